This design comes from an exercise in tuning for small area, a short achievable clock period and few clock cycles per item on the open sky130 flow, not from production work. Where RTL was checked, it was by simulation tests only, not by an equivalence proof against the original. Runs are listed by start time; runs that overlapped did not see each other's results, and the first one shown may already differ from the original design. Not every run is shown, and edits may drop behaviour that the tests do not exercise. The RTL of runs 2, 3, 6 and 11 was laid out without a check of its function. Power and IR drop assume default switching activity.

**design.v**
```verilog
package sasl_pkg;
    localparam logic [8:0]  ANGLE_IN_MAX = 9'd360;
    localparam logic [7:0]  ANGLE_MAX    = 8'd180;
    localparam logic [7:0]  ANGLE_HOME   = 8'd90;
    localparam logic [7:0]  RAMP_STEP_RST     = 8'd3;
    localparam logic [15:0] RAMP_INTERVAL_RST = 16'd8;
    localparam logic [11:0] PULSE_MIN_RST     = 12'd1000;
    localparam logic [11:0] PULSE_MAX_RST     = 12'd2000;
    localparam int          RECIP_SHIFT = 24;
    localparam logic [18:0] RECIP_45    = 19'd372828;
    typedef enum logic [1:0] {
        CFG_RAMP_STEP     = 2'd0,
        CFG_RAMP_INTERVAL = 2'd1,
        CFG_PULSE_MIN     = 2'd2,
        CFG_PULSE_MAX     = 2'd3
    } cfg_idx_t;
    typedef enum logic {
        OP_TICK       = 1'b0,
        OP_SET_TARGET = 1'b1
    } op_t;
    typedef struct packed {
        logic               operation;
        logic signed [15:0] raw_angle;
    } cmd_t;
    typedef struct packed {
        logic [7:0]  target_angle;
        logic [7:0]  current_angle;
        logic [11:0] target_pulse_us;
        logic [11:0] drive_pulse_us;
        logic        drive_updated;
    } res_t;
endpackage
module servo_angle_slew_limiter_core (
    input  logic                 clk,
    input  logic                 rst_n,
    input  logic                 cmd_valid,
    output logic                 cmd_stall,
    input  sasl_pkg::cmd_t       cmd,
    output logic                 res_valid,
    input  logic                 res_stall,
    output sasl_pkg::res_t       res,
    input  logic                 cfg_valid,
    output logic                 cfg_ready,
    input  sasl_pkg::cfg_idx_t   cfg_index,
    input  logic [15:0]          cfg_data
);
    logic [7:0]  ramp_step_reg;
    logic [15:0] ramp_interval_reg;
    logic [11:0] pulse_min_reg;
    logic [11:0] pulse_max_reg;
    logic [7:0]  angle_now_reg,  angle_now_next;
    logic [7:0]  angle_goal_reg, angle_goal_next;
    logic [15:0] ms_cnt_reg,     ms_cnt_next;
    logic        moved_next;
    logic        s1_valid_reg, s2_valid_reg, res_valid_reg;
    logic [7:0]  s1_goal_reg, s1_now_reg, s2_goal_reg, s2_now_reg;
    logic        s1_moved_reg, s2_moved_reg;
    logic [17:0] s2_goal_x_reg, s2_now_x_reg;
    sasl_pkg::res_t res_reg, res_next;
    logic        out_free, s2_free, s1_free, accept;
    logic [12:0] span;
    logic        span_neg;
    logic [11:0] span_mag;
    logic [19:0] goal_prod, now_prod;
    logic [36:0] goal_q_prod, now_q_prod;
    logic [11:0] goal_q, now_q;
    logic [8:0]  clamp_ang;
    logic [9:0]  clamp_inc;
    logic [15:0] cnt_inc;
    logic [7:0]  gap;
    assign cfg_ready = 1'b1;
    assign out_free  = !res_valid_reg || !res_stall;
    assign s2_free   = !s2_valid_reg || out_free;
    assign s1_free   = !s1_valid_reg || s2_free;
    assign cmd_stall = !s1_free;
    assign accept    = cmd_valid && s1_free;
    assign res_valid = res_valid_reg;
    assign res       = res_reg;
    always_ff @(posedge clk or negedge rst_n)
    begin
        if (!rst_n)
        begin
            ramp_step_reg     <= sasl_pkg::RAMP_STEP_RST;
            ramp_interval_reg <= sasl_pkg::RAMP_INTERVAL_RST;
            pulse_min_reg     <= sasl_pkg::PULSE_MIN_RST;
            pulse_max_reg     <= sasl_pkg::PULSE_MAX_RST;
        end
        else if (cfg_valid && cfg_ready)
        begin
            unique case (cfg_index)
                sasl_pkg::CFG_RAMP_STEP:     ramp_step_reg     <= cfg_data[7:0];
                sasl_pkg::CFG_RAMP_INTERVAL: ramp_interval_reg <= cfg_data;
                sasl_pkg::CFG_PULSE_MIN:     pulse_min_reg     <= cfg_data[11:0];
                sasl_pkg::CFG_PULSE_MAX:     pulse_max_reg     <= cfg_data[11:0];
                default: ;
            endcase
        end
    end
    always_comb
    begin
        angle_now_next  = angle_now_reg;
        angle_goal_next = angle_goal_reg;
        ms_cnt_next     = ms_cnt_reg;
        moved_next      = 1'b0;
        cnt_inc         = ms_cnt_reg + 16'd1;
        gap             = 8'd0;
        if (cmd.raw_angle[15])
            clamp_ang = 9'd0;
        else if (cmd.raw_angle[14:0] > {6'd0, sasl_pkg::ANGLE_IN_MAX})
            clamp_ang = sasl_pkg::ANGLE_IN_MAX;
        else
            clamp_ang = cmd.raw_angle[8:0];
        clamp_inc = {1'b0, clamp_ang} + 10'd1;
        if (cmd.operation == sasl_pkg::OP_SET_TARGET)
        begin
            if (clamp_ang > {1'b0, sasl_pkg::ANGLE_MAX})
                angle_goal_next = clamp_inc[8:1];
            else
                angle_goal_next = clamp_ang[7:0];
        end
        else if (cnt_inc >= ramp_interval_reg)
        begin
            ms_cnt_next = 16'd0;
            if (angle_now_reg != angle_goal_reg && ramp_step_reg != 8'd0)
            begin
                moved_next = 1'b1;
                if (angle_goal_reg > angle_now_reg)
                begin
                    gap = angle_goal_reg - angle_now_reg;
                    angle_now_next = (gap <= ramp_step_reg) ? angle_goal_reg
                                   : angle_now_reg + ramp_step_reg;
                end
                else
                begin
                    gap = angle_now_reg - angle_goal_reg;
                    angle_now_next = (gap <= ramp_step_reg) ? angle_goal_reg
                                   : angle_now_reg - ramp_step_reg;
                end
            end
        end
        else
        begin
            ms_cnt_next = cnt_inc;
        end
    end
    always_ff @(posedge clk or negedge rst_n)
    begin
        if (!rst_n)
        begin
            angle_now_reg  <= sasl_pkg::ANGLE_HOME;
            angle_goal_reg <= sasl_pkg::ANGLE_HOME;
            ms_cnt_reg     <= 16'd0;
            s1_valid_reg   <= 1'b0;
            s2_valid_reg   <= 1'b0;
            res_valid_reg  <= 1'b0;
        end
        else
        begin
            if (accept)
            begin
                angle_now_reg  <= angle_now_next;
                angle_goal_reg <= angle_goal_next;
                ms_cnt_reg     <= ms_cnt_next;
            end
            if (s1_free)
                s1_valid_reg <= accept;
            if (s2_free)
                s2_valid_reg <= s1_valid_reg;
            if (out_free)
                res_valid_reg <= s2_valid_reg;
        end
    end
    assign span     = {1'b0, pulse_max_reg} - {1'b0, pulse_min_reg};
    assign span_neg = span[12];
    assign span_mag = span_neg ? 12'(-span) : span[11:0];
    assign goal_prod = s1_goal_reg * span_mag;
    assign now_prod  = s1_now_reg  * span_mag;
    assign goal_q_prod = s2_goal_x_reg * sasl_pkg::RECIP_45;
    assign now_q_prod  = s2_now_x_reg  * sasl_pkg::RECIP_45;
    assign goal_q      = goal_q_prod[sasl_pkg::RECIP_SHIFT +: 12];
    assign now_q       = now_q_prod[sasl_pkg::RECIP_SHIFT +: 12];
    always_comb
    begin
        res_next.target_angle    = s2_goal_reg;
        res_next.current_angle   = s2_now_reg;
        res_next.drive_updated   = s2_moved_reg;
        res_next.target_pulse_us = span_neg ? pulse_min_reg - goal_q
                                            : pulse_min_reg + goal_q;
        res_next.drive_pulse_us  = span_neg ? pulse_min_reg - now_q
                                            : pulse_min_reg + now_q;
    end
    always_ff @(posedge clk)
    begin
        if (accept)
        begin
            s1_goal_reg  <= angle_goal_next;
            s1_now_reg   <= angle_now_next;
            s1_moved_reg <= moved_next;
        end
        if (s2_free && s1_valid_reg)
        begin
            s2_goal_reg   <= s1_goal_reg;
            s2_now_reg    <= s1_now_reg;
            s2_moved_reg  <= s1_moved_reg;
            s2_goal_x_reg <= goal_prod[19:2];
            s2_now_x_reg  <= now_prod[19:2];
        end
        if (out_free && s2_valid_reg)
            res_reg <= res_next;
    end
endmodule
module servo_slew_limiter (
    input  logic        clk,
    input  logic        rst_n,
    input  logic        cmd_valid,
    output logic        cmd_stall,
    input  logic        cmd_op,
    input  logic [15:0] cmd_raw_angle,
    output logic        res_valid,
    input  logic        res_stall,
    output logic [7:0]  res_target_angle,
    output logic [7:0]  res_current_angle,
    output logic [11:0] res_target_pulse_us,
    output logic [11:0] res_drive_pulse_us,
    output logic        res_drive_updated,
    input  logic        cfg_valid,
    output logic        cfg_ready,
    input  logic [1:0]  cfg_index,
    input  logic [15:0] cfg_data
);
    sasl_pkg::cmd_t     cmd;
    sasl_pkg::res_t     res;
    sasl_pkg::cfg_idx_t cfg_idx;
    assign cmd.operation = cmd_op;
    assign cmd.raw_angle = cmd_raw_angle;
    assign cfg_idx       = sasl_pkg::cfg_idx_t'(cfg_index);
    assign res_target_angle    = res.target_angle;
    assign res_current_angle   = res.current_angle;
    assign res_target_pulse_us = res.target_pulse_us;
    assign res_drive_pulse_us  = res.drive_pulse_us;
    assign res_drive_updated   = res.drive_updated;
    servo_angle_slew_limiter_core u_core (
        .clk       (clk),
        .rst_n     (rst_n),
        .cmd_valid (cmd_valid),
        .cmd_stall (cmd_stall),
        .cmd       (cmd),
        .res_valid (res_valid),
        .res_stall (res_stall),
        .res       (res),
        .cfg_valid (cfg_valid),
        .cfg_ready (cfg_ready),
        .cfg_index (cfg_idx),
        .cfg_data  (cfg_data)
    );
endmodule
```
**run.sh**
```bash
#!/bin/bash
# synth_recipe.tcl (not shown) runs the flow's synth.tcl, then flattens the netlist and writes it again
# the make line also repeats each setting of config.mk as NAME=value (left out here)
make -C /OpenROAD-flow-scripts/flow DESIGN_CONFIG=/design/flow/config.mk WORK_HOME=/design/flow/orfs CLKGATE_MAP_FILE= SYNTH_SCRIPT=/design/flow/synth_recipe.tcl finish
```
**config.mk**
```make
export PLATFORM = sky130hd
export DESIGN_NAME = servo_slew_limiter
export DESIGN_NICKNAME = servo_slew_limiter
export VERILOG_FILES = /design/flow/design.v
export SDC_FILE = /design/flow/constraint.sdc
export NUM_CORES = 4
export LEC_CHECK = 0
export CAP_MARGIN = 20
export CORE_MARGIN = 2
export CORE_UTILIZATION = 40
export PLACE_DENSITY = 0.6
export SLEW_MARGIN = 20
```
**constraint.sdc**
```tcl
create_clock -name core_clock -period 9.0 [get_ports {clk}]
set_input_delay 1.8000 -clock core_clock [delete_from_list [all_inputs] [get_ports {clk}]]
set_output_delay 1.8000 -clock core_clock [all_outputs]
set_load 0.01 [all_outputs]
```
==> flow_metrics.py, run 1 <==
metrics = {
    "outcome": {
        "outcome": "no timing/DRC/antenna violations",
    },
    "sta": {
        "finalWorstSetupSlack_ns": 0.550,
        "fmax_mhz": 118,
        "hold_violations": 0,
        "whs_ns": 0.422,
        "slew_headroom": 0.292,
        "fin_worst_skew_ns": 0.0123,
        "worst_slew_pin_slew_ns": 1.06,
        "setup_tns_ns": 0,
        "finalCriticalPeriod_ns": 8.45,
        "post-route-period-util": 0.939,
        "finalSetupViolations": 0,
        "rsz0062_at_grt": "no",
        "drv_slew": 0,
    },
    "logic_synthesis": {
        "synthesis.area_sq_mm": 0.0270,
        "yosys_warnings": 1,
        "synth_async_sr_flop_share": 0.428,
        "synth_ff_type": "edfxtp_1",
        "ys_seq_area_frac": 0.202,
        "syn_nets": 3530,
        "yosys_register_bits": 194,
        "synth_edf_count": 111,
        "synth_area_per_cell_sq_um": 9.86,
        "yosysUniqueCellTypes": 80,
        "netlist_instances": 2736,
    },
    "global_routing": {
        "grt_usage": 0.197,
        "grt_max_degree": 61,
        "grt_pass1_vias": 20037,
        "grt_overflow": 0,
        "antenna_found_initial": 1,
        "grt_pass1_wl_mm": 107,
    },
    "route": {
        "wl_mm": 66.9,
        "via_per_inst": 5.19,
        "dr.pass1.iters": 5,
        "drc": 0,
        "drt_iter0_drc": 1044,
        "num_vias": 19137,
        "drtAntennaViolNets": 0,
        "wl_per_cell_um": 18.1,
    },
    "worst_setup_path": {
        "startpoint_type": "register",
        "critPathArrivalTime_ns": 8.69,
        "crit_slowest_cell": "fa_1",
        "cp_max_fo": 6,
        "cp_common_cell": "fa_1",
        "cp_slowest_stage_delay_ns": 0.55,
        "critical_path_class": "reg2reg",
        "crit_path_end_kind": "register",
        "cp.required_ns": 9.24,
    },
    "clocking": {
        "cts_tree": "built",
        "cts_htree_levels": 4,
        "cts_root_buf": "clkbuf_16",
        "cts.sinks": 194,
        "cts_buffer_depth": 2,
        "worstSkewPairLatency_ns": 0.50,
        "path_clk_slew_ns": 0.08,
        "cts_made_buffers": 17,
    },
    "place": {
        "dpl.hpwl_mm": 55.0,
        "port_buffers": 82,
        "preCtsSetupSlack_ns": 0.453,
        "gp_congestion": 0.979,
    },
    "floorplan": {
        "initial_core_util": 0.403,
        "core-area_sq_mm": 0.0669,
        "die_y_um": 264,
        "rows": 95,
        "floorplan.die_area_sq_mm": 0.0696,
        "ios": 84,
        "die_w_um": 264,
    },
    "finish": {
        "area_growth_syn_to_layout_pct": 9.18,
        "final_cell_mix": "550 x inv_1, 441 x ha_1, 313 x fa_1",
        "drive_above_1_share": 0.0615,
        "layout_commonest_cell": "inv_1",
        "largest_reg_flops": 41,
        "nets": 3592,
    },
    "job": {
        "maxCapViolCount": 0,
    },
    "worst_hold_path": {
        "worst_hold_path_type": "reg2reg",
    },
}
-- cells by family after synthesis --
family / share of synthesized area
adders and majority gates: 0.437
xor gates and xnor gates: 0.0485
AOI/OAI and AO/OA: 0.0947
buffers and inverters: 0.0857
DFF: 0.202
other: 0.000139
muxes: 0.0273
and+or+nand+nor: 0.105
-- metrics by stage --
step,cell area [sq um],std cells,util
floorplan,27000,2736,-
finish,29500,3686,0.440
global route,29500,3685,0.440
detailed placement,28900,3651,0.431
global placement,28900,3651,0.431
CTS,29400,3683,0.440
-- final cells by class --
| class | count | area [sq um] |
|---|---|---|
| Antenna cell | 2 | 5.00 |
| Clock buffer | 20 | 447 |
| Clock inverter | 12 | 140 |
| Fill cell | 6333 | 37500 |
| Inverter | 550 | 2060 |
| Multi-Input combinational cell | 1930 | 19300 |
| Sequential cell | 194 | 5440 |
| Tap cell | 873 | 1090 |
| Timing Repair Buffer | 105 | 991 |
-- cell usage after synthesis (all sizes together) (60+ instances only) --
library cell | count | area share
edfxtp | 111 | 0.12
fa | 313 | 0.23
o21ai | 87 | 0.016
a21oi | 97 | 0.018
and2 | 76 | 0.018
inv | 550 | 0.077
ha | 441 | 0.20
xnor2 | 93 | 0.030
mux2 | 61 | 0.025
nand2 | 198 | 0.028
dfrtp | 60 | 0.056
nor2 | 98 | 0.014
-- worst max-delay path: cells and delay by family (launching register included) --
kind / cells / cell delay (ns)
compound gates: 9 / 1.93
xor+xnor: 3 / 0.75
fa+ha+maj: 8 / 3.68
buf+inv: 4 / 0.25
flops: 1 / 0.51
simple gates: 5 / 1.07
-- final timing paths --
check                                                   from                                  end  slack (ns)  cells after the start
setup / recovery           u_core.s2_now_x_reg[10]$_DFFE_PP_         u_core.res_reg[12]$_DFFE_PP_        0.55                     29
hold / removal               u_core.s2_goal_reg[2]$_DFFE_PP_         u_core.res_reg[35]$_DFFE_PP_        0.42                      0
setup reg to reg           u_core.s2_now_x_reg[10]$_DFFE_PP_         u_core.res_reg[12]$_DFFE_PP_        0.55                     29
hold reg to reg              u_core.s2_goal_reg[2]$_DFFE_PP_         u_core.res_reg[35]$_DFFE_PP_        0.42                      0
max in group asynchronous                              rst_n  u_core.pulse_max_reg[2]$_DFFE_PN0P_        6.67                      2
min in group asynchronous                              rst_n      u_core.s2_valid_reg$_DFFE_PN0P_        1.22                      1
-- per-layer routing --
metal  routed length, um  vias up  track usage
li1                    -     9108            -
met1               29600     9501        0.256
met2               31400      437        0.323
met3                4110       91       0.0467
met4                1780        0       0.0657
met5                   0        -            0
-- timing repair --
action                     CTS  global route
setup endpoints to repair    0             2
setup buffers                0             1
hold buffers                 0             0
gates resized for setup      0             1
Testbench counts, summed over its fixed seeds: cycles 24,024, items 24,000.
Power of run 1 is not shown: default switching activity piles up to over one toggle a cycle in this logic, so the estimate is an artifact.
==> run 2, diff against run 1 <==
==> design.v (replaced) <==
package sasl_pkg;
    localparam logic [7:0]  ANGLE_HOME        = 8'd90;
    localparam logic [7:0]  RAMP_STEP_RST     = 8'd3;
    localparam logic [15:0] RAMP_INTERVAL_RST = 16'd8;
    localparam logic [11:0] PULSE_MIN_RST     = 12'd1000;
    localparam logic [11:0] PULSE_MAX_RST     = 12'd2000;
endpackage
module servo_angle_slew_limiter_core (
    input  logic        clk,
    input  logic        rst_n,
    input  logic        cmd_valid,
    output logic        cmd_stall,
    input  logic        cmd_op,
    input  logic [15:0] cmd_raw_angle,
    output logic        res_valid,
    input  logic        res_stall,
    output logic [7:0]  res_target_angle,
    output logic [7:0]  res_current_angle,
    output logic [11:0] res_target_pulse_us,
    output logic [11:0] res_drive_pulse_us,
    output logic        res_drive_updated,
    input  logic        cfg_valid,
    output logic        cfg_ready,
    input  logic [1:0]  cfg_index,
    input  logic [15:0] cfg_data
);
    logic [7:0]  step_r;
    logic [15:0] itv_r;
    logic [11:0] pmin_r, pmax_r;
    logic [19:0] kx_r;
    logic        neg_r;
    logic [7:0]  rem_r;
    logic [4:0]  seq_r;
    logic        busy;
    logic [7:0]  now_r, goal_r;
    logic [15:0] cnt_r;
    logic        s1_valid_r, s1_goal_r, s1_moved_r;
    logic [7:0]  x_r;     
    logic        res_valid_r, res_moved_r;
    logic [7:0]  res_goal_r, res_now_r;
    logic [11:0] pg_s_r, pg_t_r, pn_s_r, pn_t_r;
    logic        pg_c_r, pn_c_r;
    logic        accept, xfer, out_free;
    assign cfg_ready = 1'b1;
    assign busy      = (seq_r != 5'd0);
    assign out_free  = !res_valid_r || !res_stall;
    assign xfer      = s1_valid_r && out_free;
    assign cmd_stall = busy || (s1_valid_r && res_valid_r && res_stall);
    assign accept    = cmd_valid && !cmd_stall;
    always_ff @(posedge clk or negedge rst_n)
    begin
        if (!rst_n)
        begin
            step_r <= sasl_pkg::RAMP_STEP_RST;
            itv_r  <= sasl_pkg::RAMP_INTERVAL_RST;
            pmin_r <= sasl_pkg::PULSE_MIN_RST;
            pmax_r <= sasl_pkg::PULSE_MAX_RST;
        end
        else if (cfg_valid)
        begin
            case (cfg_index)
                2'd0: step_r <= cfg_data[7:0];
                2'd1: itv_r  <= cfg_data;
                2'd2: pmin_r <= cfg_data[11:0];
                2'd3: pmax_r <= cfg_data[11:0];
            endcase
        end
    end
    always_ff @(posedge clk or negedge rst_n)
    begin
        if (!rst_n)
            seq_r <= 5'd23;
        else if (cfg_valid)
            seq_r <= 5'd23;
        else if (busy)
            seq_r <= seq_r - 5'd1;
    end
    logic [12:0] span;
    logic [11:0] mx_div;
    logic [8:0]  trial;
    logic        qbit;
    assign span   = {1'b0, pmax_r} - {1'b0, pmin_r};
    assign mx_div = span[11:0] ^ {12{span[12]}};
    assign trial  = {rem_r, kx_r[19]};
    assign qbit   = (trial >= 9'd180);
    always_ff @(posedge clk)
    begin
        if (seq_r == 5'd23)
        begin
            neg_r <= span[12];
            rem_r <= {1'b0, mx_div[11:5]};
            kx_r  <= {mx_div[4:0], span[12] ? 15'h7fff : 15'd179};
        end
        else if (seq_r > 5'd2)
        begin
            rem_r <= qbit ? 8'(trial - 9'd180) : trial[7:0];
            kx_r  <= {kx_r[18:0], qbit ^ neg_r};
        end
    end
    logic [11:0] mac_s, mac_t;
    logic        mac_c;
    logic [12:0] pg_sum, pn_sum;
    sasl_pulse_mac u_mac (
        .x    (x_r),
        .k    (kx_r),
        .pmin (pmin_r),
        .neg  (neg_r),
        .s    (mac_s),
        .t    (mac_t),
        .c    (mac_c)
    );
    assign pg_sum = {pg_s_r, 1'b1} + {pg_t_r, pg_c_r};
    assign pn_sum = {pn_s_r, 1'b1} + {pn_t_r, pn_c_r};
    assign res_valid           = res_valid_r;
    assign res_target_angle    = res_goal_r;
    assign res_current_angle   = res_now_r;
    assign res_target_pulse_us = pg_sum[12:1];
    assign res_drive_pulse_us  = pn_sum[12:1];
    assign res_drive_updated   = res_moved_r;
    logic        raw_big, raw_mid;
    logic [8:0]  raw_half;
    logic [7:0]  goal_set;
    logic [15:0] cnt_inc;
    logic        fire, up, snap_up, snap_dn;
    logic [8:0]  now_up, now_dn;
    logic [7:0]  now_step;
    logic        move;
    assign raw_big  = (cmd_raw_angle[14:0] > 15'd360);
    assign raw_mid  = (cmd_raw_angle[8:0] > 9'd180);
    assign raw_half = {1'b0, cmd_raw_angle[8:1]} + {8'd0, cmd_raw_angle[0]};
    assign goal_set = cmd_raw_angle[15] ? 8'd0
                    : raw_big           ? 8'd180
                    : raw_mid           ? raw_half[7:0]
                    :                     cmd_raw_angle[7:0];
    assign cnt_inc  = cnt_r + 16'd1;
    assign fire     = (cnt_inc >= itv_r);
    assign up       = (goal_r > now_r);
    assign now_up   = {1'b0, now_r} + {1'b0, step_r};
    assign now_dn   = {1'b0, now_r} - {1'b0, step_r};
    assign snap_up  = now_up[8] | (now_up[7:0] >= goal_r);
    assign snap_dn  = now_dn[8] | (now_dn[7:0] <= goal_r);
    assign now_step = up ? (snap_up ? goal_r : now_up[7:0])
                         : (snap_dn ? goal_r : now_dn[7:0]);
    assign move     = fire && (now_r != goal_r) && (step_r != 8'd0);
    always_ff @(posedge clk or negedge rst_n)
    begin
        if (!rst_n)
        begin
            now_r       <= sasl_pkg::ANGLE_HOME;
            goal_r      <= sasl_pkg::ANGLE_HOME;
            cnt_r       <= 16'd0;
            s1_valid_r  <= 1'b0;
            res_valid_r <= 1'b0;
        end
        else
        begin
            if (accept)
            begin
                if (cmd_op)
                    goal_r <= goal_set;
                else
                begin
                    cnt_r <= fire ? 16'd0 : cnt_inc;
                    if (move)
                        now_r <= now_step;
                end
            end
            if (accept)
                s1_valid_r <= 1'b1;
            else if (xfer)
                s1_valid_r <= 1'b0;
            if (xfer)
                res_valid_r <= 1'b1;
            else if (!res_stall)
                res_valid_r <= 1'b0;
        end
    end
    always_ff @(posedge clk)
    begin
        if (accept)
        begin
            s1_goal_r  <= cmd_op;
            s1_moved_r <= !cmd_op && move;
            x_r        <= cmd_op ? goal_set : (move ? now_step : now_r);
        end
        else if (seq_r == 5'd3)
            x_r <= goal_r;
        else if (seq_r == 5'd2)
            x_r <= now_r;
        if (xfer)
        begin
            res_goal_r  <= goal_r;
            res_now_r   <= now_r;
            res_moved_r <= s1_moved_r;
        end
        if ((xfer && s1_goal_r) || seq_r == 5'd2)
        begin
            pg_s_r <= mac_s;
            pg_t_r <= mac_t;
            pg_c_r <= mac_c;
        end
        if ((xfer && !s1_goal_r) || seq_r == 5'd1)
        begin
            pn_s_r <= mac_s;
            pn_t_r <= mac_t;
            pn_c_r <= mac_c;
        end
    end
endmodule
module sasl_pulse_mac (
    input  logic [7:0]  x,
    input  logic [19:0] k,
    input  logic [11:0] pmin,
    input  logic        neg,
    output logic [11:0] s,
    output logic [11:0] t,
    output logic        c
);
    logic w1, w2, w3, w4, w5, w6, w7, w8, w9, w10, w11, w12, w13, w14, w15, w16, w17, w18, w19, w20, w21, w22, w23, w24, w25, w26, w27, w28, w29, w30, w31, w32, w33, w34, w35, w36, w37, w38, w39, w40, w41, w42, w43, w44, w45, w46, w47, w48, w49, w50, w51, w52, w53, w54, w55, w56, w57, w58, w59, w60, w61, w62, w63, w64, w65, w66, w67, w68, w69, w70, w71, w72, w73, w74, w75, w76, w77, w78, w79, w80, w81, w82, w83, w84, w85, w86, w87, w88, w89, w90, w91, w92, w93, w94, w95, w96, w97, w98, w99, w100, w101, w102, w103, w104, w105, w106, w107, w108, w109, w110, w111, w112, w113, w114, w115, w116, w117, w118, w119, w120, w121, w122, w123, w124, w125, w126, w127, w128, w129, w130, w131, w132, w133, w134, w135, w136, w137, w138, w139, w140, w141, w142, w143, w144, w145, w146, w147, w148, w149, w150, w151, w152, w153, w154, w155, w156, w157, w158, w159, w160, w161, w162, w163, w164, w165, w166, w167, w168, w169, w170, w171, w172, w173, w174, w175, w176, w177, w178, w179, w180, w181, w182, w183, w184, w185, w186, w187, w188, w189, w190, w191, w192, w193, w194, w195, w196, w197, w198, w199, w200, w201, w202, w203, w204, w205, w206, w207, w208, w209, w210, w211, w212, w213, w214, w215, w216, w217, w218, w219, w220, w221, w222, w223, w224, w225, w226, w227, w228, w229, w230, w231, w232, w233, w234, w235, w236, w237, w238, w239, w240, w241, w242, w243, w244, w245, w246, w247, w248, w249, w250, w251, w252, w253, w254, w255, w256, w257, w258, w259, w260, w261, w262, w263, w264, w265, w266, w267, w268, w269, w270, w271, w272, w273, w274, w275, w276, w277, w278, w279, w280, w281, w282, w283, w284, w285, w286, w287, w288, w289, w290, w291, w292;
    logic [14:0] lo_a, lo_b;
    logic [15:0] lo_sum;
    assign w1 = (x[0] & k[5]) ^ (x[1] & k[4]);
    assign w2 = (x[0] & k[5]) & (x[1] & k[4]);
    assign w3 = (x[0] & k[6]) ^ (x[1] & k[5]) ^ (x[2] & k[4]);
    assign w4 = ((x[0] & k[6]) & (x[1] & k[5])) | ((x[0] & k[6]) & (x[2] & k[4])) | ((x[1] & k[5]) & (x[2] & k[4]));
    assign w5 = (x[3] & k[3]) ^ (x[4] & k[2]);
    assign w6 = (x[3] & k[3]) & (x[4] & k[2]);
    assign w7 = (x[0] & k[7]) ^ (x[1] & k[6]) ^ (x[2] & k[5]);
    assign w8 = ((x[0] & k[7]) & (x[1] & k[6])) | ((x[0] & k[7]) & (x[2] & k[5])) | ((x[1] & k[6]) & (x[2] & k[5]));
    assign w9 = (x[3] & k[4]) ^ (x[4] & k[3]) ^ (x[5] & k[2]);
    assign w10 = ((x[3] & k[4]) & (x[4] & k[3])) | ((x[3] & k[4]) & (x[5] & k[2])) | ((x[4] & k[3]) & (x[5] & k[2]));
    assign w11 = (x[6] & k[1]) ^ (x[7] & k[0]);
    assign w12 = (x[6] & k[1]) & (x[7] & k[0]);
    assign w13 = (x[0] & k[8]) ^ (x[1] & k[7]) ^ (x[2] & k[6]);
    assign w14 = ((x[0] & k[8]) & (x[1] & k[7])) | ((x[0] & k[8]) & (x[2] & k[6])) | ((x[1] & k[7]) & (x[2] & k[6]));
    assign w15 = (x[3] & k[5]) ^ (x[4] & k[4]) ^ (x[5] & k[3]);
    assign w16 = ((x[3] & k[5]) & (x[4] & k[4])) | ((x[3] & k[5]) & (x[5] & k[3])) | ((x[4] & k[4]) & (x[5] & k[3]));
    assign w17 = (x[6] & k[2]) ^ (x[7] & k[1]) ^ neg;
    assign w18 = ((x[6] & k[2]) & (x[7] & k[1])) | ((x[6] & k[2]) & neg) | ((x[7] & k[1]) & neg);
    assign w19 = (x[0] & k[9]) ^ (x[1] & k[8]) ^ (x[2] & k[7]);
    assign w20 = ((x[0] & k[9]) & (x[1] & k[8])) | ((x[0] & k[9]) & (x[2] & k[7])) | ((x[1] & k[8]) & (x[2] & k[7]));
    assign w21 = (x[3] & k[6]) ^ (x[4] & k[5]) ^ (x[5] & k[4]);
    assign w22 = ((x[3] & k[6]) & (x[4] & k[5])) | ((x[3] & k[6]) & (x[5] & k[4])) | ((x[4] & k[5]) & (x[5] & k[4]));
    assign w23 = (x[6] & k[3]) ^ (x[7] & k[2]) ^ neg;
    assign w24 = ((x[6] & k[3]) & (x[7] & k[2])) | ((x[6] & k[3]) & neg) | ((x[7] & k[2]) & neg);
    assign w25 = (x[0] & k[10]) ^ (x[1] & k[9]) ^ (x[2] & k[8]);
    assign w26 = ((x[0] & k[10]) & (x[1] & k[9])) | ((x[0] & k[10]) & (x[2] & k[8])) | ((x[1] & k[9]) & (x[2] & k[8]));
    assign w27 = (x[3] & k[7]) ^ (x[4] & k[6]) ^ (x[5] & k[5]);
    assign w28 = ((x[3] & k[7]) & (x[4] & k[6])) | ((x[3] & k[7]) & (x[5] & k[5])) | ((x[4] & k[6]) & (x[5] & k[5]));
    assign w29 = (x[6] & k[4]) ^ (x[7] & k[3]) ^ neg;
    assign w30 = ((x[6] & k[4]) & (x[7] & k[3])) | ((x[6] & k[4]) & neg) | ((x[7] & k[3]) & neg);
    assign w31 = (x[0] & k[11]) ^ (x[1] & k[10]) ^ (x[2] & k[9]);
    assign w32 = ((x[0] & k[11]) & (x[1] & k[10])) | ((x[0] & k[11]) & (x[2] & k[9])) | ((x[1] & k[10]) & (x[2] & k[9]));
    assign w33 = (x[3] & k[8]) ^ (x[4] & k[7]) ^ (x[5] & k[6]);
    assign w34 = ((x[3] & k[8]) & (x[4] & k[7])) | ((x[3] & k[8]) & (x[5] & k[6])) | ((x[4] & k[7]) & (x[5] & k[6]));
    assign w35 = (x[6] & k[5]) ^ (x[7] & k[4]) ^ neg;
    assign w36 = ((x[6] & k[5]) & (x[7] & k[4])) | ((x[6] & k[5]) & neg) | ((x[7] & k[4]) & neg);
    assign w37 = (x[0] & k[12]) ^ (x[1] & k[11]) ^ (x[2] & k[10]);
    assign w38 = ((x[0] & k[12]) & (x[1] & k[11])) | ((x[0] & k[12]) & (x[2] & k[10])) | ((x[1] & k[11]) & (x[2] & k[10]));
    assign w39 = (x[3] & k[9]) ^ (x[4] & k[8]) ^ (x[5] & k[7]);
    assign w40 = ((x[3] & k[9]) & (x[4] & k[8])) | ((x[3] & k[9]) & (x[5] & k[7])) | ((x[4] & k[8]) & (x[5] & k[7]));
    assign w41 = (x[6] & k[6]) ^ (x[7] & k[5]) ^ neg;
    assign w42 = ((x[6] & k[6]) & (x[7] & k[5])) | ((x[6] & k[6]) & neg) | ((x[7] & k[5]) & neg);
    assign w43 = (x[0] & k[13]) ^ (x[1] & k[12]) ^ (x[2] & k[11]);
    assign w44 = ((x[0] & k[13]) & (x[1] & k[12])) | ((x[0] & k[13]) & (x[2] & k[11])) | ((x[1] & k[12]) & (x[2] & k[11]));
    assign w45 = (x[3] & k[10]) ^ (x[4] & k[9]) ^ (x[5] & k[8]);
    assign w46 = ((x[3] & k[10]) & (x[4] & k[9])) | ((x[3] & k[10]) & (x[5] & k[8])) | ((x[4] & k[9]) & (x[5] & k[8]));
    assign w47 = (x[6] & k[7]) ^ (x[7] & k[6]) ^ neg;
    assign w48 = ((x[6] & k[7]) & (x[7] & k[6])) | ((x[6] & k[7]) & neg) | ((x[7] & k[6]) & neg);
    assign w49 = (x[0] & k[14]) ^ (x[1] & k[13]) ^ (x[2] & k[12]);
    assign w50 = ((x[0] & k[14]) & (x[1] & k[13])) | ((x[0] & k[14]) & (x[2] & k[12])) | ((x[1] & k[13]) & (x[2] & k[12]));
    assign w51 = (x[3] & k[11]) ^ (x[4] & k[10]) ^ (x[5] & k[9]);
    assign w52 = ((x[3] & k[11]) & (x[4] & k[10])) | ((x[3] & k[11]) & (x[5] & k[9])) | ((x[4] & k[10]) & (x[5] & k[9]));
    assign w53 = (x[6] & k[8]) ^ (x[7] & k[7]) ^ neg;
    assign w54 = ((x[6] & k[8]) & (x[7] & k[7])) | ((x[6] & k[8]) & neg) | ((x[7] & k[7]) & neg);
    assign w55 = (x[0] & k[15]) ^ (x[1] & k[14]) ^ (x[2] & k[13]);
    assign w56 = ((x[0] & k[15]) & (x[1] & k[14])) | ((x[0] & k[15]) & (x[2] & k[13])) | ((x[1] & k[14]) & (x[2] & k[13]));
    assign w57 = (x[3] & k[12]) ^ (x[4] & k[11]) ^ (x[5] & k[10]);
    assign w58 = ((x[3] & k[12]) & (x[4] & k[11])) | ((x[3] & k[12]) & (x[5] & k[10])) | ((x[4] & k[11]) & (x[5] & k[10]));
    assign w59 = (x[6] & k[9]) ^ (x[7] & k[8]) ^ pmin[0];
    assign w60 = ((x[6] & k[9]) & (x[7] & k[8])) | ((x[6] & k[9]) & pmin[0]) | ((x[7] & k[8]) & pmin[0]);
    assign w61 = (x[0] & k[16]) ^ (x[1] & k[15]) ^ (x[2] & k[14]);
    assign w62 = ((x[0] & k[16]) & (x[1] & k[15])) | ((x[0] & k[16]) & (x[2] & k[14])) | ((x[1] & k[15]) & (x[2] & k[14]));
    assign w63 = (x[3] & k[13]) ^ (x[4] & k[12]) ^ (x[5] & k[11]);
    assign w64 = ((x[3] & k[13]) & (x[4] & k[12])) | ((x[3] & k[13]) & (x[5] & k[11])) | ((x[4] & k[12]) & (x[5] & k[11]));
    assign w65 = (x[6] & k[10]) ^ (x[7] & k[9]) ^ pmin[1];
    assign w66 = ((x[6] & k[10]) & (x[7] & k[9])) | ((x[6] & k[10]) & pmin[1]) | ((x[7] & k[9]) & pmin[1]);
    assign w67 = (x[0] & k[17]) ^ (x[1] & k[16]) ^ (x[2] & k[15]);
    assign w68 = ((x[0] & k[17]) & (x[1] & k[16])) | ((x[0] & k[17]) & (x[2] & k[15])) | ((x[1] & k[16]) & (x[2] & k[15]));
    assign w69 = (x[3] & k[14]) ^ (x[4] & k[13]) ^ (x[5] & k[12]);
    assign w70 = ((x[3] & k[14]) & (x[4] & k[13])) | ((x[3] & k[14]) & (x[5] & k[12])) | ((x[4] & k[13]) & (x[5] & k[12]));
    assign w71 = (x[6] & k[11]) ^ (x[7] & k[10]) ^ pmin[2];
    assign w72 = ((x[6] & k[11]) & (x[7] & k[10])) | ((x[6] & k[11]) & pmin[2]) | ((x[7] & k[10]) & pmin[2]);
    assign w73 = (x[0] & k[18]) ^ (x[1] & k[17]) ^ (x[2] & k[16]);
    assign w74 = ((x[0] & k[18]) & (x[1] & k[17])) | ((x[0] & k[18]) & (x[2] & k[16])) | ((x[1] & k[17]) & (x[2] & k[16]));
    assign w75 = (x[3] & k[15]) ^ (x[4] & k[14]) ^ (x[5] & k[13]);
    assign w76 = ((x[3] & k[15]) & (x[4] & k[14])) | ((x[3] & k[15]) & (x[5] & k[13])) | ((x[4] & k[14]) & (x[5] & k[13]));
    assign w77 = (x[6] & k[12]) ^ (x[7] & k[11]) ^ pmin[3];
    assign w78 = ((x[6] & k[12]) & (x[7] & k[11])) | ((x[6] & k[12]) & pmin[3]) | ((x[7] & k[11]) & pmin[3]);
    assign w79 = (x[0] & k[19]) ^ (x[1] & k[18]) ^ (x[2] & k[17]);
    assign w80 = ((x[0] & k[19]) & (x[1] & k[18])) | ((x[0] & k[19]) & (x[2] & k[17])) | ((x[1] & k[18]) & (x[2] & k[17]));
    assign w81 = (x[3] & k[16]) ^ (x[4] & k[15]) ^ (x[5] & k[14]);
    assign w82 = ((x[3] & k[16]) & (x[4] & k[15])) | ((x[3] & k[16]) & (x[5] & k[14])) | ((x[4] & k[15]) & (x[5] & k[14]));
    assign w83 = (x[6] & k[13]) ^ (x[7] & k[12]) ^ pmin[4];
    assign w84 = ((x[6] & k[13]) & (x[7] & k[12])) | ((x[6] & k[13]) & pmin[4]) | ((x[7] & k[12]) & pmin[4]);
    assign w85 = (x[1] & k[19]) ^ (x[2] & k[18]) ^ (x[3] & k[17]);
    assign w86 = ((x[1] & k[19]) & (x[2] & k[18])) | ((x[1] & k[19]) & (x[3] & k[17])) | ((x[2] & k[18]) & (x[3] & k[17]));
    assign w87 = (x[4] & k[16]) ^ (x[5] & k[15]) ^ (x[6] & k[14]);
    assign w88 = ((x[4] & k[16]) & (x[5] & k[15])) | ((x[4] & k[16]) & (x[6] & k[14])) | ((x[5] & k[15]) & (x[6] & k[14]));
    assign w89 = (x[7] & k[13]) ^ pmin[5] ^ (neg & x[0]);
    assign w90 = ((x[7] & k[13]) & pmin[5]) | ((x[7] & k[13]) & (neg & x[0])) | (pmin[5] & (neg & x[0]));
    assign w91 = (x[2] & k[19]) ^ (x[3] & k[18]) ^ (x[4] & k[17]);
    assign w92 = ((x[2] & k[19]) & (x[3] & k[18])) | ((x[2] & k[19]) & (x[4] & k[17])) | ((x[3] & k[18]) & (x[4] & k[17]));
    assign w93 = (x[5] & k[16]) ^ (x[6] & k[15]) ^ (x[7] & k[14]);
    assign w94 = ((x[5] & k[16]) & (x[6] & k[15])) | ((x[5] & k[16]) & (x[7] & k[14])) | ((x[6] & k[15]) & (x[7] & k[14]));
    assign w95 = pmin[6] ^ (neg & ~x[1]) ^ (neg & ~x[0]);
    assign w96 = (pmin[6] & (neg & ~x[1])) | (pmin[6] & (neg & ~x[0])) | ((neg & ~x[1]) & (neg & ~x[0]));
    assign w97 = (x[3] & k[19]) ^ (x[4] & k[18]) ^ (x[5] & k[17]);
    assign w98 = ((x[3] & k[19]) & (x[4] & k[18])) | ((x[3] & k[19]) & (x[5] & k[17])) | ((x[4] & k[18]) & (x[5] & k[17]));
    assign w99 = (x[6] & k[16]) ^ (x[7] & k[15]) ^ pmin[7];
    assign w100 = ((x[6] & k[16]) & (x[7] & k[15])) | ((x[6] & k[16]) & pmin[7]) | ((x[7] & k[15]) & pmin[7]);
    assign w101 = (x[4] & k[19]) ^ (x[5] & k[18]) ^ (x[6] & k[17]);
    assign w102 = ((x[4] & k[19]) & (x[5] & k[18])) | ((x[4] & k[19]) & (x[6] & k[17])) | ((x[5] & k[18]) & (x[6] & k[17]));
    assign w103 = (x[0] & k[3]) ^ (x[1] & k[2]);
    assign w104 = (x[0] & k[3]) & (x[1] & k[2]);
    assign w105 = (x[0] & k[4]) ^ (x[1] & k[3]) ^ (x[2] & k[2]);
    assign w106 = ((x[0] & k[4]) & (x[1] & k[3])) | ((x[0] & k[4]) & (x[2] & k[2])) | ((x[1] & k[3]) & (x[2] & k[2]));
    assign w107 = (x[3] & k[1]) ^ (x[4] & k[0]);
    assign w108 = (x[3] & k[1]) & (x[4] & k[0]);
    assign w109 = w1 ^ (x[2] & k[3]) ^ (x[3] & k[2]);
    assign w110 = (w1 & (x[2] & k[3])) | (w1 & (x[3] & k[2])) | ((x[2] & k[3]) & (x[3] & k[2]));
    assign w111 = (x[4] & k[1]) ^ (x[5] & k[0]) ^ neg;
    assign w112 = ((x[4] & k[1]) & (x[5] & k[0])) | ((x[4] & k[1]) & neg) | ((x[5] & k[0]) & neg);
    assign w113 = w3 ^ w5 ^ (x[5] & k[1]);
    assign w114 = (w3 & w5) | (w3 & (x[5] & k[1])) | (w5 & (x[5] & k[1]));
    assign w115 = (x[6] & k[0]) ^ neg ^ w2;
    assign w116 = ((x[6] & k[0]) & neg) | ((x[6] & k[0]) & w2) | (neg & w2);
    assign w117 = w7 ^ w9 ^ w11;
    assign w118 = (w7 & w9) | (w7 & w11) | (w9 & w11);
    assign w119 = neg ^ w4 ^ w6;
    assign w120 = (neg & w4) | (neg & w6) | (w4 & w6);
    assign w121 = w13 ^ w15 ^ w17;
    assign w122 = (w13 & w15) | (w13 & w17) | (w15 & w17);
    assign w123 = w8 ^ w10 ^ w12;
    assign w124 = (w8 & w10) | (w8 & w12) | (w10 & w12);
    assign w125 = w19 ^ w21 ^ w23;
    assign w126 = (w19 & w21) | (w19 & w23) | (w21 & w23);
    assign w127 = w14 ^ w16 ^ w18;
    assign w128 = (w14 & w16) | (w14 & w18) | (w16 & w18);
    assign w129 = w25 ^ w27 ^ w29;
    assign w130 = (w25 & w27) | (w25 & w29) | (w27 & w29);
    assign w131 = w20 ^ w22 ^ w24;
    assign w132 = (w20 & w22) | (w20 & w24) | (w22 & w24);
    assign w133 = w31 ^ w33 ^ w35;
    assign w134 = (w31 & w33) | (w31 & w35) | (w33 & w35);
    assign w135 = w26 ^ w28 ^ w30;
    assign w136 = (w26 & w28) | (w26 & w30) | (w28 & w30);
    assign w137 = w37 ^ w39 ^ w41;
    assign w138 = (w37 & w39) | (w37 & w41) | (w39 & w41);
    assign w139 = w32 ^ w34 ^ w36;
    assign w140 = (w32 & w34) | (w32 & w36) | (w34 & w36);
    assign w141 = w43 ^ w45 ^ w47;
    assign w142 = (w43 & w45) | (w43 & w47) | (w45 & w47);
    assign w143 = w38 ^ w40 ^ w42;
    assign w144 = (w38 & w40) | (w38 & w42) | (w40 & w42);
    assign w145 = w49 ^ w51 ^ w53;
    assign w146 = (w49 & w51) | (w49 & w53) | (w51 & w53);
    assign w147 = w44 ^ w46 ^ w48;
    assign w148 = (w44 & w46) | (w44 & w48) | (w46 & w48);
    assign w149 = w55 ^ w57 ^ w59;
    assign w150 = (w55 & w57) | (w55 & w59) | (w57 & w59);
    assign w151 = w50 ^ w52 ^ w54;
    assign w152 = (w50 & w52) | (w50 & w54) | (w52 & w54);
    assign w153 = w61 ^ w63 ^ w65;
    assign w154 = (w61 & w63) | (w61 & w65) | (w63 & w65);
    assign w155 = w56 ^ w58 ^ w60;
    assign w156 = (w56 & w58) | (w56 & w60) | (w58 & w60);
    assign w157 = w67 ^ w69 ^ w71;
    assign w158 = (w67 & w69) | (w67 & w71) | (w69 & w71);
    assign w159 = w62 ^ w64 ^ w66;
    assign w160 = (w62 & w64) | (w62 & w66) | (w64 & w66);
    assign w161 = w73 ^ w75 ^ w77;
    assign w162 = (w73 & w75) | (w73 & w77) | (w75 & w77);
    assign w163 = w68 ^ w70 ^ w72;
    assign w164 = (w68 & w70) | (w68 & w72) | (w70 & w72);
    assign w165 = w79 ^ w81 ^ w83;
    assign w166 = (w79 & w81) | (w79 & w83) | (w81 & w83);
    assign w167 = w74 ^ w76 ^ w78;
    assign w168 = (w74 & w76) | (w74 & w78) | (w76 & w78);
    assign w169 = w85 ^ w87 ^ w89;
    assign w170 = (w85 & w87) | (w85 & w89) | (w87 & w89);
    assign w171 = w80 ^ w82 ^ w84;
    assign w172 = (w80 & w82) | (w80 & w84) | (w82 & w84);
    assign w173 = w91 ^ w93 ^ w95;
    assign w174 = (w91 & w93) | (w91 & w95) | (w93 & w95);
    assign w175 = w86 ^ w88 ^ w90;
    assign w176 = (w86 & w88) | (w86 & w90) | (w88 & w90);
    assign w177 = w97 ^ w99 ^ (neg & ~x[2]);
    assign w178 = (w97 & w99) | (w97 & (neg & ~x[2])) | (w99 & (neg & ~x[2]));
    assign w179 = w92 ^ w94 ^ w96;
    assign w180 = (w92 & w94) | (w92 & w96) | (w94 & w96);
    assign w181 = w101 ^ (x[7] & k[16]) ^ pmin[8];
    assign w182 = (w101 & (x[7] & k[16])) | (w101 & pmin[8]) | ((x[7] & k[16]) & pmin[8]);
    assign w183 = (neg & ~x[3]) ^ w98 ^ w100;
    assign w184 = ((neg & ~x[3]) & w98) | ((neg & ~x[3]) & w100) | (w98 & w100);
    assign w185 = (x[5] & k[19]) ^ (x[6] & k[18]) ^ (x[7] & k[17]);
    assign w186 = ((x[5] & k[19]) & (x[6] & k[18])) | ((x[5] & k[19]) & (x[7] & k[17])) | ((x[6] & k[18]) & (x[7] & k[17]));
    assign w187 = pmin[9] ^ (neg & ~x[4]) ^ w102;
    assign w188 = (pmin[9] & (neg & ~x[4])) | (pmin[9] & w102) | ((neg & ~x[4]) & w102);
    assign w189 = (x[6] & k[19]) ^ (x[7] & k[18]) ^ pmin[10];
    assign w190 = ((x[6] & k[19]) & (x[7] & k[18])) | ((x[6] & k[19]) & pmin[10]) | ((x[7] & k[18]) & pmin[10]);
    assign w191 = (x[0] & k[2]) ^ (x[1] & k[1]);
    assign w192 = (x[0] & k[2]) & (x[1] & k[1]);
    assign w193 = w103 ^ (x[2] & k[1]) ^ (x[3] & k[0]);
    assign w194 = (w103 & (x[2] & k[1])) | (w103 & (x[3] & k[0])) | ((x[2] & k[1]) & (x[3] & k[0]));
    assign w195 = w105 ^ w107 ^ neg;
    assign w196 = (w105 & w107) | (w105 & neg) | (w107 & neg);
    assign w197 = w109 ^ w111 ^ w106;
    assign w198 = (w109 & w111) | (w109 & w106) | (w111 & w106);
    assign w199 = w113 ^ w115 ^ w110;
    assign w200 = (w113 & w115) | (w113 & w110) | (w115 & w110);
    assign w201 = w117 ^ w119 ^ w114;
    assign w202 = (w117 & w119) | (w117 & w114) | (w119 & w114);
    assign w203 = w121 ^ w123 ^ w118;
    assign w204 = (w121 & w123) | (w121 & w118) | (w123 & w118);
    assign w205 = w125 ^ w127 ^ w122;
    assign w206 = (w125 & w127) | (w125 & w122) | (w127 & w122);
    assign w207 = w129 ^ w131 ^ w126;
    assign w208 = (w129 & w131) | (w129 & w126) | (w131 & w126);
    assign w209 = w133 ^ w135 ^ w130;
    assign w210 = (w133 & w135) | (w133 & w130) | (w135 & w130);
    assign w211 = w137 ^ w139 ^ w134;
    assign w212 = (w137 & w139) | (w137 & w134) | (w139 & w134);
    assign w213 = w141 ^ w143 ^ w138;
    assign w214 = (w141 & w143) | (w141 & w138) | (w143 & w138);
    assign w215 = w145 ^ w147 ^ w142;
    assign w216 = (w145 & w147) | (w145 & w142) | (w147 & w142);
    assign w217 = w149 ^ w151 ^ w146;
    assign w218 = (w149 & w151) | (w149 & w146) | (w151 & w146);
    assign w219 = w153 ^ w155 ^ w150;
    assign w220 = (w153 & w155) | (w153 & w150) | (w155 & w150);
    assign w221 = w157 ^ w159 ^ w154;
    assign w222 = (w157 & w159) | (w157 & w154) | (w159 & w154);
    assign w223 = w161 ^ w163 ^ w158;
    assign w224 = (w161 & w163) | (w161 & w158) | (w163 & w158);
    assign w225 = w165 ^ w167 ^ w162;
    assign w226 = (w165 & w167) | (w165 & w162) | (w167 & w162);
    assign w227 = w169 ^ w171 ^ w166;
    assign w228 = (w169 & w171) | (w169 & w166) | (w171 & w166);
    assign w229 = w173 ^ w175 ^ w170;
    assign w230 = (w173 & w175) | (w173 & w170) | (w175 & w170);
    assign w231 = w177 ^ w179 ^ w174;
    assign w232 = (w177 & w179) | (w177 & w174) | (w179 & w174);
    assign w233 = w181 ^ w183 ^ w178;
    assign w234 = (w181 & w183) | (w181 & w178) | (w183 & w178);
    assign w235 = w185 ^ w187 ^ w182;
    assign w236 = (w185 & w187) | (w185 & w182) | (w187 & w182);
    assign w237 = w189 ^ (neg & ~x[5]) ^ w186;
    assign w238 = (w189 & (neg & ~x[5])) | (w189 & w186) | ((neg & ~x[5]) & w186);
    assign w239 = (x[7] & k[19]) ^ pmin[11] ^ (neg & ~x[6]);
    assign w240 = ((x[7] & k[19]) & pmin[11]) | ((x[7] & k[19]) & (neg & ~x[6])) | (pmin[11] & (neg & ~x[6]));
    assign w241 = (x[0] & k[1]) ^ (x[1] & k[0]);
    assign w242 = (x[0] & k[1]) & (x[1] & k[0]);
    assign w243 = w191 ^ (x[2] & k[0]) ^ neg;
    assign w244 = (w191 & (x[2] & k[0])) | (w191 & neg) | ((x[2] & k[0]) & neg);
    assign w245 = w193 ^ neg ^ w192;
    assign w246 = (w193 & neg) | (w193 & w192) | (neg & w192);
    assign w247 = w195 ^ w104 ^ w194;
    assign w248 = (w195 & w104) | (w195 & w194) | (w104 & w194);
    assign w249 = w197 ^ w108 ^ w196;
    assign w250 = (w197 & w108) | (w197 & w196) | (w108 & w196);
    assign w251 = w199 ^ w112 ^ w198;
    assign w252 = (w199 & w112) | (w199 & w198) | (w112 & w198);
    assign w253 = w201 ^ w116 ^ w200;
    assign w254 = (w201 & w116) | (w201 & w200) | (w116 & w200);
    assign w255 = w203 ^ w120 ^ w202;
    assign w256 = (w203 & w120) | (w203 & w202) | (w120 & w202);
    assign w257 = w205 ^ w124 ^ w204;
    assign w258 = (w205 & w124) | (w205 & w204) | (w124 & w204);
    assign w259 = w207 ^ w128 ^ w206;
    assign w260 = (w207 & w128) | (w207 & w206) | (w128 & w206);
    assign w261 = w209 ^ w132 ^ w208;
    assign w262 = (w209 & w132) | (w209 & w208) | (w132 & w208);
    assign w263 = w211 ^ w136 ^ w210;
    assign w264 = (w211 & w136) | (w211 & w210) | (w136 & w210);
    assign w265 = w213 ^ w140 ^ w212;
    assign w266 = (w213 & w140) | (w213 & w212) | (w140 & w212);
    assign w267 = w215 ^ w144 ^ w214;
    assign w268 = (w215 & w144) | (w215 & w214) | (w144 & w214);
    assign w269 = w217 ^ w148 ^ w216;
    assign w270 = (w217 & w148) | (w217 & w216) | (w148 & w216);
    assign w271 = w219 ^ w152 ^ w218;
    assign w272 = (w219 & w152) | (w219 & w218) | (w152 & w218);
    assign w273 = w221 ^ w156 ^ w220;
    assign w274 = (w221 & w156) | (w221 & w220) | (w156 & w220);
    assign w275 = w223 ^ w160 ^ w222;
    assign w276 = (w223 & w160) | (w223 & w222) | (w160 & w222);
    assign w277 = w225 ^ w164 ^ w224;
    assign w278 = (w225 & w164) | (w225 & w224) | (w164 & w224);
    assign w279 = w227 ^ w168 ^ w226;
    assign w280 = (w227 & w168) | (w227 & w226) | (w168 & w226);
    assign w281 = w229 ^ w172 ^ w228;
    assign w282 = (w229 & w172) | (w229 & w228) | (w172 & w228);
    assign w283 = w231 ^ w176 ^ w230;
    assign w284 = (w231 & w176) | (w231 & w230) | (w176 & w230);
    assign w285 = w233 ^ w180 ^ w232;
    assign w286 = (w233 & w180) | (w233 & w232) | (w180 & w232);
    assign w287 = w235 ^ w184 ^ w234;
    assign w288 = (w235 & w184) | (w235 & w234) | (w184 & w234);
    assign w289 = w237 ^ w188 ^ w236;
    assign w290 = (w237 & w188) | (w237 & w236) | (w188 & w236);
    assign w291 = w239 ^ w190 ^ w238;
    assign w292 = (w239 & w190) | (w239 & w238) | (w190 & w238);
    assign lo_a = {w267, w265, w263, w261, w259, w257, w255, w253, w251, w249, w247, w245, w243, w241, (x[0] & k[0])};
    assign lo_b = {w266, w264, w262, w260, w258, w256, w254, w252, w250, w248, w246, w244, w242, neg, neg};
    assign lo_sum = {1'b0, lo_a} + {1'b0, lo_b};
    assign c = lo_sum[15];
    assign s = {w291, w289, w287, w285, w283, w281, w279, w277, w275, w273, w271, w269};
    assign t = {w290, w288, w286, w284, w282, w280, w278, w276, w274, w272, w270, w268};
endmodule
module servo_slew_limiter (
    input  logic        clk,
    input  logic        rst_n,
    input  logic        cmd_valid,
    output logic        cmd_stall,
    input  logic        cmd_op,
    input  logic [15:0] cmd_raw_angle,
    output logic        res_valid,
    input  logic        res_stall,
    output logic [7:0]  res_target_angle,
    output logic [7:0]  res_current_angle,
    output logic [11:0] res_target_pulse_us,
    output logic [11:0] res_drive_pulse_us,
    output logic        res_drive_updated,
    input  logic        cfg_valid,
    output logic        cfg_ready,
    input  logic [1:0]  cfg_index,
    input  logic [15:0] cfg_data
);
    servo_angle_slew_limiter_core u_core (
        .clk                 (clk),
        .rst_n               (rst_n),
        .cmd_valid           (cmd_valid),
        .cmd_stall           (cmd_stall),
        .cmd_op              (cmd_op),
        .cmd_raw_angle       (cmd_raw_angle),
        .res_valid           (res_valid),
        .res_stall           (res_stall),
        .res_target_angle    (res_target_angle),
        .res_current_angle   (res_current_angle),
        .res_target_pulse_us (res_target_pulse_us),
        .res_drive_pulse_us  (res_drive_pulse_us),
        .res_drive_updated   (res_drive_updated),
        .cfg_valid           (cfg_valid),
        .cfg_ready           (cfg_ready),
        .cfg_index           (cfg_index),
        .cfg_data            (cfg_data)
    );
endmodule
--- a/config.mk
+++ b/config.mk
@@ -7,6 +7,7 @@
 export LEC_CHECK = 0
 export CAP_MARGIN = 20
 export CORE_MARGIN = 2
-export CORE_UTILIZATION = 40
-export PLACE_DENSITY = 0.6
+export CORE_UTILIZATION = 65
+export PLACE_DENSITY = 0.75
+export SETUP_SLACK_MARGIN = 5
 export SLEW_MARGIN = 20
==> run 2 against run 1 <==
Against the previous run: clock-buffer cell count fell by 2; clock skew about the same; critical path type is now reg2out; die area fell by 63%; cell count decreased by 45%; sequential share of layout area increased by 10 points; final area down 36%; first-iteration DRC count down 25%; utilization grew 34 points.
==> flow_metrics.py, run 2 <==
metrics = {
    "finish": {
        "area_growth_syn_to_layout_pct": 17.3,
        "final_area_sq_mm": 0.0189,
        "nets": 2003,
        "drive_above_1_share": 0.210,
        "n_fill_cell": 1589,
        "largest_reg_flops": 20,
        "final_cell_mix": "208 x inv_1, 170 x nand2_1, 138 x fa_1",
        "diodes": 0,
        "layout_commonest_cell": "inv_1",
    },
    "logic_synthesis": {
        "synth_async_sr_flop_share": 0.451,
        "syn_nets": 1851,
        "post-synth-top-area-cell": "edfxtp_1",
        "netlist_instances": 1548,
        "synth.most_common_cell": "inv_1",
        "synth_area_per_cell_sq_um": 10.4,
        "ys_top_cells_by_count": "215 x inv_1, 174 x nand2_1, 142 x fa_1, 121 x ha_1, 105 x edfxtp_1",
        "synth_edf_count": 105,
        "yosys_warnings": 1,
        "synth_ff_type": "edfxtp_1",
        "synthesis.area_sq_mm": 0.0161,
        "yosysUniqueCellTypes": 92,
        "synth_top_area_frac": 0.196,
        "ys_seq_area_frac": 0.335,
        "synth_area_leaders": "edfxtp_1 20%, fa_1 18%, ha_1 9.4%",
        "yosys_register_bits": 193,
    },
    "route": {
        "dr.pass1.iters": 8,
        "wl_mm": 37.2,
        "num_vias": 11643,
        "drc": 0,
        "drtAntennaViolNets": 0,
        "wl_per_cell_um": 18.3,
        "via_per_inst": 5.72,
        "drt_iter0_drc": 787,
    },
    "worst_hold_path": {
        "whs_path_depth": 0,
        "hold_end": "u_core.res_moved_r$_DFFE_PP_",
        "hold_start": "u_core.s1_moved_r$_DFFE_PP_",
        "worst_hold_path_type": "reg2reg",
    },
    "global_routing": {
        "grt_pass1_wl_mm": 60.1,
        "antenna_found_initial": 0,
        "grt_max_degree": 67,
        "grt_pass1_vias": 11920,
        "grt_usage": 0.292,
        "grt_overflow": 0,
    },
    "worst_setup_path": {
        "cp_max_fo": 2,
        "startpoint_type": "register",
        "rrSetupSlack_ns": 4.86,
        "r2r-start": "u_core.x_r[7]$_DFFE_PP_",
        "worstReg2RegEnd": "u_core.pn_c_r$_DFFE_PP_",
        "crit_path_end_kind": "output pin",
        "cp.required_ns": 7.20,
        "reg2regPathDepth": 15,
        "critical_path_class": "reg2out",
        "critPathArrivalTime_ns": 2.73,
    },
    "outcome": {
        "outcome": "no timing/DRC/antenna violations",
    },
    "clocking": {
        "worstSkewPairLatency_ns": 0.44,
        "cts.sinks": 193,
        "cts_made_buffers": 17,
        "cts_buffer_depth": 2,
        "cts_tree": "built",
        "cts_root_buf": "clkbuf_16",
        "cts_htree_levels": 4,
        "path_clk_slew_ns": 0.08,
    },
    "job": {
        "maxCapViolCount": 0,
    },
    "place": {
        "preCtsSetupSlack_ns": 4.11,
        "port_buffers": 82,
        "gp_congestion": 0.918,
        "place_area_sq_mm": 0.0171,
        "dpl.hpwl_mm": 26.1,
    },
    "sta": {
        "fin_worst_skew_ns": 0.0122,
        "hold_violations": 0,
        "post-route-period-util": 0.503,
        "finalCriticalPeriod_ns": 4.53,
        "rsz0062_at_grt": "yes",
        "setup_tns_ns": 0,
        "fmax_mhz": 221,
        "drv_slew": 0,
        "slew_headroom": 0.433,
        "worst_slew_pin_slew_ns": 0.850,
        "finalSetupViolations": 0,
        "finalWorstSetupSlack_ns": 4.47,
    },
    "power_and_ir_drop": {
        "ir_worst_vdd_uv": 317,
        "finalPower_w": 0.00484,
        "p_leak_nw": 8.46,
        "power_density_mw_per_mm2": 257,
    },
    "floorplan": {
        "rows": 57,
        "die_y_um": 161,
        "core-area_sq_mm": 0.0243,
        "floorplan.die_area_sq_mm": 0.0260,
        "ios": 84,
        "initial_core_util": 0.661,
        "die_w_um": 161,
    },
}
run 2: cell types whose count changed in the layout (fill, tap and decap cells not counted), moves of 39 or more:
| cell | before | now |
|---|---|---|
| inv_1 | 550 | 208 |
| ha_1 | 441 | 110 |
| fa_1 | 313 | 138 |
| buf_4 | 24 | 94 |
| a21oi_1 | 97 | 38 |
| nor2_1 | 98 | 55 |
| xnor2_1 | 91 | 52 |
run 2: worst max-delay path, stage by stage, from the launching register on:
cell and delay [ns]:
edfxtp_1 0.41, ha_1 0.33, a21o_1 0.18, a21oi_2 0.19, nor2b_2 0.08, nor4_4 0.20, o31ai_2 0.15, o41a_1 0.38
xnor2_2 0.20, buf_2 0.17
run 2: where the power goes:
group / total (W) / switching [W] / internal (W)
registers: 0.00138 / 0.000128 / 0.00125
clock network: 0.000718 / 0.000355 / 0.000363
logic: 0.00274 / 0.00151 / 0.00124
total: 0.00484 / 0.00199 / 0.00285
run 2: per-stage QoR:
stage	util	cells	hold WS [ns]
after global routing	0.776	2037	0.475
final	0.776	2037	0.448
after floorplan	-	1548	0.400
after CTS	0.754	2006	0.449
after global placement	0.704	1908	0.434
after detailed placement	0.704	1908	0.425
run 2: layer usage:
metal	vias up	GRT usage	wire length, um
met5	-	0	0
met4	0	0.0747	819
met3	62	0.0429	1730
met2	307	0.515	19000
met1	5802	0.383	15600
li1	5472	-	-
run 2: final cells by class:
cell class	instances	area (sq um)	share of cell area
Sequential cell	193	5390	0.286
Timing Repair Buffer	184	1560	0.0829
Multi-Input combinational cell	1087	10100	0.537
Clock inverter	14	128	0.00676
Inverter	217	818	0.0434
Tap cell	324	405	0.0215
Clock buffer	18	429	0.0227
run 2: worst max-delay path by stage:
stage	from	end	slack, ns	cells after the start
after floorplan	u_core.x_r[2]$_DFFE_PP_	u_core.pg_c_r$_DFFE_PP_	5.01	17
after global placement	res_stall	cmd_stall	4.12	4
after detailed placement	res_stall	cmd_stall	4.11	4
after CTS	u_core.pg_s_r[0]$_DFFE_PP_	res_target_pulse_us[10]	4.42	9
after global routing	u_core.pn_t_r[1]$_DFFE_PP_	res_drive_pulse_us[11]	4.40	9
final	u_core.pg_s_r[0]$_DFFE_PP_	res_target_pulse_us[10]	4.47	9
run 2: cell families (layout without fill, tap and decap cells):
kind of cell    Yosys count  count (layout)  synth area share
simple gates            444             444             0.139
buf+inv                 268             433            0.0651
fa+ha+maj               263             263             0.271
compound gates          250             250             0.112
flops                   193             193             0.335
xor+xnor                 78              78            0.0425
mux                      51              51            0.0353
other cells               1               1          0.000233
run 2: timing repair:
action | in CTS | in global routing
setup endpoints to repair | 39 | 39
hold buffers | 0 | 0
setup buffers | 66 | 31
pin swaps | 57 | 62
gates resized for setup | 123 | 77
==> run 3, diff against run 2 <==
--- a/config.mk
+++ b/config.mk
@@ -7,7 +7,7 @@
 export LEC_CHECK = 0
 export CAP_MARGIN = 20
 export CORE_MARGIN = 2
-export CORE_UTILIZATION = 65
-export PLACE_DENSITY = 0.75
+export CORE_UTILIZATION = 40
+export PLACE_DENSITY = 0.6
 export SETUP_SLACK_MARGIN = 5
 export SLEW_MARGIN = 20
==> run 3 against run 2 <==
Against the previous run: combinational power rose by 4%; routed wire length increased by 4.6%; worst hold slack worse by 0.0022 ns; critical path depth is 1 higher.
==> flow_metrics.py, run 3 <==
metrics = {
    "global_routing": {
        "grt_max_degree": 57,
        "grt_pass1_vias": 11677,
        "antenna_found_initial": 0,
        "grt_pass1_wl_mm": 61.2,
        "grt_usage": 0.187,
        "grt_overflow": 0,
    },
    "clocking": {
        "hold_buffers": 0,
        "cts_buffer_depth": 2,
        "cts_tree": "built",
        "cts_root_buf": "clkbuf_16",
        "cts_made_buffers": 17,
        "worstSkewPairLatency_ns": 0.47,
        "path_clk_slew_ns": 0.08,
        "cts_htree_levels": 4,
        "cts.sinks": 193,
    },
    "floorplan": {
        "initial_core_util": 0.405,
        "rows": 73,
        "die_y_um": 204,
        "core-area_sq_mm": 0.0397,
        "die_w_um": 204,
        "floorplan.die_area_sq_mm": 0.0418,
        "ios": 84,
    },
    "finish": {
        "drive_above_1_share": 0.217,
        "final_util": 0.488,
        "final_area_sq_mm": 0.0194,
        "final_cell_mix": "205 x inv_1, 168 x nand2_1, 136 x fa_1",
        "diodes": 0,
        "nets": 2008,
        "layout_commonest_cell": "inv_1",
        "area_growth_syn_to_layout_pct": 20.7,
        "largest_reg_flops": 20,
    },
    "logic_synthesis": {
        "synthesis.area_sq_mm": 0.0161,
        "synth_edf_count": 105,
        "ys_top_cells_by_count": "215 x inv_1, 174 x nand2_1, 142 x fa_1, 121 x ha_1, 105 x edfxtp_1",
        "syn_nets": 1851,
        "synth.most_common_cell": "inv_1",
        "synth_area_per_cell_sq_um": 10.4,
        "synth_top_area_frac": 0.196,
        "ys_seq_area_frac": 0.335,
        "yosysUniqueCellTypes": 92,
        "synth_async_sr_flop_share": 0.451,
        "synth_ff_type": "edfxtp_1",
        "yosys_warnings": 1,
        "yosys_register_bits": 193,
        "synth_area_leaders": "edfxtp_1 20%, fa_1 18%, ha_1 9.4%",
        "post-synth-top-area-cell": "edfxtp_1",
        "netlist_instances": 1548,
    },
    "worst_setup_path": {
        "crit_chain": "inv_2 > fa_2 > nor2b_4 > o21ai_2 > nand2b_1 > a2111o_1 > a31o_1 > o41a_1 > xnor2_1 > buf_2",
        "crit_slowest_cell": "edfxtp_1",
        "critPathArrivalTime_ns": 2.66,
        "crit_path_end_kind": "output pin",
        "cp_max_fo": 2,
        "cp_slowest_stage_delay_ns": 0.43,
        "startpoint_type": "register",
        "critical_path_class": "reg2out",
        "cp.required_ns": 7.20,
    },
    "sta": {
        "setup_tns_ns": 0,
        "slew_headroom": 0.421,
        "hold_violations": 0,
        "fin_worst_skew_ns": 0.0133,
        "finalSetupViolations": 0,
        "worst_slew_pin_slew_ns": 0.866,
        "drv_slew": 0,
        "post-route-period-util": 0.496,
        "fmax_mhz": 224,
        "whs_ns": 0.446,
        "finalCriticalPeriod_ns": 4.46,
        "rsz0062_at_grt": "yes",
    },
    "route": {
        "num_vias": 11531,
        "drtAntennaViolNets": 0,
        "met3_length_mm": 1.63,
        "wl_met2_mm": 19.3,
        "drt_iter0_drc": 724,
        "drc": 0,
        "dr.pass1.iters": 5,
        "wl_met1_mm": 17.2,
        "wl_per_cell_um": 17.4,
        "highest_layer": "met4",
        "wl_mm": 38.9,
        "via_per_inst": 5.14,
    },
    "worst_hold_path": {
        "worst_hold_path_type": "reg2reg",
    },
    "outcome": {
        "outcome": "no timing/DRC/antenna violations",
    },
    "power_and_ir_drop": {
        "power_density_mw_per_mm2": 260,
        "p_comb_frac": 0.563,
        "ir_worst_vdd_uv": 163,
        "clkPwrFrac": 0.159,
        "switching_share": 0.417,
        "p_sw_w": 0.00210,
        "p_leak_nw": 8.59,
        "p_int_w": 0.00294,
        "p_seq_frac": 0.278,
    },
    "place": {
        "port_buffers": 82,
        "gp_congestion": 0.846,
        "place_area_sq_mm": 0.0174,
        "dpl.hpwl_mm": 27.4,
    },
    "job": {
        "maxCapViolCount": 0,
    },
}
run 3: cell types whose count changed in the layout (fill, tap and decap cells not counted), sizes merged, moves of 2 or more:
cell / previous run / this run
inv: 220 / 227
bufbuf: 0 / 4
clkinv: 7 / 5
clkbuf: 19 / 21
clkinvlp: 4 / 0
run 3: layout make-up:
type / instances / area (sq um)
clock buffer: 17 / 425
multi-input combinational: 1087 / 10100
sequential: 193 / 5390
timing repair buffer: 189 / 1810
clock inverter: 15 / 176
tap: 525 / 657
inverter: 217 / 821
fill: 3706 / 20300
run 3: repair_timing:
item                                    CTS  global route
pin swaps                                65            54
endpoints found under the setup margin   39            45
resized for setup                       158            69
endpoints found under the hold margin     0             0
gates cloned                              4             3
setup buffers                            44            44
run 3: kinds of logic after synthesis:
| family | share of synthesized area |
|---|---|
| xor gates and xnor gates | 0.0425 |
| and+or+nand+nor | 0.139 |
| muxes | 0.0353 |
| buffers and inverters | 0.0651 |
| other | 0.000233 |
| DFF | 0.335 |
| adders and majority gates | 0.271 |
| AOI/OAI and AO/OA | 0.112 |
run 3: final timing paths:
| check | from | endpoint | slack (ns) | cells after the start |
|---|---|---|---|---|
| worst max-delay path | u_core.pn_c_r$_DFFE_PP_ | res_drive_pulse_us[11] | 4.54 | 10 |
| worst min-delay path | u_core.s1_moved_r$_DFFE_PP_ | u_core.res_moved_r$_DFFE_PP_ | 0.45 | 0 |
| worst max register to register | u_core.x_r[1]$_DFFE_PP_ | u_core.pn_c_r$_DFFE_PP_ | 4.89 | 14 |
| worst min register to register | u_core.s1_moved_r$_DFFE_PP_ | u_core.res_moved_r$_DFFE_PP_ | 0.45 | 0 |
| max in group asynchronous | rst_n | u_core.now_r[0]$_DFFE_PN0P_ | 6.58 | 2 |
| min in group asynchronous | rst_n | u_core.itv_r[13]$_DFFE_PN0P_ | 1.26 | 1 |
run 3: metrics by stage:
step	setup WS (ns)	std cells	total power (W)
floorplan	5.01	1548	0.00325
global placement	4.11	2116	0.00389
detailed placement	4.09	2116	0.00395
CTS	4.44	2196	0.00490
global route	4.40	2243	0.00552
finish	4.54	2243	0.00504
run 3: power by group through the flow:
stage	Combinational [W]	Clock (W)	Sequential (W)
after global placement	0.00246	0	0.00143
after global routing	0.00326	0.000850	0.00141
after CTS	0.00269	0.000823	0.00139
final	0.00284	0.000803	0.00140
after detailed placement	0.00252	0	0.00143
after floorplan	0.00193	0	0.00132
run 3: per-layer routing:
layer  track usage  vias to the layer above
li1              -                     5492
met1         0.244                     5778
met2         0.318                      214
met3        0.0274                       47
met4        0.0608                        0
met5             0                        -
run 3: critical path: cells and delay by family, from the launching register on:
family / cells / cell delay, ns
buffers and inverters: 2 / 0.23
DFF: 1 / 0.43
adders and majority gates: 1 / 0.25
xor gates and xnor gates: 1 / 0.13
and+or+nand+nor: 2 / 0.14
AOI/OAI and AO/OA: 4 / 1.04
==> run 4, diff against run 3 <==
==> design.v (replaced) <==
package sasl_pkg;
    localparam logic [7:0]  ANGLE_HOME        = 8'd90;
    localparam logic [7:0]  RAMP_STEP_RST     = 8'd3;
    localparam logic [15:0] RAMP_INTERVAL_RST = 16'd8;
    localparam logic [11:0] PULSE_MIN_RST     = 12'd1000;
    localparam logic [11:0] PULSE_MAX_RST     = 12'd2000;
endpackage
module servo_angle_slew_limiter_core (
    input  logic        clk,
    input  logic        rst_n,
    input  logic        cmd_valid,
    output logic        cmd_stall,
    input  logic        cmd_op,
    input  logic [15:0] cmd_raw_angle,
    output logic        res_valid,
    input  logic        res_stall,
    output logic [7:0]  res_target_angle,
    output logic [7:0]  res_current_angle,
    output logic [11:0] res_target_pulse_us,
    output logic [11:0] res_drive_pulse_us,
    output logic        res_drive_updated,
    input  logic        cfg_valid,
    output logic        cfg_ready,
    input  logic [1:0]  cfg_index,
    input  logic [15:0] cfg_data
);
    logic [7:0]  step_r;
    logic [15:0] itv_r;
    logic [11:0] pmin_r, pmax_r;
    logic [19:0] kx_r;
    logic        neg_r;
    logic [4:0]  seq_r;
    logic        busy;
    logic [7:0]  now_r, goal_r;
    logic [15:0] cnt_r;
    logic        s1_valid_r, s1_goal_r, s1_moved_r;
    logic [7:0]  x_r;     
    logic        res_valid_r, res_moved_r;
    logic [7:0]  res_goal_r, res_now_r;
    logic [11:0] pg_s_r, pg_t_r, pn_s_r, pn_t_r;
    logic        pg_c_r, pn_c_r;
    logic        accept, xfer, out_free;
    assign cfg_ready = 1'b1;
    assign busy      = (seq_r != 5'd0);
    assign out_free  = !res_valid_r || !res_stall;
    assign xfer      = s1_valid_r && out_free;
    assign cmd_stall = busy || (s1_valid_r && res_valid_r && res_stall);
    assign accept    = cmd_valid && !cmd_stall;
    always_ff @(posedge clk or negedge rst_n)
    begin
        if (!rst_n)
        begin
            step_r <= sasl_pkg::RAMP_STEP_RST;
            itv_r  <= sasl_pkg::RAMP_INTERVAL_RST;
            pmin_r <= sasl_pkg::PULSE_MIN_RST;
            pmax_r <= sasl_pkg::PULSE_MAX_RST;
        end
        else if (cfg_valid)
        begin
            case (cfg_index)
                2'd0: step_r <= cfg_data[7:0];
                2'd1: itv_r  <= cfg_data;
                2'd2: pmin_r <= cfg_data[11:0];
                2'd3: pmax_r <= cfg_data[11:0];
            endcase
        end
    end
    always_ff @(posedge clk or negedge rst_n)
    begin
        if (!rst_n)
            seq_r <= 5'd23;
        else if (cfg_valid)
            seq_r <= 5'd23;
        else if (busy)
            seq_r <= seq_r - 5'd1;
    end
    logic [12:0] span;
    logic [11:0] mx_div;
    logic [8:0]  trial;
    logic        qbit;
    assign span   = {1'b0, pmax_r} - {1'b0, pmin_r};
    assign mx_div = span[11:0] ^ {12{span[12]}};
    assign trial  = {pg_s_r[7:0], kx_r[19]};
    assign qbit   = (trial >= 9'd180);
    always_ff @(posedge clk)
    begin
        if (seq_r == 5'd23)
        begin
            neg_r <= span[12];
            kx_r  <= {mx_div[4:0], span[12] ? 15'h7fff : 15'd179};
        end
        else if (seq_r > 5'd2)
            kx_r  <= {kx_r[18:0], qbit ^ neg_r};
    end
    logic [11:0] mac_s, mac_t;
    logic        mac_c;
    logic [12:0] pg_sum, pn_sum;
    sasl_pulse_mac u_mac (
        .x    (x_r),
        .k    (kx_r),
        .pmin (pmin_r),
        .neg  (neg_r),
        .s    (mac_s),
        .t    (mac_t),
        .c    (mac_c)
    );
    assign pg_sum = {pg_s_r, 1'b1} + {pg_t_r, pg_c_r};
    assign pn_sum = {pn_s_r, 1'b1} + {pn_t_r, pn_c_r};
    assign res_valid           = res_valid_r;
    assign res_target_angle    = res_goal_r;
    assign res_current_angle   = res_now_r;
    assign res_target_pulse_us = pg_sum[12:1];
    assign res_drive_pulse_us  = pn_sum[12:1];
    assign res_drive_updated   = res_moved_r;
    logic        raw_big, raw_mid;
    logic [8:0]  raw_half;
    logic [7:0]  goal_set;
    logic [15:0] cnt_inc;
    logic        fire, up, snap_up, snap_dn;
    logic [8:0]  now_up, now_dn;
    logic [7:0]  now_step;
    logic        move;
    assign raw_big  = (cmd_raw_angle[14:0] > 15'd360);
    assign raw_mid  = (cmd_raw_angle[8:0] > 9'd180);
    assign raw_half = {1'b0, cmd_raw_angle[8:1]} + {8'd0, cmd_raw_angle[0]};
    assign goal_set = cmd_raw_angle[15] ? 8'd0
                    : raw_big           ? 8'd180
                    : raw_mid           ? raw_half[7:0]
                    :                     cmd_raw_angle[7:0];
    assign cnt_inc  = cnt_r + 16'd1;
    assign fire     = (cnt_inc >= itv_r);
    assign up       = (goal_r > now_r);
    assign now_up   = {1'b0, now_r} + {1'b0, step_r};
    assign now_dn   = {1'b0, now_r} - {1'b0, step_r};
    assign snap_up  = now_up[8] | (now_up[7:0] >= goal_r);
    assign snap_dn  = now_dn[8] | (now_dn[7:0] <= goal_r);
    assign now_step = up ? (snap_up ? goal_r : now_up[7:0])
                         : (snap_dn ? goal_r : now_dn[7:0]);
    assign move     = fire && (now_r != goal_r) && (step_r != 8'd0);
    always_ff @(posedge clk or negedge rst_n)
    begin
        if (!rst_n)
        begin
            now_r       <= sasl_pkg::ANGLE_HOME;
            goal_r      <= sasl_pkg::ANGLE_HOME;
            cnt_r       <= 16'd0;
            s1_valid_r  <= 1'b0;
            res_valid_r <= 1'b0;
        end
        else
        begin
            if (accept)
            begin
                if (cmd_op)
                    goal_r <= goal_set;
                else
                begin
                    cnt_r <= fire ? 16'd0 : cnt_inc;
                    if (move)
                        now_r <= now_step;
                end
            end
            if (accept)
                s1_valid_r <= 1'b1;
            else if (xfer)
                s1_valid_r <= 1'b0;
            if (xfer)
                res_valid_r <= 1'b1;
            else if (!res_stall)
                res_valid_r <= 1'b0;
        end
    end
    always_ff @(posedge clk)
    begin
        if (accept)
        begin
            s1_goal_r  <= cmd_op;
            s1_moved_r <= !cmd_op && move;
            x_r        <= cmd_op ? goal_set : (move ? now_step : now_r);
        end
        else if (seq_r == 5'd3)
            x_r <= goal_r;
        else if (seq_r == 5'd2)
            x_r <= now_r;
        if (xfer)
        begin
            res_goal_r  <= goal_r;
            res_now_r   <= now_r;
            res_moved_r <= s1_moved_r;
        end
        if (seq_r == 5'd23)
            pg_s_r[7:0] <= {1'b0, mx_div[11:5]};
        else if (seq_r > 5'd2)
            pg_s_r[7:0] <= qbit ? 8'(trial - 9'd180) : trial[7:0];
        if ((xfer && s1_goal_r) || seq_r == 5'd2)
        begin
            pg_s_r <= mac_s;
            pg_t_r <= mac_t;
            pg_c_r <= mac_c;
        end
        if ((xfer && !s1_goal_r) || seq_r == 5'd1)
        begin
            pn_s_r <= mac_s;
            pn_t_r <= mac_t;
            pn_c_r <= mac_c;
        end
    end
endmodule
module sasl_pulse_mac (
    input  logic [7:0]  x,
    input  logic [19:0] k,
    input  logic [11:0] pmin,
    input  logic        neg,
    output logic [11:0] s,
    output logic [11:0] t,
    output logic        c
);
    logic w1, w2, w3, w4, w5, w6, w7, w8, w9, w10, w11, w12, w13, w14, w15, w16, w17, w18, w19, w20, w21, w22, w23, w24, w25, w26, w27, w28, w29, w30, w31, w32, w33, w34, w35, w36, w37, w38, w39, w40, w41, w42, w43, w44, w45, w46, w47, w48, w49, w50, w51, w52, w53, w54, w55, w56, w57, w58, w59, w60, w61, w62, w63, w64, w65, w66, w67, w68, w69, w70, w71, w72, w73, w74, w75, w76, w77, w78, w79, w80, w81, w82, w83, w84, w85, w86, w87, w88, w89, w90, w91, w92, w93, w94, w95, w96, w97, w98, w99, w100, w101, w102, w103, w104, w105, w106, w107, w108, w109, w110, w111, w112, w113, w114, w115, w116, w117, w118, w119, w120, w121, w122, w123, w124, w125, w126, w127, w128, w129, w130, w131, w132, w133, w134, w135, w136, w137, w138, w139, w140, w141, w142, w143, w144, w145, w146, w147, w148, w149, w150, w151, w152, w153, w154, w155, w156, w157, w158, w159, w160, w161, w162, w163, w164, w165, w166, w167, w168, w169, w170, w171, w172, w173, w174, w175, w176, w177, w178, w179, w180, w181, w182, w183, w184, w185, w186, w187, w188, w189, w190, w191, w192, w193, w194, w195, w196, w197, w198, w199, w200, w201, w202, w203, w204, w205, w206, w207, w208, w209, w210, w211, w212, w213, w214, w215, w216, w217, w218, w219, w220, w221, w222, w223, w224, w225, w226, w227, w228, w229, w230, w231, w232, w233, w234, w235, w236, w237, w238, w239, w240, w241, w242, w243, w244, w245, w246, w247, w248, w249, w250, w251, w252, w253, w254;
    logic [14:0] lo_a, lo_b;
    logic [15:0] lo_sum;
    assign w1 = (x[0] & k[5]) ^ (x[1] & k[4]);
    assign w2 = (x[0] & k[5]) & (x[1] & k[4]);
    assign w3 = (x[0] & k[6]) ^ (x[1] & k[5]) ^ (x[2] & k[4]);
    assign w4 = ((x[0] & k[6]) & (x[1] & k[5])) | ((x[0] & k[6]) & (x[2] & k[4])) | ((x[1] & k[5]) & (x[2] & k[4]));
    assign w5 = (x[3] & k[3]) ^ (x[4] & k[2]);
    assign w6 = (x[3] & k[3]) & (x[4] & k[2]);
    assign w7 = (x[0] & k[7]) ^ (x[1] & k[6]) ^ (x[2] & k[5]);
    assign w8 = ((x[0] & k[7]) & (x[1] & k[6])) | ((x[0] & k[7]) & (x[2] & k[5])) | ((x[1] & k[6]) & (x[2] & k[5]));
    assign w9 = (x[3] & k[4]) ^ (x[4] & k[3]) ^ (x[5] & k[2]);
    assign w10 = ((x[3] & k[4]) & (x[4] & k[3])) | ((x[3] & k[4]) & (x[5] & k[2])) | ((x[4] & k[3]) & (x[5] & k[2]));
    assign w11 = (x[0] & k[8]) ^ (x[1] & k[7]) ^ (x[2] & k[6]);
    assign w12 = ((x[0] & k[8]) & (x[1] & k[7])) | ((x[0] & k[8]) & (x[2] & k[6])) | ((x[1] & k[7]) & (x[2] & k[6]));
    assign w13 = (x[3] & k[5]) ^ (x[4] & k[4]) ^ (x[5] & k[3]);
    assign w14 = ((x[3] & k[5]) & (x[4] & k[4])) | ((x[3] & k[5]) & (x[5] & k[3])) | ((x[4] & k[4]) & (x[5] & k[3]));
    assign w15 = (x[0] & k[9]) ^ (x[1] & k[8]) ^ (x[2] & k[7]);
    assign w16 = ((x[0] & k[9]) & (x[1] & k[8])) | ((x[0] & k[9]) & (x[2] & k[7])) | ((x[1] & k[8]) & (x[2] & k[7]));
    assign w17 = (x[3] & k[6]) ^ (x[4] & k[5]) ^ (x[5] & k[4]);
    assign w18 = ((x[3] & k[6]) & (x[4] & k[5])) | ((x[3] & k[6]) & (x[5] & k[4])) | ((x[4] & k[5]) & (x[5] & k[4]));
    assign w19 = (x[0] & k[10]) ^ (x[1] & k[9]) ^ (x[2] & k[8]);
    assign w20 = ((x[0] & k[10]) & (x[1] & k[9])) | ((x[0] & k[10]) & (x[2] & k[8])) | ((x[1] & k[9]) & (x[2] & k[8]));
    assign w21 = (x[3] & k[7]) ^ (x[4] & k[6]) ^ (x[5] & k[5]);
    assign w22 = ((x[3] & k[7]) & (x[4] & k[6])) | ((x[3] & k[7]) & (x[5] & k[5])) | ((x[4] & k[6]) & (x[5] & k[5]));
    assign w23 = (x[0] & k[11]) ^ (x[1] & k[10]) ^ (x[2] & k[9]);
    assign w24 = ((x[0] & k[11]) & (x[1] & k[10])) | ((x[0] & k[11]) & (x[2] & k[9])) | ((x[1] & k[10]) & (x[2] & k[9]));
    assign w25 = (x[3] & k[8]) ^ (x[4] & k[7]) ^ (x[5] & k[6]);
    assign w26 = ((x[3] & k[8]) & (x[4] & k[7])) | ((x[3] & k[8]) & (x[5] & k[6])) | ((x[4] & k[7]) & (x[5] & k[6]));
    assign w27 = (x[0] & k[12]) ^ (x[1] & k[11]) ^ (x[2] & k[10]);
    assign w28 = ((x[0] & k[12]) & (x[1] & k[11])) | ((x[0] & k[12]) & (x[2] & k[10])) | ((x[1] & k[11]) & (x[2] & k[10]));
    assign w29 = (x[3] & k[9]) ^ (x[4] & k[8]) ^ (x[5] & k[7]);
    assign w30 = ((x[3] & k[9]) & (x[4] & k[8])) | ((x[3] & k[9]) & (x[5] & k[7])) | ((x[4] & k[8]) & (x[5] & k[7]));
    assign w31 = (x[0] & k[13]) ^ (x[1] & k[12]) ^ (x[2] & k[11]);
    assign w32 = ((x[0] & k[13]) & (x[1] & k[12])) | ((x[0] & k[13]) & (x[2] & k[11])) | ((x[1] & k[12]) & (x[2] & k[11]));
    assign w33 = (x[3] & k[10]) ^ (x[4] & k[9]) ^ (x[5] & k[8]);
    assign w34 = ((x[3] & k[10]) & (x[4] & k[9])) | ((x[3] & k[10]) & (x[5] & k[8])) | ((x[4] & k[9]) & (x[5] & k[8]));
    assign w35 = (x[0] & k[14]) ^ (x[1] & k[13]) ^ (x[2] & k[12]);
    assign w36 = ((x[0] & k[14]) & (x[1] & k[13])) | ((x[0] & k[14]) & (x[2] & k[12])) | ((x[1] & k[13]) & (x[2] & k[12]));
    assign w37 = (x[3] & k[11]) ^ (x[4] & k[10]) ^ (x[5] & k[9]);
    assign w38 = ((x[3] & k[11]) & (x[4] & k[10])) | ((x[3] & k[11]) & (x[5] & k[9])) | ((x[4] & k[10]) & (x[5] & k[9]));
    assign w39 = (x[0] & k[15]) ^ (x[1] & k[14]) ^ (x[2] & k[13]);
    assign w40 = ((x[0] & k[15]) & (x[1] & k[14])) | ((x[0] & k[15]) & (x[2] & k[13])) | ((x[1] & k[14]) & (x[2] & k[13]));
    assign w41 = (x[3] & k[12]) ^ (x[4] & k[11]) ^ (x[5] & k[10]);
    assign w42 = ((x[3] & k[12]) & (x[4] & k[11])) | ((x[3] & k[12]) & (x[5] & k[10])) | ((x[4] & k[11]) & (x[5] & k[10]));
    assign w43 = (x[0] & k[16]) ^ (x[1] & k[15]) ^ (x[2] & k[14]);
    assign w44 = ((x[0] & k[16]) & (x[1] & k[15])) | ((x[0] & k[16]) & (x[2] & k[14])) | ((x[1] & k[15]) & (x[2] & k[14]));
    assign w45 = (x[3] & k[13]) ^ (x[4] & k[12]) ^ (x[5] & k[11]);
    assign w46 = ((x[3] & k[13]) & (x[4] & k[12])) | ((x[3] & k[13]) & (x[5] & k[11])) | ((x[4] & k[12]) & (x[5] & k[11]));
    assign w47 = (x[0] & k[17]) ^ (x[1] & k[16]) ^ (x[2] & k[15]);
    assign w48 = ((x[0] & k[17]) & (x[1] & k[16])) | ((x[0] & k[17]) & (x[2] & k[15])) | ((x[1] & k[16]) & (x[2] & k[15]));
    assign w49 = (x[3] & k[14]) ^ (x[4] & k[13]) ^ (x[5] & k[12]);
    assign w50 = ((x[3] & k[14]) & (x[4] & k[13])) | ((x[3] & k[14]) & (x[5] & k[12])) | ((x[4] & k[13]) & (x[5] & k[12]));
    assign w51 = (x[0] & k[18]) ^ (x[1] & k[17]) ^ (x[2] & k[16]);
    assign w52 = ((x[0] & k[18]) & (x[1] & k[17])) | ((x[0] & k[18]) & (x[2] & k[16])) | ((x[1] & k[17]) & (x[2] & k[16]));
    assign w53 = (x[3] & k[15]) ^ (x[4] & k[14]) ^ (x[5] & k[13]);
    assign w54 = ((x[3] & k[15]) & (x[4] & k[14])) | ((x[3] & k[15]) & (x[5] & k[13])) | ((x[4] & k[14]) & (x[5] & k[13]));
    assign w55 = (x[0] & k[19]) ^ (x[1] & k[18]) ^ (x[2] & k[17]);
    assign w56 = ((x[0] & k[19]) & (x[1] & k[18])) | ((x[0] & k[19]) & (x[2] & k[17])) | ((x[1] & k[18]) & (x[2] & k[17]));
    assign w57 = (x[3] & k[16]) ^ (x[4] & k[15]) ^ (x[5] & k[14]);
    assign w58 = ((x[3] & k[16]) & (x[4] & k[15])) | ((x[3] & k[16]) & (x[5] & k[14])) | ((x[4] & k[15]) & (x[5] & k[14]));
    assign w59 = (x[1] & k[19]) ^ (x[2] & k[18]) ^ (x[3] & k[17]);
    assign w60 = ((x[1] & k[19]) & (x[2] & k[18])) | ((x[1] & k[19]) & (x[3] & k[17])) | ((x[2] & k[18]) & (x[3] & k[17]));
    assign w61 = (x[4] & k[16]) ^ (x[5] & k[15]) ^ ((x[6] & k[14]) | (x[7] & k[13]));
    assign w62 = ((x[4] & k[16]) & (x[5] & k[15])) | ((x[4] & k[16]) & ((x[6] & k[14]) | (x[7] & k[13]))) | ((x[5] & k[15]) & ((x[6] & k[14]) | (x[7] & k[13])));
    assign w63 = (x[2] & k[19]) ^ (x[3] & k[18]) ^ (x[4] & k[17]);
    assign w64 = ((x[2] & k[19]) & (x[3] & k[18])) | ((x[2] & k[19]) & (x[4] & k[17])) | ((x[3] & k[18]) & (x[4] & k[17]));
    assign w65 = (x[5] & k[16]) ^ ((x[6] & k[15]) | (x[7] & k[14])) ^ pmin[6];
    assign w66 = ((x[5] & k[16]) & ((x[6] & k[15]) | (x[7] & k[14]))) | ((x[5] & k[16]) & pmin[6]) | (((x[6] & k[15]) | (x[7] & k[14])) & pmin[6]);
    assign w67 = (x[3] & k[19]) ^ (x[4] & k[18]) ^ (x[5] & k[17]);
    assign w68 = ((x[3] & k[19]) & (x[4] & k[18])) | ((x[3] & k[19]) & (x[5] & k[17])) | ((x[4] & k[18]) & (x[5] & k[17]));
    assign w69 = (x[0] & k[3]) ^ (x[1] & k[2]);
    assign w70 = (x[0] & k[3]) & (x[1] & k[2]);
    assign w71 = (x[0] & k[4]) ^ (x[1] & k[3]) ^ (x[2] & k[2]);
    assign w72 = ((x[0] & k[4]) & (x[1] & k[3])) | ((x[0] & k[4]) & (x[2] & k[2])) | ((x[1] & k[3]) & (x[2] & k[2]));
    assign w73 = (x[3] & k[1]) ^ (x[4] & k[0]);
    assign w74 = (x[3] & k[1]) & (x[4] & k[0]);
    assign w75 = w1 ^ (x[2] & k[3]) ^ (x[3] & k[2]);
    assign w76 = (w1 & (x[2] & k[3])) | (w1 & (x[3] & k[2])) | ((x[2] & k[3]) & (x[3] & k[2]));
    assign w77 = (x[4] & k[1]) ^ (x[5] & k[0]) ^ neg;
    assign w78 = ((x[4] & k[1]) & (x[5] & k[0])) | ((x[4] & k[1]) & neg) | ((x[5] & k[0]) & neg);
    assign w79 = w3 ^ w5 ^ (x[5] & k[1]);
    assign w80 = (w3 & w5) | (w3 & (x[5] & k[1])) | (w5 & (x[5] & k[1]));
    assign w81 = ((x[6] & k[0])) ^ neg ^ w2;
    assign w82 = (((x[6] & k[0])) & neg) | (((x[6] & k[0])) & w2) | (neg & w2);
    assign w83 = w7 ^ w9 ^ ((x[6] & k[1]) | (x[7] & k[0]));
    assign w84 = (w7 & w9) | (w7 & ((x[6] & k[1]) | (x[7] & k[0]))) | (w9 & ((x[6] & k[1]) | (x[7] & k[0])));
    assign w85 = neg ^ w4 ^ w6;
    assign w86 = (neg & w4) | (neg & w6) | (w4 & w6);
    assign w87 = w11 ^ w13 ^ ((x[6] & k[2]) | (x[7] & k[1]));
    assign w88 = (w11 & w13) | (w11 & ((x[6] & k[2]) | (x[7] & k[1]))) | (w13 & ((x[6] & k[2]) | (x[7] & k[1])));
    assign w89 = neg ^ w8 ^ w10;
    assign w90 = (neg & w8) | (neg & w10) | (w8 & w10);
    assign w91 = w15 ^ w17 ^ ((x[6] & k[3]) | (x[7] & k[2]));
    assign w92 = (w15 & w17) | (w15 & ((x[6] & k[3]) | (x[7] & k[2]))) | (w17 & ((x[6] & k[3]) | (x[7] & k[2])));
    assign w93 = neg ^ w12 ^ w14;
    assign w94 = (neg & w12) | (neg & w14) | (w12 & w14);
    assign w95 = w19 ^ w21 ^ ((x[6] & k[4]) | (x[7] & k[3]));
    assign w96 = (w19 & w21) | (w19 & ((x[6] & k[4]) | (x[7] & k[3]))) | (w21 & ((x[6] & k[4]) | (x[7] & k[3])));
    assign w97 = neg ^ w16 ^ w18;
    assign w98 = (neg & w16) | (neg & w18) | (w16 & w18);
    assign w99 = w23 ^ w25 ^ ((x[6] & k[5]) | (x[7] & k[4]));
    assign w100 = (w23 & w25) | (w23 & ((x[6] & k[5]) | (x[7] & k[4]))) | (w25 & ((x[6] & k[5]) | (x[7] & k[4])));
    assign w101 = neg ^ w20 ^ w22;
    assign w102 = (neg & w20) | (neg & w22) | (w20 & w22);
    assign w103 = w27 ^ w29 ^ ((x[6] & k[6]) | (x[7] & k[5]));
    assign w104 = (w27 & w29) | (w27 & ((x[6] & k[6]) | (x[7] & k[5]))) | (w29 & ((x[6] & k[6]) | (x[7] & k[5])));
    assign w105 = neg ^ w24 ^ w26;
    assign w106 = (neg & w24) | (neg & w26) | (w24 & w26);
    assign w107 = w31 ^ w33 ^ ((x[6] & k[7]) | (x[7] & k[6]));
    assign w108 = (w31 & w33) | (w31 & ((x[6] & k[7]) | (x[7] & k[6]))) | (w33 & ((x[6] & k[7]) | (x[7] & k[6])));
    assign w109 = neg ^ w28 ^ w30;
    assign w110 = (neg & w28) | (neg & w30) | (w28 & w30);
    assign w111 = w35 ^ w37 ^ ((x[6] & k[8]) | (x[7] & k[7]));
    assign w112 = (w35 & w37) | (w35 & ((x[6] & k[8]) | (x[7] & k[7]))) | (w37 & ((x[6] & k[8]) | (x[7] & k[7])));
    assign w113 = neg ^ w32 ^ w34;
    assign w114 = (neg & w32) | (neg & w34) | (w32 & w34);
    assign w115 = w39 ^ w41 ^ ((x[6] & k[9]) | (x[7] & k[8]));
    assign w116 = (w39 & w41) | (w39 & ((x[6] & k[9]) | (x[7] & k[8]))) | (w41 & ((x[6] & k[9]) | (x[7] & k[8])));
    assign w117 = pmin[0] ^ w36 ^ w38;
    assign w118 = (pmin[0] & w36) | (pmin[0] & w38) | (w36 & w38);
    assign w119 = w43 ^ w45 ^ ((x[6] & k[10]) | (x[7] & k[9]));
    assign w120 = (w43 & w45) | (w43 & ((x[6] & k[10]) | (x[7] & k[9]))) | (w45 & ((x[6] & k[10]) | (x[7] & k[9])));
    assign w121 = pmin[1] ^ w40 ^ w42;
    assign w122 = (pmin[1] & w40) | (pmin[1] & w42) | (w40 & w42);
    assign w123 = w47 ^ w49 ^ ((x[6] & k[11]) | (x[7] & k[10]));
    assign w124 = (w47 & w49) | (w47 & ((x[6] & k[11]) | (x[7] & k[10]))) | (w49 & ((x[6] & k[11]) | (x[7] & k[10])));
    assign w125 = pmin[2] ^ w44 ^ w46;
    assign w126 = (pmin[2] & w44) | (pmin[2] & w46) | (w44 & w46);
    assign w127 = w51 ^ w53 ^ ((x[6] & k[12]) | (x[7] & k[11]));
    assign w128 = (w51 & w53) | (w51 & ((x[6] & k[12]) | (x[7] & k[11]))) | (w53 & ((x[6] & k[12]) | (x[7] & k[11])));
    assign w129 = pmin[3] ^ w48 ^ w50;
    assign w130 = (pmin[3] & w48) | (pmin[3] & w50) | (w48 & w50);
    assign w131 = w55 ^ w57 ^ ((x[6] & k[13]) | (x[7] & k[12]));
    assign w132 = (w55 & w57) | (w55 & ((x[6] & k[13]) | (x[7] & k[12]))) | (w57 & ((x[6] & k[13]) | (x[7] & k[12])));
    assign w133 = pmin[4] ^ w52 ^ w54;
    assign w134 = (pmin[4] & w52) | (pmin[4] & w54) | (w52 & w54);
    assign w135 = w59 ^ w61 ^ pmin[5];
    assign w136 = (w59 & w61) | (w59 & pmin[5]) | (w61 & pmin[5]);
    assign w137 = (neg & x[0]) ^ w56 ^ w58;
    assign w138 = ((neg & x[0]) & w56) | ((neg & x[0]) & w58) | (w56 & w58);
    assign w139 = w63 ^ w65 ^ (neg & ~x[1]);
    assign w140 = (w63 & w65) | (w63 & (neg & ~x[1])) | (w65 & (neg & ~x[1]));
    assign w141 = (neg & ~x[0]) ^ w60 ^ w62;
    assign w142 = ((neg & ~x[0]) & w60) | ((neg & ~x[0]) & w62) | (w60 & w62);
    assign w143 = w67 ^ ((x[6] & k[16]) | (x[7] & k[15])) ^ pmin[7];
    assign w144 = (w67 & ((x[6] & k[16]) | (x[7] & k[15]))) | (w67 & pmin[7]) | (((x[6] & k[16]) | (x[7] & k[15])) & pmin[7]);
    assign w145 = (neg & ~x[2]) ^ w64 ^ w66;
    assign w146 = ((neg & ~x[2]) & w64) | ((neg & ~x[2]) & w66) | (w64 & w66);
    assign w147 = (x[4] & k[19]) ^ (x[5] & k[18]) ^ ((x[6] & k[17]) | (x[7] & k[16]));
    assign w148 = ((x[4] & k[19]) & (x[5] & k[18])) | ((x[4] & k[19]) & ((x[6] & k[17]) | (x[7] & k[16]))) | ((x[5] & k[18]) & ((x[6] & k[17]) | (x[7] & k[16])));
    assign w149 = pmin[8] ^ (neg & ~x[3]) ^ w68;
    assign w150 = (pmin[8] & (neg & ~x[3])) | (pmin[8] & w68) | ((neg & ~x[3]) & w68);
    assign w151 = (x[5] & k[19]) ^ ((x[6] & k[18]) | (x[7] & k[17])) ^ pmin[9];
    assign w152 = ((x[5] & k[19]) & ((x[6] & k[18]) | (x[7] & k[17]))) | ((x[5] & k[19]) & pmin[9]) | (((x[6] & k[18]) | (x[7] & k[17])) & pmin[9]);
    assign w153 = (x[0] & k[2]) ^ (x[1] & k[1]);
    assign w154 = (x[0] & k[2]) & (x[1] & k[1]);
    assign w155 = w69 ^ (x[2] & k[1]) ^ (x[3] & k[0]);
    assign w156 = (w69 & (x[2] & k[1])) | (w69 & (x[3] & k[0])) | ((x[2] & k[1]) & (x[3] & k[0]));
    assign w157 = w71 ^ w73 ^ neg;
    assign w158 = (w71 & w73) | (w71 & neg) | (w73 & neg);
    assign w159 = w75 ^ w77 ^ w72;
    assign w160 = (w75 & w77) | (w75 & w72) | (w77 & w72);
    assign w161 = w79 ^ w81 ^ w76;
    assign w162 = (w79 & w81) | (w79 & w76) | (w81 & w76);
    assign w163 = w83 ^ w85 ^ w80;
    assign w164 = (w83 & w85) | (w83 & w80) | (w85 & w80);
    assign w165 = w87 ^ w89 ^ w84;
    assign w166 = (w87 & w89) | (w87 & w84) | (w89 & w84);
    assign w167 = w91 ^ w93 ^ w88;
    assign w168 = (w91 & w93) | (w91 & w88) | (w93 & w88);
    assign w169 = w95 ^ w97 ^ w92;
    assign w170 = (w95 & w97) | (w95 & w92) | (w97 & w92);
    assign w171 = w99 ^ w101 ^ w96;
    assign w172 = (w99 & w101) | (w99 & w96) | (w101 & w96);
    assign w173 = w103 ^ w105 ^ w100;
    assign w174 = (w103 & w105) | (w103 & w100) | (w105 & w100);
    assign w175 = w107 ^ w109 ^ w104;
    assign w176 = (w107 & w109) | (w107 & w104) | (w109 & w104);
    assign w177 = w111 ^ w113 ^ w108;
    assign w178 = (w111 & w113) | (w111 & w108) | (w113 & w108);
    assign w179 = w115 ^ w117 ^ w112;
    assign w180 = (w115 & w117) | (w115 & w112) | (w117 & w112);
    assign w181 = w119 ^ w121 ^ w116;
    assign w182 = (w119 & w121) | (w119 & w116) | (w121 & w116);
    assign w183 = w123 ^ w125 ^ w120;
    assign w184 = (w123 & w125) | (w123 & w120) | (w125 & w120);
    assign w185 = w127 ^ w129 ^ w124;
    assign w186 = (w127 & w129) | (w127 & w124) | (w129 & w124);
    assign w187 = w131 ^ w133 ^ w128;
    assign w188 = (w131 & w133) | (w131 & w128) | (w133 & w128);
    assign w189 = w135 ^ w137 ^ w132;
    assign w190 = (w135 & w137) | (w135 & w132) | (w137 & w132);
    assign w191 = w139 ^ w141 ^ w136;
    assign w192 = (w139 & w141) | (w139 & w136) | (w141 & w136);
    assign w193 = w143 ^ w145 ^ w140;
    assign w194 = (w143 & w145) | (w143 & w140) | (w145 & w140);
    assign w195 = w147 ^ w149 ^ w144;
    assign w196 = (w147 & w149) | (w147 & w144) | (w149 & w144);
    assign w197 = w151 ^ (neg & ~x[4]) ^ w148;
    assign w198 = (w151 & (neg & ~x[4])) | (w151 & w148) | ((neg & ~x[4]) & w148);
    assign w199 = ((x[6] & k[19]) | (x[7] & k[18])) ^ pmin[10] ^ (neg & ~x[5]);
    assign w200 = (((x[6] & k[19]) | (x[7] & k[18])) & pmin[10]) | (((x[6] & k[19]) | (x[7] & k[18])) & (neg & ~x[5])) | (pmin[10] & (neg & ~x[5]));
    assign w201 = ((x[7] & k[19])) ^ pmin[11];
    assign w202 = ((x[7] & k[19])) & pmin[11];
    assign w203 = (x[0] & k[1]) ^ (x[1] & k[0]);
    assign w204 = (x[0] & k[1]) & (x[1] & k[0]);
    assign w205 = w153 ^ (x[2] & k[0]) ^ neg;
    assign w206 = (w153 & (x[2] & k[0])) | (w153 & neg) | ((x[2] & k[0]) & neg);
    assign w207 = w155 ^ neg ^ w154;
    assign w208 = (w155 & neg) | (w155 & w154) | (neg & w154);
    assign w209 = w157 ^ w70 ^ w156;
    assign w210 = (w157 & w70) | (w157 & w156) | (w70 & w156);
    assign w211 = w159 ^ w74 ^ w158;
    assign w212 = (w159 & w74) | (w159 & w158) | (w74 & w158);
    assign w213 = w161 ^ w78 ^ w160;
    assign w214 = (w161 & w78) | (w161 & w160) | (w78 & w160);
    assign w215 = w163 ^ w82 ^ w162;
    assign w216 = (w163 & w82) | (w163 & w162) | (w82 & w162);
    assign w217 = w165 ^ w86 ^ w164;
    assign w218 = (w165 & w86) | (w165 & w164) | (w86 & w164);
    assign w219 = w167 ^ w90 ^ w166;
    assign w220 = (w167 & w90) | (w167 & w166) | (w90 & w166);
    assign w221 = w169 ^ w94 ^ w168;
    assign w222 = (w169 & w94) | (w169 & w168) | (w94 & w168);
    assign w223 = w171 ^ w98 ^ w170;
    assign w224 = (w171 & w98) | (w171 & w170) | (w98 & w170);
    assign w225 = w173 ^ w102 ^ w172;
    assign w226 = (w173 & w102) | (w173 & w172) | (w102 & w172);
    assign w227 = w175 ^ w106 ^ w174;
    assign w228 = (w175 & w106) | (w175 & w174) | (w106 & w174);
    assign w229 = w177 ^ w110 ^ w176;
    assign w230 = (w177 & w110) | (w177 & w176) | (w110 & w176);
    assign w231 = w179 ^ w114 ^ w178;
    assign w232 = (w179 & w114) | (w179 & w178) | (w114 & w178);
    assign w233 = w181 ^ w118 ^ w180;
    assign w234 = (w181 & w118) | (w181 & w180) | (w118 & w180);
    assign w235 = w183 ^ w122 ^ w182;
    assign w236 = (w183 & w122) | (w183 & w182) | (w122 & w182);
    assign w237 = w185 ^ w126 ^ w184;
    assign w238 = (w185 & w126) | (w185 & w184) | (w126 & w184);
    assign w239 = w187 ^ w130 ^ w186;
    assign w240 = (w187 & w130) | (w187 & w186) | (w130 & w186);
    assign w241 = w189 ^ w134 ^ w188;
    assign w242 = (w189 & w134) | (w189 & w188) | (w134 & w188);
    assign w243 = w191 ^ w138 ^ w190;
    assign w244 = (w191 & w138) | (w191 & w190) | (w138 & w190);
    assign w245 = w193 ^ w142 ^ w192;
    assign w246 = (w193 & w142) | (w193 & w192) | (w142 & w192);
    assign w247 = w195 ^ w146 ^ w194;
    assign w248 = (w195 & w146) | (w195 & w194) | (w146 & w194);
    assign w249 = w197 ^ w150 ^ w196;
    assign w250 = (w197 & w150) | (w197 & w196) | (w150 & w196);
    assign w251 = w199 ^ w152 ^ w198;
    assign w252 = (w199 & w152) | (w199 & w198) | (w152 & w198);
    assign w253 = w201 ^ (neg & ~x[6]) ^ w200;
    assign w254 = (w201 & (neg & ~x[6])) | (w201 & w200) | ((neg & ~x[6]) & w200);
    assign lo_a = {w229, w227, w225, w223, w221, w219, w217, w215, w213, w211, w209, w207, w205, w203, (x[0] & k[0])};
    assign lo_b = {w228, w226, w224, w222, w220, w218, w216, w214, w212, w210, w208, w206, w204, neg, neg};
    assign lo_sum = {1'b0, lo_a} + {1'b0, lo_b};
    assign c = lo_sum[15];
    assign s = {w253, w251, w249, w247, w245, w243, w241, w239, w237, w235, w233, w231};
    assign t = {w252, w250, w248, w246, w244, w242, w240, w238, w236, w234, w232, w230};
endmodule
module servo_slew_limiter (
    input  logic        clk,
    input  logic        rst_n,
    input  logic        cmd_valid,
    output logic        cmd_stall,
    input  logic        cmd_op,
    input  logic [15:0] cmd_raw_angle,
    output logic        res_valid,
    input  logic        res_stall,
    output logic [7:0]  res_target_angle,
    output logic [7:0]  res_current_angle,
    output logic [11:0] res_target_pulse_us,
    output logic [11:0] res_drive_pulse_us,
    output logic        res_drive_updated,
    input  logic        cfg_valid,
    output logic        cfg_ready,
    input  logic [1:0]  cfg_index,
    input  logic [15:0] cfg_data
);
    servo_angle_slew_limiter_core u_core (
        .clk                 (clk),
        .rst_n               (rst_n),
        .cmd_valid           (cmd_valid),
        .cmd_stall           (cmd_stall),
        .cmd_op              (cmd_op),
        .cmd_raw_angle       (cmd_raw_angle),
        .res_valid           (res_valid),
        .res_stall           (res_stall),
        .res_target_angle    (res_target_angle),
        .res_current_angle   (res_current_angle),
        .res_target_pulse_us (res_target_pulse_us),
        .res_drive_pulse_us  (res_drive_pulse_us),
        .res_drive_updated   (res_drive_updated),
        .cfg_valid           (cfg_valid),
        .cfg_ready           (cfg_ready),
        .cfg_index           (cfg_index),
        .cfg_data            (cfg_data)
    );
endmodule
==> run 4 against run 3 <==
Against the previous run: via count down 2.4%; critical path depth down 1; clock-buffer cell count up 5; largest power group unchanged; routed wire length down 4.2%; non-clock buffer count down 13; critical path type unchanged; utilization down 0.078 points.
==> flow_metrics.py, run 4 <==
metrics = {
    "worst_setup_path": {
        "crit_chain": "ha_4 > nor2b_4 > o21ai_4 > a21boi_2 > o41a_1 > a41o_1 > o41ai_2 > xnor2_1 > buf_2",
        "crit_family": "compound AO/OA/AOI/OAI gates",
        "crit_path_end_kind": "output pin",
        "cp_max_fo": 2,
        "critPathArrivalTime_ns": 2.67,
        "cp.required_ns": 7.20,
        "crit_end": "res_drive_pulse_us[11]",
        "path_depth": 9,
        "timing.critical_path.buf_inv": 1,
        "worstReg2RegEnd": "u_core.pg_c_r$_DFFE_PP_",
        "crit_start": "u_core.pn_t_r[1]$_DFFE_PP_",
        "reg2regPathDepth": 13,
        "crit_slowest_cell": "edfxtp_1",
        "r2r-start": "u_core.kx_r[2]$_DFFE_PP_",
        "rrSetupSlack_ns": 4.91,
        "cp_slowest_stage_delay_ns": 0.42,
        "critical_path_class": "reg2out",
        "startpoint_type": "register",
    },
    "logic_synthesis": {
        "yosysUniqueCellTypes": 77,
        "post-synth-top-area-cell": "edfxtp_1",
        "synth_area_leaders": "edfxtp_1 19%, fa_1 16%, dfrtp_1 9.8%",
        "syn_nets": 1792,
        "ys_top_cells_by_count": "212 x inv_1, 151 x nand2_1, 124 x fa_1, 120 x ha_1, 98 x edfxtp_1",
        "yosys_register_bits": 185,
        "ys_seq_area_frac": 0.336,
        "netlist_instances": 1508,
        "yosys_warnings": 1,
        "synth_top_area_frac": 0.192,
        "synth_edf_count": 98,
        "synth.most_common_cell": "inv_1",
        "synth_async_sr_flop_share": 0.470,
        "synth_ff_type": "edfxtp_1",
        "synthesis.area_sq_mm": 0.0153,
        "synth_area_per_cell_sq_um": 10.2,
    },
    "global_routing": {
        "grt_pass1_vias": 11453,
        "antenna_found_initial": 0,
        "grt_pass1_wl_mm": 59.6,
        "grt_usage": 0.193,
        "grt_max_degree": 67,
        "grt_overflow": 0,
    },
    "route": {
        "num_vias": 11257,
        "drtAntennaViolNets": 0,
        "drt_iter0_drc": 572,
        "drc": 0,
        "via_per_inst": 5.18,
        "dr.pass1.iters": 8,
        "wl_per_cell_um": 17.2,
        "wl_mm": 37.3,
    },
    "finish": {
        "diodes": 0,
        "layout_commonest_cell": "inv_1",
        "drive_above_1_share": 0.198,
        "final_cell_mix": "205 x inv_1, 143 x nand2_1, 120 x fa_1",
        "area_growth_syn_to_layout_pct": 20.0,
        "nets": 1933,
        "largest_reg_flops": 20,
        "n_fill_cell": 3455,
    },
    "clocking": {
        "cts_root_buf": "clkbuf_16",
        "cts_htree_levels": 4,
        "cts.sinks": 185,
        "path_clk_slew_ns": 0.07,
        "worstSkewPairLatency_ns": 0.45,
        "hold_buffers": 0,
        "cts_tree": "built",
        "cts_buffer_depth": 2,
        "cts_made_buffers": 17,
    },
    "place": {
        "dpl.hpwl_mm": 27.6,
        "port_buffers": 82,
        "gp_congestion": 0.852,
    },
    "power_and_ir_drop": {
        "power_density_mw_per_mm2": 367,
        "p_leak_nw": 8.14,
        "ir_worst_vdd_uv": 341,
        "finalPower_w": 0.00676,
    },
    "sta": {
        "fmax_mhz": 224,
        "worst_slew_pin_slew_ns": 0.990,
        "hold_violations": 0,
        "setup_tns_ns": 0,
        "finalSetupViolations": 0,
        "fin_worst_skew_ns": 0.0136,
        "drv_slew": 0,
        "finalCriticalPeriod_ns": 4.47,
        "post-route-period-util": 0.497,
        "rsz0062_at_grt": "yes",
        "slew_headroom": 0.340,
    },
    "floorplan": {
        "floorplan.die_area_sq_mm": 0.0399,
        "initial_core_util": 0.406,
        "die_w_um": 200,
        "die_y_um": 200,
        "core-area_sq_mm": 0.0378,
        "rows": 71,
        "ios": 84,
    },
    "worst_hold_path": {
        "hold_start": "u_core.s1_moved_r$_DFFE_PP_",
        "worst_hold_path_type": "reg2reg",
    },
    "job": {
        "maxCapViolCount": 0,
    },
    "outcome": {
        "outcome": "no timing/DRC/antenna violations",
    },
}
==> run 4: cell count changes after synthesis, sizes merged, moves of 7 or more <==
cell	delta
a22o	+9
xor2	-7
or2	-7
edfxtp	-7
o211ai	+9
and2	-10
a21o	-10
fa	-18
o31ai	-11
o221ai	-8
nand2	-24
o21a	+13
a22oi	+13
clkbuf	+9
==> run 4: report_power, final <==
group	leakage (nW)	internal (W)	switching, W
sequential	1.89	0.00126	0.000146
combinational	5.95	0.00210	0.00245
clock	0.303	0.000470	0.000330
==> run 4: repair_timing <==
item                       4_1_cts  5_1_grt
pin swaps                       52       51
setup endpoints to repair       63       42
setup buffers                   54       34
gates resized for setup        128       92
==> run 4: metrics by stage <==
step           instance area (sq um)   util  worst slack (ns)  hold WS [ns]  cells
2_1_floorplan                  15400      -              5.02         0.400   1508
3_3_place_gp                   16600  0.440              3.96         0.407   2053
3_5_place_dp                   16600  0.440              3.82         0.420   2053
4_1_cts                        17800  0.472              4.30         0.432   2139
5_1_grt                        18400  0.488              4.41         0.448   2173
6_report                       18400  0.488              4.53         0.427   2173
==> run 4: layout make-up <==
| type | instances | area [sq um] | area share |
|---|---|---|---|
| clock inverters | 10 | 141 | 0.00768 |
| flip-flops and latches | 185 | 5150 | 0.280 |
| multi-input cells | 1053 | 9690 | 0.526 |
| well taps | 511 | 639 | 0.0347 |
| repair buffers | 176 | 1490 | 0.0808 |
| clock buffers | 22 | 485 | 0.0264 |
| inverters | 216 | 813 | 0.0442 |
==> run 4: cell families (layout without fill, tap and decap cells) <==
group                      Yosys count  in the layout  synth area share
DFF                                185            185             0.336
other                                1              1          0.000244
muxes                               50             50            0.0364
and+or+nand+nor                    422            422             0.138
buffers and inverters              270            424            0.0677
xor gates and xnor gates            71             71            0.0405
AOI/OAI and AO/OA                  265            265             0.121
adders and majority gates          244            244             0.260
==> run 4: worst min path at each step <==
stage / to / depth (start not counted)
finish: u_core.res_moved_r$_DFFE_PP_ / 0
CTS: u_core.res_moved_r$_DFFE_PP_ / 0
floorplan: u_core.res_moved_r$_DFFE_PP_ / 0
detailed placement: u_core.res_moved_r$_DFFE_PP_ / 0
global placement: u_core.res_moved_r$_DFFE_PP_ / 0
global route: u_core.res_moved_r$_DFFE_PP_ / 0
==> run 4: routing by layer <==
metal  up-vias  track usage  share of wire
li1       5365            -              -
met1      5633        0.256           0.45
met2       224        0.330           0.49
met3        35       0.0297          0.039
met4         0       0.0508          0.015
met5         -            0              0
Testbench counts for the RTL of run 4, summed over its fixed seeds: cycles 24,192, items 24,000.
==> run 5, diff against run 4 <==
--- a/config.mk
+++ b/config.mk
@@ -5,6 +5,7 @@
 export SDC_FILE = /design/flow/constraint.sdc
 export NUM_CORES = 4
 export LEC_CHECK = 0
+export ABC_CLOCK_PERIOD_IN_PS = 4000
 export CAP_MARGIN = 20
 export CORE_MARGIN = 2
 export CORE_UTILIZATION = 40
==> run 5 against run 4 <==
Against the previous run: highest routed layer unchanged; synthesized cell count did not move; clock skew did not move; sequential share of layout area did not move; largest cell class unchanged; still clean; worst hold slack did not move.
==> flow_metrics.py, run 5 <==
metrics = {
    "outcome": {
        "outcome": "no timing/DRC/antenna violations",
    },
    "worst_setup_path": {
        "cp_slowest_stage_delay_ns": 0.42,
        "crit_slowest_cell": "edfxtp_1",
        "critPathArrivalTime_ns": 2.67,
        "r2r-start": "u_core.kx_r[2]$_DFFE_PP_",
        "crit_path_end_kind": "output pin",
        "cp_max_fo": 2,
        "cp.required_ns": 7.20,
        "critical_path_class": "reg2out",
        "startpoint_type": "register",
        "crit_start": "u_core.pn_t_r[1]$_DFFE_PP_",
        "crit_chain": "ha_4 > nor2b_4 > o21ai_4 > a21boi_2 > o41a_1 > a41o_1 > o41ai_2 > xnor2_1 > buf_2",
    },
    "sta": {
        "rsz0062_at_grt": "yes",
        "worst_slew_pin_slew_ns": 0.990,
        "drv_slew": 0,
        "finalCriticalPeriod_ns": 4.47,
        "slew_headroom": 0.340,
        "fmax_mhz": 224,
        "setup_tns_ns": 0,
        "finalSetupViolations": 0,
        "hold_violations": 0,
        "post-route-period-util": 0.497,
        "fin_worst_skew_ns": 0.0136,
    },
    "place": {
        "dp.cells": 2053,
        "dpl.hpwl_mm": 27.6,
        "port_buffers": 82,
        "gp_congestion": 0.852,
        "place_area_sq_mm": 0.0166,
    },
    "finish": {
        "drive_above_1_share": 0.198,
        "diodes": 0,
        "layout_commonest_cell": "inv_1",
        "final_cell_mix": "205 x inv_1, 143 x nand2_1, 120 x fa_1",
        "area_growth_syn_to_layout_pct": 20.0,
        "final_cells": 2173,
        "final_area_sq_mm": 0.0184,
        "largest_reg_flops": 20,
        "nets": 1933,
    },
    "logic_synthesis": {
        "ys_seq_area_frac": 0.336,
        "synth_async_sr_flop_share": 0.470,
        "post-synth-top-area-cell": "edfxtp_1",
        "yosys_register_bits": 185,
        "synth_top_area_frac": 0.192,
        "netlist_instances": 1508,
        "yosys_warnings": 1,
        "syn_nets": 1792,
        "synthesis.area_sq_mm": 0.0153,
        "synth_edf_count": 98,
        "synth_ff_type": "edfxtp_1",
        "synth.most_common_cell": "inv_1",
        "synth_area_per_cell_sq_um": 10.2,
        "synth_area_leaders": "edfxtp_1 19%, fa_1 16%, dfrtp_1 9.8%",
        "yosysUniqueCellTypes": 77,
        "ys_top_cells_by_count": "212 x inv_1, 151 x nand2_1, 124 x fa_1, 120 x ha_1, 98 x edfxtp_1",
    },
    "power_and_ir_drop": {
        "ir_worst_vdd_uv": 341,
        "finalPower_w": 0.00676,
        "power_density_mw_per_mm2": 367,
        "p_leak_nw": 8.14,
    },
    "route": {
        "drt_iter0_drc": 572,
        "drtAntennaViolNets": 0,
        "wl_per_cell_um": 17.2,
        "via_per_inst": 5.18,
        "drc": 0,
        "dr.pass1.iters": 8,
        "num_vias": 11257,
        "wl_mm": 37.3,
    },
    "job": {
        "maxCapViolCount": 0,
    },
    "global_routing": {
        "grt_overflow": 0,
        "grt_max_degree": 67,
        "antenna_found_initial": 0,
        "grt_usage": 0.193,
        "grt_pass1_wl_mm": 59.6,
        "grt_pass1_vias": 11453,
    },
    "clocking": {
        "cts_buffer_depth": 2,
        "cts_root_buf": "clkbuf_16",
        "worstSkewPairLatency_ns": 0.45,
        "path_clk_slew_ns": 0.07,
        "cts_htree_levels": 4,
        "cts.sinks": 185,
        "cts_made_buffers": 17,
        "cts_tree": "built",
    },
    "floorplan": {
        "core-area_sq_mm": 0.0378,
        "die_y_um": 200,
        "die_w_um": 200,
        "floorplan.die_area_sq_mm": 0.0399,
        "rows": 71,
        "initial_core_util": 0.406,
        "ios": 84,
    },
    "worst_hold_path": {
        "hold_start": "u_core.s1_moved_r$_DFFE_PP_",
        "worst_hold_path_type": "reg2reg",
    },
}
-- run 5: cell counts after synthesis --
No cell type changed its count.
-- run 5: cell type report --
class	count	area (sq um)
fill	3455	19300
multi-input combinational	1053	9690
clock inverter	10	141
tap	511	639
sequential	185	5150
clock buffer	22	485
inverter	216	813
timing repair buffer	176	1490
-- run 5: stage by stage --
| stage | util | setup slack, ns | hold slack (ns) |
|---|---|---|---|
| final | 0.488 | 4.53 | 0.427 |
| after detailed placement | 0.440 | 3.82 | 0.420 |
| after CTS | 0.472 | 4.30 | 0.432 |
| after global placement | 0.440 | 3.96 | 0.407 |
| after global routing | 0.488 | 4.41 | 0.448 |
| after floorplan | - | 5.02 | 0.400 |
-- run 5: worst paths after layout --
check	end	slack, ns	cells after the start
worst max-delay path	res_drive_pulse_us[11]	4.53	9
worst min-delay path	u_core.res_moved_r$_DFFE_PP_	0.43	0
worst max register to register	u_core.pg_c_r$_DFFE_PP_	4.91	13
worst min register to register	u_core.res_moved_r$_DFFE_PP_	0.43	0
max in group asynchronous	u_core.now_r[0]$_DFFE_PN0P_	6.56	2
min in group asynchronous	u_core.itv_r[12]$_DFFE_PN0P_	1.24	1
-- run 5: metal layers --
layer / vias to the layer above / share of wire / GRT usage
li1: 5365 / - / -
met2: 224 / 0.49 / 0.330
met5: - / 0 / 0
met3: 35 / 0.039 / 0.0297
met4: 0 / 0.015 / 0.0508
met1: 5633 / 0.45 / 0.256
-- run 5: what timing repair did --
| item | 4_1_cts | 5_1_grt |
|---|---|---|
| setup buffers | 54 | 34 |
| hold buffers | 0 | 0 |
| endpoints found under the setup margin | 63 | 42 |
| gates resized for setup | 128 | 92 |
| pin swaps | 52 | 51 |
-- run 5: kinds of logic (layout without fill, tap and decap cells) --
| group | Yosys count | in the layout | share of synthesized area |
|---|---|---|---|
| adder cells (fa/ha/maj) | 244 | 244 | 0.260 |
| AND/OR/NAND/NOR | 422 | 422 | 0.138 |
| other | 1 | 1 | 0.000244 |
| XOR/XNOR | 71 | 71 | 0.0405 |
| buffers and inverters | 270 | 424 | 0.0677 |
| flip-flops | 185 | 185 | 0.336 |
| AO/OA/AOI/OAI | 265 | 265 | 0.121 |
| multiplexers | 50 | 50 | 0.0364 |
-- run 5: power breakdown --
part           switching (W)  leakage [nW]  internal, W
Sequential          0.000146          1.89      0.00126
Clock               0.000330         0.303     0.000470
Combinational        0.00245          5.95      0.00210
-- run 5: critical path, delay by kind of cell, from the launching register on --
| family | cells | cell delay, ns |
|---|---|---|
| DFF | 1 | 0.42 |
| and+or+nand+nor | 1 | 0.13 |
| buffers and inverters | 1 | 0.16 |
| AOI/OAI and AO/OA | 5 | 1.10 |
| xor gates and xnor gates | 1 | 0.17 |
| adders and majority gates | 1 | 0.26 |
==> run 6, diff against run 5 <==
--- a/design.v
+++ b/design.v
@@ -35,16 +35,21 @@
     logic [15:0] cnt_r;
     logic        s1_valid_r, s1_goal_r, s1_moved_r;
     logic [7:0]  x_r;     
+    logic        s2_valid_r, s2_goal_r, s2_moved_r;
+    logic [7:0]  s2_goal_ang_r, s2_now_ang_r;
+    logic [11:0] cs_s_r, cs_t_r;
+    logic        cs_c_r;
     logic        res_valid_r, res_moved_r;
     logic [7:0]  res_goal_r, res_now_r;
-    logic [11:0] pg_s_r, pg_t_r, pn_s_r, pn_t_r;
-    logic        pg_c_r, pn_c_r;
-    logic        accept, xfer, out_free;
+    logic [11:0] pg_r, pn_r;
+    logic        accept, x12, x23, out_free, s2_free;
     assign cfg_ready = 1'b1;
     assign busy      = (seq_r != 5'd0);
     assign out_free  = !res_valid_r || !res_stall;
-    assign xfer      = s1_valid_r && out_free;
-    assign cmd_stall = busy || (s1_valid_r && res_valid_r && res_stall);
+    assign s2_free   = !s2_valid_r || out_free;
+    assign x12       = s1_valid_r && s2_free;
+    assign x23       = s2_valid_r && out_free;
+    assign cmd_stall = busy || (s1_valid_r && s2_valid_r && res_valid_r && res_stall);
     assign accept    = cmd_valid && !cmd_stall;
     always_ff @(posedge clk or negedge rst_n)
     begin
@@ -68,9 +73,9 @@
     always_ff @(posedge clk or negedge rst_n)
     begin
         if (!rst_n)
-            seq_r <= 5'd23;
+            seq_r <= 5'd24;
         else if (cfg_valid)
-            seq_r <= 5'd23;
+            seq_r <= 5'd24;
         else if (busy)
             seq_r <= seq_r - 5'd1;
     end
@@ -80,21 +85,21 @@
     logic        qbit;
     assign span   = {1'b0, pmax_r} - {1'b0, pmin_r};
     assign mx_div = span[11:0] ^ {12{span[12]}};
-    assign trial  = {pg_s_r[7:0], kx_r[19]};
+    assign trial  = {pg_r[7:0], kx_r[19]};
     assign qbit   = (trial >= 9'd180);
     always_ff @(posedge clk)
     begin
-        if (seq_r == 5'd23)
+        if (seq_r == 5'd24)
         begin
             neg_r <= span[12];
             kx_r  <= {mx_div[4:0], span[12] ? 15'h7fff : 15'd179};
         end
-        else if (seq_r > 5'd2)
+        else if (seq_r > 5'd3)
             kx_r  <= {kx_r[18:0], qbit ^ neg_r};
     end
-    logic [11:0] mac_s, mac_t;
+    logic [11:0] mac_s, mac_t, pulse;
     logic        mac_c;
-    logic [12:0] pg_sum, pn_sum;
+    logic [12:0] cs_sum;
     sasl_pulse_mac u_mac (
         .x    (x_r),
         .k    (kx_r),
@@ -104,13 +109,13 @@
         .t    (mac_t),
         .c    (mac_c)
     );
-    assign pg_sum = {pg_s_r, 1'b1} + {pg_t_r, pg_c_r};
-    assign pn_sum = {pn_s_r, 1'b1} + {pn_t_r, pn_c_r};
+    assign cs_sum = {cs_s_r, 1'b1} + {cs_t_r, cs_c_r};
+    assign pulse  = cs_sum[12:1];
     assign res_valid           = res_valid_r;
     assign res_target_angle    = res_goal_r;
     assign res_current_angle   = res_now_r;
-    assign res_target_pulse_us = pg_sum[12:1];
-    assign res_drive_pulse_us  = pn_sum[12:1];
+    assign res_target_pulse_us = pg_r;
+    assign res_drive_pulse_us  = pn_r;
     assign res_drive_updated   = res_moved_r;
     logic        raw_big, raw_mid;
     logic [8:0]  raw_half;
@@ -145,6 +150,7 @@
             goal_r      <= sasl_pkg::ANGLE_HOME;
             cnt_r       <= 16'd0;
             s1_valid_r  <= 1'b0;
+            s2_valid_r  <= 1'b0;
             res_valid_r <= 1'b0;
         end
         else
@@ -162,9 +168,13 @@
             end
             if (accept)
                 s1_valid_r <= 1'b1;
-            else if (xfer)
+            else if (x12)
                 s1_valid_r <= 1'b0;
-            if (xfer)
+            if (x12)
+                s2_valid_r <= 1'b1;
+            else if (x23)
+                s2_valid_r <= 1'b0;
+            if (x23)
                 res_valid_r <= 1'b1;
             else if (!res_stall)
                 res_valid_r <= 1'b0;
@@ -178,32 +188,37 @@
             s1_moved_r <= !cmd_op && move;
             x_r        <= cmd_op ? goal_set : (move ? now_step : now_r);
         end
-        else if (seq_r == 5'd3)
+        else if (seq_r == 5'd4)
             x_r <= goal_r;
-        else if (seq_r == 5'd2)
+        else if (seq_r == 5'd3)
             x_r <= now_r;
-        if (xfer)
+        if (x12 || seq_r == 5'd3 || seq_r == 5'd2)
         begin
-            res_goal_r  <= goal_r;
-            res_now_r   <= now_r;
-            res_moved_r <= s1_moved_r;
-        end
-        if (seq_r == 5'd23)
-            pg_s_r[7:0] <= {1'b0, mx_div[11:5]};
-        else if (seq_r > 5'd2)
-            pg_s_r[7:0] <= qbit ? 8'(trial - 9'd180) : trial[7:0];
-        if ((xfer && s1_goal_r) || seq_r == 5'd2)
-        begin
-            pg_s_r <= mac_s;
-            pg_t_r <= mac_t;
-            pg_c_r <= mac_c;
-        end
-        if ((xfer && !s1_goal_r) || seq_r == 5'd1)
-        begin
-            pn_s_r <= mac_s;
-            pn_t_r <= mac_t;
-            pn_c_r <= mac_c;
-        end
+            s2_goal_r <= busy ? (seq_r == 5'd3) : s1_goal_r;
+            cs_s_r    <= mac_s;
+            cs_t_r    <= mac_t;
+            cs_c_r    <= mac_c;
+        end
+        if (x12)
+        begin
+            s2_moved_r    <= s1_moved_r;
+            s2_goal_ang_r <= goal_r;
+            s2_now_ang_r  <= now_r;
+        end
+        if (x23)
+        begin
+            res_goal_r  <= s2_goal_ang_r;
+            res_now_r   <= s2_now_ang_r;
+            res_moved_r <= s2_moved_r;
+        end
+        if (seq_r == 5'd24)
+            pg_r[7:0] <= {1'b0, mx_div[11:5]};
+        else if (seq_r > 5'd3)
+            pg_r[7:0] <= qbit ? 8'(trial - 9'd180) : trial[7:0];
+        if ((x23 || seq_r == 5'd2 || seq_r == 5'd1) && s2_goal_r)
+            pg_r <= pulse;
+        if ((x23 || seq_r == 5'd2 || seq_r == 5'd1) && !s2_goal_r)
+            pn_r <= pulse;
     end
 endmodule
 module sasl_pulse_mac (
--- a/config.mk
+++ b/config.mk
@@ -5,7 +5,6 @@
 export SDC_FILE = /design/flow/constraint.sdc
 export NUM_CORES = 4
 export LEC_CHECK = 0
-export ABC_CLOCK_PERIOD_IN_PS = 4000
 export CAP_MARGIN = 20
 export CORE_MARGIN = 2
 export CORE_UTILIZATION = 40
==> run 6 against run 5 <==
Against the previous run: first-iteration DRC count down 1.6%; critical path depth grew 7; routed wire length increased by 6.5%; worst hold slack worse by 0.013 ns; clock-buffer cell count increased by 6; highest routed layer unchanged; worst setup slack gained 0.42 ns; non-clock buffer count shrank 23; sequential share of layout area rose by 3.0 points.
==> flow_metrics.py, run 6 <==
metrics = {
    "route": {
        "drtAntennaViolNets": 0,
        "wl_per_cell_um": 18.5,
        "num_vias": 11281,
        "dr.pass1.iters": 5,
        "via_per_inst": 5.25,
        "wl_mm": 39.7,
        "drt_iter0_drc": 563,
        "drc": 0,
    },
    "floorplan": {
        "ios": 84,
        "floorplan.die_area_sq_mm": 0.0405,
        "initial_core_util": 0.403,
        "core-area_sq_mm": 0.0386,
        "die_y_um": 201,
        "die_w_um": 201,
        "rows": 72,
    },
    "finish": {
        "final_cells": 2147,
        "final_util": 0.475,
        "final_area_sq_mm": 0.0183,
        "largest_reg_flops": 20,
        "area_growth_syn_to_layout_pct": 17.8,
        "nets": 1885,
        "diodes": 0,
        "drive_above_1_share": 0.155,
        "layout_commonest_cell": "inv_1",
        "final_cell_mix": "190 x inv_1, 148 x nand2_1, 118 x fa_1",
    },
    "sta": {
        "rsz0062_at_grt": "yes",
        "drv_slew": 0,
        "fmax_mhz": 247,
        "finalSetupViolations": 0,
        "finalCriticalPeriod_ns": 4.05,
        "hold_violations": 0,
        "fin_worst_skew_ns": 0.0130,
        "post-route-period-util": 0.450,
        "slew_headroom": 0.289,
        "worst_slew_pin_slew_ns": 1.07,
        "setup_tns_ns": 0,
        "finalWorstSetupSlack_ns": 4.95,
    },
    "clocking": {
        "cts_root_buf": "clkbuf_16",
        "path_clk_slew_ns": 0.06,
        "cts.sinks": 203,
        "cts_buffer_depth": 3,
        "worstSkewPairLatency_ns": 0.55,
        "hold_buffers": 0,
        "cts_made_buffers": 25,
        "cts_htree_levels": 1,
        "cts_tree": "built",
    },
    "place": {
        "dpl.hpwl_mm": 29.1,
        "port_buffers": 82,
        "place_area_sq_mm": 0.0168,
        "gp_congestion": 0.890,
        "dp.cells": 2040,
        "preCtsSetupSlack_ns": 4.03,
    },
    "global_routing": {
        "grt_max_degree": 80,
        "grt_pass1_wl_mm": 62.4,
        "grt_overflow": 0,
        "grt_usage": 0.194,
        "antenna_found_initial": 0,
        "grt_pass1_vias": 11525,
    },
    "worst_setup_path": {
        "cp.required_ns": 9.29,
        "timing.critical_path.buf_inv": 3,
        "path_depth": 16,
        "critPathArrivalTime_ns": 4.35,
        "crit_path_end_kind": "register",
        "cp_common_cell": "fa_1",
        "critical_path_class": "reg2reg",
        "startpoint_type": "register",
        "reg2regPathDepth": 16,
        "crit_family": "adder cells",
        "crit_slowest_cell": "fa_1",
        "cp_slowest_stage_delay_ns": 0.57,
        "cp_max_fo": 5,
        "crit_chain": "nand2_1 > fa_1 > inv_2 > fa_1 > inv_1 > fa_1 > fa_1 > inv_2 > ha_4 > a21o_1 > a21oi_2 > nor2b_2 > o21ai_2 > a21oi_2 > nor2_1 > o31ai_1",
    },
    "logic_synthesis": {
        "ys_seq_area_frac": 0.366,
        "synth_edf_count": 115,
        "yosysUniqueCellTypes": 84,
        "netlist_instances": 1494,
        "yosys_register_bits": 203,
        "synth_async_sr_flop_share": 0.433,
        "synth_area_per_cell_sq_um": 10.4,
        "syn_nets": 1767,
        "synth_top_area_frac": 0.222,
        "synthesis.area_sq_mm": 0.0156,
        "synth_ff_type": "edfxtp_1",
        "ys_top_cells_by_count": "198 x inv_1, 157 x nand2_1, 123 x fa_1, 115 x edfxtp_1, 110 x ha_1",
        "synth_area_leaders": "edfxtp_1 22%, fa_1 16%, dfrtp_1 10%",
        "yosys_warnings": 1,
        "synth.most_common_cell": "inv_1",
        "post-synth-top-area-cell": "edfxtp_1",
    },
    "power_and_ir_drop": {
        "ir_worst_vdd_uv": 317,
        "power_density_mw_per_mm2": 336,
        "p_leak_nw": 7.99,
    },
    "worst_hold_path": {
        "worst_hold_path_type": "reg2reg",
        "whs_path_depth": 0,
    },
    "outcome": {
        "outcome": "no timing/DRC/antenna violations",
    },
    "job": {
        "maxCapViolCount": 0,
    },
}
## run 6: kinds of logic after synthesis
group           share of synthesized area
compound gates                      0.114
xor+xnor                           0.0358
fa+ha+maj                           0.247
buf+inv                            0.0652
flops                               0.366
mux                                0.0336
other cells                      0.000241
simple gates                        0.139
## run 6: metal layers
layer / vias up / global-route usage / share of wire
met2: 288 / 0.327 / 0.49
met4: 0 / 0.0614 / 0.032
li1: 5290 / - / -
met1: 5621 / 0.257 / 0.43
met5: - / 0 / 0
met3: 82 / 0.0322 / 0.053
## run 6: cell type report
| type | count | area [sq um] |
|---|---|---|
| fillers | 3598 | 20200 |
| inverters | 199 | 748 |
| well taps | 518 | 648 |
| clock inverters | 16 | 135 |
| clock buffers | 28 | 668 |
| repair buffers | 153 | 1370 |
| flip-flops and latches | 203 | 5690 |
| multi-input cells | 1030 | 9080 |
## run 6: through the flow
| stage | power (W) | hold WS [ns] |
|---|---|---|
| after CTS | 0.00582 | 0.415 |
| after detailed placement | 0.00463 | 0.405 |
| final | 0.00617 | 0.415 |
| after global routing | 0.00677 | 0.426 |
| after floorplan | 0.00376 | 0.400 |
| after global placement | 0.00448 | 0.403 |
## run 6: worst paths after layout
path                                                   to                         startpoint  slack, ns
hold / removal             u_core.res_goal_r[3]$_DFFE_PP_  u_core.s2_goal_ang_r[3]$_DFFE_PP_       0.41
setup reg to reg                  u_core.cs_c_r$_DFFE_PP_       u_core.kx_r[7]$_SDFFCE_PN1P_       4.95
setup / recovery                  u_core.cs_c_r$_DFFE_PP_       u_core.kx_r[7]$_SDFFCE_PN1P_       4.95
hold reg to reg            u_core.res_goal_r[3]$_DFFE_PP_  u_core.s2_goal_ang_r[3]$_DFFE_PP_       0.41
max in group asynchronous     u_core.itv_r[9]$_DFFE_PN0P_                              rst_n       6.96
min in group asynchronous     u_core.now_r[7]$_DFFE_PN0P_                              rst_n       1.07
## run 6: worst register-to-register path, stage by stage (launching register included)
cell,delay (ns)
edfxtp_1,0.48
nand2_1,0.14
fa_1,0.57
inv_2,0.05
fa_1,0.53
inv_1,0.05
fa_1,0.45
fa_1,0.50
inv_2,0.05
ha_4,0.21
a21o_1,0.19
a21oi_2,0.17
nor2b_2,0.06
o21ai_2,0.14
a21oi_2,0.07
nor2_1,0.08
o31ai_1,0.07
## run 6: what timing repair did
action	4_1_cts	5_1_grt
gates resized for setup	22	49
gates cloned	0	0
setup buffers	50	13
pin swaps	23	34
endpoints found under the setup margin	3	14
## run 6: report_power, final
part           leakage [nW]  internal [W]  switching [W]
logic                  5.50       0.00175        0.00199
clock network         0.395      0.000567       0.000424
registers              2.10       0.00124       0.000187
total                  7.99       0.00356        0.00261
==> run 7, diff against run 6 <==
--- a/design.v
+++ b/design.v
@@ -36,7 +36,7 @@
     logic        s1_valid_r, s1_goal_r, s1_moved_r;
     logic [7:0]  x_r;     
     logic        s2_valid_r, s2_goal_r, s2_moved_r;
-    logic [7:0]  s2_goal_ang_r, s2_now_ang_r;
+    logic [7:0]  s2_x_r;
     logic [11:0] cs_s_r, cs_t_r;
     logic        cs_c_r;
     logic        res_valid_r, res_moved_r;
@@ -195,22 +195,19 @@
         if (x12 || seq_r == 5'd3 || seq_r == 5'd2)
         begin
             s2_goal_r <= busy ? (seq_r == 5'd3) : s1_goal_r;
+            s2_x_r    <= x_r;
             cs_s_r    <= mac_s;
             cs_t_r    <= mac_t;
             cs_c_r    <= mac_c;
         end
         if (x12)
-        begin
-            s2_moved_r    <= s1_moved_r;
-            s2_goal_ang_r <= goal_r;
-            s2_now_ang_r  <= now_r;
-        end
+            s2_moved_r <= s1_moved_r;
         if (x23)
-        begin
-            res_goal_r  <= s2_goal_ang_r;
-            res_now_r   <= s2_now_ang_r;
             res_moved_r <= s2_moved_r;
-        end
+        if ((x23 || seq_r == 5'd2 || seq_r == 5'd1) && s2_goal_r)
+            res_goal_r <= s2_x_r;
+        if ((x23 || seq_r == 5'd2 || seq_r == 5'd1) && !s2_goal_r)
+            res_now_r <= s2_x_r;
         if (seq_r == 5'd24)
             pg_r[7:0] <= {1'b0, mx_div[11:5]};
         else if (seq_r > 5'd3)
==> run 7 against run 6 <==
Against the previous run: non-clock buffer count increased by 13; cell count fell by 0.84%; via count decreased by 2.0%; utilization is 0.40 points higher; sequential share of layout area decreased by 0.91 points; synthesized cell count shrank 0.87%; worst hold slack improved by 0.028 ns; largest cell class unchanged; highest routed layer unchanged.
==> flow_metrics.py, run 7 <==
metrics = {
    "route": {
        "via_per_inst": 5.19,
        "wl_per_cell_um": 17.0,
        "wl_mm": 36.3,
        "drt_iter0_drc": 598,
        "dr.pass1.iters": 4,
        "drc": 0,
        "num_vias": 11054,
        "drtAntennaViolNets": 0,
    },
    "worst_setup_path": {
        "crit_chain": "buf_6 > and2_1 > fa_1 > inv_2 > fa_1 > inv_1 > fa_1 > inv_1 > fa_1 > inv_2 > ha_4 > nand4_1 > o21a_1 > a31oi_2",
        "cp_common_cell": "fa_1",
        "cp.required_ns": 9.29,
        "critPathArrivalTime_ns": 4.27,
        "critical_path_class": "reg2reg",
        "crit_slowest_cell": "fa_1",
        "cp_max_fo": 3,
        "reg2regPathDepth": 14,
        "crit_path_end_kind": "register",
        "startpoint_type": "register",
        "cp_slowest_stage_delay_ns": 0.56,
    },
    "logic_synthesis": {
        "netlist_instances": 1481,
        "ys_top_cells_by_count": "199 x inv_1, 161 x nand2_1, 123 x fa_1, 110 x ha_1, 107 x edfxtp_1",
        "ys_seq_area_frac": 0.355,
        "synth_async_sr_flop_share": 0.451,
        "synthesis.area_sq_mm": 0.0153,
        "synth_edf_count": 107,
        "synth_top_area_frac": 0.210,
        "syn_nets": 1754,
        "synth_area_per_cell_sq_um": 10.4,
        "synth_area_leaders": "edfxtp_1 21%, fa_1 16%, dfrtp_1 10%",
        "post-synth-top-area-cell": "edfxtp_1",
        "yosys_register_bits": 195,
        "synth_ff_type": "edfxtp_1",
        "synth.most_common_cell": "inv_1",
        "yosys_warnings": 1,
        "yosysUniqueCellTypes": 87,
    },
    "global_routing": {
        "grt_pass1_wl_mm": 59.4,
        "antenna_found_initial": 0,
        "grt_usage": 0.191,
        "grt_pass1_vias": 11279,
        "grt_overflow": 0,
        "grt_max_degree": 76,
    },
    "clocking": {
        "hold_buffers": 0,
        "worstSkewPairLatency_ns": 0.45,
        "cts_htree_levels": 4,
        "cts_buffer_depth": 2,
        "cts_root_buf": "clkbuf_16",
        "cts_made_buffers": 17,
        "path_clk_slew_ns": 0.08,
        "cts.sinks": 195,
        "cts_tree": "built",
    },
    "worst_hold_path": {
        "worst_hold_path_type": "reg2reg",
        "whs_path_depth": 0,
    },
    "sta": {
        "worst_slew_pin_slew_ns": 0.982,
        "fin_worst_skew_ns": 0.00873,
        "slew_headroom": 0.345,
        "drv_slew": 0,
        "setup_tns_ns": 0,
        "rsz0062_at_grt": "yes",
        "post-route-period-util": 0.443,
        "hold_violations": 0,
        "finalSetupViolations": 0,
        "finalCriticalPeriod_ns": 3.98,
        "fmax_mhz": 251,
    },
    "finish": {
        "layout_commonest_cell": "inv_1",
        "final_cells": 2129,
        "largest_reg_flops": 20,
        "n_fill_cell": 3523,
        "final_util": 0.479,
        "area_growth_syn_to_layout_pct": 18.0,
        "diodes": 0,
        "final_cell_mix": "191 x inv_1, 156 x nand2_1, 119 x fa_1",
        "nets": 1878,
        "drive_above_1_share": 0.170,
    },
    "floorplan": {
        "floorplan.die_area_sq_mm": 0.0399,
        "initial_core_util": 0.406,
        "rows": 71,
        "die_y_um": 200,
        "core-area_sq_mm": 0.0378,
        "ios": 84,
        "die_w_um": 200,
    },
    "place": {
        "dpl.hpwl_mm": 26.4,
        "gp_congestion": 0.892,
        "port_buffers": 82,
        "dp.cells": 2021,
    },
    "outcome": {
        "outcome": "no timing/DRC/antenna violations",
    },
    "job": {
        "maxCapViolCount": 0,
    },
}
run 7: changes by cell type in the layout (fill, tap and decap cells not counted), moves of 7 or more:
cell / before / now
o21ai_1: 19 / 8
clkbuf_16: 26 / 19
nand2_1: 148 / 156
nand3_1: 35 / 28
a21oi_1: 42 / 50
edfxtp_1: 115 / 107
buf_4: 67 / 75
run 7: what timing repair did:
action,in CTS,in global routing
gates resized for setup,43,47
setup endpoints to repair,17,19
pin swaps,27,52
endpoints found under the hold margin,0,0
setup buffers,55,21
run 7: through the flow:
step / instance area, sq um / hold WS (ns) / setup slack [ns]
finish: 18100 / 0.442 / 5.02
global route: 18100 / 0.454 / 4.90
CTS: 17700 / 0.441 / 4.94
detailed placement: 16600 / 0.409 / 3.99
global placement: 16600 / 0.423 / 3.98
floorplan: 15300 / 0.400 / 5.00
run 7: path summary, 6_finish.rpt:
path / start / endpoint / slack (ns)
min in group asynchronous: rst_n / u_core.cnt_r[13]$_DFFE_PN0P_ / 1.18
setup / recovery: u_core.x_r[0]$_DFFE_PP_ / u_core.cs_c_r$_DFFE_PP_ / 5.02
setup reg to reg: u_core.x_r[0]$_DFFE_PP_ / u_core.cs_c_r$_DFFE_PP_ / 5.02
hold reg to reg: u_core.s2_moved_r$_DFFE_PP_ / u_core.res_moved_r$_DFFE_PP_ / 0.44
max in group asynchronous: rst_n / u_core.cnt_r[4]$_DFFE_PN0P_ / 6.59
hold / removal: u_core.s2_moved_r$_DFFE_PP_ / u_core.res_moved_r$_DFFE_PP_ / 0.44
run 7: cell families (layout without fill, tap and decap cells):
| logic type | Yosys count | after routing | synth area share |
|---|---|---|---|
| AOI/OAI and AO/OA | 257 | 257 | 0.118 |
| xor gates and xnor gates | 61 | 61 | 0.0357 |
| adders and majority gates | 233 | 233 | 0.250 |
| buffers and inverters | 263 | 400 | 0.0665 |
| DFF | 195 | 195 | 0.355 |
| muxes | 50 | 50 | 0.0361 |
| other | 1 | 1 | 0.000245 |
| and+or+nand+nor | 421 | 421 | 0.138 |
run 7: area by class of cell:
type / count / area, sq um / area share
clock inverter: 13 / 123 / 0.00677
inverter: 202 / 761 / 0.0420
clock buffer: 19 / 475 / 0.0263
timing repair buffer: 166 / 1480 / 0.0816
sequential: 195 / 5450 / 0.301
tap: 511 / 639 / 0.0353
multi-input combinational: 1023 / 9180 / 0.507
run 7: routing by layer:
layer / GRT usage / part of all wire / vias up
li1: - / - / 5264
met2: 0.323 / 0.48 / 224
met3: 0.0286 / 0.033 / 48
met4: 0.0475 / 0.020 / 0
met5: 0 / 0 / -
met1: 0.260 / 0.46 / 5518
run 7: worst max-delay path: cells and delay by family, from the launching register on:
kind | cells | cell delay, ns
flip-flops | 1 | 0.46
adder cells (fa/ha/maj) | 5 | 2.38
buffers and inverters | 5 | 0.39
AO/OA/AOI/OAI | 2 | 0.39
AND/OR/NAND/NOR | 2 | 0.23
Testbench counts for the RTL of run 7, summed over its fixed seeds: cycles 24,208, items 24,000.
Power of run 7 is not shown: the default activity estimate is doubtful for this run.
==> run 8, diff against run 7 <==
--- a/config.mk
+++ b/config.mk
@@ -8,6 +8,8 @@
 export CAP_MARGIN = 20
 export CORE_MARGIN = 2
 export CORE_UTILIZATION = 40
+export CTS_BUF_LIST = sky130_fd_sc_hd__clkbuf_8
+export CTS_CLUSTER_SIZE = 40
 export PLACE_DENSITY = 0.6
 export SETUP_SLACK_MARGIN = 5
 export SLEW_MARGIN = 20
==> run 8 against run 7 <==
Against the previous run: still clean on timing, DRC and antenna; clock-buffer cell count is 2 lower; cell count hardly changed; via count hardly changed; routed wire length hardly changed; synthesized cell count stayed put; utilization is 0.42 points lower; critical path depth is 10 lower; global-route usage hardly changed; critical path type is now in2out; highest routed layer unchanged.
==> flow_metrics.py, run 8 <==
metrics = {
    "logic_synthesis": {
        "ys_seq_area_frac": 0.355,
        "synth_xor_area_frac": 0.0357,
        "synth_area_per_cell_sq_um": 10.4,
        "synth_area_leaders": "edfxtp_1 21%, fa_1 16%, dfrtp_1 10%",
        "synth_fa_ha_area_frac": 0.250,
        "yosysUniqueCellTypes": 87,
        "synth_mux_area_frac": 0.0361,
        "synth_comb_area_leader": "adder cells",
        "synthSimpleGateAreaFrac": 0.138,
        "yosys_register_bits": 195,
        "synthesis.area_sq_mm": 0.0153,
        "synth_ff_type": "edfxtp_1",
        "ys_top_cells_by_count": "199 x inv_1, 161 x nand2_1, 123 x fa_1, 110 x ha_1, 107 x edfxtp_1",
        "synth_async_sr_flop_share": 0.451,
        "netlist_instances": 1481,
        "syn_nets": 1754,
        "synth-compound-area-share": 0.118,
        "synth_edf_count": 107,
        "post-synth-top-area-cell": "edfxtp_1",
        "synth_top_area_frac": 0.210,
        "synth.most_common_cell": "inv_1",
        "yosys_warnings": 1,
    },
    "finish": {
        "final_cell_mix": "189 x inv_1, 156 x nand2_1, 120 x fa_1",
        "layout_commonest_cell": "inv_1",
        "nets": 1880,
        "drive_above_1_share": 0.172,
        "area_growth_syn_to_layout_pct": 17.0,
        "largest_reg_flops": 20,
        "diodes": 0,
        "final_util": 0.475,
    },
    "clocking": {
        "cts.sinks": 195,
        "cts_tree": "built",
        "worstSkewPairLatency_ns": 0.48,
        "cts_made_buffers": 17,
        "cts_htree_levels": 4,
        "path_clk_slew_ns": 0.10,
        "cts_buffer_depth": 2,
        "hold_buffers": 0,
        "cts_root_buf": "clkbuf_8",
    },
    "route": {
        "wl_per_cell_um": 17.0,
        "drtAntennaViolNets": 0,
        "drt_iter0_drc": 620,
        "dr.pass1.iters": 5,
        "num_vias": 11052,
        "via_per_inst": 5.19,
        "drc": 0,
        "wl_mm": 36.3,
    },
    "sta": {
        "finalSetupViolations": 0,
        "worst_slew_pin_slew_ns": 0.966,
        "slew_headroom": 0.356,
        "hold_violations": 0,
        "drv_slew": 0,
        "fin_worst_skew_ns": 0.0188,
        "post-route-period-util": 0.442,
        "finalCriticalPeriod_ns": 3.98,
        "rsz0062_at_grt": "yes",
        "setup_tns_ns": 0,
        "fmax_mhz": 251,
    },
    "global_routing": {
        "grt_overflow": 0,
        "grt_usage": 0.191,
        "grt_pass1_vias": 11256,
        "antenna_found_initial": 0,
        "grt_pass1_wl_mm": 59.2,
        "grt_max_degree": 76,
    },
    "floorplan": {
        "die_w_um": 200,
        "die_y_um": 200,
        "floorplan.die_area_sq_mm": 0.0399,
        "core-area_sq_mm": 0.0378,
        "ios": 84,
        "initial_core_util": 0.406,
        "rows": 71,
    },
    "worst_setup_path": {
        "critPathArrivalTime_ns": 2.18,
        "startpoint_type": "input port",
        "crit_path_end_kind": "output pin",
        "cp.required_ns": 7.20,
        "critical_path_class": "in2out",
        "cp_max_fo": 3,
    },
    "worst_hold_path": {
        "worst_hold_path_type": "reg2reg",
    },
    "place": {
        "gp_congestion": 0.892,
        "port_buffers": 82,
        "dpl.hpwl_mm": 26.4,
    },
    "outcome": {
        "outcome": "no timing/DRC/antenna violations",
    },
    "job": {
        "maxCapViolCount": 0,
    },
}
-- run 8: cell count changes in the layout (fill, tap and decap cells not counted), moves of 2 or more --
cell       before  now
bufinv_16       0    2
clkbuf_16      19    0
buf_4          75   77
inv_2           8   10
clkbuf_8        0   17
inv_1         191  189
-- run 8: logic make-up after synthesis --
logic type / count (synthesis)
AOI/OAI and AO/OA: 257
xor gates and xnor gates: 61
adders and majority gates: 233
buffers and inverters: 263
DFF: 195
muxes: 50
other: 1
and+or+nand+nor: 421
-- run 8: per-stage QoR --
step | worst slack [ns] | instance area (sq um) | cells | hold WS, ns
after global placement | 3.98 | 16600 | 2021 | 0.423
after floorplan | 5.00 | 15300 | 1481 | 0.400
final | 5.02 | 17900 | 2131 | 0.447
after detailed placement | 3.99 | 16600 | 2021 | 0.409
after global routing | 4.93 | 17900 | 2131 | 0.460
after CTS | 4.98 | 17600 | 2109 | 0.448
-- run 8: layer usage --
| metal | global-route usage | part of all wire |
|---|---|---|
| met1 | 0.259 | 0.46 |
| met4 | 0.0472 | 0.018 |
| met5 | 0 | 0 |
| met3 | 0.0287 | 0.043 |
| met2 | 0.323 | 0.48 |
-- run 8: final timing paths --
kind / slack (ns) / to / cells after the start / startpoint
min in group asynchronous: 1.14 / u_core.cnt_r[13]$_DFFE_PN0P_ / 1 / rst_n
hold reg to reg: 0.45 / u_core.res_moved_r$_DFFE_PP_ / 0 / u_core.s2_moved_r$_DFFE_PP_
max in group asynchronous: 6.59 / u_core.cnt_r[4]$_DFFE_PN0P_ / 2 / rst_n
setup reg to reg: 5.04 / u_core.cs_c_r$_DFFE_PP_ / 14 / u_core.x_r[0]$_DFFE_PP_
hold / removal: 0.45 / u_core.res_moved_r$_DFFE_PP_ / 0 / u_core.s2_moved_r$_DFFE_PP_
setup / recovery: 5.02 / cmd_stall / 4 / res_stall
-- run 8: timing repair --
action / in CTS / in global routing
setup buffers: 56 / 22
pin swaps: 28 / 51
resized for setup: 43 / 49
setup endpoints to repair: 13 / 19
-- run 8: cell type report --
type                    instances  area [sq um]
fillers                      3565         19800
well taps                     511           639
clock inverters                15           183
multi-input cells            1023          9190
clock buffers                  17           234
flip-flops and latches        195          5450
repair buffers                168          1490
inverters                     202           761
-- run 8: worst max-delay path, cell delays in order --
cell and delay (ns):
buf_6 0.09, nand4_1 0.09, nand2_1 0.06, buf_2 0.14
Power of run 8 is not shown: the default activity estimate is doubtful for this run.
==> run 9, diff against run 8 <==
--- a/config.mk
+++ b/config.mk
@@ -7,9 +7,9 @@
 export LEC_CHECK = 0
 export CAP_MARGIN = 20
 export CORE_MARGIN = 2
-export CORE_UTILIZATION = 40
+export CORE_UTILIZATION = 55
 export CTS_BUF_LIST = sky130_fd_sc_hd__clkbuf_8
 export CTS_CLUSTER_SIZE = 40
-export PLACE_DENSITY = 0.6
+export PLACE_DENSITY = 0.7
 export SETUP_SLACK_MARGIN = 5
 export SLEW_MARGIN = 20
==> run 9 against run 8 <==
Against the previous run: synthesized area stayed put; fmax decreased by 1.1%; worst hold slack better by 0.0020 ns; sequential share of layout area rose by 0.26 points; via count rose by 2.6%; non-clock buffer count unchanged; highest routed layer unchanged; global-route usage grew 6.1 points; still clean.
==> flow_metrics.py, run 9 <==
metrics = {
    "sta": {
        "fin_worst_skew_ns": 0.0149,
        "fmax_mhz": 248,
        "worst_slew_pin_slew_ns": 0.917,
        "whs_ns": 0.449,
        "post-route-period-util": 0.448,
        "hold_violations": 0,
        "finalCriticalPeriod_ns": 4.03,
        "finalSetupViolations": 0,
        "drv_slew": 0,
        "slew_headroom": 0.389,
        "setup_tns_ns": 0,
        "rsz0062_at_grt": "yes",
    },
    "route": {
        "num_vias": 11341,
        "via_per_inst": 5.67,
        "drt_iter0_drc": 709,
        "drc": 0,
        "dr.pass1.iters": 5,
        "wl_per_cell_um": 18.0,
        "wl_mm": 35.9,
        "drtAntennaViolNets": 0,
    },
    "logic_synthesis": {
        "synth_async_sr_flop_share": 0.451,
        "yosys_warnings": 1,
        "synth_area_leaders": "edfxtp_1 21%, fa_1 16%, dfrtp_1 10%",
        "synthesis.area_sq_mm": 0.0153,
        "synth_ff_type": "edfxtp_1",
        "yosysUniqueCellTypes": 87,
        "syn_nets": 1754,
        "synth_top_area_frac": 0.210,
        "synth_area_per_cell_sq_um": 10.4,
        "synth.most_common_cell": "inv_1",
        "ys_seq_area_frac": 0.355,
        "netlist_instances": 1481,
        "synth_edf_count": 107,
        "ys_top_cells_by_count": "199 x inv_1, 161 x nand2_1, 123 x fa_1, 110 x ha_1, 107 x edfxtp_1",
        "yosys_register_bits": 195,
        "post-synth-top-area-cell": "edfxtp_1",
    },
    "place": {
        "port_buffers": 82,
        "gp_congestion": 0.904,
        "dpl.hpwl_mm": 26.0,
    },
    "finish": {
        "largest_reg_flops": 20,
        "layout_commonest_cell": "inv_1",
        "nets": 1880,
        "n_fill_cell": 2203,
        "area_growth_syn_to_layout_pct": 16.0,
        "drive_above_1_share": 0.172,
        "final_cell_mix": "194 x inv_1, 153 x nand2_1, 119 x fa_1",
    },
    "clocking": {
        "hold_buffers": 0,
        "cts_htree_levels": 4,
        "cts_tree": "built",
        "cts_made_buffers": 17,
        "cts_buffer_depth": 2,
        "cts.sinks": 195,
        "path_clk_slew_ns": 0.10,
        "worstSkewPairLatency_ns": 0.49,
        "cts_root_buf": "clkbuf_8",
    },
    "worst_setup_path": {
        "reg2regPathDepth": 16,
        "crit_end": "u_core.cs_c_r$_DFFE_PP_",
        "critical_path_class": "reg2reg",
        "rrSetupSlack_ns": 4.97,
        "critPathArrivalTime_ns": 4.26,
        "crit_path_end_kind": "register",
        "crit_start": "u_core.kx_r[9]$_DFFE_PP_",
        "r2r-start": "u_core.kx_r[9]$_DFFE_PP_",
        "cp_max_fo": 3,
        "worstReg2RegEnd": "u_core.cs_c_r$_DFFE_PP_",
        "startpoint_type": "register",
        "cp.required_ns": 9.24,
    },
    "global_routing": {
        "grt_pass1_vias": 11319,
        "antenna_found_initial": 2,
        "grt_pass1_wl_mm": 57.2,
        "grt_usage": 0.252,
        "grt_overflow": 0,
        "grt_max_degree": 72,
    },
    "floorplan": {
        "die_y_um": 171,
        "ios": 84,
        "floorplan.die_area_sq_mm": 0.0292,
        "rows": 61,
        "initial_core_util": 0.555,
        "core-area_sq_mm": 0.0276,
        "die_w_um": 171,
    },
    "worst_hold_path": {
        "worst_hold_path_type": "reg2reg",
    },
    "outcome": {
        "outcome": "no timing/DRC/antenna violations",
    },
    "job": {
        "maxCapViolCount": 0,
    },
}
==> run 9: cell count changes in the layout (fill, tap and decap cells not counted), moves of 3 or more <==
cell,change
and2_1,-4
nand2_1,-3
dfrtp_1,+3
and2_4,+4
dfrtp_2,-3
nand2_2,+4
inv_1,+5
==> run 9: layout make-up <==
type	count	area (sq um)	area share
antenna	1	2.50	0.000141
sequential	195	5450	0.306
multi-input combinational	1023	9200	0.517
inverter	202	761	0.0428
tap	378	473	0.0266
timing repair buffer	168	1500	0.0844
clock buffer	18	248	0.0139
clock inverter	14	149	0.00837
==> run 9: logic make-up (layout without fill, tap and decap cells) <==
kind of cell | count (synthesis) | in the layout | synth area share
mux | 50 | 50 | 0.0361
flops | 195 | 195 | 0.355
buf+inv | 263 | 402 | 0.0665
other cells | 1 | 2 | 0.000245
compound gates | 257 | 257 | 0.118
xor+xnor | 61 | 61 | 0.0357
simple gates | 421 | 421 | 0.138
fa+ha+maj | 233 | 233 | 0.250
==> run 9: routing by layer <==
layer | vias to the layer above | global-route usage | wire, um
li1 | 5278 | - | -
met1 | 5587 | 0.324 | 14800
met2 | 405 | 0.431 | 17800
met3 | 71 | 0.0502 | 2400
met4 | 0 | 0.0759 | 847
met5 | - | 0 | 0
==> run 9: worst min-delay path by stage <==
stage | cells after the start | slack [ns] | end | startpoint
2_1_floorplan | 0 | 0.40 | u_core.res_moved_r$_DFFE_PP_ | u_core.s2_moved_r$_DFFE_PP_
3_3_place_gp | 0 | 0.42 | u_core.res_moved_r$_DFFE_PP_ | u_core.s2_moved_r$_DFFE_PP_
3_5_place_dp | 0 | 0.41 | u_core.res_moved_r$_DFFE_PP_ | u_core.s2_moved_r$_DFFE_PP_
4_1_cts | 0 | 0.44 | u_core.res_moved_r$_DFFE_PP_ | u_core.s2_moved_r$_DFFE_PP_
5_1_grt | 0 | 0.46 | u_core.res_moved_r$_DFFE_PP_ | u_core.s2_moved_r$_DFFE_PP_
6_report | 0 | 0.45 | u_core.s2_moved_r$_DFFE_PP_ | u_core.s1_moved_r$_DFFE_PP_
==> run 9: repair_timing <==
action / in CTS / in global routing
setup buffers: 55 / 24
pin swaps: 33 / 35
resized for setup: 35 / 63
endpoints found under the setup margin: 13 / 22
==> run 9: stage by stage <==
step	cells	area [sq um]	utilization	setup slack [ns]
after CTS	1974	17300	0.627	4.99
after global placement	1887	16400	0.595	4.00
after detailed placement	1887	16400	0.595	3.99
final	1999	17800	0.644	4.97
after global routing	1998	17800	0.644	4.85
after floorplan	1481	15300	-	5.00
==> run 9: critical path, cell delays in order (launching register included) <==
cell      delay [ns]
edfxtp_1        0.37
buf_4           0.13
buf_4           0.12
nand2_1         0.07
fa_1            0.48
inv_1           0.06
fa_1            0.56
inv_1           0.08
fa_1            0.48
fa_1            0.40
inv_1           0.07
ha_1            0.24
a21o_1          0.19
a21o_1          0.17
a21oi_2         0.20
o21a_1          0.15
a31oi_1         0.04
Power of run 9 is not shown: the default activity estimate is doubtful for this run.
==> run 10, diff against run 9 <==
--- a/config.mk
+++ b/config.mk
@@ -7,9 +7,9 @@
 export LEC_CHECK = 0
 export CAP_MARGIN = 20
 export CORE_MARGIN = 2
-export CORE_UTILIZATION = 55
+export CORE_UTILIZATION = 40
 export CTS_BUF_LIST = sky130_fd_sc_hd__clkbuf_8
 export CTS_CLUSTER_SIZE = 40
-export PLACE_DENSITY = 0.7
-export SETUP_SLACK_MARGIN = 5
+export PLACE_DENSITY = 0.6
+export SETUP_SLACK_MARGIN = 4.6
 export SLEW_MARGIN = 20
==> run 10 against run 9 <==
Against the previous run: utilization decreased by 18 points; die area up 37%; clock-buffer cell count decreased by 1; synthesized area unchanged; register-to-register slack got worse by 0.23 ns; cell count is 4.9% higher.
==> flow_metrics.py, run 10 <==
metrics = {
    "worst_setup_path": {
        "crit_chain": "dlygate4sd2_1 > nand4_1 > nand2_1 > clkdlybuf4s15_2",
        "startpoint_type": "input port",
        "r2r-start": "u_core.kx_r[9]$_DFFE_PP_",
        "crit_path_end_kind": "output pin",
        "critPathArrivalTime_ns": 2.50,
        "cp.required_ns": 7.20,
        "cp_max_fo": 3,
        "crit_end": "cmd_stall",
        "rrSetupSlack_ns": 4.74,
        "reg2regPathDepth": 13,
        "crit_slowest_cell": "dlygate4sd2_1",
        "crit_start": "res_stall",
        "critical_path_class": "in2out",
        "worstReg2RegEnd": "u_core.cs_c_r$_DFFE_PP_",
        "cp_slowest_stage_delay_ns": 0.26,
    },
    "logic_synthesis": {
        "netlist_instances": 1481,
        "synth_area_per_cell_sq_um": 10.4,
        "synth_async_sr_flop_share": 0.451,
        "synth_edf_count": 107,
        "ys_top_cells_by_count": "199 x inv_1, 161 x nand2_1, 123 x fa_1, 110 x ha_1, 107 x edfxtp_1",
        "yosys_register_bits": 195,
        "yosys_warnings": 1,
        "synth_area_leaders": "edfxtp_1 21%, fa_1 16%, dfrtp_1 10%",
        "syn_nets": 1754,
        "synth_top_area_frac": 0.210,
        "ys_seq_area_frac": 0.355,
        "synth_ff_type": "edfxtp_1",
        "synthesis.area_sq_mm": 0.0153,
        "yosysUniqueCellTypes": 87,
        "post-synth-top-area-cell": "edfxtp_1",
        "synth.most_common_cell": "inv_1",
    },
    "finish": {
        "n_fill_cell": 3510,
        "nets": 1844,
        "multiInputGateArea_sq_mm": 0.00892,
        "drive_above_1_share": 0.114,
        "largest_reg_flops": 20,
        "layout_commonest_cell": "inv_1",
        "final_cell_mix": "200 x inv_1, 161 x nand2_1, 123 x fa_1",
        "seq_area_sq_mm": 0.00545,
        "area_growth_syn_to_layout_pct": 13.6,
    },
    "global_routing": {
        "grt_pass1_vias": 11002,
        "antenna_found_initial": 0,
        "grt_use_met3": 0.0294,
        "grt_usage": 0.186,
        "met1_usage": 0.252,
        "grt_overflow": 0,
        "grt_pass1_wl_mm": 57.7,
        "gr-max-usage-layer": "met2",
        "use_met2": 0.315,
        "grt_max_degree": 75,
    },
    "sta": {
        "hold_violations": 0,
        "fmax_mhz": 232,
        "finalSetupViolations": 0,
        "fin_worst_skew_ns": 0.0171,
        "rsz0062_at_grt": "no",
        "finalCriticalPeriod_ns": 4.30,
        "post-route-period-util": 0.478,
        "drv_slew": 0,
        "slew_headroom": 0.363,
        "worst_slew_pin_slew_ns": 0.956,
        "setup_tns_ns": 0,
    },
    "place": {
        "port_buffers": 82,
        "dpl.hpwl_mm": 26.5,
        "gp_congestion": 0.880,
    },
    "floorplan": {
        "core-area_sq_mm": 0.0378,
        "die_w_um": 200,
        "floorplan.die_area_sq_mm": 0.0399,
        "ios": 84,
        "initial_core_util": 0.406,
        "rows": 71,
        "die_y_um": 200,
    },
    "clocking": {
        "cts_made_buffers": 17,
        "worstSkewPairLatency_ns": 0.49,
        "hold_buffers": 0,
        "cts.sinks": 195,
        "cts_htree_levels": 4,
        "cts_buffer_depth": 2,
        "path_clk_slew_ns": 0.09,
        "cts_tree": "built",
        "cts_root_buf": "clkbuf_8",
    },
    "route": {
        "drt_iter0_drc": 683,
        "drtAntennaViolNets": 0,
        "via_per_inst": 5.19,
        "drc": 0,
        "wl_per_cell_um": 16.8,
        "dr.pass1.iters": 5,
        "num_vias": 10874,
        "wl_mm": 35.1,
    },
    "outcome": {
        "outcome": "no timing/DRC/antenna violations",
    },
    "worst_hold_path": {
        "worst_hold_path_type": "reg2reg",
        "whs_path_depth": 0,
    },
    "job": {
        "maxCapViolCount": 0,
    },
}
[run 10: worst min-delay path by stage]
| stage | endpoint | startpoint |
|---|---|---|
| after detailed placement | u_core.res_moved_r$_DFFE_PP_ | u_core.s2_moved_r$_DFFE_PP_ |
| final | u_core.res_goal_r[3]$_DFFE_PP_ | u_core.s2_x_r[3]$_DFFE_PP_ |
| after global routing | u_core.res_goal_r[6]$_DFFE_PP_ | u_core.s2_x_r[6]$_DFFE_PP_ |
| after global placement | u_core.res_moved_r$_DFFE_PP_ | u_core.s2_moved_r$_DFFE_PP_ |
| after CTS | u_core.res_moved_r$_DFFE_PP_ | u_core.s2_moved_r$_DFFE_PP_ |
| after floorplan | u_core.res_moved_r$_DFFE_PP_ | u_core.s2_moved_r$_DFFE_PP_ |
[run 10: repair_timing]
item,in CTS,in global routing
setup endpoints to repair,6,11
pin swaps,1,3
gates resized for setup,5,7
setup buffers,7,35
[run 10: through the flow]
stage	cell area (sq um)	instances	util	hold WS, ns	setup slack [ns]
4_1_cts	17100	2060	0.453	0.449	4.64
5_1_grt	17400	2095	0.462	0.460	4.59
3_5_place_dp	16600	2021	0.440	0.405	3.95
3_3_place_gp	16600	2021	0.440	0.423	3.99
2_1_floorplan	15300	1481	-	0.400	4.95
6_report	17400	2096	0.462	0.448	4.70
[run 10: final cells by class]
class,count,area share
multi-input combinational,1023,0.512
sequential,195,0.313
timing repair buffer,132,0.0685
inverter,202,0.0438
tap,511,0.0367
clock buffer,17,0.0134
clock inverter,15,0.0129
antenna,1,0.000144
[run 10: worst max-delay path: cells and delay by family]
family | cells | cell delay, ns
buffers and inverters | 2 | 0.52
and+or+nand+nor | 2 | 0.18
[run 10: logic make-up (layout without fill, tap and decap cells)]
kind of cell | count (synthesis) | after routing | synth area share
other cells | 1 | 2 | 0.000245
fa+ha+maj | 233 | 233 | 0.250
buf+inv | 263 | 366 | 0.0665
compound gates | 257 | 257 | 0.118
simple gates | 421 | 421 | 0.138
xor+xnor | 61 | 61 | 0.0357
mux | 50 | 50 | 0.0361
flops | 195 | 195 | 0.355
[run 10: metal layers]
| metal | vias to the layer above | part of all wire | wire length, um |
|---|---|---|---|
| met4 | 0 | 0.010 | 364 |
| met1 | 5401 | 0.46 | 16200 |
| met2 | 250 | 0.49 | 17100 |
| li1 | 5192 | - | - |
| met3 | 31 | 0.042 | 1490 |
| met5 | - | 0 | 0 |
Power of run 10 is not shown: the default activity estimate is doubtful for this run.
==> run 11, diff against run 10 <==
--- a/design.v
+++ b/design.v
@@ -121,8 +121,9 @@
     logic [8:0]  raw_half;
     logic [7:0]  goal_set;
     logic [15:0] cnt_inc;
-    logic        fire, up, snap_up, snap_dn;
-    logic [8:0]  now_up, now_dn;
+    logic        fire, up, snap;
+    logic [8:0]  gdiff, gcmp, now_up, now_dn;
+    logic [7:0]  gmag;
     logic [7:0]  now_step;
     logic        move;
     assign raw_big  = (cmd_raw_angle[14:0] > 15'd360);
@@ -134,13 +135,14 @@
                     :                     cmd_raw_angle[7:0];
     assign cnt_inc  = cnt_r + 16'd1;
     assign fire     = (cnt_inc >= itv_r);
-    assign up       = (goal_r > now_r);
+    assign gdiff    = {1'b0, goal_r} - {1'b0, now_r};
+    assign up       = !gdiff[8];
+    assign gmag     = gdiff[7:0] ^ {8{!up}};
+    assign gcmp     = {1'b0, gmag} + {1'b0, ~step_r} + {8'd0, !up};
+    assign snap     = !gcmp[8];
     assign now_up   = {1'b0, now_r} + {1'b0, step_r};
     assign now_dn   = {1'b0, now_r} - {1'b0, step_r};
-    assign snap_up  = now_up[8] | (now_up[7:0] >= goal_r);
-    assign snap_dn  = now_dn[8] | (now_dn[7:0] <= goal_r);
-    assign now_step = up ? (snap_up ? goal_r : now_up[7:0])
-                         : (snap_dn ? goal_r : now_dn[7:0]);
+    assign now_step = snap ? goal_r : (up ? now_up[7:0] : now_dn[7:0]);
     assign move     = fire && (now_r != goal_r) && (step_r != 8'd0);
     always_ff @(posedge clk or negedge rst_n)
     begin
--- a/config.mk
+++ b/config.mk
@@ -11,5 +11,5 @@
 export CTS_BUF_LIST = sky130_fd_sc_hd__clkbuf_8
 export CTS_CLUSTER_SIZE = 40
 export PLACE_DENSITY = 0.6
-export SETUP_SLACK_MARGIN = 4.6
+export SETUP_SLACK_MARGIN = 5
 export SLEW_MARGIN = 20
==> run 11 against run 10 <==
Against the previous run: sequential cell count unchanged; clock-buffer cell count unchanged; die area down 2.2%; worst hold slack worse by 0.0086 ns; critical path depth up 9; synthesized cell count down 1.8%; first-iteration DRC count down 5.6%; worst setup slack better by 0.31 ns; register-to-register slack better by 0.26 ns; cell count down 1.1%; non-clock buffer count up 44; synthesized area down 2.3%; critical endpoint is now u_core.cs_c_r$_DFFE_PP_.
==> flow_metrics.py, run 11 <==
metrics = {
    "outcome": {
        "outcome": "no timing/DRC/antenna violations",
    },
    "worst_setup_path": {
        "cp.required_ns": 9.32,
        "timing.critical_path.buf_inv": 4,
        "crit_chain": "buf_12 > nand2_1 > fa_1 > inv_1 > fa_1 > inv_2 > fa_1 > inv_1 > fa_1 > ha_1 > and4_4 > o211ai_1 > o211ai_1",
        "crit_family": "adder cells",
        "cp_slowest_stage_delay_ns": 0.53,
        "crit_path_end_kind": "register",
        "crit_slowest_cell": "fa_1",
        "critical_path_class": "reg2reg",
        "cp_max_fo": 10,
        "critPathArrivalTime_ns": 4.31,
        "cp_common_cell": "fa_1",
        "startpoint_type": "register",
    },
    "floorplan": {
        "core-area_sq_mm": 0.0368,
        "die_w_um": 198,
        "ios": 84,
        "die_y_um": 198,
        "floorplan.die_area_sq_mm": 0.0390,
        "rows": 70,
        "initial_core_util": 0.407,
    },
    "logic_synthesis": {
        "synth_edf_count": 107,
        "synth.most_common_cell": "inv_1",
        "synth_top_area_frac": 0.214,
        "synth_ff_type": "edfxtp_1",
        "ys_top_cells_by_count": "191 x inv_1, 172 x nand2_1, 123 x fa_1, 107 x edfxtp_1, 93 x ha_1",
        "post-synth-top-area-cell": "edfxtp_1",
        "netlist_instances": 1455,
        "synth_area_leaders": "edfxtp_1 21%, fa_1 16%, dfrtp_1 11%",
        "yosys_warnings": 1,
        "synth_area_per_cell_sq_um": 10.3,
        "syn_nets": 1711,
        "yosysUniqueCellTypes": 75,
        "ys_seq_area_frac": 0.363,
        "synth_async_sr_flop_share": 0.451,
        "yosys_register_bits": 195,
        "synthesis.area_sq_mm": 0.0150,
    },
    "finish": {
        "multiInputGateArea_sq_mm": 0.00890,
        "n_fill_cell": 3368,
        "final_cell_mix": "184 x inv_1, 165 x nand2_1, 122 x fa_1",
        "final_util": 0.483,
        "drive_above_1_share": 0.171,
        "largest_reg_flops": 20,
        "nets": 1848,
        "diodes": 0,
        "area_growth_syn_to_layout_pct": 18.6,
        "layout_commonest_cell": "inv_1",
        "seq_area_sq_mm": 0.00545,
    },
    "sta": {
        "finalCriticalPeriod_ns": 4.00,
        "post-route-period-util": 0.444,
        "fin_worst_skew_ns": 0.0224,
        "fmax_mhz": 250,
        "hold_violations": 0,
        "worst_slew_pin_slew_ns": 0.928,
        "drv_slew": 0,
        "finalSetupViolations": 0,
        "rsz0062_at_grt": "yes",
        "slew_headroom": 0.382,
        "setup_tns_ns": 0,
    },
    "job": {
        "maxCapViolCount": 0,
    },
    "global_routing": {
        "grt_usage": 0.190,
        "grt_overflow": 0,
        "grt_pass1_wl_mm": 57.9,
        "grt_max_degree": 71,
        "grt_pass1_vias": 10887,
        "antenna_found_initial": 0,
    },
    "power_and_ir_drop": {
        "power_density_mw_per_mm2": 328,
        "p_leak_nw": 7.91,
        "ir_worst_vdd_uv": 272,
    },
    "route": {
        "via_per_inst": 5.32,
        "dr.pass1.iters": 5,
        "drc": 0,
        "drtAntennaViolNets": 0,
        "num_vias": 11024,
        "wl_per_cell_um": 17.7,
        "drt_iter0_drc": 645,
        "wl_mm": 36.7,
    },
    "clocking": {
        "path_clk_slew_ns": 0.13,
        "cts.sinks": 195,
        "cts_root_buf": "clkbuf_8",
        "cts_made_buffers": 17,
        "cts_buffer_depth": 2,
        "cts_tree": "built",
        "worstSkewPairLatency_ns": 0.51,
        "cts_htree_levels": 4,
    },
    "place": {
        "dpl.hpwl_mm": 25.8,
        "gp_congestion": 0.850,
        "port_buffers": 82,
    },
    "worst_hold_path": {
        "worst_hold_path_type": "reg2reg",
    },
}
==> run 11: layout make-up <==
type                       instances  share of cell area
timing repair buffer             176              0.0954
tap                              468              0.0329
clock inverter                    15              0.0103
clock buffer                      17              0.0132
inverter                         193              0.0413
multi-input combinational       1009               0.500
sequential                       195               0.306
==> run 11: logic make-up after synthesis <==
group,count (synthesis),synth area share
AO/OA/AOI/OAI,247,0.108
XOR/XNOR,79,0.0462
adder cells (fa/ha/maj),216,0.242
buffers and inverters,251,0.0649
flip-flops,195,0.363
multiplexers,55,0.0402
other,1,0.000250
AND/OR/NAND/NOR,411,0.135
==> run 11: what timing repair did <==
| action | 4_1_cts | 5_1_grt |
|---|---|---|
| pin swaps | 27 | 42 |
| endpoints found under the setup margin | 18 | 28 |
| cloned | 4 | 0 |
| setup buffers | 42 | 34 |
| gates resized for setup | 55 | 56 |
| hold buffers | 0 | 0 |
==> run 11: per-layer routing <==
layer	global-route usage	routed length [um]	vias up
li1	-	-	5164
met1	0.256	16600	5556
met2	0.321	17700	258
met3	0.0292	1550	46
met4	0.0521	917	0
met5	0	0	-
==> run 11: power breakdown <==
part	internal, W	switching [W]	total [W]	leakage [nW]
Sequential	0.00122	0.000179	0.00140	2.08
Combinational	0.00180	0.00202	0.00382	5.63
Clock	0.000236	0.000374	0.000610	0.203
Total	0.00326	0.00257	0.00583	7.91
==> run 11: worst paths after layout <==
kind / depth (start not counted) / slack [ns] / from / endpoint
max: 13 / 5.00 / u_core.x_r[2]$_DFFE_PP_ / u_core.cs_c_r$_DFFE_PP_
min: 0 / 0.44 / u_core.s2_moved_r$_DFFE_PP_ / u_core.res_moved_r$_DFFE_PP_
max reg2reg: 13 / 5.00 / u_core.x_r[2]$_DFFE_PP_ / u_core.cs_c_r$_DFFE_PP_
min reg2reg: 0 / 0.44 / u_core.s2_moved_r$_DFFE_PP_ / u_core.res_moved_r$_DFFE_PP_
max in group asynchronous: 2 / 6.64 / rst_n / u_core.now_r[5]$_DFFE_PN0P_
min in group asynchronous: 1 / 1.15 / rst_n / u_core.cnt_r[10]$_DFFE_PN0P_
==> run 11: stage by stage <==
| step | total power (W) | area (sq um) | worst slack (ns) | std cells | hold WS [ns] |
|---|---|---|---|---|---|
| 2_1_floorplan | 0.00386 | 15000 | 5.00 | 1455 | 0.400 |
| 3_3_place_gp | 0.00461 | 16300 | 4.02 | 1961 | 0.406 |
| 3_5_place_dp | 0.00470 | 16300 | 4.04 | 1961 | 0.406 |
| 4_1_cts | 0.00559 | 17300 | 4.97 | 2039 | 0.435 |
| 5_1_grt | 0.00647 | 17800 | 4.88 | 2073 | 0.454 |
| 6_report | 0.00583 | 17800 | 5.00 | 2073 | 0.439 |
==> run 12, diff against run 11 <==
--- a/design.v
+++ b/design.v
@@ -134,7 +134,7 @@
                     : raw_mid           ? raw_half[7:0]
                     :                     cmd_raw_angle[7:0];
     assign cnt_inc  = cnt_r + 16'd1;
-    assign fire     = (cnt_inc >= itv_r);
+    assign fire     = !(17'(cnt_r) + 17'd1 < 17'(itv_r));
     assign gdiff    = {1'b0, goal_r} - {1'b0, now_r};
     assign up       = !gdiff[8];
     assign gmag     = gdiff[7:0] ^ {8{!up}};
@@ -164,7 +164,7 @@
                 else
                 begin
                     cnt_r <= fire ? 16'd0 : cnt_inc;
-                    if (move)
+                    if (fire)
                         now_r <= now_step;
                 end
             end
@@ -188,7 +188,7 @@
         begin
             s1_goal_r  <= cmd_op;
             s1_moved_r <= !cmd_op && move;
-            x_r        <= cmd_op ? goal_set : (move ? now_step : now_r);
+            x_r        <= cmd_op ? goal_set : (fire ? now_step : now_r);
         end
         else if (seq_r == 5'd4)
             x_r <= goal_r;
==> run 12 against run 11 <==
Against the previous run: still clean on timing, DRC and antenna; worst setup slack worse by 0.045 ns; register-to-register slack lost 0.04 ns; sequential cell count did not move; power is 6.3% higher; clock skew decreased by 0.0050 ns; synthesized area rose by 0.27%; cell count is 0.68% lower; clock power shrank 12%; fmax fell by 1.1%; global-route usage rose by 0.73 points; critical path type unchanged; critical endpoint unchanged; largest power group unchanged.
==> flow_metrics.py, run 12 <==
metrics = {
    "clocking": {
        "cts_htree_levels": 4,
        "cts_buffer_depth": 2,
        "worstSkewPairLatency_ns": 0.50,
        "cts_made_buffers": 17,
        "path_clk_slew_ns": 0.11,
        "cts_root_buf": "clkbuf_8",
        "cts.sinks": 195,
        "cts_tree": "built",
        "hold_buffers": 0,
    },
    "power_and_ir_drop": {
        "p_int_w": 0.00345,
        "p_comb_frac": 0.681,
        "p_seq_frac": 0.232,
        "clkPwrFrac": 0.087,
        "ir_worst_vdd_uv": 242,
        "p_leak_nw": 7.82,
        "switching_share": 0.442,
        "p_sw_w": 0.00274,
        "power_density_mw_per_mm2": 353,
    },
    "route": {
        "wl_per_cell_um": 18.2,
        "wl_mm": 37.4,
        "dr.pass1.iters": 5,
        "drtAntennaViolNets": 0,
        "drc": 0,
        "drt_iter0_drc": 796,
        "num_vias": 10851,
        "via_per_inst": 5.27,
    },
    "outcome": {
        "outcome": "no timing/DRC/antenna violations",
    },
    "logic_synthesis": {
        "synth.most_common_cell": "inv_1",
        "netlist_instances": 1450,
        "yosys_warnings": 1,
        "synth_edf_count": 107,
        "synthesis.area_sq_mm": 0.0150,
        "synth_area_per_cell_sq_um": 10.4,
        "synth_ff_type": "edfxtp_1",
        "yosys_register_bits": 195,
        "syn_nets": 1705,
        "post-synth-top-area-cell": "edfxtp_1",
        "synth_area_leaders": "edfxtp_1 21%, fa_1 16%, dfrtp_1 10%",
        "synth_async_sr_flop_share": 0.451,
        "synth_top_area_frac": 0.214,
        "yosysUniqueCellTypes": 81,
        "ys_top_cells_by_count": "199 x inv_1, 160 x nand2_1, 123 x fa_1, 107 x edfxtp_1, 92 x ha_1",
        "ys_seq_area_frac": 0.363,
    },
    "worst_setup_path": {
        "worstReg2RegEnd": "u_core.cs_c_r$_DFFE_PP_",
        "crit_path_end_kind": "register",
        "r2r-start": "u_core.x_r[3]$_DFFE_PP_",
        "crit_end": "u_core.cs_c_r$_DFFE_PP_",
        "reg2regPathDepth": 14,
        "startpoint_type": "register",
        "cp.required_ns": 9.33,
        "crit_start": "u_core.x_r[3]$_DFFE_PP_",
        "rrSetupSlack_ns": 4.96,
        "cp_max_fo": 5,
        "critPathArrivalTime_ns": 4.37,
        "critical_path_class": "reg2reg",
    },
    "floorplan": {
        "floorplan.die_area_sq_mm": 0.0391,
        "core-area_sq_mm": 0.0368,
        "die_y_um": 198,
        "ios": 84,
        "die_w_um": 198,
        "rows": 70,
        "initial_core_util": 0.408,
    },
    "place": {
        "port_buffers": 82,
        "dpl.hpwl_mm": 26.7,
        "gp_congestion": 0.875,
        "preCtsSetupSlack_ns": 4.03,
    },
    "finish": {
        "diodes": 0,
        "layout_commonest_cell": "inv_1",
        "area_growth_syn_to_layout_pct": 16.9,
        "multiInputGateArea_sq_mm": 0.00882,
        "seq_area_sq_mm": 0.00545,
        "nets": 1833,
        "n_fill_cell": 3438,
        "final_cell_mix": "197 x inv_1, 158 x nand2_1, 120 x fa_1",
        "largest_reg_flops": 20,
        "drive_above_1_share": 0.161,
    },
    "sta": {
        "setup_tns_ns": 0,
        "fmax_mhz": 247,
        "finalWorstSetupSlack_ns": 4.96,
        "whs_ns": 0.431,
        "post-route-period-util": 0.449,
        "rsz0062_at_grt": "yes",
        "drv_slew": 0,
        "worst_slew_pin_slew_ns": 0.870,
        "hold_violations": 0,
        "finalSetupViolations": 0,
        "fin_worst_skew_ns": 0.0174,
        "finalCriticalPeriod_ns": 4.04,
        "slew_headroom": 0.418,
    },
    "global_routing": {
        "use_met2": 0.328,
        "grt_pass1_wl_mm": 59.4,
        "met1_usage": 0.270,
        "grt_overflow": 0,
        "grt_use_met3": 0.0283,
        "grt_usage": 0.198,
        "antenna_found_initial": 0,
        "grt_pass1_vias": 10910,
        "gr-max-usage-layer": "met2",
        "grt_max_degree": 62,
    },
    "worst_hold_path": {
        "worst_hold_path_type": "reg2reg",
    },
    "job": {
        "maxCapViolCount": 0,
    },
}
==> run 12: worst min path at each step <==
stage                                            from                      endpoint  slack, ns  cells past startpoint
after CTS                 u_core.s2_moved_r$_DFFE_PP_  u_core.res_moved_r$_DFFE_PP_       0.43                      0
final                     u_core.s2_moved_r$_DFFE_PP_  u_core.res_moved_r$_DFFE_PP_       0.43                      0
after floorplan           u_core.s2_moved_r$_DFFE_PP_  u_core.res_moved_r$_DFFE_PP_       0.40                      0
after global routing      u_core.s2_moved_r$_DFFE_PP_  u_core.res_moved_r$_DFFE_PP_       0.44                      0
after detailed placement  u_core.s2_moved_r$_DFFE_PP_  u_core.res_moved_r$_DFFE_PP_       0.41                      0
after global placement    u_core.s2_moved_r$_DFFE_PP_  u_core.res_moved_r$_DFFE_PP_       0.41                      0
==> run 12: area by class of cell <==
cell class,count,share of cell area
multi-input combinational,993,0.502
clock buffer,17,0.0133
sequential,195,0.310
tap,468,0.0333
inverter,202,0.0435
timing repair buffer,169,0.0910
clock inverter,15,0.00627
==> run 12: critical path: stages (launching register included) <==
cell and delay [ns]:
edfxtp_1 0.56, buf_6 0.19, and2_4 0.15, fa_1 0.53
inv_2 0.04, fa_1 0.51, inv_2 0.04, fa_1 0.50
inv_1 0.06, fa_1 0.51, inv_2 0.05, ha_4 0.26
and4_4 0.20, o211ai_1 0.09, o211ai_1 0.18
==> run 12: logic make-up after synthesis <==
| group | count (synthesis) | synth area share |
|---|---|---|
| multiplexers | 57 | 0.0419 |
| buffers and inverters | 262 | 0.0671 |
| AO/OA/AOI/OAI | 239 | 0.109 |
| other | 1 | 0.000250 |
| adder cells (fa/ha/maj) | 215 | 0.241 |
| XOR/XNOR | 77 | 0.0449 |
| AND/OR/NAND/NOR | 404 | 0.134 |
| flip-flops | 195 | 0.363 |
==> run 12: layer usage <==
layer / part of all wire / up-vias
met1: 0.46 / 5382
met2: 0.48 / 288
li1: - / 5122
met4: 0.022 / 0
met5: 0 / -
met3: 0.046 / 59
==> run 12: power groups by stage <==
stage / logic [W] / registers, W / clock network [W]
final: 0.00422 / 0.00144 / 0.000536
after global routing: 0.00488 / 0.00146 / 0.000586
after CTS: 0.00407 / 0.00144 / 0.000554
after detailed placement: 0.00370 / 0.00149 / 0
after global placement: 0.00356 / 0.00148 / 0
after floorplan: 0.00282 / 0.00135 / 0
==> run 12: repair_timing <==
item,4_1_cts,5_1_grt
cloned,2,1
pin swaps,17,29
setup buffers,51,16
endpoints found under the setup margin,17,17
gates resized for setup,40,40
==> run 12: per-stage QoR <==
stage                     total power, W  cells  cell area (sq um)  utilization
after CTS                        0.00606   2042              17300        0.469
after global routing             0.00693   2059              17600        0.477
after global placement           0.00504   1957              16300        0.444
after floorplan                  0.00417   1450              15000            -
final                            0.00619   2059              17600        0.477
after detailed placement         0.00519   1957              16300        0.444
Testbench counts for the RTL of run 12, summed over its fixed seeds: cycles 24,208, items 24,000.
==> run 13, diff against run 12 <==
--- a/config.mk
+++ b/config.mk
@@ -8,8 +8,6 @@
 export CAP_MARGIN = 20
 export CORE_MARGIN = 2
 export CORE_UTILIZATION = 40
-export CTS_BUF_LIST = sky130_fd_sc_hd__clkbuf_8
-export CTS_CLUSTER_SIZE = 40
 export PLACE_DENSITY = 0.6
 export SETUP_SLACK_MARGIN = 5
 export SLEW_MARGIN = 20
==> run 13 against run 12 <==
Against the previous run: synthesized area unchanged; final area increased by 1.6%; cell count increased by 0.29%; sequential share of layout area decreased by 0.47 points; global-route usage increased by 0.086 points; synthesized cell count unchanged; highest routed layer unchanged.
==> flow_metrics.py, run 13 <==
metrics = {
    "outcome": {
        "outcome": "no timing/DRC/antenna violations",
    },
    "logic_synthesis": {
        "synth_area_per_cell_sq_um": 10.4,
        "netlist_instances": 1450,
        "synth_ff_type": "edfxtp_1",
        "synthesis.area_sq_mm": 0.0150,
        "synth_top_area_frac": 0.214,
        "syn_nets": 1705,
        "yosys_register_bits": 195,
        "yosysUniqueCellTypes": 81,
        "synth.most_common_cell": "inv_1",
        "synth_area_leaders": "edfxtp_1 21%, fa_1 16%, dfrtp_1 10%",
        "synth_edf_count": 107,
        "post-synth-top-area-cell": "edfxtp_1",
        "ys_top_cells_by_count": "199 x inv_1, 160 x nand2_1, 123 x fa_1, 107 x edfxtp_1, 92 x ha_1",
        "synth_async_sr_flop_share": 0.451,
        "ys_seq_area_frac": 0.363,
        "yosys_warnings": 1,
    },
    "clocking": {
        "cts_htree_levels": 4,
        "cts_made_buffers": 17,
        "cts_buffer_depth": 2,
        "cts_root_buf": "clkbuf_16",
        "path_clk_slew_ns": 0.07,
        "cts.sinks": 195,
        "worstSkewPairLatency_ns": 0.45,
        "cts_tree": "built",
    },
    "sta": {
        "fmax_mhz": 252,
        "rsz0062_at_grt": "yes",
        "slew_headroom": 0.418,
        "finalSetupViolations": 0,
        "drv_slew": 0,
        "worst_slew_pin_slew_ns": 0.870,
        "finalCriticalPeriod_ns": 3.97,
        "fin_worst_skew_ns": 0.0122,
        "post-route-period-util": 0.441,
        "setup_tns_ns": 0,
        "hold_violations": 0,
    },
    "finish": {
        "final_cell_mix": "188 x inv_1, 152 x nand2_1, 119 x fa_1",
        "area_growth_syn_to_layout_pct": 18.7,
        "drive_above_1_share": 0.173,
        "n_fill_cell": 3424,
        "nets": 1839,
        "largest_reg_flops": 20,
        "layout_commonest_cell": "inv_1",
        "final_cells": 2065,
        "final_util": 0.485,
        "diodes": 0,
    },
    "global_routing": {
        "grt_pass1_vias": 10896,
        "grt_usage": 0.199,
        "grt_pass1_wl_mm": 59.5,
        "antenna_found_initial": 0,
        "grt_overflow": 0,
        "grt_max_degree": 62,
    },
    "power_and_ir_drop": {
        "p_leak_nw": 7.93,
        "switching_share": 0.434,
        "p_int_w": 0.00372,
        "ir_worst_vdd_uv": 244,
        "p_comb_frac": 0.670,
        "power_density_mw_per_mm2": 369,
        "p_sw_w": 0.00285,
        "p_seq_frac": 0.219,
        "clkPwrFrac": 0.111,
    },
    "floorplan": {
        "die_w_um": 198,
        "floorplan.die_area_sq_mm": 0.0391,
        "initial_core_util": 0.408,
        "core-area_sq_mm": 0.0368,
        "die_y_um": 198,
        "rows": 70,
        "ios": 84,
    },
    "place": {
        "port_buffers": 82,
        "gp_congestion": 0.875,
        "dp.cells": 1957,
        "dpl.hpwl_mm": 26.7,
    },
    "route": {
        "wl_per_cell_um": 18.3,
        "drt_iter0_drc": 756,
        "via_per_inst": 5.30,
        "dr.pass1.iters": 5,
        "num_vias": 10937,
        "drtAntennaViolNets": 0,
        "wl_mm": 37.7,
        "drc": 0,
    },
    "job": {
        "maxCapViolCount": 0,
    },
    "worst_setup_path": {
        "critical_path_class": "in2out",
        "cp_max_fo": 2,
        "critPathArrivalTime_ns": 2.17,
        "cp.required_ns": 7.20,
        "crit_path_end_kind": "output pin",
        "startpoint_type": "input port",
    },
    "worst_hold_path": {
        "worst_hold_path_type": "reg2reg",
    },
}
run 13: cell counts after synthesis:
No cell type changed its count.
run 13: area by class of cell:
cell class | count | area, sq um | share of cell area
repair buffers | 175 | 1620 | 0.0909
multi-input cells | 993 | 8880 | 0.498
well taps | 468 | 586 | 0.0328
clock inverters | 12 | 98.8 | 0.00554
inverters | 202 | 763 | 0.0428
flip-flops and latches | 195 | 5450 | 0.305
clock buffers | 20 | 437 | 0.0245
run 13: repair_timing:
item                                    in CTS  in global routing
cloned                                       2                  1
setup buffers                               51                 22
pin swaps                                   13                 60
hold buffers                                 0                  0
gates resized for setup                     34                 60
endpoints found under the setup margin      17                 17
endpoints found under the hold margin        0                  0
run 13: cell families (layout without fill, tap and decap cells):
| group | Yosys count | after routing | synth area share |
|---|---|---|---|
| AO/OA/AOI/OAI | 239 | 239 | 0.109 |
| XOR/XNOR | 77 | 77 | 0.0449 |
| adder cells (fa/ha/maj) | 215 | 215 | 0.241 |
| buffers and inverters | 262 | 409 | 0.0671 |
| flip-flops | 195 | 195 | 0.363 |
| multiplexers | 57 | 57 | 0.0419 |
| other | 1 | 1 | 0.000250 |
| AND/OR/NAND/NOR | 404 | 404 | 0.134 |
run 13: power by group through the flow:
stage	logic [W]	registers [W]	clock network, W
floorplan	0.00282	0.00135	0
global placement	0.00356	0.00148	0
detailed placement	0.00370	0.00149	0
CTS	0.00403	0.00144	0.000745
global route	0.00508	0.00145	0.000780
finish	0.00440	0.00144	0.000730
run 13: path summary, 6_finish.rpt:
check | to | from | slack (ns) | cells after the start
max | cmd_stall | res_stall | 5.03 | 4
max reg2reg | u_core.cs_c_r$_DFFE_PP_ | u_core.x_r[3]$_DFFE_PP_ | 5.04 | 13
max in group asynchronous | u_core.s2_valid_r$_DFFE_PN0P_ | rst_n | 6.59 | 2
min reg2reg | u_core.res_moved_r$_DFFE_PP_ | u_core.s2_moved_r$_DFFE_PP_ | 0.42 | 0
min | u_core.res_moved_r$_DFFE_PP_ | u_core.s2_moved_r$_DFFE_PP_ | 0.42 | 0
min in group asynchronous | u_core.cnt_r[7]$_DFFE_PN0P_ | rst_n | 1.25 | 1
run 13: critical path: stages:
cell	delay (ns)
buf_6	0.09
nand4_1	0.09
nand2_1	0.06
buf_2	0.13
run 13: per-layer routing:
layer	global-route usage	part of all wire	vias up
met3	0.0313	0.044	56
met4	0.0613	0.024	0
li1	-	-	5149
met5	0	0	-
met2	0.327	0.48	258
met1	0.270	0.45	5474
run 13: stage by stage:
stage	instance area, sq um	total power [W]	hold WS [ns]	setup slack [ns]
final	17800	0.00657	0.424	5.03
after detailed placement	16300	0.00519	0.407	4.03
after global routing	17800	0.00731	0.429	4.93
after CTS	17400	0.00621	0.425	4.97
after floorplan	15000	0.00417	0.400	5.00
after global placement	16300	0.00504	0.406	4.03
==> run 14, diff against run 13 <==
--- a/config.mk
+++ b/config.mk
@@ -11,3 +11,4 @@
 export PLACE_DENSITY = 0.6
 export SETUP_SLACK_MARGIN = 5
 export SLEW_MARGIN = 20
+export TNS_END_PERCENT = 10
==> run 14 against run 13 <==
Against the previous run: critical path type is now reg2reg; non-clock buffer count is 19 lower; sequential share of layout area is 0.58 points higher; worst hold slack hardly changed; critical path depth is 10 higher; largest power group unchanged; die area stayed put; synthesized cell count stayed put; combinational power is 5.5% lower; register-to-register slack worse by 0.11 ns; synthesized area stayed put; worst setup slack worse by 0.10 ns; largest cell class unchanged; clock power is 0.5% lower.
==> flow_metrics.py, run 14 <==
metrics = {
    "worst_setup_path": {
        "crit_path_end_kind": "register",
        "path_depth": 14,
        "timing.critical_path.buf_inv": 5,
        "cp_slowest_stage_delay_ns": 0.56,
        "startpoint_type": "register",
        "cp_common_cell": "fa_1",
        "crit_family": "adder cells",
        "reg2regPathDepth": 14,
        "crit_slowest_cell": "edfxtp_1",
        "critPathArrivalTime_ns": 4.36,
        "cp_max_fo": 6,
        "cp.required_ns": 9.28,
        "crit_chain": "buf_6 > and2_4 > fa_1 > inv_2 > fa_1 > inv_1 > fa_1 > inv_1 > fa_1 > inv_2 > ha_4 > and4_4 > o211ai_1 > o211ai_1",
        "critical_path_class": "reg2reg",
    },
    "clocking": {
        "worstSkewPairLatency_ns": 0.46,
        "cts_tree": "built",
        "cts_root_buf": "clkbuf_16",
        "cts.sinks": 195,
        "path_clk_slew_ns": 0.07,
        "cts_buffer_depth": 2,
        "cts_htree_levels": 4,
        "cts_made_buffers": 17,
        "hold_buffers": 0,
    },
    "logic_synthesis": {
        "post-synth-top-area-cell": "edfxtp_1",
        "netlist_instances": 1450,
        "yosys_register_bits": 195,
        "ys_top_cells_by_count": "199 x inv_1, 160 x nand2_1, 123 x fa_1, 107 x edfxtp_1, 92 x ha_1",
        "yosysUniqueCellTypes": 81,
        "synth_xor_area_frac": 0.0449,
        "synth_ff_type": "edfxtp_1",
        "synthesis.area_sq_mm": 0.0150,
        "synth.most_common_cell": "inv_1",
        "synth_fa_ha_area_frac": 0.241,
        "synth_edf_count": 107,
        "syn_nets": 1705,
        "synth_comb_area_leader": "adder cells",
        "synth_area_per_cell_sq_um": 10.4,
        "synth_top_area_frac": 0.214,
        "yosys_warnings": 1,
        "ys_seq_area_frac": 0.363,
        "synth-compound-area-share": 0.109,
        "synthSimpleGateAreaFrac": 0.134,
        "synth_area_leaders": "edfxtp_1 21%, fa_1 16%, dfrtp_1 10%",
        "synth_mux_area_frac": 0.0419,
        "synth_async_sr_flop_share": 0.451,
    },
    "sta": {
        "rsz0062_at_grt": "yes",
        "finalCriticalPeriod_ns": 4.07,
        "hold_violations": 0,
        "post-route-period-util": 0.453,
        "slew_headroom": 0.413,
        "setup_tns_ns": 0,
        "fmax_mhz": 245,
        "drv_slew": 0,
        "finalSetupViolations": 0,
        "fin_worst_skew_ns": 0.0124,
        "worst_slew_pin_slew_ns": 0.878,
    },
    "power_and_ir_drop": {
        "p_leak_nw": 7.80,
        "ir_worst_vdd_uv": 244,
        "power_density_mw_per_mm2": 362,
    },
    "finish": {
        "largest_reg_flops": 20,
        "final_cells": 2046,
        "drive_above_1_share": 0.145,
        "final_cell_mix": "197 x inv_1, 159 x nand2_1, 121 x fa_1",
        "area_growth_syn_to_layout_pct": 16.5,
        "layout_commonest_cell": "inv_1",
        "nets": 1820,
        "diodes": 0,
    },
    "floorplan": {
        "ios": 84,
        "die_y_um": 198,
        "floorplan.die_area_sq_mm": 0.0391,
        "initial_core_util": 0.408,
        "die_w_um": 198,
        "rows": 70,
        "core-area_sq_mm": 0.0368,
    },
    "route": {
        "num_vias": 10850,
        "wl_mm": 37.1,
        "dr.pass1.iters": 5,
        "drc": 0,
        "drtAntennaViolNets": 0,
        "drt_iter0_drc": 748,
        "wl_per_cell_um": 18.1,
        "via_per_inst": 5.30,
    },
    "global_routing": {
        "grt_usage": 0.197,
        "antenna_found_initial": 0,
        "grt_overflow": 0,
        "grt_max_degree": 62,
        "grt_pass1_wl_mm": 59.1,
        "grt_pass1_vias": 10864,
    },
    "place": {
        "port_buffers": 82,
        "dp.cells": 1957,
        "gp_congestion": 0.875,
        "dpl.hpwl_mm": 26.7,
    },
    "worst_hold_path": {
        "worst_hold_path_type": "reg2reg",
        "whs_path_depth": 0,
    },
    "outcome": {
        "outcome": "no timing/DRC/antenna violations",
    },
    "job": {
        "maxCapViolCount": 0,
    },
}
[run 14: area by class of cell]
type | count | area, sq um
sequential | 195 | 5450
clock inverter | 12 | 98.8
timing repair buffer | 156 | 1420
multi-input combinational | 993 | 8740
tap | 468 | 586
inverter | 202 | 763
fill | 3467 | 19300
clock buffer | 20 | 437
[run 14: worst paths after layout]
path / start / to / slack [ns]
worst max-delay path: u_core.x_r[3]$_DFFE_PP_ / u_core.cs_c_r$_DFFE_PP_ / 4.93
worst min-delay path: u_core.s2_moved_r$_DFFE_PP_ / u_core.res_moved_r$_DFFE_PP_ / 0.42
worst max register to register: u_core.x_r[3]$_DFFE_PP_ / u_core.cs_c_r$_DFFE_PP_ / 4.93
worst min register to register: u_core.s2_moved_r$_DFFE_PP_ / u_core.res_moved_r$_DFFE_PP_ / 0.42
max in group asynchronous: rst_n / u_core.s2_valid_r$_DFFE_PN0P_ / 6.58
min in group asynchronous: rst_n / u_core.cnt_r[7]$_DFFE_PN0P_ / 1.26
[run 14: stage by stage]
stage,hold WS [ns],util,worst slack (ns),total power (W),instance area [sq um]
6_report,0.424,0.476,4.93,0.00633,17500
3_3_place_gp,0.406,0.444,4.03,0.00504,16300
4_1_cts,0.425,0.471,4.96,0.00615,17300
3_5_place_dp,0.407,0.444,4.03,0.00519,16300
5_1_grt,0.429,0.476,4.80,0.00708,17500
2_1_floorplan,0.400,-,5.00,0.00417,15000
[run 14: repair_timing]
item	in CTS	in global routing
pin swaps	7	16
endpoints found under the setup margin	17	17
cloned	1	1
resized for setup	28	25
setup buffers	46	9
[run 14: routing by layer]
metal  wire length (um)  part of all wire  global-route usage
met1              17100              0.46               0.268
met2              17500              0.47               0.323
met3               1580             0.043              0.0329
met4                874             0.024              0.0618
met5                  0                 0                   0
[run 14: cells by family after synthesis]
| family | after synthesis |
|---|---|
| and+or+nand+nor | 404 |
| buffers and inverters | 262 |
| AOI/OAI and AO/OA | 239 |
| adders and majority gates | 215 |
| DFF | 195 |
| xor gates and xnor gates | 77 |
| muxes | 57 |
| other | 1 |
[run 14: power by group]
group          leakage (nW)  switching [W]  total, W  internal (W)
clock                 0.252       0.000366  0.000726      0.000360
combinational          5.48        0.00220   0.00416       0.00196
sequential             2.07       0.000185   0.00144       0.00126
total                  7.80        0.00275   0.00633       0.00358
[run 14: worst register-to-register path, stage by stage, from the launching register on]
cell	delay, ns
edfxtp_1	0.56
buf_6	0.20
and2_4	0.15
fa_1	0.50
inv_2	0.04
fa_1	0.49
inv_1	0.05
fa_1	0.53
inv_1	0.06
fa_1	0.51
inv_2	0.05
ha_4	0.26
and4_4	0.23
o211ai_1	0.09
o211ai_1	0.17
==> run 15, diff against run 14 <==
--- a/config.mk
+++ b/config.mk
@@ -8,7 +8,7 @@
 export CAP_MARGIN = 20
 export CORE_MARGIN = 2
 export CORE_UTILIZATION = 40
+export GPL_TIMING_DRIVEN = 0
 export PLACE_DENSITY = 0.6
 export SETUP_SLACK_MARGIN = 5
 export SLEW_MARGIN = 20
-export TNS_END_PERCENT = 10
==> run 15 against run 14 <==
Against the previous run: still clean; sequential share of layout area is 0.85 points lower; power is 2.3% higher; clock power is 6.7% higher; first-iteration DRC count is 21% higher; clock skew is 0.0031 ns lower; critical path depth is 1 higher; critical path type unchanged.
==> flow_metrics.py, run 15 <==
metrics = {
    "worst_setup_path": {
        "crit_chain": "buf_6 > clkbuf_8 > and2_4 > fa_1 > inv_1 > fa_1 > inv_2 > fa_1 > inv_2 > fa_1 > inv_2 > ha_4 > and4_4 > o211ai_1 > o211ai_1",
        "crit_path_end_kind": "register",
        "cp_common_cell": "fa_1",
        "crit_slowest_cell": "fa_1",
        "startpoint_type": "register",
        "critical_path_class": "reg2reg",
        "critPathArrivalTime_ns": 4.48,
        "reg2regPathDepth": 15,
        "worstReg2RegEnd": "u_core.cs_c_r$_DFFE_PP_",
        "cp_slowest_stage_delay_ns": 0.53,
        "r2r-start": "u_core.x_r[5]$_DFFE_PP_",
        "rrSetupSlack_ns": 4.74,
        "cp.required_ns": 9.21,
        "cp_max_fo": 4,
    },
    "route": {
        "wl_per_cell_um": 18.1,
        "via_per_inst": 5.33,
        "num_vias": 11108,
        "drtAntennaViolNets": 0,
        "drc": 0,
        "drt_iter0_drc": 904,
        "wl_mm": 37.8,
        "dr.pass1.iters": 5,
    },
    "global_routing": {
        "grt_pass1_wl_mm": 60.4,
        "grt_max_degree": 64,
        "grt_overflow": 0,
        "antenna_found_initial": 0,
        "grt_usage": 0.201,
        "grt_pass1_vias": 11339,
    },
    "power_and_ir_drop": {
        "p_sw_w": 0.00284,
        "p_leak_nw": 8.00,
        "ir_worst_vdd_uv": 338,
        "clkPwrFrac": 0.120,
        "p_int_w": 0.00364,
        "p_seq_frac": 0.211,
        "p_comb_frac": 0.669,
        "switching_share": 0.438,
        "power_density_mw_per_mm2": 360,
    },
    "logic_synthesis": {
        "ys_top_cells_by_count": "199 x inv_1, 160 x nand2_1, 123 x fa_1, 107 x edfxtp_1, 92 x ha_1",
        "synthesis.area_sq_mm": 0.0150,
        "synth_top_area_frac": 0.214,
        "synth_area_leaders": "edfxtp_1 21%, fa_1 16%, dfrtp_1 10%",
        "synth_async_sr_flop_share": 0.451,
        "synth_area_per_cell_sq_um": 10.4,
        "synth_ff_type": "edfxtp_1",
        "yosys_register_bits": 195,
        "synth.most_common_cell": "inv_1",
        "synth_edf_count": 107,
        "yosys_warnings": 1,
        "ys_seq_area_frac": 0.363,
        "syn_nets": 1705,
        "yosysUniqueCellTypes": 81,
        "netlist_instances": 1450,
        "post-synth-top-area-cell": "edfxtp_1",
    },
    "place": {
        "port_buffers": 77,
        "gp_congestion": 0.860,
        "dpl.hpwl_mm": 28.4,
    },
    "finish": {
        "diodes": 0,
        "largest_reg_flops": 20,
        "drive_above_1_share": 0.176,
        "nets": 1860,
        "area_growth_syn_to_layout_pct": 19.8,
        "layout_commonest_cell": "inv_1",
        "final_cell_mix": "189 x inv_1, 155 x nand2_1, 120 x fa_1",
    },
    "sta": {
        "drv_slew": 0,
        "finalCriticalPeriod_ns": 4.26,
        "slew_headroom": 0.470,
        "finalSetupViolations": 0,
        "rsz0062_at_grt": "yes",
        "fmax_mhz": 234,
        "post-route-period-util": 0.474,
        "worst_slew_pin_slew_ns": 0.796,
        "hold_violations": 0,
        "fin_worst_skew_ns": 0.00923,
        "setup_tns_ns": 0,
        "whs_ns": 0.430,
    },
    "clocking": {
        "worstSkewPairLatency_ns": 0.45,
        "hold_buffers": 0,
        "cts_buffer_depth": 2,
        "path_clk_slew_ns": 0.08,
        "cts.sinks": 195,
        "cts_htree_levels": 4,
        "cts_root_buf": "clkbuf_16",
        "cts_tree": "built",
        "cts_made_buffers": 17,
    },
    "worst_hold_path": {
        "whs_path_depth": 0,
        "hold_start": "u_core.s2_moved_r$_DFFE_PP_",
        "worst_hold_path_type": "reg2reg",
        "hold_end": "u_core.res_moved_r$_DFFE_PP_",
    },
    "floorplan": {
        "die_y_um": 198,
        "floorplan.die_area_sq_mm": 0.0391,
        "ios": 84,
        "initial_core_util": 0.408,
        "core-area_sq_mm": 0.0368,
        "die_w_um": 198,
        "rows": 70,
    },
    "job": {
        "maxCapViolCount": 0,
    },
    "outcome": {
        "outcome": "no timing/DRC/antenna violations",
    },
}
-- run 15: changes by cell type in the layout (fill, tap and decap cells not counted), sizes merged --
cell	previous run	this run
clkdlybuf4s50	79	72
bufinv	0	1
clkbuf	20	69
dlymetal6s2s	0	2
clkinvlp	3	1
clkinv	5	8
buf	77	71
-- run 15: cell families after synthesis --
logic type               synth area share
AND/OR/NAND/NOR                     0.134
buffers and inverters              0.0671
other                            0.000250
flip-flops                          0.363
adder cells (fa/ha/maj)             0.241
XOR/XNOR                           0.0449
AO/OA/AOI/OAI                       0.109
multiplexers                       0.0419
-- run 15: worst max-delay path, delay by kind of cell, from the launching register on --
family,cells,cell delay (ns)
fa+ha+maj,5,2.31
simple gates,2,0.35
buf+inv,6,0.51
flops,1,0.38
compound gates,2,0.45
-- run 15: metal layers --
layer | part of all wire | routed length (um) | GRT usage | up-vias
met4 | 0.028 | 1040 | 0.0638 | 0
li1 | - | - | - | 5177
met3 | 0.048 | 1820 | 0.0312 | 67
met1 | 0.44 | 16600 | 0.266 | 5537
met5 | 0 | 0 | 0 | -
met2 | 0.48 | 18300 | 0.339 | 327
-- run 15: power by group through the flow --
stage / clock network (W) / registers, W / logic, W
2_1_floorplan: 0 / 0.00135 / 0.00282
3_5_place_dp: 0 / 0.00139 / 0.00379
3_3_place_gp: 0 / 0.00139 / 0.00371
5_1_grt: 0.000829 / 0.00138 / 0.00500
4_1_cts: 0.000792 / 0.00137 / 0.00394
6_report: 0.000775 / 0.00137 / 0.00433
-- run 15: area by class of cell --
type	count	area [sq um]
Tap cell	468	586
Buffer	60	388
Fill cell	3393	18800
Sequential cell	195	5450
Clock buffer	18	429
Clock inverter	14	165
Multi-Input combinational cell	993	8910
Inverter	202	764
Timing Repair Buffer	136	1310
-- run 15: what timing repair did --
item / 4_1_cts / 5_1_grt
gates resized for setup: 78 / 80
cloned: 3 / 1
setup buffers: 32 / 20
setup endpoints to repair: 18 / 22
pin swaps: 28 / 55
-- run 15: worst max-delay path by stage --
stage / startpoint / end / cells past startpoint
6_report: u_core.x_r[5]$_DFFE_PP_ / u_core.cs_c_r$_DFFE_PP_ / 15
3_3_place_gp: rst_n / u_core.res_valid_r$_DFFE_PN0P_ / 1
2_1_floorplan: u_core.x_r[0]$_DFFE_PP_ / u_core.cs_c_r$_DFFE_PP_ / 13
4_1_cts: u_core.x_r[5]$_DFFE_PP_ / u_core.cs_c_r$_DFFE_PP_ / 15
5_1_grt: u_core.x_r[5]$_DFFE_PP_ / u_core.cs_c_r$_DFFE_PP_ / 15
3_5_place_dp: res_stall / cmd_stall / 4
-- run 15: metrics by stage --
stage	total power [W]	worst slack, ns	instances	utilization	cell area, sq um
after floorplan	0.00417	5.00	1450	-	15000
after global placement	0.00510	2.77	1995	0.445	16400
after detailed placement	0.00518	4.01	1998	0.448	16500
after CTS	0.00610	4.67	2065	0.477	17500
after global routing	0.00721	4.64	2086	0.489	18000
final	0.00648	4.74	2086	0.489	18000
==> run 16, diff against run 15 <==
--- a/config.mk
+++ b/config.mk
@@ -7,8 +7,7 @@
 export LEC_CHECK = 0
 export CAP_MARGIN = 20
 export CORE_MARGIN = 2
-export CORE_UTILIZATION = 40
-export GPL_TIMING_DRIVEN = 0
-export PLACE_DENSITY = 0.6
+export CORE_UTILIZATION = 50
+export PLACE_DENSITY = 0.65
 export SETUP_SLACK_MARGIN = 5
 export SLEW_MARGIN = 20
==> run 16 against run 15 <==
Against the previous run: die area shrank 20%; largest power group unchanged; routed wire length decreased by 2.8%; critical path type is now in2out; critical path depth decreased by 11; still clean; via count fell by 0.86%; final area down 0.78%; largest cell class unchanged; sequential cell count stayed put; highest routed layer unchanged; first-iteration DRC count shrank 19%; synthesized area is the same; clock power increased by 4.8%.
==> flow_metrics.py, run 16 <==
metrics = {
    "outcome": {
        "outcome": "no timing/DRC/antenna violations",
    },
    "logic_synthesis": {
        "synth-compound-area-share": 0.109,
        "yosysUniqueCellTypes": 81,
        "synth_top_area_frac": 0.214,
        "synth_fa_ha_area_frac": 0.241,
        "synth_area_per_cell_sq_um": 10.4,
        "netlist_instances": 1450,
        "synth_mux_area_frac": 0.0419,
        "ys_seq_area_frac": 0.363,
        "synth_edf_count": 107,
        "synth.most_common_cell": "inv_1",
        "syn_nets": 1705,
        "synth_async_sr_flop_share": 0.451,
        "synthesis.area_sq_mm": 0.0150,
        "synth_area_leaders": "edfxtp_1 21%, fa_1 16%, dfrtp_1 10%",
        "synth_xor_area_frac": 0.0449,
        "synth_comb_area_leader": "adder cells",
        "synthSimpleGateAreaFrac": 0.134,
        "ys_top_cells_by_count": "199 x inv_1, 160 x nand2_1, 123 x fa_1, 107 x edfxtp_1, 92 x ha_1",
        "post-synth-top-area-cell": "edfxtp_1",
        "yosys_register_bits": 195,
        "yosys_warnings": 1,
        "synth_ff_type": "edfxtp_1",
    },
    "floorplan": {
        "ios": 84,
        "rows": 63,
        "core-area_sq_mm": 0.0296,
        "die_y_um": 177,
        "initial_core_util": 0.507,
        "die_w_um": 177,
        "floorplan.die_area_sq_mm": 0.0315,
    },
    "route": {
        "drt_iter0_drc": 733,
        "drc": 0,
        "drtAntennaViolNets": 0,
        "wl_per_cell_um": 18.5,
        "num_vias": 11013,
        "wl_mm": 36.7,
        "via_per_inst": 5.54,
        "dr.pass1.iters": 5,
    },
    "worst_setup_path": {
        "r2r-start": "u_core.x_r[0]$_DFFE_PP_",
        "critPathArrivalTime_ns": 2.16,
        "cp_max_fo": 2,
        "cp.required_ns": 7.20,
        "worstReg2RegEnd": "u_core.cs_c_r$_DFFE_PP_",
        "crit_end": "cmd_stall",
        "rrSetupSlack_ns": 5.08,
        "critical_path_class": "in2out",
        "crit_start": "res_stall",
        "crit_path_end_kind": "output pin",
        "startpoint_type": "input port",
        "reg2regPathDepth": 14,
    },
    "sta": {
        "whs_ns": 0.438,
        "hold_violations": 0,
        "finalCriticalPeriod_ns": 3.96,
        "drv_slew": 0,
        "setup_tns_ns": 0,
        "fmax_mhz": 253,
        "finalSetupViolations": 0,
        "post-route-period-util": 0.440,
        "slew_headroom": 0.419,
        "worst_slew_pin_slew_ns": 0.867,
        "fin_worst_skew_ns": 0.0111,
        "rsz0062_at_grt": "yes",
    },
    "power_and_ir_drop": {
        "ir_worst_vdd_uv": 409,
        "power_density_mw_per_mm2": 367,
        "p_leak_nw": 8.00,
    },
    "global_routing": {
        "grt_max_degree": 78,
        "grt_pass1_wl_mm": 58.8,
        "antenna_found_initial": 0,
        "grt_pass1_vias": 11204,
        "grt_usage": 0.242,
        "grt_overflow": 0,
    },
    "finish": {
        "largest_reg_flops": 20,
        "layout_commonest_cell": "inv_1",
        "diodes": 0,
        "final_cells": 1988,
        "nets": 1840,
        "final_cell_mix": "186 x inv_1, 149 x nand2_1, 119 x fa_1",
        "final_area_sq_mm": 0.0179,
        "area_growth_syn_to_layout_pct": 18.8,
        "drive_above_1_share": 0.180,
    },
    "clocking": {
        "cts_made_buffers": 17,
        "cts_htree_levels": 4,
        "cts_root_buf": "clkbuf_16",
        "worstSkewPairLatency_ns": 0.45,
        "cts.sinks": 195,
        "cts_tree": "built",
        "path_clk_slew_ns": 0.08,
        "cts_buffer_depth": 2,
    },
    "place": {
        "port_buffers": 82,
        "dp.cells": 1873,
        "place_area_sq_mm": 0.0162,
        "dpl.hpwl_mm": 25.5,
        "gp_congestion": 0.851,
    },
    "worst_hold_path": {
        "worst_hold_path_type": "reg2reg",
    },
    "job": {
        "maxCapViolCount": 0,
    },
}
## run 16: cell types whose count changed in the layout (fill, tap and decap cells not counted), sizes merged
cell,before,now
clkinvlp,1,2
inv,206,203
buf,71,97
dlymetal6s2s,2,1
clkdlybuf4s50,72,78
bufinv,1,3
clkbuf,69,18
## run 16: routing by layer
| metal | vias to the layer above | share of wire | global-route usage |
|---|---|---|---|
| met3 | 99 | 0.050 | 0.0328 |
| met1 | 5465 | 0.42 | 0.311 |
| li1 | 5132 | - | - |
| met4 | 0 | 0.035 | 0.0912 |
| met5 | - | 0 | 0 |
| met2 | 317 | 0.50 | 0.418 |
## run 16: logic make-up (layout without fill, tap and decap cells)
logic type,after synthesis,count (layout)
AND/OR/NAND/NOR,404,404
buffers and inverters,262,410
AO/OA/AOI/OAI,239,239
adder cells (fa/ha/maj),215,215
flip-flops,195,195
XOR/XNOR,77,77
multiplexers,57,57
other,1,1
## run 16: what timing repair did
item / 4_1_cts / 5_1_grt
hold buffers: 0 / 0
gates resized for setup: 35 / 71
cloned: 2 / 1
pin swaps: 24 / 54
setup endpoints to repair: 14 / 13
setup buffers: 63 / 17
## run 16: power breakdown
part | internal [W] | leakage (nW) | total [W] | switching (W)
sequential | 0.00126 | 2.07 | 0.00142 | 0.000164
clock | 0.000447 | 0.300 | 0.000812 | 0.000365
combinational | 0.00204 | 5.63 | 0.00432 | 0.00228
## run 16: worst min-delay path by stage
stage	cells after the start	to	startpoint	slack, ns
3_5_place_dp	0	u_core.res_moved_r$_DFFE_PP_	u_core.s2_moved_r$_DFFE_PP_	0.42
2_1_floorplan	0	u_core.res_moved_r$_DFFE_PP_	u_core.s2_moved_r$_DFFE_PP_	0.40
6_report	0	u_core.res_moved_r$_DFFE_PP_	u_core.s2_moved_r$_DFFE_PP_	0.44
4_1_cts	0	u_core.res_moved_r$_DFFE_PP_	u_core.s2_moved_r$_DFFE_PP_	0.44
3_3_place_gp	0	u_core.res_moved_r$_DFFE_PP_	u_core.s2_moved_r$_DFFE_PP_	0.41
5_1_grt	0	u_core.res_moved_r$_DFFE_PP_	u_core.s2_moved_r$_DFFE_PP_	0.44
## run 16: metrics by stage
step | utilization | total power, W | setup slack [ns]
floorplan | - | 0.00417 | 5.00
global placement | 0.546 | 0.00497 | 4.05
detailed placement | 0.546 | 0.00514 | 4.04
CTS | 0.589 | 0.00618 | 4.98
global route | 0.602 | 0.00728 | 4.94
finish | 0.602 | 0.00655 | 5.04
## run 16: layout make-up
class	count	area (sq um)
clock inverter	14	201
fill	2465	11800
inverter	202	764
tap	390	488
multi-input combinational	993	8860
sequential	195	5450
clock buffer	18	429
timing repair buffer	176	1660
## run 16: worst max-delay path, cell delays in order
cell,delay [ns]
buf_6,0.09
nand4_1,0.08
nand2_1,0.05
buf_2,0.13

## re-timing with driven ports
No port has a modelled driver above. Below, the same layouts with a new extraction and two added sets of constraints.
Step 1 (the two cells are an assumption about what drives the block):
set clk [get_ports {clk}]
set_driving_cell -lib_cell sky130_fd_sc_hd__clkbuf_16 $clk
set_driving_cell -lib_cell sky130_fd_sc_hd__buf_2 [delete_from_list [all_inputs] $clk]
Step 2 adds t to the input delays and takes it off the output delays; t is the mean of the earliest and latest rising clock arrival at the registers after step 1. Input paths then give back, and output paths get back, about the clock's delay inside the block.
Slacks: ideal ports / drivers / drivers and shift; pairs: ideal ports / drivers.
run	shift t [ns]	setup slack, ns	slew at the worst register clock pin (ns)	cell pins on the clock port's net
run 1	0.552	0.550 / 0.550 / 0.550	0.08 / 0.08	1
run 2	0.478	4.475 / 4.426 / 4.637	0.08 / 0.08	1
run 3	0.510	4.536 / 4.485 / 4.633	0.09 / 0.09	1
run 4	0.490	4.529 / 4.478 / 4.667	0.07 / 0.07	1
run 5	0.490	4.529 / 4.478 / 4.667	0.07 / 0.07	1
run 6	0.599	4.946 / 4.946 / 4.592	0.07 / 0.07	1
run 7	0.495	5.015 / 4.991 / 4.663	0.08 / 0.08	1
run 8	0.520	5.018 / 4.987 / 4.724	0.11 / 0.11	1
run 9	0.524	4.972 / 4.972 / 4.641	0.11 / 0.11	1
run 10	0.532	4.698 / 4.681 / 4.589	0.11 / 0.11	1
run 11	0.538	5.004 / 4.999 / 4.681	0.13 / 0.13	1
run 12	0.536	4.959 / 4.959 / 4.586	0.11 / 0.11	1
run 13	0.496	5.029 / 4.990 / 4.636	0.08 / 0.08	1
run 14	0.497	4.926 / 4.926 / 4.511	0.08 / 0.08	1
run 15	0.499	4.735 / 4.735 / 4.659	0.08 / 0.08	1
run 16	0.492	5.042 / 4.998 / 4.598	0.08 / 0.08	1
After both steps setup and hold are still met in every run listed. The setup slack of run 16, which loses most, moves by -0.044 ns with the drivers and by -0.444 ns with both steps.
